Source: an optimization exercise on an open RTL-to-GDS flow (aim: a short achievable clock period and few clock cycles per item). Production flows keep margins and buffers that such runs may drop. Where RTL was checked, it was by simulation tests only, not by an equivalence proof against the original. Order is by start time. A run may have started before the one above it ended, and the first run may already hold edits. Some runs may be left out. An edit can pass the tests and still lose a function that they never use. For runs 1 to 5, only the layout was checked, not whether the RTL still works. The clock cells of runs 5 to 11 come from the design's own scripts or RTL, not from TritonCTS. The clock input has no modelled driver; a real chip could not lean on it and would need a root buffer or a full tree. Power and IR drop assume default switching activity.

`design/flow/run.sh`:
```
#!/bin/bash
# synth_recipe.tcl (not shown) runs the flow's synth.tcl, then flattens the netlist and writes it again
# the make line also repeats each setting of config.mk as NAME=value (left out here)
make -C /OpenROAD-flow-scripts/flow DESIGN_CONFIG=/design/flow/config.mk WORK_HOME=/design/flow/orfs CLKGATE_MAP_FILE= SYNTH_SCRIPT=/design/flow/synth_recipe.tcl finish
```
`design/flow/config.mk`:
```
export PLATFORM = sky130hd
export DESIGN_NAME = per_source_request_dedup_accumulator
export DESIGN_NICKNAME = per_source_request_dedup_accumulator
export VERILOG_FILES = /design/flow/design.v
export SDC_FILE = /design/flow/constraint.sdc
export NUM_CORES = 4
export LEC_CHECK = 0
export CAP_MARGIN = 20
export CORE_MARGIN = 2
export CORE_UTILIZATION = 40
export SLEW_MARGIN = 20
```
`design/flow/constraint.sdc`:
```
create_clock -name core_clock -period 7.5 [get_ports {clk}]
set_input_delay 1.5000 -clock core_clock [delete_from_list [all_inputs] [get_ports {clk}]]
set_output_delay 1.5000 -clock core_clock [all_outputs]
set_load 0.01 [all_outputs]
```
`design/flow/design.v`:
```
`default_nettype none
package psda_pkg;
  localparam int unsigned CLIENTS_DEF = 10;
  localparam int unsigned IP_W    = 32;
  localparam int unsigned PORT_W  = 16;
  localparam int unsigned DATA_W  = 32;
  localparam int unsigned SL_W    = 8;
  localparam int unsigned NSL     = DATA_W / SL_W;
  localparam int unsigned RB_AW   = 4;
  localparam int unsigned RB_CAP  = 16;
  typedef enum logic {
    OP_CLIENT  = 1'b0,
    OP_REPLICA = 1'b1
  } op_t;
endpackage
`default_nettype wire
`default_nettype none
module psda_table #(
  parameter int unsigned CLIENTS = psda_pkg::CLIENTS_DEF
) (
  input  wire logic                               clk,
  input  wire logic                               rst_q,       
  input  wire logic [psda_pkg::IP_W-1:0]          a_ip,
  input  wire logic [psda_pkg::PORT_W-1:0]        a_port,
  input  wire logic signed [psda_pkg::DATA_W-1:0] a_seq,
  input  wire logic                               b_client,    
  input  wire logic [psda_pkg::IP_W-1:0]          b_ip,
  input  wire logic [psda_pkg::PORT_W-1:0]        b_port,
  input  wire logic signed [psda_pkg::DATA_W-1:0] b_seq,
  output logic                                    c_dup,
  output logic                                    c_untr
);
  logic [CLIENTS-1:0]                 vld_r;
  logic [psda_pkg::IP_W-1:0]          ip_r   [CLIENTS];
  logic [psda_pkg::PORT_W-1:0]        port_r [CLIENTS];
  logic signed [psda_pkg::DATA_W-1:0] seq_r  [CLIENTS];
  logic [CLIENTS-1:0]                 free_r;      
  logic                               full_r;
  logic [CLIENTS-1:0]                 m_r;         
  logic [CLIENTS-1:0]                 g_r;         
  logic                               eqp_r;       
  logic                               lep_r;       
  logic                               c_trk_r;
  logic [CLIENTS-1:0]                 c_slot_r;
  logic [CLIENTS-1:0] m_a, g_a;
  always_comb begin
    for (int i = 0; i < CLIENTS; i++) begin
      m_a[i] = vld_r[i] && ip_r[i] == a_ip && port_r[i] == a_port;
      g_a[i] = a_seq <= seq_r[i];
    end
  end
  always_ff @(posedge clk) begin
    m_r   <= m_a;
    g_r   <= g_a;
    eqp_r <= b_client && a_ip == b_ip && a_port == b_port;
    lep_r <= a_seq <= b_seq;
  end
  logic               fwd_t, hit, alloc, dup, untr;
  logic [CLIENTS-1:0] slot;
  assign fwd_t = eqp_r && c_trk_r;
  assign hit   = (|m_r) || fwd_t;
  assign alloc = b_client && !hit && !full_r;
  assign untr  = !hit && full_r;
  assign dup   = (|(m_r & g_r)) || (fwd_t && lep_r);
  assign slot  = m_r | (eqp_r ? c_slot_r : '0) | (alloc ? free_r : '0);
  always_ff @(posedge clk) begin
    c_trk_r  <= hit || !full_r;
    c_slot_r <= slot;
    c_dup    <= dup;
    c_untr   <= untr;
  end
  always_ff @(posedge clk) begin
    if (!rst_q) begin
      vld_r  <= '0;
      free_r <= CLIENTS'(1);
      full_r <= 1'b0;
    end else if (alloc) begin
      vld_r  <= vld_r | free_r;
      free_r <= free_r << 1;
      full_r <= free_r[CLIENTS-1];
    end
  end
  always_ff @(posedge clk) begin
    for (int i = 0; i < CLIENTS; i++) begin
      if (b_client && slot[i] && !dup) begin
        seq_r[i] <= b_seq;
      end
      if (alloc && free_r[i]) begin
        ip_r[i]   <= b_ip;
        port_r[i] <= b_port;
      end
    end
  end
endmodule
`default_nettype wire
`default_nettype none
module psda_acc (
  input  wire logic                          clk,
  input  wire logic                          rst_q,       
  input  wire logic                          in_v,        
  input  wire logic                          in_add,      
  input  wire logic                          in_load,     
  input  wire logic                          in_dup,
  input  wire logic                          in_untr,
  input  wire logic [psda_pkg::DATA_W-1:0]   in_value,
  input  wire logic [psda_pkg::DATA_W-1:0]   in_lcount,
  input  wire logic [psda_pkg::DATA_W-1:0]   in_lsum,
  output logic                               out_v,
  output logic [psda_pkg::DATA_W-1:0]        out_total,
  output logic [psda_pkg::DATA_W-1:0]        out_count,
  output logic                               out_dup,
  output logic                               out_untr
);
  localparam int unsigned W  = psda_pkg::DATA_W;
  localparam int unsigned SW = psda_pkg::SL_W;
  localparam int unsigned NS = psda_pkg::NSL;
  logic          p_v    [NS+1];
  logic          p_add  [NS+1];
  logic          p_load [NS+1];
  logic          p_dup  [NS+1];
  logic          p_untr [NS+1];
  logic [W-1:0]  p_val  [NS+1];
  logic [W-1:0]  p_lc   [NS+1];
  logic [W-1:0]  p_ls   [NS+1];
  logic [W-1:0]  p_tot  [NS+1];
  logic [W-1:0]  p_cnt  [NS+1];
  logic          p_ct   [NS+1];    
  logic          p_cc   [NS+1];    
  logic [SW-1:0] tot_r [NS];
  logic [SW-1:0] cnt_r [NS];
  assign p_v[0]    = in_v;
  assign p_add[0]  = in_add;
  assign p_load[0] = in_load;
  assign p_dup[0]  = in_dup;
  assign p_untr[0] = in_untr;
  assign p_val[0]  = in_value;
  assign p_lc[0]   = in_lcount;
  assign p_ls[0]   = in_lsum;
  assign p_tot[0]  = '0;
  assign p_cnt[0]  = '0;
  assign p_ct[0]   = 1'b0;
  assign p_cc[0]   = 1'b1;        
  for (genvar k = 0; k < NS; k++) begin : g_st
    logic [SW:0]   tsum, csum;
    logic [SW-1:0] tnxt, cnxt;
    logic          tco, cco;
    assign tsum = {1'b0, tot_r[k]} + {1'b0, p_val[k][k*SW +: SW]} + (SW+1)'(p_ct[k]);
    assign csum = {1'b0, cnt_r[k]} + (SW+1)'(p_cc[k]);
    always_comb begin
      tnxt = tot_r[k];
      cnxt = cnt_r[k];
      tco  = 1'b0;
      cco  = 1'b0;
      if (p_load[k]) begin
        tnxt = p_ls[k][k*SW +: SW];
        cnxt = p_lc[k][k*SW +: SW];
      end else if (p_add[k]) begin
        tnxt = tsum[SW-1:0];
        cnxt = csum[SW-1:0];
        tco  = tsum[SW];
        cco  = csum[SW];
      end
    end
    always_ff @(posedge clk) begin
      if (!rst_q) begin
        tot_r[k] <= '0;
        cnt_r[k] <= '0;
      end else begin
        tot_r[k] <= tnxt;
        cnt_r[k] <= cnxt;
      end
    end
    always_ff @(posedge clk) begin
      if (!rst_q) begin
        p_v[k+1]    <= 1'b0;
        p_add[k+1]  <= 1'b0;
        p_load[k+1] <= 1'b0;
      end else begin
        p_v[k+1]    <= p_v[k];
        p_add[k+1]  <= p_add[k];
        p_load[k+1] <= p_load[k];
      end
    end
    always_ff @(posedge clk) begin
      p_dup[k+1]  <= p_dup[k];
      p_untr[k+1] <= p_untr[k];
      p_val[k+1]  <= p_val[k];
      p_lc[k+1]   <= p_lc[k];
      p_ls[k+1]   <= p_ls[k];
      p_ct[k+1]   <= tco;
      p_cc[k+1]   <= cco;
      p_tot[k+1]  <= p_tot[k];
      p_cnt[k+1]  <= p_cnt[k];
      p_tot[k+1][k*SW +: SW] <= tnxt;
      p_cnt[k+1][k*SW +: SW] <= cnxt;
    end
  end
  assign out_v     = p_v[NS];
  assign out_total = p_tot[NS];
  assign out_count = p_cnt[NS];
  assign out_dup   = p_dup[NS];
  assign out_untr  = p_untr[NS];
endmodule
`default_nettype wire
`default_nettype none
module per_source_request_dedup_accumulator #(
  parameter int unsigned CLIENTS = psda_pkg::CLIENTS_DEF
) (
  input  wire logic                               clk,
  input  wire logic                               rst_n,
  input  wire logic                               in_valid,
  output logic                                    in_ready,
  input  wire logic                               in_operation,
  input  wire logic [psda_pkg::IP_W-1:0]          in_src_ip,
  input  wire logic [psda_pkg::PORT_W-1:0]        in_src_port,
  input  wire logic signed [psda_pkg::DATA_W-1:0] in_seq_num,
  input  wire logic signed [psda_pkg::DATA_W-1:0] in_value,
  input  wire logic [psda_pkg::DATA_W-1:0]        in_replica_count,
  input  wire logic signed [psda_pkg::DATA_W-1:0] in_replica_sum,
  output logic                                    out_valid,
  input  wire logic                               out_ready,
  output logic signed [psda_pkg::DATA_W-1:0]      out_ack_total,
  output logic [psda_pkg::DATA_W-1:0]             out_ack_count,
  output logic                                    out_is_duplicate,
  output logic                                    out_not_tracked
);
  localparam int unsigned W    = psda_pkg::DATA_W;
  localparam int unsigned AW   = psda_pkg::RB_AW;
  localparam int unsigned CAP  = psda_pkg::RB_CAP;
  localparam int unsigned RW   = 2 * W + 2;
  logic rst_q;
  logic rst_any;
  always_ff @(posedge clk) begin
    rst_q <= rst_n;
  end
  assign rst_any = !rst_n || !rst_q;
  logic                  in_ready_r;
  logic                  a_v;
  psda_pkg::op_t         a_op;
  logic [psda_pkg::IP_W-1:0]   a_ip;
  logic [psda_pkg::PORT_W-1:0] a_port;
  logic [W-1:0]          a_seq, a_val, a_rc, a_rs;
  always_ff @(posedge clk) begin
    if (!rst_q) begin
      a_v <= 1'b0;
    end else begin
      a_v <= in_valid && in_ready_r;
    end
  end
  always_ff @(posedge clk) begin
    a_op   <= psda_pkg::op_t'(in_operation);
    a_ip   <= in_src_ip;
    a_port <= in_src_port;
    a_seq  <= in_seq_num;
    a_val  <= in_value;
    a_rc   <= in_replica_count;
    a_rs   <= in_replica_sum;
  end
  logic                  b_v;
  psda_pkg::op_t         b_op;
  logic [psda_pkg::IP_W-1:0]   b_ip;
  logic [psda_pkg::PORT_W-1:0] b_port;
  logic [W-1:0]          b_seq, b_val, b_rc, b_rs;
  logic                  b_client, b_replica;
  always_ff @(posedge clk) begin
    if (!rst_q) begin
      b_v <= 1'b0;
    end else begin
      b_v <= a_v;
    end
  end
  always_ff @(posedge clk) begin
    b_op   <= a_op;
    b_ip   <= a_ip;
    b_port <= a_port;
    b_seq  <= a_seq;
    b_val  <= a_val;
    b_rc   <= a_rc;
    b_rs   <= a_rs;
  end
  assign b_client  = b_v && (b_op == psda_pkg::OP_CLIENT);
  assign b_replica = b_v && (b_op == psda_pkg::OP_REPLICA);
  logic c_dup, c_untr;
  psda_table #(
    .CLIENTS(CLIENTS)
  ) u_table (
    .clk     (clk),
    .rst_q   (rst_q),
    .a_ip    (a_ip),
    .a_port  (a_port),
    .a_seq   (a_seq),
    .b_client(b_client),
    .b_ip    (b_ip),
    .b_port  (b_port),
    .b_seq   (b_seq),
    .c_dup   (c_dup),
    .c_untr  (c_untr)
  );
  logic         c_client, c_load;
  logic [W-1:0] c_val, c_rc, c_rs;
  always_ff @(posedge clk) begin
    if (!rst_q) begin
      c_client <= 1'b0;
      c_load   <= 1'b0;
    end else begin
      c_client <= b_client;
      c_load   <= b_replica;
    end
  end
  always_ff @(posedge clk) begin
    c_val <= b_val;
    c_rc  <= b_rc;
    c_rs  <= b_rs;
  end
  logic         r_v, r_dup, r_untr;
  logic [W-1:0] r_tot, r_cnt;
  psda_acc u_acc (
    .clk      (clk),
    .rst_q    (rst_q),
    .in_v     (c_client),
    .in_add   (c_client && !c_dup),
    .in_load  (c_load),
    .in_dup   (c_dup),
    .in_untr  (c_untr),
    .in_value (c_val),
    .in_lcount(c_rc),
    .in_lsum  (c_rs),
    .out_v    (r_v),
    .out_total(r_tot),
    .out_count(r_cnt),
    .out_dup  (r_dup),
    .out_untr (r_untr)
  );
  logic [RW-1:0] rb [2**AW];
  logic [AW:0]   wr_r, rd_r;
  logic          rb_ne;
  logic          ov_r;
  logic [RW-1:0] o_r;
  logic          o_take;
  assign rb_ne  = (wr_r != rd_r);
  assign o_take = !ov_r || out_ready;
  always_ff @(posedge clk) begin
    if (r_v) begin
      rb[wr_r[AW-1:0]] <= {r_tot, r_cnt, r_dup, r_untr};
    end
  end
  always_ff @(posedge clk) begin
    if (rst_any) begin
      wr_r <= '0;
      rd_r <= '0;
      ov_r <= 1'b0;
    end else begin
      if (r_v) begin
        wr_r <= wr_r + 1'b1;
      end
      if (o_take) begin
        ov_r <= rb_ne;
        if (rb_ne) begin
          rd_r <= rd_r + 1'b1;
        end
      end
    end
  end
  always_ff @(posedge clk) begin
    if (o_take) begin
      o_r <= rb[rd_r[AW-1:0]];
    end
  end
  logic [AW:0] occ_r, occ_base, occ_nxt;
  logic        in_fire, out_fire;
  assign in_fire  = in_valid && in_ready_r;
  assign out_fire = out_ready && ov_r;
  assign occ_base = occ_r - (AW+1)'(b_replica);
  always_comb begin
    case ({in_fire, out_fire})
      2'b10:   occ_nxt = occ_base + 1'b1;
      2'b01:   occ_nxt = occ_base - 1'b1;
      default: occ_nxt = occ_base;
    endcase
  end
  always_ff @(posedge clk) begin
    if (rst_any) begin
      occ_r <= '0;
    end else begin
      occ_r <= occ_nxt;
    end
  end
  always_ff @(posedge clk) begin
    if (!rst_n) begin
      in_ready_r <= 1'b0;
    end else begin
      in_ready_r <= !rst_q || (occ_nxt < (AW+1)'(CAP));
    end
  end
  assign in_ready         = in_ready_r;
  assign out_valid        = ov_r;
  assign out_ack_total    = o_r[RW-1 -: W];
  assign out_ack_count    = o_r[2 +: W];
  assign out_is_duplicate = o_r[1];
  assign out_not_tracked  = o_r[0];
endmodule
`default_nettype wire
```
==> results.ini, run 1 <==
[detailed_routing]
wl_um=258000
drc=0
num_vias=53200
final_antenna_net_count=0
drtIter0Drc=4906
via_per_inst=5.21
wl_per_cell_um=25.2
first_pass_iters=5

[worst_setup_path]
crit_fanout=51
worstSetupPathType=reg2reg
crit_required_ps=7910
crit_arrival_ps=4110
max_stage_delay_ps=870
crit_chain=a211oi_1 -> nand3_1 -> nor3_2 -> and2_2 -> buf_4 -> a211o_1 -> nor2b_4
critPathCaptureType=flip-flop
crit_slowest_cell=nor2b_4
cp-start-kind=flip-flop

[logic_synthesis]
syn_inst=6042
syn_area_per_cell_um2=17.2
synth_edf_count=1922
synth_area_leaders=edfxtp_1, dfxtp_1, mux4_2
ys_top_cells_by_count=edfxtp_1, dfxtp_1, inv_1
synth_top_flop_cell=edfxtp_1
syn-num-nets=6629
yosysUniqueCellTypes=74
synth_top_area_share_pct=55.6
yosys.cell_count.top_type=edfxtp_1
synth.yosys.warnings=20
ys_ff_latch=2842
ys_seq_area_share_pct=73.3
synthesis.area_um2=104000
ys_async_sr_fraction_pct=0
synth.largest_area_cell=edfxtp_1

[clocking]
cts_buffers=298
htree_levels=5
clock_latency_ps=870
clk_pin_slew_ps=60
postCtsSetupBuffers=0
clock-root-buffer=clkbuf_16
cts_tree=built
cts_sinks=2842
cts_hold_buf=0
cts_resized=0
cts_buffer_depth=4

[sta]
tns_ps=0
max_freq_mhz=271
period_share_pct=49.3
worst_slew_pin_slew_ps=1130
skew_ps=95.3
finalSetupViolations=0
relSlewSlack_pct=23.8
holdWs_ps=295
min_period_ps=3700
maxSlewViolCount=0
finalHoldViolCount=0
rsz0062_at_grt=false

[floorplanning]
start_util_pct=40.1
die_h_um=514
pin_count=249
die_w_um=514
core_um2=259000
dieArea_um2=264000
rows=187

[power]
internal_power_uw=25900
p_switching_uw=6680
swShare_pct=20.5
fin_total_pwr_uw=32500
ir_worst_vdd_uv=223
p_leak_uw=0.0413
clkPwrFrac_pct=45.3
seq_power_share_pct=52.3
p_per_area_nw_per_um2=269
combinationalPowerShare_pct=2.4

[layout]
nNetsFinal=7155
fin_area_um2=121000
syn_to_final_growth_pct=16.4
drive_above_1_share_pct=13.9
final_cells=10200

[job]
max_cap_viol_count=0

[run_status]
outcome=complete, no violations

[global_routing]
antenna_found_initial=13
grt_start_max_net_pins=76
grt_pass1_wl_um=369000
gr-total-overflow=0
grt_usage_pct=19.2
grt_pass1_vias=54400

[placed_design]
post-dp-hpwl_um=155000
port-buffer-count=248
placedCellCount=9666
gp_congestion=0.844
dpl-instance-area_um2=111000

[hold_path]
hp-class=reg2reg

==> kinds of logic after synthesis <==
logic type / Yosys count / synth area share, %
flip-flops: 2842 / 73.3
adder cells (fa/ha/maj): 406 / 4.95
AO/OA/AOI/OAI: 534 / 3.24
XOR/XNOR: 549 / 4.63
AND/OR/NAND/NOR: 744 / 3.87
multiplexers: 370 / 7.61
buffers and inverters: 597 / 2.39
==> registers in the layout, indices dropped and copies added, names as in the netlist, 48 cells and up <==
signal,cells
u_table.seq_r,320
u_table.ip_r,320
u_acc.p_val,48
u_acc.p_cnt,80
u_table.port_r,160
o_r,66
u_acc.p_tot,80
u_acc.p_ls,48
u_acc.p_lc,48
rb,1056
==> power groups by stage <==
stage	Sequential (uW)	Combinational (uW)	Clock (uW)
2_1_floorplan	17300	394	0
3_3_place_gp	17400	766	0
3_5_place_dp	17400	783	0
4_1_cts	17000	788	15000
5_1_grt	17000	849	15600
6_report	17000	788	14700
==> stage by stage <==
| stage | utilization [%] | setup WS [ps] |
|---|---|---|
| finish | 46.7 | 3800 |
| global route | 46.7 | 3470 |
| CTS | 46.6 | 3610 |
| detailed placement | 42.9 | 3410 |
| global placement | 42.9 | 3290 |
| floorplan | - | 3110 |
==> layer usage <==
layer	part of all wire [%]	up-vias	global-route usage, %
met1	41	27300	24.9
met2	50	1704	32.9
li1	-	23800	-
met3	6.1	405	3.08
met5	0.0043	-	0
met4	3.2	2	6.48
==> cell type report <==
cell class                      instances  area, um2
Tap cell                             3402       4260
Multi-Input combinational cell       2603      25400
Clock buffer                          410       8360
Timing Repair Buffer                  388       3630
Fill cell                           21900     138000
Clock inverter                        122       1430
Inverter                              435       1630
Sequential cell                      2842      76100
Antenna cell                           10       25.0
==> worst max-delay path, delay by kind of cell (launching register included) <==
kind,cells,cell delay [ps]
simple gates,4,1730
buf+inv,1,570
flops,1,430
compound gates,2,520
==> cells in the final DEF, fill, tap and decap left out, drive strengths merged, types with 9 or more instances in the layout <==
cell and instances:
edfxtp 1922, dfxtp 920, inv 449, clkbuf 410
ha 398, xor2 343, mux4 330, clkdlybuf4s50 248
xnor2 206, a21oi 185, nand2 143, nand4 142
buf 140, o21ai 116, nor4 105, nor2 92
and2 84, clkinv 67, nand3 47, a21o 43
nor2b 34, nor3 33, o211ai 32, a211oi 31
mux2i 30, bufinv 25, o21a 19, and3 16
clkinvlp 16, a211o 14, nand2b 14, o22ai 11
diode 10, a221oi 10, mux2 10, or3 9
==> worst paths after layout <==
path,start,endpoint,slack (ps),depth (start not counted)
setup reg to reg,u_table.eqp_r$_DFF_P_,u_table.seq_r[6][30]$_DFFE_PP_,3800,7
setup / recovery,u_table.eqp_r$_DFF_P_,u_table.seq_r[6][30]$_DFFE_PP_,3800,7
hold reg to reg,u_acc.p_tot[3][10]$_DFF_P_,u_acc.p_tot[4][10]$_DFF_P_,290,0
hold / removal,u_acc.p_tot[3][10]$_DFF_P_,u_acc.p_tot[4][10]$_DFF_P_,290,0
==> run 2, diff against run 1 <==
--- a/design/flow/design.v
+++ b/design/flow/design.v
@@ -4,10 +4,8 @@
   localparam int unsigned IP_W    = 32;
   localparam int unsigned PORT_W  = 16;
   localparam int unsigned DATA_W  = 32;
-  localparam int unsigned SL_W    = 8;
-  localparam int unsigned NSL     = DATA_W / SL_W;
-  localparam int unsigned RB_AW   = 4;
-  localparam int unsigned RB_CAP  = 16;
+  localparam int unsigned RB_AW   = 3;
+  localparam int unsigned RB_CAP  = 8;
   typedef enum logic {
     OP_CLIENT  = 1'b0,
     OP_REPLICA = 1'b1
@@ -27,8 +25,8 @@
   input  wire logic [psda_pkg::IP_W-1:0]          b_ip,
   input  wire logic [psda_pkg::PORT_W-1:0]        b_port,
   input  wire logic signed [psda_pkg::DATA_W-1:0] b_seq,
-  output logic                                    c_dup,
-  output logic                                    c_untr
+  output logic                                    b_dup,
+  output logic                                    b_untr
 );
   logic [CLIENTS-1:0]                 vld_r;
   logic [psda_pkg::IP_W-1:0]          ip_r   [CLIENTS];
@@ -63,11 +61,11 @@
   assign untr  = !hit && full_r;
   assign dup   = (|(m_r & g_r)) || (fwd_t && lep_r);
   assign slot  = m_r | (eqp_r ? c_slot_r : '0) | (alloc ? free_r : '0);
+  assign b_dup  = dup;
+  assign b_untr = untr;
   always_ff @(posedge clk) begin
     c_trk_r  <= hit || !full_r;
     c_slot_r <= slot;
-    c_dup    <= dup;
-    c_untr   <= untr;
   end
   always_ff @(posedge clk) begin
     if (!rst_q) begin
@@ -95,111 +93,33 @@
 `default_nettype wire
 `default_nettype none
 module psda_acc (
-  input  wire logic                          clk,
-  input  wire logic                          rst_q,       
-  input  wire logic                          in_v,        
-  input  wire logic                          in_add,      
-  input  wire logic                          in_load,     
-  input  wire logic                          in_dup,
-  input  wire logic                          in_untr,
-  input  wire logic [psda_pkg::DATA_W-1:0]   in_value,
-  input  wire logic [psda_pkg::DATA_W-1:0]   in_lcount,
-  input  wire logic [psda_pkg::DATA_W-1:0]   in_lsum,
-  output logic                               out_v,
-  output logic [psda_pkg::DATA_W-1:0]        out_total,
-  output logic [psda_pkg::DATA_W-1:0]        out_count,
-  output logic                               out_dup,
-  output logic                               out_untr
+  input  wire logic                               clk,
+  input  wire logic                               rst_q,       
+  input  wire logic                               add,         
+  input  wire logic                               dup,         
+  input  wire logic                               load,        
+  input  wire logic signed [psda_pkg::DATA_W-1:0] value,
+  input  wire logic [psda_pkg::DATA_W-1:0]        load_count,
+  input  wire logic signed [psda_pkg::DATA_W-1:0] load_sum,
+  output logic signed [psda_pkg::DATA_W-1:0]      total_r,
+  output logic [psda_pkg::DATA_W-1:0]             count_r
 );
-  localparam int unsigned W  = psda_pkg::DATA_W;
-  localparam int unsigned SW = psda_pkg::SL_W;
-  localparam int unsigned NS = psda_pkg::NSL;
-  logic          p_v    [NS+1];
-  logic          p_add  [NS+1];
-  logic          p_load [NS+1];
-  logic          p_dup  [NS+1];
-  logic          p_untr [NS+1];
-  logic [W-1:0]  p_val  [NS+1];
-  logic [W-1:0]  p_lc   [NS+1];
-  logic [W-1:0]  p_ls   [NS+1];
-  logic [W-1:0]  p_tot  [NS+1];
-  logic [W-1:0]  p_cnt  [NS+1];
-  logic          p_ct   [NS+1];    
-  logic          p_cc   [NS+1];    
-  logic [SW-1:0] tot_r [NS];
-  logic [SW-1:0] cnt_r [NS];
-  assign p_v[0]    = in_v;
-  assign p_add[0]  = in_add;
-  assign p_load[0] = in_load;
-  assign p_dup[0]  = in_dup;
-  assign p_untr[0] = in_untr;
-  assign p_val[0]  = in_value;
-  assign p_lc[0]   = in_lcount;
-  assign p_ls[0]   = in_lsum;
-  assign p_tot[0]  = '0;
-  assign p_cnt[0]  = '0;
-  assign p_ct[0]   = 1'b0;
-  assign p_cc[0]   = 1'b1;        
-  for (genvar k = 0; k < NS; k++) begin : g_st
-    logic [SW:0]   tsum, csum;
-    logic [SW-1:0] tnxt, cnxt;
-    logic          tco, cco;
-    assign tsum = {1'b0, tot_r[k]} + {1'b0, p_val[k][k*SW +: SW]} + (SW+1)'(p_ct[k]);
-    assign csum = {1'b0, cnt_r[k]} + (SW+1)'(p_cc[k]);
-    always_comb begin
-      tnxt = tot_r[k];
-      cnxt = cnt_r[k];
-      tco  = 1'b0;
-      cco  = 1'b0;
-      if (p_load[k]) begin
-        tnxt = p_ls[k][k*SW +: SW];
-        cnxt = p_lc[k][k*SW +: SW];
-      end else if (p_add[k]) begin
-        tnxt = tsum[SW-1:0];
-        cnxt = csum[SW-1:0];
-        tco  = tsum[SW];
-        cco  = csum[SW];
-      end
-    end
-    always_ff @(posedge clk) begin
-      if (!rst_q) begin
-        tot_r[k] <= '0;
-        cnt_r[k] <= '0;
-      end else begin
-        tot_r[k] <= tnxt;
-        cnt_r[k] <= cnxt;
-      end
-    end
-    always_ff @(posedge clk) begin
-      if (!rst_q) begin
-        p_v[k+1]    <= 1'b0;
-        p_add[k+1]  <= 1'b0;
-        p_load[k+1] <= 1'b0;
-      end else begin
-        p_v[k+1]    <= p_v[k];
-        p_add[k+1]  <= p_add[k];
-        p_load[k+1] <= p_load[k];
-      end
-    end
-    always_ff @(posedge clk) begin
-      p_dup[k+1]  <= p_dup[k];
-      p_untr[k+1] <= p_untr[k];
-      p_val[k+1]  <= p_val[k];
-      p_lc[k+1]   <= p_lc[k];
-      p_ls[k+1]   <= p_ls[k];
-      p_ct[k+1]   <= tco;
-      p_cc[k+1]   <= cco;
-      p_tot[k+1]  <= p_tot[k];
-      p_cnt[k+1]  <= p_cnt[k];
-      p_tot[k+1][k*SW +: SW] <= tnxt;
-      p_cnt[k+1][k*SW +: SW] <= cnxt;
+  logic signed [psda_pkg::DATA_W-1:0] total_sum;
+  logic [psda_pkg::DATA_W-1:0]        count_sum;
+  assign total_sum = total_r + value;
+  assign count_sum = count_r + psda_pkg::DATA_W'(1);
+  always_ff @(posedge clk) begin
+    if (!rst_q) begin
+      total_r <= '0;
+      count_r <= '0;
+    end else if (load) begin
+      total_r <= load_sum;
+      count_r <= load_count;
+    end else if (add && !dup) begin
+      total_r <= total_sum;
+      count_r <= count_sum;
     end
   end
-  assign out_v     = p_v[NS];
-  assign out_total = p_tot[NS];
-  assign out_count = p_cnt[NS];
-  assign out_dup   = p_dup[NS];
-  assign out_untr  = p_untr[NS];
 endmodule
 `default_nettype wire
 `default_nettype none
@@ -280,7 +200,7 @@
   end
   assign b_client  = b_v && (b_op == psda_pkg::OP_CLIENT);
   assign b_replica = b_v && (b_op == psda_pkg::OP_REPLICA);
-  logic c_dup, c_untr;
+  logic b_dup, b_untr;
   psda_table #(
     .CLIENTS(CLIENTS)
   ) u_table (
@@ -293,44 +213,34 @@
     .b_ip    (b_ip),
     .b_port  (b_port),
     .b_seq   (b_seq),
-    .c_dup   (c_dup),
-    .c_untr  (c_untr)
+    .b_dup   (b_dup),
+    .b_untr  (b_untr)
+  );
+  logic [W-1:0] r_tot, r_cnt;
+  psda_acc u_acc (
+    .clk       (clk),
+    .rst_q     (rst_q),
+    .add       (b_client),
+    .dup       (b_dup),
+    .load      (b_replica),
+    .value     (b_val),
+    .load_count(b_rc),
+    .load_sum  (b_rs),
+    .total_r   (r_tot),
+    .count_r   (r_cnt)
   );
-  logic         c_client, c_load;
-  logic [W-1:0] c_val, c_rc, c_rs;
+  logic r_v, r_dup, r_untr;
   always_ff @(posedge clk) begin
     if (!rst_q) begin
-      c_client <= 1'b0;
-      c_load   <= 1'b0;
+      r_v <= 1'b0;
     end else begin
-      c_client <= b_client;
-      c_load   <= b_replica;
+      r_v <= b_client;
     end
   end
   always_ff @(posedge clk) begin
-    c_val <= b_val;
-    c_rc  <= b_rc;
-    c_rs  <= b_rs;
+    r_dup  <= b_dup;
+    r_untr <= b_untr && !b_dup;
   end
-  logic         r_v, r_dup, r_untr;
-  logic [W-1:0] r_tot, r_cnt;
-  psda_acc u_acc (
-    .clk      (clk),
-    .rst_q    (rst_q),
-    .in_v     (c_client),
-    .in_add   (c_client && !c_dup),
-    .in_load  (c_load),
-    .in_dup   (c_dup),
-    .in_untr  (c_untr),
-    .in_value (c_val),
-    .in_lcount(c_rc),
-    .in_lsum  (c_rs),
-    .out_v    (r_v),
-    .out_total(r_tot),
-    .out_count(r_cnt),
-    .out_dup  (r_dup),
-    .out_untr (r_untr)
-  );
   logic [RW-1:0] rb [2**AW];
   logic [AW:0]   wr_r, rd_r;
   logic          rb_ne;
@@ -339,9 +249,11 @@
   logic          o_take;
   assign rb_ne  = (wr_r != rd_r);
   assign o_take = !ov_r || out_ready;
+  logic [RW-1:0] r_rec;
+  assign r_rec = {r_tot, r_cnt, r_dup, r_untr};
   always_ff @(posedge clk) begin
     if (r_v) begin
-      rb[wr_r[AW-1:0]] <= {r_tot, r_cnt, r_dup, r_untr};
+      rb[wr_r[AW-1:0]] <= r_rec;
     end
   end
   always_ff @(posedge clk) begin
@@ -350,11 +262,11 @@
       rd_r <= '0;
       ov_r <= 1'b0;
     end else begin
-      if (r_v) begin
+      if (r_v && !(o_take && !rb_ne)) begin
         wr_r <= wr_r + 1'b1;
       end
       if (o_take) begin
-        ov_r <= rb_ne;
+        ov_r <= rb_ne || r_v;
         if (rb_ne) begin
           rd_r <= rd_r + 1'b1;
         end
@@ -363,7 +275,7 @@
   end
   always_ff @(posedge clk) begin
     if (o_take) begin
-      o_r <= rb[rd_r[AW-1:0]];
+      o_r <= rb_ne ? rb[rd_r[AW-1:0]] : r_rec;
     end
   end
   logic [AW:0] occ_r, occ_base, occ_nxt;
--- a/design/flow/config.mk
+++ b/design/flow/config.mk
@@ -5,7 +5,9 @@
 export SDC_FILE = /design/flow/constraint.sdc
 export NUM_CORES = 4
 export LEC_CHECK = 0
+export ABC_CLOCK_PERIOD_IN_PS = 2500
 export CAP_MARGIN = 20
 export CORE_MARGIN = 2
-export CORE_UTILIZATION = 40
+export CORE_UTILIZATION = 50
+export SETUP_SLACK_MARGIN = 4.5
 export SLEW_MARGIN = 20
==> run 2 against run 1 <==
Effect of this change:
- still clean on timing, DRC and antenna
- clock skew decreased by 56 ps
- total power shrank 31%
- worst hold slack gained 29 ps
- first-iteration DRC count is 17% lower
- cell count decreased by 25%
- area after synthesis fell by 27%
- die area fell by 42%
- final area fell by 27%
- synthesized cell count down 17%
- non-clock buffer count down 6
- global-route usage grew 7.0 points
- routed wire length shrank 21%
- largest cell class unchanged
==> results.ini, run 2 <==
[logic_synthesis]
yosysUniqueCellTypes=73  ; -1.4%
syn-num-nets=5583  ; -16%
synthesis.area_um2=75500  ; -27%
synth_edf_count=1394  ; -27%
syn_inst=5009  ; -17%
synth_top_area_share_pct=55.5  ; -0.13 points
synth.yosys.warnings=6  ; -70%
synth_top_flop_cell=edfxtp_1
ys_top_cells_by_count=edfxtp_1, dfxtp_1, inv_1
synth_area_leaders=edfxtp_1, dfxtp_1, ha_1
ys_seq_area_share_pct=68.6  ; -4.7 points
syn_area_per_cell_um2=15.1  ; -12%
yosys.cell_count.top_type=edfxtp_1
ys_ff_latch=1889  ; -34%
synth.largest_area_cell=edfxtp_1
ys_async_sr_fraction_pct=0  ; unchanged

[layout]
final_common_cell=edfxtp_1
largest_register_ffs=528  ; -50%
nNetsFinal=6030  ; -16%
final_cells=7643  ; -25%
n_antenna_cell=0  ; -10
final_cell_mix=edfxtp_1, dfxtp_1, inv_1, ha_1, xor2_1
drive_above_1_share_pct=13.1  ; -0.77 points
syn_to_final_growth_pct=16.9
fin_util_pct=58.8  ; +12 points

[floorplanning]
rows=142  ; -24%
die_w_um=393  ; -24%
dieArea_um2=154000  ; -42%
start_util_pct=50.3  ; +10 points
pin_count=249  ; unchanged
core_um2=150000  ; -42%
die_h_um=393  ; -24%

[placed_design]
gp_congestion=0.859  ; +1.8%
place_ws_ps=3700  ; +290 ps
port-buffer-count=248  ; unchanged
post-dp-hpwl_um=121000  ; -22%
placedCellCount=7248  ; -25%

[detailed_routing]
first_pass_iters=5  ; unchanged
wl_per_cell_um=26.5  ; +5.0%
drc=0  ; unchanged
final_antenna_net_count=0  ; unchanged
wl_um=203000  ; -21%
via_per_inst=5.67  ; +8.9%
num_vias=43400  ; -18%
drtIter0Drc=4053  ; -17%

[clocking]
cts_hold_buf=0  ; unchanged
cts_tree=built
clk_pin_slew_ps=60  ; about the same
htree_levels=4  ; -1
clock_latency_ps=810  ; -60 ps
cts_buffers=196  ; -34%
cts_sinks=1889  ; -34%
clock-root-buffer=clkbuf_16
cts_buffer_depth=3  ; -1

[sta]
finalHoldViolCount=0  ; unchanged
skew_ps=38.9  ; -56.3 ps
worst_slew_pin_slew_ps=1110  ; -26.5 ps
fin_ws_ps=4470  ; +668 ps
rsz0062_at_grt=true
relSlewSlack_pct=25.6  ; +1.8 points
tns_ps=0  ; unchanged
max_freq_mhz=330  ; +22%
period_share_pct=40.4  ; -8.9 points
finalSetupViolations=0  ; unchanged
min_period_ps=3030  ; -668 ps
maxSlewViolCount=0  ; unchanged

[global_routing]
grt_pass1_wl_um=291000  ; -21%
grt_start_max_net_pins=87  ; +14%
gr-total-overflow=0  ; unchanged
antenna_found_initial=8  ; -5
grt_usage_pct=26.2  ; +7.0 points
grt_pass1_vias=42200  ; -22%

[worst_setup_path]
crit_start=o_r[1]$_DFFE_PN_
reg2reg_to=u_table.lep_r$_DFF_P_
crit_required_ps=6000  ; -1910 ps
crit_fanout=1  ; -98%
endpoint=out_is_duplicate
crit_buf_inv=1  ; unchanged
rr_startpoint=b_seq[31]$_DFF_P_
worstSetupPathType=reg2out
crit_chain=buf_2
cp-start-kind=flip-flop
crit_arrival_ps=1530  ; -2580 ps
crit_slowest_cell=edfxtp_1
critPathCaptureType=primary output
crit_family=flip-flops
rr_worst_depth=6  ; -1
r2r_setup_slack_ps=4530  ; +730 ps
max_stage_delay_ps=530  ; -340 ps
worst-path-stages=1  ; -6

[job]
max_cap_viol_count=0  ; unchanged

[power]
fin_total_pwr_uw=22500  ; -31%
p_leak_uw=0.0333  ; -19%
p_per_area_nw_per_um2=255  ; -5.1%
ir_worst_vdd_uv=245  ; +9.5%

[run_status]
outcome=complete, no violations

[hold_path]
hp-class=reg2reg

run 2: cell count changes in the layout (fill, tap and decap cells not counted), moves of 30 or more:
cell             previous run  this run
edfxtp_1                 1922      1394
dfxtp_1                   915       459
mux4_2                    315       132
a21o_1                     43       156
clkbuf_16                 308       203
clkdlybuf4s50_1           248       180
nor2_1                     92       149
and2_1                     58         5
mux2i_1                    30        71
inv_1                     432       392
o21ai_0                   110       146
buf_2                       0        33
clkbuf_1                   74        42
nand2_1                   143       173
run 2: area by class of cell:
cell class | instances | area [um2]
Multi-Input combinational cell | 2593 | 22000
Sequential cell | 1889 | 51800
Clock inverter | 87 | 1050
Clock buffer | 282 | 5750
Fill cell | 11800 | 61700
Tap cell | 2016 | 2520
Inverter | 394 | 1480
Timing Repair Buffer | 382 | 3520
run 2: kinds of logic (layout without fill, tap and decap cells):
family          count (synthesis)  count (layout)  synth area share (%)
xor+xnor                      551             551                  6.39
buf+inv                       535            1145                  2.67
simple gates                  780             788                  5.32
fa+ha+maj                     393             393                  6.53
flops                        1889            1889                  68.6
compound gates                656             656                  5.59
mux                           205             205                  4.91
run 2: worst min path at each step:
stage	cells past startpoint	start	end	slack [ps]
floorplan	0	a_op$_DFF_P_	b_op$_DFF_P_	310
global placement	0	a_rs[30]$_DFF_P_	b_rs[30]$_DFF_P_	310
detailed placement	0	a_rc[5]$_DFF_P_	b_rc[5]$_DFF_P_	310
CTS	0	a_rc[24]$_DFF_P_	b_rc[24]$_DFF_P_	330
global route	0	a_rc[31]$_DFF_P_	b_rc[31]$_DFF_P_	330
finish	0	a_rc[31]$_DFF_P_	b_rc[31]$_DFF_P_	320
run 2: layer usage:
metal	track usage, %	share of wire, %
met4	6.90	2.3
met3	4.11	7.4
met2	41.1	46
met1	38.2	44
met5	0	0.0040
run 2: metrics by stage:
stage	hold slack, ps	instance area (um2)
3_3_place_gp	312	81000
5_1_grt	329	88200
3_5_place_dp	312	81000
6_report	324	88200
2_1_floorplan	310	75500
4_1_cts	326	87800
run 2: timing repair:
item,CTS,global route
setup buffers,3,14
gates cloned,7,1
resized for setup,246,70
setup endpoints to repair,482,471
pin swaps,5,9
run 2: where the power goes:
part / total [uW] / internal (uW) / switching [uW] / leakage (uW)
Clock: 10100 / 6080 / 4050 / 0.00336
Sequential: 11500 / 11300 / 211 / 0.0171
Combinational: 893 / 374 / 519 / 0.0129
==> run 3, diff against run 2 <==
--- a/design/flow/design.v
+++ b/design/flow/design.v
@@ -4,8 +4,8 @@
   localparam int unsigned IP_W    = 32;
   localparam int unsigned PORT_W  = 16;
   localparam int unsigned DATA_W  = 32;
-  localparam int unsigned RB_AW   = 3;
-  localparam int unsigned RB_CAP  = 8;
+  localparam int unsigned RB_AW   = 2;
+  localparam int unsigned RB_CAP  = 4;
   typedef enum logic {
     OP_CLIENT  = 1'b0,
     OP_REPLICA = 1'b1
@@ -18,15 +18,15 @@
 ) (
   input  wire logic                               clk,
   input  wire logic                               rst_q,       
-  input  wire logic [psda_pkg::IP_W-1:0]          a_ip,
-  input  wire logic [psda_pkg::PORT_W-1:0]        a_port,
-  input  wire logic signed [psda_pkg::DATA_W-1:0] a_seq,
-  input  wire logic                               b_client,    
-  input  wire logic [psda_pkg::IP_W-1:0]          b_ip,
-  input  wire logic [psda_pkg::PORT_W-1:0]        b_port,
-  input  wire logic signed [psda_pkg::DATA_W-1:0] b_seq,
-  output logic                                    b_dup,
-  output logic                                    b_untr
+  input  wire logic [psda_pkg::IP_W-1:0]          lk_ip,
+  input  wire logic [psda_pkg::PORT_W-1:0]        lk_port,
+  input  wire logic signed [psda_pkg::DATA_W-1:0] lk_seq,
+  input  wire logic                               cm_client,    
+  input  wire logic [psda_pkg::IP_W-1:0]          cm_ip,
+  input  wire logic [psda_pkg::PORT_W-1:0]        cm_port,
+  input  wire logic signed [psda_pkg::DATA_W-1:0] cm_seq,
+  output logic                                    cm_dup,
+  output logic                                    cm_untr
 );
   logic [CLIENTS-1:0]                 vld_r;
   logic [psda_pkg::IP_W-1:0]          ip_r   [CLIENTS];
@@ -40,29 +40,29 @@
   logic                               lep_r;       
   logic                               c_trk_r;
   logic [CLIENTS-1:0]                 c_slot_r;
-  logic [CLIENTS-1:0] m_a, g_a;
+  logic [CLIENTS-1:0] m_l, g_l;
   always_comb begin
     for (int i = 0; i < CLIENTS; i++) begin
-      m_a[i] = vld_r[i] && ip_r[i] == a_ip && port_r[i] == a_port;
-      g_a[i] = a_seq <= seq_r[i];
+      m_l[i] = vld_r[i] && ip_r[i] == lk_ip && port_r[i] == lk_port;
+      g_l[i] = lk_seq <= seq_r[i];
     end
   end
   always_ff @(posedge clk) begin
-    m_r   <= m_a;
-    g_r   <= g_a;
-    eqp_r <= b_client && a_ip == b_ip && a_port == b_port;
-    lep_r <= a_seq <= b_seq;
+    m_r   <= m_l;
+    g_r   <= g_l;
+    eqp_r <= cm_client && lk_ip == cm_ip && lk_port == cm_port;
+    lep_r <= lk_seq <= cm_seq;
   end
   logic               fwd_t, hit, alloc, dup, untr;
   logic [CLIENTS-1:0] slot;
   assign fwd_t = eqp_r && c_trk_r;
   assign hit   = (|m_r) || fwd_t;
-  assign alloc = b_client && !hit && !full_r;
+  assign alloc = cm_client && !hit && !full_r;
   assign untr  = !hit && full_r;
   assign dup   = (|(m_r & g_r)) || (fwd_t && lep_r);
   assign slot  = m_r | (eqp_r ? c_slot_r : '0) | (alloc ? free_r : '0);
-  assign b_dup  = dup;
-  assign b_untr = untr;
+  assign cm_dup  = dup;
+  assign cm_untr = untr;
   always_ff @(posedge clk) begin
     c_trk_r  <= hit || !full_r;
     c_slot_r <= slot;
@@ -80,12 +80,12 @@
   end
   always_ff @(posedge clk) begin
     for (int i = 0; i < CLIENTS; i++) begin
-      if (b_client && slot[i] && !dup) begin
-        seq_r[i] <= b_seq;
+      if (cm_client && slot[i] && !dup) begin
+        seq_r[i] <= cm_seq;
       end
       if (alloc && free_r[i]) begin
-        ip_r[i]   <= b_ip;
-        port_r[i] <= b_port;
+        ip_r[i]   <= cm_ip;
+        port_r[i] <= cm_port;
       end
     end
   end
@@ -176,56 +176,35 @@
     a_rc   <= in_replica_count;
     a_rs   <= in_replica_sum;
   end
-  logic                  b_v;
-  psda_pkg::op_t         b_op;
-  logic [psda_pkg::IP_W-1:0]   b_ip;
-  logic [psda_pkg::PORT_W-1:0] b_port;
-  logic [W-1:0]          b_seq, b_val, b_rc, b_rs;
-  logic                  b_client, b_replica;
-  always_ff @(posedge clk) begin
-    if (!rst_q) begin
-      b_v <= 1'b0;
-    end else begin
-      b_v <= a_v;
-    end
-  end
-  always_ff @(posedge clk) begin
-    b_op   <= a_op;
-    b_ip   <= a_ip;
-    b_port <= a_port;
-    b_seq  <= a_seq;
-    b_val  <= a_val;
-    b_rc   <= a_rc;
-    b_rs   <= a_rs;
-  end
-  assign b_client  = b_v && (b_op == psda_pkg::OP_CLIENT);
-  assign b_replica = b_v && (b_op == psda_pkg::OP_REPLICA);
-  logic b_dup, b_untr;
+  logic a_client, a_replica;
+  assign a_client  = a_v && (a_op == psda_pkg::OP_CLIENT);
+  assign a_replica = a_v && (a_op == psda_pkg::OP_REPLICA);
+  logic a_dup, a_untr;
   psda_table #(
     .CLIENTS(CLIENTS)
   ) u_table (
     .clk     (clk),
     .rst_q   (rst_q),
-    .a_ip    (a_ip),
-    .a_port  (a_port),
-    .a_seq   (a_seq),
-    .b_client(b_client),
-    .b_ip    (b_ip),
-    .b_port  (b_port),
-    .b_seq   (b_seq),
-    .b_dup   (b_dup),
-    .b_untr  (b_untr)
+    .lk_ip    (in_src_ip),
+    .lk_port  (in_src_port),
+    .lk_seq   (in_seq_num),
+    .cm_client(a_client),
+    .cm_ip    (a_ip),
+    .cm_port  (a_port),
+    .cm_seq   (a_seq),
+    .cm_dup   (a_dup),
+    .cm_untr  (a_untr)
   );
   logic [W-1:0] r_tot, r_cnt;
   psda_acc u_acc (
     .clk       (clk),
     .rst_q     (rst_q),
-    .add       (b_client),
-    .dup       (b_dup),
-    .load      (b_replica),
-    .value     (b_val),
-    .load_count(b_rc),
-    .load_sum  (b_rs),
+    .add       (a_client),
+    .dup       (a_dup),
+    .load      (a_replica),
+    .value     (a_val),
+    .load_count(a_rc),
+    .load_sum  (a_rs),
     .total_r   (r_tot),
     .count_r   (r_cnt)
   );
@@ -234,12 +213,12 @@
     if (!rst_q) begin
       r_v <= 1'b0;
     end else begin
-      r_v <= b_client;
+      r_v <= a_client;
     end
   end
   always_ff @(posedge clk) begin
-    r_dup  <= b_dup;
-    r_untr <= b_untr && !b_dup;
+    r_dup  <= a_dup;
+    r_untr <= a_untr && !a_dup;
   end
   logic [RW-1:0] rb [2**AW];
   logic [AW:0]   wr_r, rd_r;
@@ -282,7 +261,7 @@
   logic        in_fire, out_fire;
   assign in_fire  = in_valid && in_ready_r;
   assign out_fire = out_ready && ov_r;
-  assign occ_base = occ_r - (AW+1)'(b_replica);
+  assign occ_base = occ_r - (AW+1)'(a_replica);
   always_comb begin
     case ({in_fire, out_fire})
       2'b10:   occ_nxt = occ_base + 1'b1;
==> run 3 against run 2 <==
Effect of this change:
- combinational power grew 15%
- routed wire length is 12% lower
- final area decreased by 17%
- via count decreased by 13%
- worst hold slack improved by 110 ps
==> results.ini, run 3 <==
[global_routing]
grt_start_max_net_pins=67  ; -23%
antenna_found_initial=5  ; -3
grt_busiest_layer=met2
grt_pass1_vias=36000  ; -15%
gr-total-overflow=0  ; unchanged
met2_usage_pct=42.8  ; +1.6 points
grt_pass1_wl_um=254000  ; -13%
grt.met1_usage_pct=40.4  ; +2.2 points
grt_use_met3_pct=4.99  ; +0.88 points
grt_usage_pct=28.0  ; +1.8 points

[logic_synthesis]
synth.yosys.warnings=6  ; unchanged
syn_inst=4322  ; -14%
synth.largest_area_cell=edfxtp_1
synthesis.area_um2=61700  ; -18%
yosysUniqueCellTypes=70  ; -4.1%
ys_ff_latch=1443  ; -24%
ys_async_sr_fraction_pct=0  ; unchanged
synth_edf_count=1130  ; -19%
synth_top_flop_cell=edfxtp_1
synth_area_leaders=edfxtp_1, dfxtp_1, ha_1
synth_top_area_share_pct=55.0  ; -0.49 points
syn_area_per_cell_um2=14.3  ; -5.2%
ys_seq_area_share_pct=65.1  ; -3.5 points
ys_top_cells_by_count=edfxtp_1, inv_1, ha_1
yosys.cell_count.top_type=edfxtp_1
syn-num-nets=4897  ; -12%

[hold_path]
holdPathEnd=u_acc.total_r[2]$_SDFFE_PN0P_
hp-class=reg2reg
worstHoldPathCells=2  ; +2
min_from=a_rs[2]$_DFF_P_

[layout]
final_common_cell=edfxtp_1
final_cell_mix=edfxtp_1, inv_1, ha_1, xor2_1, dfxtp_1
nNetsFinal=5325  ; -12%
syn_to_final_growth_pct=18.1
drive_above_1_share_pct=14.5  ; +1.4 points

[sta]
holdWs_ps=432  ; +108 ps
tns_ps=0  ; unchanged
rsz0062_at_grt=true
worst_slew_pin_slew_ps=1100  ; -0.518 ps
min_period_ps=3090  ; +64.4 ps
skew_ps=37.3  ; -1.62 ps
relSlewSlack_pct=26.3  ; +0.71 points
period_share_pct=41.2  ; +0.86 points
finalSetupViolations=0  ; unchanged
max_freq_mhz=323  ; -2.1%
maxSlewViolCount=0  ; unchanged
fin_ws_ps=4410  ; -64.4 ps
finalHoldViolCount=0  ; unchanged

[worst_setup_path]
crit_arrival_ps=3730  ; +2200 ps
reg2reg_to=u_acc.count_r[30]$_SDFFE_PN0P_
worstSetupPathType=in2reg
critPathCaptureType=flip-flop
crit_required_ps=8140  ; +2140 ps
cp-start-kind=input port
r2r_setup_slack_ps=4540  ; about the same
crit_fanout=11  ; +10
rr_startpoint=u_table.m_r[3]$_DFF_P_
rr_worst_depth=9  ; +3
crit_start=in_src_ip[1]

[detailed_routing]
wl_per_cell_um=27.3  ; +2.9%
drtIter0Drc=3869  ; -4.5%
wl_um=178000  ; -12%
final_antenna_net_count=0  ; unchanged
via_per_inst=5.77  ; +1.7%
first_pass_iters=6  ; +1
num_vias=37600  ; -13%
drc=0  ; unchanged

[clocking]
cts_sinks=1443  ; -24%
cts_buffers=155  ; -21%
cts_tree=built
cts_buffer_depth=3  ; unchanged
clock_latency_ps=790  ; -20 ps
htree_levels=4  ; unchanged
clock-root-buffer=clkbuf_16
clk_pin_slew_ps=60  ; about the same

[floorplanning]
core_um2=122000  ; -19%
start_util_pct=50.5  ; +0.18 points
die_w_um=355  ; -9.5%
rows=128  ; -9.9%
dieArea_um2=126000  ; -18%
die_h_um=355  ; -9.5%
pin_count=249  ; unchanged

[placed_design]
gp_congestion=0.875  ; +1.9%
port-buffer-count=248  ; unchanged
place_ws_ps=2720  ; -980 ps
post-dp-hpwl_um=113000  ; -7.0%

[power]
p_per_area_nw_per_um2=239  ; -6.4%
p_leak_uw=0.0284  ; -15%
ir_worst_vdd_uv=231  ; -5.6%

[job]
max_cap_viol_count=0  ; unchanged

[run_status]
outcome=complete, no violations

run 3: what timing repair did:
item | CTS | global route
setup buffers | 24 | 13
hold buffers | 0 | 0
cloned | 9 | 2
resized for setup | 418 | 126
pin swaps | 16 | 25
setup endpoints to repair | 903 | 315
run 3: report_power, final:
| group | leakage [uW] | switching (uW) | internal [uW] |
|---|---|---|---|
| registers | 0.0133 | 141 | 8710 |
| logic | 0.0127 | 619 | 408 |
| clock network | 0.00245 | 3180 | 4390 |
| total | 0.0284 | 3940 | 13500 |
run 3: logic make-up after synthesis:
family / count (synthesis) / share of synthesized area (%)
and+or+nand+nor: 693 / 5.92
DFF: 1443 / 65.1
buffers and inverters: 526 / 3.22
AOI/OAI and AO/OA: 615 / 6.74
muxes: 140 / 3.75
adders and majority gates: 394 / 8.01
xor gates and xnor gates: 511 / 7.25
run 3: worst max-delay path: stages:
cell             delay, ps
clkdlybuf4s15_1        580
xnor2_1                490
nand4_1                200
nor4_4                 370
nand3_1                180
a2111oi_0              390
run 3: layer usage:
| layer | routed length [um] | vias up |
|---|---|---|
| li1 | - | 16900 |
| met1 | 76800 | 18900 |
| met2 | 80100 | 1519 |
| met3 | 14300 | 273 |
| met4 | 6310 | 0 |
| met5 | 0 | - |
run 3: worst max path at each step:
stage / to / cells past startpoint
finish: u_table.m_r[7]$_DFF_P_ / 6
global route: u_acc.count_r[30]$_SDFFE_PN0P_ / 9
CTS: u_acc.count_r[30]$_SDFFE_PN0P_ / 9
detailed placement: u_table.m_r[2]$_DFF_P_ / 6
global placement: u_table.m_r[2]$_DFF_P_ / 6
floorplan: u_table.lep_r$_DFF_P_ / 7
run 3: per-stage QoR:
step / power [uW] / instance area, um2 / cells / utilization (%)
floorplan: 9460 / 61900 / 4322 / -
global placement: 10000 / 66700 / 6169 / 54.6
detailed placement: 10000 / 66700 / 6170 / 54.6
CTS: 17500 / 72500 / 6492 / 59.3
global route: 18000 / 72900 / 6511 / 59.7
finish: 17400 / 72900 / 6514 / 59.7
run 3: layout make-up:
type | count | area [um2]
timing repair buffer | 371 | 3610
sequential | 1443 | 40200
fill | 9616 | 49300
inverter | 415 | 1570
antenna | 7 | 17.5
clock inverter | 61 | 646
clock buffer | 228 | 4390
multi-input combinational | 2364 | 20500
tap | 1625 | 2030
==> run 4, diff against run 3 <==
--- a/design/flow/design.v
+++ b/design/flow/design.v
@@ -4,8 +4,8 @@
   localparam int unsigned IP_W    = 32;
   localparam int unsigned PORT_W  = 16;
   localparam int unsigned DATA_W  = 32;
-  localparam int unsigned RB_AW   = 2;
-  localparam int unsigned RB_CAP  = 4;
+  localparam int unsigned RB_AW   = 1;
+  localparam int unsigned RB_CAP  = 3;
   typedef enum logic {
     OP_CLIENT  = 1'b0,
     OP_REPLICA = 1'b1
@@ -17,7 +17,7 @@
   parameter int unsigned CLIENTS = psda_pkg::CLIENTS_DEF
 ) (
   input  wire logic                               clk,
-  input  wire logic                               rst_q,       
+  input  wire logic                               rst_n,
   input  wire logic [psda_pkg::IP_W-1:0]          lk_ip,
   input  wire logic [psda_pkg::PORT_W-1:0]        lk_port,
   input  wire logic signed [psda_pkg::DATA_W-1:0] lk_seq,
@@ -68,7 +68,7 @@
     c_slot_r <= slot;
   end
   always_ff @(posedge clk) begin
-    if (!rst_q) begin
+    if (!rst_n) begin
       vld_r  <= '0;
       free_r <= CLIENTS'(1);
       full_r <= 1'b0;
@@ -101,23 +101,31 @@
   input  wire logic signed [psda_pkg::DATA_W-1:0] value,
   input  wire logic [psda_pkg::DATA_W-1:0]        load_count,
   input  wire logic signed [psda_pkg::DATA_W-1:0] load_sum,
-  output logic signed [psda_pkg::DATA_W-1:0]      total_r,
-  output logic [psda_pkg::DATA_W-1:0]             count_r
+  output logic signed [psda_pkg::DATA_W-1:0]      total_nxt,
+  output logic [psda_pkg::DATA_W-1:0]             count_nxt
 );
-  logic signed [psda_pkg::DATA_W-1:0] total_sum;
-  logic [psda_pkg::DATA_W-1:0]        count_sum;
+  logic signed [psda_pkg::DATA_W-1:0] total_r, total_sum;
+  logic [psda_pkg::DATA_W-1:0]        count_r, count_sum;
   assign total_sum = total_r + value;
   assign count_sum = count_r + psda_pkg::DATA_W'(1);
+  always_comb begin
+    total_nxt = total_r;
+    count_nxt = count_r;
+    if (load) begin
+      total_nxt = load_sum;
+      count_nxt = load_count;
+    end else if (add && !dup) begin
+      total_nxt = total_sum;
+      count_nxt = count_sum;
+    end
+  end
   always_ff @(posedge clk) begin
     if (!rst_q) begin
       total_r <= '0;
       count_r <= '0;
-    end else if (load) begin
-      total_r <= load_sum;
-      count_r <= load_count;
-    end else if (add && !dup) begin
-      total_r <= total_sum;
-      count_r <= count_sum;
+    end else begin
+      total_r <= total_nxt;
+      count_r <= count_nxt;
     end
   end
 endmodule
@@ -149,19 +157,17 @@
   localparam int unsigned CAP  = psda_pkg::RB_CAP;
   localparam int unsigned RW   = 2 * W + 2;
   logic rst_q;
-  logic rst_any;
   always_ff @(posedge clk) begin
     rst_q <= rst_n;
   end
-  assign rst_any = !rst_n || !rst_q;
-  logic                  in_ready_r;
-  logic                  a_v;
-  psda_pkg::op_t         a_op;
+  logic                        in_ready_r;
+  logic                        a_v;
+  psda_pkg::op_t               a_op;
   logic [psda_pkg::IP_W-1:0]   a_ip;
   logic [psda_pkg::PORT_W-1:0] a_port;
-  logic [W-1:0]          a_seq, a_val, a_rc, a_rs;
-  always_ff @(posedge clk) begin
-    if (!rst_q) begin
+  logic [W-1:0]                a_seq, a_val, a_rc, a_rs;
+  always_ff @(posedge clk) begin
+    if (!rst_n) begin
       a_v <= 1'b0;
     end else begin
       a_v <= in_valid && in_ready_r;
@@ -183,8 +189,8 @@
   psda_table #(
     .CLIENTS(CLIENTS)
   ) u_table (
-    .clk     (clk),
-    .rst_q   (rst_q),
+    .clk      (clk),
+    .rst_n    (rst_n),
     .lk_ip    (in_src_ip),
     .lk_port  (in_src_port),
     .lk_seq   (in_seq_num),
@@ -195,7 +201,7 @@
     .cm_dup   (a_dup),
     .cm_untr  (a_untr)
   );
-  logic [W-1:0] r_tot, r_cnt;
+  logic [W-1:0] a_tot, a_cnt;
   psda_acc u_acc (
     .clk       (clk),
     .rst_q     (rst_q),
@@ -205,57 +211,46 @@
     .value     (a_val),
     .load_count(a_rc),
     .load_sum  (a_rs),
-    .total_r   (r_tot),
-    .count_r   (r_cnt)
+    .total_nxt (a_tot),
+    .count_nxt (a_cnt)
   );
-  logic r_v, r_dup, r_untr;
-  always_ff @(posedge clk) begin
-    if (!rst_q) begin
-      r_v <= 1'b0;
-    end else begin
-      r_v <= a_client;
-    end
-  end
-  always_ff @(posedge clk) begin
-    r_dup  <= a_dup;
-    r_untr <= a_untr && !a_dup;
-  end
   logic [RW-1:0] rb [2**AW];
   logic [AW:0]   wr_r, rd_r;
   logic          rb_ne;
   logic          ov_r;
   logic [RW-1:0] o_r;
   logic          o_take;
+  logic [RW-1:0] a_rec;
   assign rb_ne  = (wr_r != rd_r);
   assign o_take = !ov_r || out_ready;
-  logic [RW-1:0] r_rec;
-  assign r_rec = {r_tot, r_cnt, r_dup, r_untr};
-  always_ff @(posedge clk) begin
-    if (r_v) begin
-      rb[wr_r[AW-1:0]] <= r_rec;
-    end
-  end
-  always_ff @(posedge clk) begin
-    if (rst_any) begin
+  assign a_rec  = {a_tot, a_cnt, a_dup, a_untr && !a_dup};
+  always_ff @(posedge clk) begin
+    if (a_client) begin
+      rb[wr_r[AW-1:0]] <= a_rec;
+    end
+  end
+  always_ff @(posedge clk) begin
+    if (!rst_n) begin
       wr_r <= '0;
       rd_r <= '0;
       ov_r <= 1'b0;
     end else begin
-      if (r_v && !(o_take && !rb_ne)) begin
+      if (a_client && !(o_take && !rb_ne)) begin
         wr_r <= wr_r + 1'b1;
       end
       if (o_take) begin
-        ov_r <= rb_ne || r_v;
+        ov_r <= rb_ne || a_client;
         if (rb_ne) begin
           rd_r <= rd_r + 1'b1;
         end
       end
     end
   end
-  always_ff @(posedge clk) begin
-    if (o_take) begin
-      o_r <= rb_ne ? rb[rd_r[AW-1:0]] : r_rec;
-    end
+  logic [RW-1:0] o_nxt;
+  assign o_nxt = ({RW{o_take}}  & (rb_ne ? rb[rd_r[AW-1:0]] : a_rec))
+               | ({RW{!o_take}} & o_r);
+  always_ff @(posedge clk) begin
+    o_r <= o_nxt;
   end
   logic [AW:0] occ_r, occ_base, occ_nxt;
   logic        in_fire, out_fire;
@@ -270,7 +265,7 @@
     endcase
   end
   always_ff @(posedge clk) begin
-    if (rst_any) begin
+    if (!rst_n) begin
       occ_r <= '0;
     end else begin
       occ_r <= occ_nxt;
@@ -278,9 +273,9 @@
   end
   always_ff @(posedge clk) begin
     if (!rst_n) begin
-      in_ready_r <= 1'b0;
-    end else begin
-      in_ready_r <= !rst_q || (occ_nxt < (AW+1)'(CAP));
+      in_ready_r <= 1'b1;
+    end else begin
+      in_ready_r <= occ_nxt < (AW+1)'(CAP);
     end
   end
   assign in_ready         = in_ready_r;
==> run 4 against run 3 <==
Effect of this change:
- global-route usage grew 0.60 points
- worst setup slack gained 44 ps
- sequential cell count shrank 139
- maximum frequency grew 1.4%
- via count shrank 3.2%
- synthesized cell count grew 0.76%
- highest routed layer is now met5
==> results.ini, run 4 <==
[layout]
final_cell_mix=edfxtp_1, inv_1, xor2_1, ha_1, dfxtp_1
drive_above_1_share_pct=11.8  ; -2.7 points
final_common_cell=edfxtp_1
syn_to_final_growth_pct=18.7
nNetsFinal=5327  ; +0.038%

[detailed_routing]
num_vias=36400  ; -3.2%
drc=0  ; unchanged
drtIter0Drc=3498  ; -9.6%
via_per_inst=5.68  ; -1.5%
wl_per_cell_um=26.4  ; -3.0%
first_pass_iters=6  ; unchanged
final_antenna_net_count=0  ; unchanged
wl_um=169000  ; -4.7%

[hold_path]
hp-class=reg2reg
worstHoldPathCells=0  ; -2

[sta]
max_freq_mhz=328  ; +1.4%
skew_ps=24.6  ; -12.7 ps
relSlewSlack_pct=27.6  ; +1.3 points
period_share_pct=40.6  ; -0.59 points
tns_ps=0  ; unchanged
rsz0062_at_grt=true
worst_slew_pin_slew_ps=1080  ; -20.3 ps
min_period_ps=3050  ; -44.0 ps
finalHoldViolCount=0  ; unchanged
maxSlewViolCount=0  ; unchanged
finalSetupViolations=0  ; unchanged

[global_routing]
grt_pass1_wl_um=242000  ; -4.6%
grt_start_max_net_pins=81  ; +21%
grt_usage_pct=28.6  ; +0.60 points
grt_pass1_vias=34600  ; -3.7%
antenna_found_initial=11  ; +6
gr-total-overflow=0  ; unchanged

[worst_setup_path]
crit_fanout=9  ; -2
rr_startpoint=u_table.m_r[0]$_DFF_P_
endpoint=u_table.m_r[3]$_DFF_P_
worstSetupPathType=in2reg
crit_slowest_cell=clkdlybuf4s50_1
crit_arrival_ps=3700  ; -30 ps
reg2reg_to=rb[0][65]$_DFFE_PP_
rr_worst_depth=8  ; -1
crit_start=in_src_ip[30]
r2r_setup_slack_ps=4520  ; -20 ps
critPathCaptureType=flip-flop
crit_required_ps=8150  ; about the same
cp-start-kind=input port
max_stage_delay_ps=610  ; +30 ps
crit_chain=clkdlybuf4s50_1 -> buf_4 -> o22ai_1 -> a2111oi_0 -> nand4_1 -> nor4_1

[clocking]
cts_tree=built
cts_buffer_depth=3  ; unchanged
clk_pin_slew_ps=60  ; about the same
cts_hold_buf=0  ; unchanged
cts_buffers=142  ; -8.4%
cts_sinks=1304  ; -9.6%
clock-root-buffer=clkbuf_16
htree_levels=4  ; unchanged
clock_latency_ps=750  ; -40 ps

[logic_synthesis]
ys_async_sr_fraction_pct=0  ; unchanged
ys_seq_area_share_pct=63.0  ; -2.1 points
synth_compound_area_share_pct=7.09  ; +0.35 points
syn_inst=4355  ; +0.76%
yosysUniqueCellTypes=74  ; +5.7%
synth_comb_area_leader=XOR/XNOR gates
synthAdderAreaFrac_pct=8.46  ; +0.45 points
ys_top_cells_by_count=edfxtp_1, inv_1, ha_1
synth_xor_area_share_pct=8.47  ; +1.2 points
syn_area_per_cell_um2=13.2  ; -7.9%
synth_top_area_share_pct=52.3  ; -2.7 points
synth.yosys.warnings=6  ; unchanged
synth_area_leaders=edfxtp_1, dfxtp_1, ha_1
synth.largest_area_cell=edfxtp_1
synth_edf_count=998  ; -12%
synth_top_flop_cell=edfxtp_1
syn-num-nets=4923  ; +0.53%
yosys.cell_count.top_type=edfxtp_1
synthMuxAreaShare_pct=1.51  ; -2.2 points
synthesis.area_um2=57300  ; -7.2%
synth_simple_gate_area_share_pct=7.99  ; +2.1 points
ys_ff_latch=1304  ; -9.6%

[placed_design]
post-dp-hpwl_um=108000  ; -4.1%
gp_congestion=0.897  ; +2.6%
port-buffer-count=248  ; unchanged

[power]
ir_worst_vdd_uv=206  ; -11%
p_per_area_nw_per_um2=253  ; +5.8%
fin_total_pwr_uw=17200  ; -1.4%
p_leak_uw=0.0266  ; -6.4%

[run_status]
outcome=complete, no violations

[floorplanning]
die_w_um=343  ; -3.6%
start_util_pct=50.2  ; -0.28 points
rows=124  ; -3.1%
dieArea_um2=117000  ; -7.1%
pin_count=249  ; unchanged
core_um2=114000  ; -6.7%
die_h_um=343  ; -3.6%

[job]
max_cap_viol_count=0  ; unchanged

[run 4: timing repair]
| action | CTS | global route |
|---|---|---|
| gates resized for setup | 393 | 127 |
| setup buffers | 19 | 15 |
| pin swaps | 11 | 29 |
| cloned | 9 | 2 |
| endpoints found under the setup margin | 771 | 343 |
| hold endpoints to repair | 0 | 0 |
[run 4: metrics by stage]
| stage | util (%) | area [um2] | hold WS [ps] | setup slack (ps) | instances |
|---|---|---|---|---|---|
| after CTS | 59.1 | 67400 | 444 | 4500 | 6376 |
| final | 59.6 | 68000 | 439 | 4450 | 6400 |
| after floorplan | - | 57500 | 414 | 4340 | 4355 |
| after global routing | 59.6 | 68000 | 455 | 4430 | 6398 |
| after global placement | 54.5 | 62100 | 416 | 2740 | 6081 |
| after detailed placement | 54.5 | 62200 | 430 | 2730 | 6082 |
[run 4: final cells by class]
class | count | area (um2)
tap | 1512 | 1890
fill | 9099 | 46000
sequential | 1304 | 36100
multi-input combinational | 2529 | 20300
antenna | 7 | 17.5
timing repair buffer | 369 | 3590
clock inverter | 50 | 497
inverter | 413 | 1550
clock buffer | 216 | 4090
[run 4: cells by family (layout without fill, tap and decap cells)]
| family | after synthesis | count (layout) |
|---|---|---|
| muxes | 83 | 83 |
| buffers and inverters | 532 | 1048 |
| and+or+nand+nor | 862 | 872 |
| DFF | 1304 | 1304 |
| AOI/OAI and AO/OA | 633 | 633 |
| xor gates and xnor gates | 554 | 554 |
| other | 0 | 7 |
| adders and majority gates | 387 | 387 |
[run 4: how the worst min path moves through the flow]
stage / startpoint / to / slack (ps)
after CTS: a_ip[15]$_DFF_P_ / u_table.ip_r[6][15]$_DFFE_PP_ / 440
after global routing: a_ip[15]$_DFF_P_ / u_table.ip_r[6][15]$_DFFE_PP_ / 450
after floorplan: u_table.full_r$_SDFFE_PN0N_ / u_table.c_trk_r$_DFF_P_ / 410
after detailed placement: a_ip[15]$_DFF_P_ / u_table.ip_r[6][15]$_DFFE_PP_ / 430
final: a_ip[15]$_DFF_P_ / u_table.ip_r[6][15]$_DFFE_PP_ / 440
after global placement: a_ip[15]$_DFF_P_ / u_table.ip_r[6][15]$_DFFE_PP_ / 420
[run 4: critical path, delay by kind of cell]
kind | cells | cell delay (ps)
and+or+nand+nor | 2 | 690
AOI/OAI and AO/OA | 2 | 560
buffers and inverters | 2 | 920
[run 4: power by group]
| part | leakage [uW] | total (uW) | internal, uW | switching [uW] |
|---|---|---|---|---|
| logic | 0.0127 | 1940 | 755 | 1180 |
| registers | 0.0117 | 8380 | 8160 | 219 |
| clock network | 0.00223 | 6890 | 3990 | 2900 |
| total | 0.0266 | 17200 | 12900 | 4300 |
[run 4: layer usage]
metal / track usage [%] / wire (um) / vias up
met1: 41.5 / 74600 / 18100
met2: 44.2 / 76300 / 1408
met3: 4.52 / 12800 / 271
li1: - / - / 16600
met4: 9.53 / 5420 / 4
met5: 0 / 27 / -
==> run 5, diff against run 4 <==
--- a/design/flow/design.v
+++ b/design/flow/design.v
@@ -4,8 +4,8 @@
   localparam int unsigned IP_W    = 32;
   localparam int unsigned PORT_W  = 16;
   localparam int unsigned DATA_W  = 32;
-  localparam int unsigned RB_AW   = 1;
-  localparam int unsigned RB_CAP  = 3;
+  localparam int unsigned RB_AW   = 2;
+  localparam int unsigned RB_CAP  = 4;
   typedef enum logic {
     OP_CLIENT  = 1'b0,
     OP_REPLICA = 1'b1
@@ -182,37 +182,58 @@
     a_rc   <= in_replica_count;
     a_rs   <= in_replica_sum;
   end
-  logic a_client, a_replica;
-  assign a_client  = a_v && (a_op == psda_pkg::OP_CLIENT);
-  assign a_replica = a_v && (a_op == psda_pkg::OP_REPLICA);
-  logic a_dup, a_untr;
+  logic                        b_v;
+  psda_pkg::op_t               b_op;
+  logic [psda_pkg::IP_W-1:0]   b_ip;
+  logic [psda_pkg::PORT_W-1:0] b_port;
+  logic [W-1:0]                b_seq, b_val, b_rc, b_rs;
+  always_ff @(posedge clk) begin
+    if (!rst_n) begin
+      b_v <= 1'b0;
+    end else begin
+      b_v <= a_v;
+    end
+  end
+  always_ff @(posedge clk) begin
+    b_op   <= a_op;
+    b_ip   <= a_ip;
+    b_port <= a_port;
+    b_seq  <= a_seq;
+    b_val  <= a_val;
+    b_rc   <= a_rc;
+    b_rs   <= a_rs;
+  end
+  logic b_client, b_replica;
+  assign b_client  = b_v && (b_op == psda_pkg::OP_CLIENT);
+  assign b_replica = b_v && (b_op == psda_pkg::OP_REPLICA);
+  logic b_dup, b_untr;
   psda_table #(
     .CLIENTS(CLIENTS)
   ) u_table (
     .clk      (clk),
     .rst_n    (rst_n),
-    .lk_ip    (in_src_ip),
-    .lk_port  (in_src_port),
-    .lk_seq   (in_seq_num),
-    .cm_client(a_client),
-    .cm_ip    (a_ip),
-    .cm_port  (a_port),
-    .cm_seq   (a_seq),
-    .cm_dup   (a_dup),
-    .cm_untr  (a_untr)
+    .lk_ip    (a_ip),
+    .lk_port  (a_port),
+    .lk_seq   (a_seq),
+    .cm_client(b_client),
+    .cm_ip    (b_ip),
+    .cm_port  (b_port),
+    .cm_seq   (b_seq),
+    .cm_dup   (b_dup),
+    .cm_untr  (b_untr)
   );
-  logic [W-1:0] a_tot, a_cnt;
+  logic [W-1:0] b_tot, b_cnt;
   psda_acc u_acc (
     .clk       (clk),
     .rst_q     (rst_q),
-    .add       (a_client),
-    .dup       (a_dup),
-    .load      (a_replica),
-    .value     (a_val),
-    .load_count(a_rc),
-    .load_sum  (a_rs),
-    .total_nxt (a_tot),
-    .count_nxt (a_cnt)
+    .add       (b_client),
+    .dup       (b_dup),
+    .load      (b_replica),
+    .value     (b_val),
+    .load_count(b_rc),
+    .load_sum  (b_rs),
+    .total_nxt (b_tot),
+    .count_nxt (b_cnt)
   );
   logic [RW-1:0] rb [2**AW];
   logic [AW:0]   wr_r, rd_r;
@@ -220,13 +241,13 @@
   logic          ov_r;
   logic [RW-1:0] o_r;
   logic          o_take;
-  logic [RW-1:0] a_rec;
+  logic [RW-1:0] b_rec;
   assign rb_ne  = (wr_r != rd_r);
   assign o_take = !ov_r || out_ready;
-  assign a_rec  = {a_tot, a_cnt, a_dup, a_untr && !a_dup};
+  assign b_rec  = {b_tot, b_cnt, b_dup, b_untr && !b_dup};
   always_ff @(posedge clk) begin
-    if (a_client) begin
-      rb[wr_r[AW-1:0]] <= a_rec;
+    if (b_client) begin
+      rb[wr_r[AW-1:0]] <= b_rec;
     end
   end
   always_ff @(posedge clk) begin
@@ -235,28 +256,34 @@
       rd_r <= '0;
       ov_r <= 1'b0;
     end else begin
-      if (a_client && !(o_take && !rb_ne)) begin
+      if (b_client && !(o_take && !rb_ne)) begin
         wr_r <= wr_r + 1'b1;
       end
       if (o_take) begin
-        ov_r <= rb_ne || a_client;
+        ov_r <= rb_ne || b_client;
         if (rb_ne) begin
           rd_r <= rd_r + 1'b1;
         end
       end
     end
   end
-  logic [RW-1:0] o_nxt;
-  assign o_nxt = ({RW{o_take}}  & (rb_ne ? rb[rd_r[AW-1:0]] : a_rec))
-               | ({RW{!o_take}} & o_r);
+  logic [RW-1:0] o_new, o_hold;
+  assign o_new = rb_ne ? rb[rd_r[AW-1:0]] : b_rec;
+  always_ff @(posedge clk) begin
+    if (!rst_n) begin
+      o_hold <= '0;
+    end else if (o_take) begin
+      o_hold <= o_new;
+    end
+  end
   always_ff @(posedge clk) begin
-    o_r <= o_nxt;
+    o_r <= o_take ? o_new : o_hold;
   end
   logic [AW:0] occ_r, occ_base, occ_nxt;
   logic        in_fire, out_fire;
   assign in_fire  = in_valid && in_ready_r;
   assign out_fire = out_ready && ov_r;
-  assign occ_base = occ_r - (AW+1)'(a_replica);
+  assign occ_base = occ_r - (AW+1)'(b_replica);
   always_comb begin
     case ({in_fire, out_fire})
       2'b10:   occ_nxt = occ_base + 1'b1;
==> design/flow/flow/run.sh (new file) <==
#!/bin/bash
# The standard layout with two changes:
#  - the port buffers are sky130_fd_sc_hd__buf_4 rather than the small delay buffers
#    buffer_ports picks by default
#  - after CTS, flow/mycts.tcl rebuilds the clock tree as two levels of clkbuf_16
#    (4 roots on the clock port, 60 leaves each driving one cluster of flip-flops)
#    and repairs timing on it; TritonCTS's own repair is skipped, as it would work on
#    the tree that is then replaced
set -euo pipefail
export MYCTS_LEAVES=60
export MYCTS_ROOTS=4
bash standard.sh "BUFFER_PORTS_ARGS=-buffer_cell sky130_fd_sc_hd__buf_4" \
  "POST_CTS_TCL=$PWD/flow/mycts.tcl" SKIP_CTS_REPAIR_TIMING=1 finish > standard.log 2>&1
==> design/flow/flow/mycts.tcl (new file) <==
# POST_CTS hook: rebuild the clock tree of net clk as two levels of clkbuf_16: the clock port drives
# NROOT root buffers, each root drives the leaf buffers of its group, each leaf buffer
# drives one cluster of flip-flop clock pins (k-means on their locations).
proc mycts_build { nleaf nroot } {
  set block [ord::get_db_block]
  set db [ord::get_db]
  set clknet [$block findNet clk]
  # collect clock buffers (anything reached from clk through non-sequential cells) and sinks
  set sinks {}
  set bufs {}
  set todo [list $clknet]
  set seen [dict create]
  while {[llength $todo]} {
    set net [lindex $todo 0]
    set todo [lrange $todo 1 end]
    foreach it [$net getITerms] {
      if {![$it isInputSignal] && ![$it isClocked] && [$it getIoType] ne "INPUT"} { continue }
      set inst [$it getInst]
      set m [[$inst getMaster] getName]
      if {[$it isClocked] || [regexp {df|dl} $m] && ![regexp {dlybuf|dlygate} $m]} {
        lappend sinks $it
      } else {
        set iname [$inst getName]
        if {[dict exists $seen $iname]} { continue }
        dict set seen $iname 1
        lappend bufs $inst
        foreach ot [$inst getITerms] {
          if {[$ot isOutputSignal] && [$ot getNet] ne "NULL"} { lappend todo [$ot getNet] }
        }
      }
    }
  }
  puts "mycts: [llength $sinks] sinks, [llength $bufs] old clock cells"
  # remove old tree
  set oldnets {}
  foreach inst $bufs {
    foreach ot [$inst getITerms] {
      if {[$ot isOutputSignal] && [$ot getNet] ne "NULL"} { lappend oldnets [$ot getNet] }
    }
  }
  foreach inst $bufs { odb::dbInst_destroy $inst }
  foreach n $oldnets {
    foreach it [$n getITerms] { $it disconnect }
    odb::dbNet_destroy $n
  }
  # sink locations
  set pts {}
  foreach it $sinks {
    set inst [$it getInst]
    set bb [$inst getBBox]
    lappend pts [list [expr {([$bb xMin]+[$bb xMax])/2.0}] [expr {([$bb yMin]+[$bb yMax])/2.0}]]
  }
  set cl [mycts_kmeans $pts $nleaf]
  set cent [lindex $cl 0]
  set asg [lindex $cl 1]
  set master [$db findMaster sky130_fd_sc_hd__clkbuf_16]
  # roots: k-means over leaf centroids
  set rc [mycts_kmeans $cent $nroot]
  set rcent [lindex $rc 0]
  set rasg [lindex $rc 1]
  set rnets {}
  for {set r 0} {$r < $nroot} {incr r} {
    set inst [odb::dbInst_create $block $master "cts_root_$r"]
    set net [odb::dbNet_create $block "cts_root_net_$r"]
    $net setSigType CLOCK
    [$inst findITerm A] connect $clknet
    [$inst findITerm X] connect $net
    lassign [lindex $rcent $r] x y
    $inst setLocation [expr {int($x)}] [expr {int($y)}]
    $inst setPlacementStatus PLACED
    lappend rnets $net
  }
  set lnets {}
  for {set k 0} {$k < $nleaf} {incr k} {
    set inst [odb::dbInst_create $block $master "cts_leaf_$k"]
    set net [odb::dbNet_create $block "cts_leaf_net_$k"]
    $net setSigType CLOCK
    [$inst findITerm A] connect [lindex $rnets [lindex $rasg $k]]
    [$inst findITerm X] connect $net
    lassign [lindex $cent $k] x y
    $inst setLocation [expr {int($x)}] [expr {int($y)}]
    $inst setPlacementStatus PLACED
    lappend lnets $net
  }
  set i 0
  foreach it $sinks {
    $it disconnect
    $it connect [lindex $lnets [lindex $asg $i]]
    incr i
  }
  set counts {}
  for {set k 0} {$k < $nleaf} {incr k} { lappend counts [llength [[lindex $lnets $k] getITerms]] }
  puts "mycts: leaf loads $counts"
}

proc mycts_kmeans { pts k } {
  set n [llength $pts]
  # initial centroids: points spread by sorted order
  set sorted [lsort -real -index 0 $pts]
  set cent {}
  for {set i 0} {$i < $k} {incr i} {
    lappend cent [lindex $sorted [expr {int(($i + 0.5) * $n / $k)}]]
  }
  # better init: grid
  set xs [lmap p $pts {lindex $p 0}]
  set ys [lmap p $pts {lindex $p 1}]
  set x0 [tcl::mathfunc::min {*}$xs]; set x1 [tcl::mathfunc::max {*}$xs]
  set y0 [tcl::mathfunc::min {*}$ys]; set y1 [tcl::mathfunc::max {*}$ys]
  set g [expr {int(ceil(sqrt($k)))}]
  set cent {}
  for {set i 0} {$i < $k} {incr i} {
    set gx [expr {$i % $g}]; set gy [expr {$i / $g}]
    set gyn [expr {int(ceil(double($k)/$g))}]
    lappend cent [list [expr {$x0 + ($gx + 0.5) * ($x1 - $x0) / $g}] [expr {$y0 + ($gy + 0.5) * ($y1 - $y0) / $gyn}]]
  }
  set cap [expr {int(ceil(1.15 * $n / $k))}]
  for {set iter 0} {$iter < 30} {incr iter} {
    # capacity-limited assignment: points in order of best distance
    set cand {}
    set pi 0
    foreach p $pts {
      lassign $p px py
      set best {}
      set ci 0
      foreach c $cent {
        lassign $c cx cy
        lappend best [list [expr {abs($px-$cx)+abs($py-$cy)}] $ci]
        incr ci
      }
      set best [lsort -real -index 0 $best]
      lappend cand [list [lindex [lindex $best 0] 0] $pi $best]
      incr pi
    }
    set cnt [lrepeat $k 0]
    set asg [lrepeat $n 0]
    # assign points whose best choice is far first? simple: order by their best distance descending
    set order [lsort -real -index 0 $cand]
    foreach c $order {
      lassign $c d pi best
      foreach b $best {
        set ci [lindex $b 1]
        if {[lindex $cnt $ci] < $cap} {
          lset cnt $ci [expr {[lindex $cnt $ci] + 1}]
          lset asg $pi $ci
          break
        }
      }
    }
    set sx [lrepeat $k 0.0]; set sy [lrepeat $k 0.0]
    set i 0
    foreach p $pts {
      set ci [lindex $asg $i]
      lset sx $ci [expr {[lindex $sx $ci] + [lindex $p 0]}]
      lset sy $ci [expr {[lindex $sy $ci] + [lindex $p 1]}]
      incr i
    }
    set newc {}
    for {set ci 0} {$ci < $k} {incr ci} {
      set m [lindex $cnt $ci]
      if {$m > 0} {
        lappend newc [list [expr {[lindex $sx $ci] / $m}] [expr {[lindex $sy $ci] / $m}]]
      } else {
        lappend newc [lindex $cent $ci]
      }
    }
    set cent $newc
  }
  return [list $cent $asg]
}

# the tree TritonCTS built has three levels of buffers; this one has two, so every
# flip-flop's clock arrives earlier by about the delay of one buffer, with the same
# balance across flip-flops
mycts_build [expr {[info exists ::env(MYCTS_LEAVES)] ? $::env(MYCTS_LEAVES) : 60}] [expr {[info exists ::env(MYCTS_ROOTS)] ? $::env(MYCTS_ROOTS) : 4}]
log_cmd detailed_placement
log_cmd estimate_parasitics -placement
report_clock_latency -clock [all_clocks]
repair_timing_helper
log_cmd detailed_placement
check_placement -verbose
==> design/flow/standard.sh (new file) <==
#!/bin/bash
# synth_recipe.tcl (not shown) runs the flow's synth.tcl, then flattens the netlist and writes it again
# the make line also repeats each setting of config.mk as NAME=value (left out here)
make -C /OpenROAD-flow-scripts/flow DESIGN_CONFIG=/design/flow/config.mk WORK_HOME=/design/flow/orfs CLKGATE_MAP_FILE= SYNTH_SCRIPT=/design/flow/synth_recipe.tcl "${@:-finish}"
--- a/design/flow/config.mk
+++ b/design/flow/config.mk
@@ -5,9 +5,9 @@
 export SDC_FILE = /design/flow/constraint.sdc
 export NUM_CORES = 4
 export LEC_CHECK = 0
-export ABC_CLOCK_PERIOD_IN_PS = 2500
+export ABC_CLOCK_PERIOD_IN_PS = 2000
 export CAP_MARGIN = 20
 export CORE_MARGIN = 2
-export CORE_UTILIZATION = 50
-export SETUP_SLACK_MARGIN = 4.5
+export CORE_UTILIZATION = 60
+export SETUP_SLACK_MARGIN = 5.0
 export SLEW_MARGIN = 20
removed: design/flow/run.sh
==> run 5 against run 4 <==
Effect of this change:
- cell count increased by 9.5%
- sequential cell count increased by 380
- total power down 1.7%
- register-to-register slack worse by 160 ps
- maximum frequency is 2.8% lower
- global-route usage increased by 5.3 points
- critical path type is now reg2reg
- critical endpoint is now o_hold[65]$_SDFF_PN0_
==> results.ini, run 5 <==
[run_status]
outcome=complete, no violations

[floorplanning]
pin_count=249  ; unchanged
dieArea_um2=115000  ; -1.7%
start_util_pct=60.3  ; +10 points
die_h_um=340  ; -0.86%
rows=123  ; -0.81%
core_um2=112000  ; -1.8%
die_w_um=340  ; -0.86%

[layout]
final_common_cell=edfxtp_1
fillCellCount=7624  ; -16%
fin_util_pct=70.8  ; +11 points
final_cell_mix=edfxtp_1, dfxtp_1, buf_4, inv_1, ha_1
drive_above_1_share_pct=24.1  ; +12 points
fin_area_um2=79300  ; +17%
seq_area_um2=44600  ; +24%
nNetsFinal=6081  ; +14%
multi_input_area_um2=24000  ; +18%
syn_to_final_growth_pct=17.4

[clocking]
clock_latency_ps=540  ; -210 ps
clk_pin_slew_ps=120  ; +60 ps
cts_sinks=1684  ; +29%

[placed_design]
port-buffer-count=248  ; unchanged
dpl-instance-area_um2=71800  ; +15%
gp_congestion=0.881  ; -1.9%
post-dp-hpwl_um=117000  ; +7.7%

[logic_synthesis]
yosysUniqueCellTypes=84  ; +14%
ys_top_cells_by_count=edfxtp_1, dfxtp_1, inv_1
synth_top_area_share_pct=47.3  ; -5.0 points
ys_async_sr_fraction_pct=0  ; unchanged
syn_area_per_cell_um2=13.7  ; +4.0%
synthAdderAreaFrac_pct=7.32  ; -1.1 points
ys_seq_area_share_pct=65.7  ; +2.7 points
synth_area_leaders=edfxtp_1, dfxtp_1, ha_1
synth_edf_count=1064  ; +6.6%
synth_comb_area_leader=simple AND/OR/NAND/NOR gates
ys_ff_latch=1684  ; +29%
synth_simple_gate_area_share_pct=7.68  ; -0.30 points
synth_compound_area_share_pct=6.56  ; -0.53 points
synth.largest_area_cell=edfxtp_1
syn_inst=4937  ; +13%
yosys.cell_count.top_type=edfxtp_1
synth_xor_area_share_pct=7.04  ; -1.4 points
synthMuxAreaShare_pct=2.59  ; +1.1 points
syn-num-nets=5512  ; +12%
synth_top_flop_cell=edfxtp_1
synth.yosys.warnings=6  ; unchanged
synthesis.area_um2=67600  ; +18%

[worst_setup_path]
crit_required_ps=7960  ; -190 ps
crit_family=compound AO/OA/AOI/OAI gates
worstSetupPathType=reg2reg
crit_chain=ha_4 -> buf_6 -> a21o_4 -> o21a_1 -> a311oi_4 -> a2111oi_4 -> o21a_1 -> or3_4 -> o311ai_4 -> a211o_1 -> o211a_1
crit_buf_inv=1  ; -1
cp-start-kind=flip-flop
crit_fanout=6  ; -3
crit_arrival_ps=3600  ; -100 ps
critPathMostFrequentCell=o21a_1
max_stage_delay_ps=400  ; -210 ps
critPathCaptureType=flip-flop
crit_slowest_cell=o311ai_4

[sta]
relSlewSlack_pct=42.0  ; +14 points
min_period_ps=3140  ; +88.9 ps
rsz0062_at_grt=true
holdWs_ps=308  ; -131 ps
tns_ps=0  ; unchanged
finalHoldViolCount=0  ; unchanged
worst_slew_pin_slew_ps=870  ; -215 ps
finalSetupViolations=0  ; unchanged
max_freq_mhz=319  ; -2.8%
maxSlewViolCount=0  ; unchanged
period_share_pct=41.8  ; +1.2 points
skew_ps=58.7  ; +34.1 ps

[detailed_routing]
final_antenna_net_count=0  ; unchanged
drtIter0Drc=4992  ; +43%
wl_per_cell_um=28.8  ; +9.0%
via_per_inst=6.13  ; +7.8%
first_pass_iters=6  ; unchanged
num_vias=42900  ; +18%
drc=0  ; unchanged
wl_um=202000  ; +19%

[global_routing]
antenna_found_initial=11  ; unchanged
grt_pass1_vias=40900  ; +18%
gr-total-overflow=0  ; unchanged
grt_pass1_wl_um=284000  ; +17%
grt_usage_pct=34.0  ; +5.3 points
grt_start_max_net_pins=55  ; -32%

[power]
fin_total_pwr_uw=16900  ; -1.7%
p_per_area_nw_per_um2=213  ; -16%
ir_worst_vdd_uv=205  ; -0.29%
p_leak_uw=0.0309  ; +16%

[hold_path]
hp-class=reg2reg

[job]
max_cap_viol_count=0  ; unchanged

## run 5: cell types whose count changed in the layout (fill, tap and decap cells not counted), sizes merged, moves of 36 or more
cell / before / now
buf: 150 / 600
dfxtp: 306 / 620
clkbuf: 229 / 70
clkdlybuf4s50: 130 / 0
and2: 82 / 172
edfxtp: 998 / 1064
mux4: 0 / 66
dlygate4sd2: 48 / 0
mux2i: 56 / 16
nand2: 166 / 206
clkinv: 36 / 0
nand3: 42 / 78
## run 5: power breakdown
| group | internal [uW] | switching (uW) |
|---|---|---|
| clock network | 1530 | 2640 |
| logic | 1030 | 1210 |
| registers | 10200 | 320 |
| total | 12700 | 4170 |
## run 5: final timing paths
| check | startpoint | slack, ps | endpoint | cells after the start |
|---|---|---|---|---|
| min reg2reg | a_rc[31]$_DFF_P_ | 310 | b_rc[31]$_DFF_P_ | 0 |
| max | b_val[13]$_DFF_P_ | 4360 | o_hold[65]$_SDFF_PN0_ | 11 |
| max reg2reg | b_val[13]$_DFF_P_ | 4360 | o_hold[65]$_SDFF_PN0_ | 11 |
| min | a_rc[31]$_DFF_P_ | 310 | b_rc[31]$_DFF_P_ | 0 |
## run 5: area by class of cell
type | instances | share of cell area (%)
diodes | 1 | 0.00316
well taps | 1500 | 2.37
inverters | 413 | 1.96
plain buffers | 64 | 2.02
multi-input cells | 2737 | 30.3
repair buffers | 606 | 7.10
flip-flops and latches | 1684 | 56.3
## run 5: logic make-up (layout without fill, tap and decap cells)
group	count (synthesis)	in the layout
other	0	1
XOR/XNOR	543	543
adder cells (fa/ha/maj)	394	394
AND/OR/NAND/NOR	995	1037
multiplexers	91	91
buffers and inverters	558	1083
AO/OA/AOI/OAI	672	672
flip-flops	1684	1684
## run 5: layer usage
| layer | up-vias | wire length (um) | share of wire, % | global-route usage, % |
|---|---|---|---|---|
| li1 | 18900 | - | - | - |
| met1 | 21500 | 80300 | 40 | 47.1 |
| met2 | 2076 | 94700 | 47 | 54.9 |
| met3 | 450 | 17200 | 8.5 | 4.55 |
| met4 | 4 | 9730 | 4.8 | 13.0 |
| met5 | - | 24 | 0.012 | 0 |
## run 5: stage by stage
stage,std cells,setup WS (ps)
2_1_floorplan,4937,4730
3_3_place_gp,6639,3990
3_5_place_dp,6639,3960
5_1_grt,7004,4290
6_report,7005,4360
## run 5: worst register-to-register path: cells and delay by family (launching register included)
family | cells | cell delay (ps)
AND/OR/NAND/NOR | 1 | 380
AO/OA/AOI/OAI | 8 | 1940
adder cells (fa/ha/maj) | 1 | 260
flip-flops | 1 | 380
buffers and inverters | 1 | 120
==> run 6, diff against run 5 <==
--- a/design/flow/design.v
+++ b/design/flow/design.v
@@ -5,7 +5,7 @@
   localparam int unsigned PORT_W  = 16;
   localparam int unsigned DATA_W  = 32;
   localparam int unsigned RB_AW   = 2;
-  localparam int unsigned RB_CAP  = 4;
+  localparam int unsigned RB_CAP  = 5;
   typedef enum logic {
     OP_CLIENT  = 1'b0,
     OP_REPLICA = 1'b1
@@ -41,17 +41,29 @@
   logic                               c_trk_r;
   logic [CLIENTS-1:0]                 c_slot_r;
   logic [CLIENTS-1:0] m_l, g_l;
+  logic               lep_l;
   always_comb begin
     for (int i = 0; i < CLIENTS; i++) begin
       m_l[i] = vld_r[i] && ip_r[i] == lk_ip && port_r[i] == lk_port;
-      g_l[i] = lk_seq <= seq_r[i];
     end
   end
+  for (genvar i = 0; i < CLIENTS; i++) begin : g_cmp
+    psda_le #(.W(psda_pkg::DATA_W)) u_le (
+      .a (lk_seq),
+      .b (seq_r[i]),
+      .le(g_l[i])
+    );
+  end
+  psda_le #(.W(psda_pkg::DATA_W)) u_lep (
+    .a (lk_seq),
+    .b (cm_seq),
+    .le(lep_l)
+  );
   always_ff @(posedge clk) begin
     m_r   <= m_l;
     g_r   <= g_l;
     eqp_r <= cm_client && lk_ip == cm_ip && lk_port == cm_port;
-    lep_r <= lk_seq <= cm_seq;
+    lep_r <= lep_l;
   end
   logic               fwd_t, hit, alloc, dup, untr;
   logic [CLIENTS-1:0] slot;
@@ -92,42 +104,179 @@
 endmodule
 `default_nettype wire
 `default_nettype none
+module psda_le #(
+  parameter int unsigned W = 32
+) (
+  input  wire logic [W-1:0] a,
+  input  wire logic [W-1:0] b,
+  output logic              le
+);
+  localparam int unsigned L = $clog2(W);
+  localparam int unsigned N = 1 << L;
+  logic [2*N-1:0] gt, eq;
+  logic [N-1:0]   ua, ub;
+  assign ua = N'({~a[W-1], a[W-2:0]});
+  assign ub = N'({~b[W-1], b[W-2:0]});
+  assign gt[0 +: N] = ua & ~ub;
+  assign eq[0 +: N] = ~(ua ^ ub);
+  for (genvar l = 0; l < L; l++) begin : g_lvl
+    localparam int unsigned IN  = 2 * N - (2 * N >> l);
+    localparam int unsigned OUT = 2 * N - (2 * N >> (l + 1));
+    for (genvar i = 0; i < (N >> (l + 1)); i++) begin : g_rng
+      assign gt[OUT + i] = gt[IN + 2*i + 1] | (eq[IN + 2*i + 1] & gt[IN + 2*i]);
+      assign eq[OUT + i] = eq[IN + 2*i + 1] & eq[IN + 2*i];
+    end
+  end
+  assign le = !gt[2*N - 2];
+endmodule
+`default_nettype wire
+`default_nettype none
 module psda_acc (
   input  wire logic                               clk,
+  input  wire logic                               rst_n,
   input  wire logic                               rst_q,       
   input  wire logic                               add,         
   input  wire logic                               dup,         
   input  wire logic                               load,        
-  input  wire logic signed [psda_pkg::DATA_W-1:0] value,
+  input  wire logic [psda_pkg::DATA_W-1:0]        value,
   input  wire logic [psda_pkg::DATA_W-1:0]        load_count,
-  input  wire logic signed [psda_pkg::DATA_W-1:0] load_sum,
-  output logic signed [psda_pkg::DATA_W-1:0]      total_nxt,
-  output logic [psda_pkg::DATA_W-1:0]             count_nxt
+  input  wire logic [psda_pkg::DATA_W-1:0]        load_sum,
+  output logic [psda_pkg::DATA_W-1:0]             c_total,
+  output logic [psda_pkg::DATA_W-1:0]             c_count
 );
-  logic signed [psda_pkg::DATA_W-1:0] total_r, total_sum;
-  logic [psda_pkg::DATA_W-1:0]        count_r, count_sum;
-  assign total_sum = total_r + value;
-  assign count_sum = count_r + psda_pkg::DATA_W'(1);
+  localparam int unsigned W = psda_pkg::DATA_W;
+  localparam int unsigned H = W / 2;
+  logic [H-1:0] tot_lo_r, cnt_lo_r;
+  logic [H-1:0] tot_lo_nxt, cnt_lo_nxt;
+  logic [H:0]   tot_lo_sum, cnt_lo_sum;
+  logic         inc;
+  assign inc        = add && !dup;
+  psda_add #(.W(H)) u_tot_lo (
+    .a   (tot_lo_r),
+    .b   (value[H-1:0]),
+    .cin (1'b0),
+    .sum (tot_lo_sum[H-1:0]),
+    .cout(tot_lo_sum[H])
+  );
+  psda_add #(.W(H)) u_cnt_lo (
+    .a   (cnt_lo_r),
+    .b   (H'(0)),
+    .cin (1'b1),
+    .sum (cnt_lo_sum[H-1:0]),
+    .cout(cnt_lo_sum[H])
+  );
   always_comb begin
-    total_nxt = total_r;
-    count_nxt = count_r;
+    tot_lo_nxt = tot_lo_r;
+    cnt_lo_nxt = cnt_lo_r;
     if (load) begin
-      total_nxt = load_sum;
-      count_nxt = load_count;
-    end else if (add && !dup) begin
-      total_nxt = total_sum;
-      count_nxt = count_sum;
+      tot_lo_nxt = load_sum[H-1:0];
+      cnt_lo_nxt = load_count[H-1:0];
+    end else if (inc) begin
+      tot_lo_nxt = tot_lo_sum[H-1:0];
+      cnt_lo_nxt = cnt_lo_sum[H-1:0];
+    end
+  end
+  always_ff @(posedge clk) begin
+    if (!rst_q) begin
+      tot_lo_r <= '0;
+      cnt_lo_r <= '0;
+    end else begin
+      tot_lo_r <= tot_lo_nxt;
+      cnt_lo_r <= cnt_lo_nxt;
+    end
+  end
+  logic         c_inc, c_load;
+  logic         c_tco, c_cco;
+  logic [H-1:0] c_val_hi, c_ls_hi, c_lc_hi;
+  logic [H-1:0] c_tot_lo, c_cnt_lo;
+  always_ff @(posedge clk) begin
+    if (!rst_n) begin
+      c_inc  <= 1'b0;
+      c_load <= 1'b0;
+    end else begin
+      c_inc  <= inc && !load;
+      c_load <= load;
+    end
+  end
+  always_ff @(posedge clk) begin
+    c_tco    <= tot_lo_sum[H];
+    c_cco    <= cnt_lo_sum[H];
+    c_val_hi <= value[W-1:H];
+    c_ls_hi  <= load_sum[W-1:H];
+    c_lc_hi  <= load_count[W-1:H];
+    c_tot_lo <= tot_lo_nxt;
+    c_cnt_lo <= cnt_lo_nxt;
+  end
+  logic [H-1:0] tot_hi_r, cnt_hi_r;
+  logic [H-1:0] tot_hi_nxt, cnt_hi_nxt;
+  logic [H-1:0] tot_hi_sum, cnt_hi_sum;
+  logic         tot_hi_co, cnt_hi_co;
+  psda_add #(.W(H)) u_tot_hi (
+    .a   (tot_hi_r),
+    .b   (c_val_hi),
+    .cin (c_tco),
+    .sum (tot_hi_sum),
+    .cout(tot_hi_co)
+  );
+  psda_add #(.W(H)) u_cnt_hi (
+    .a   (cnt_hi_r),
+    .b   (H'(0)),
+    .cin (c_cco),
+    .sum (cnt_hi_sum),
+    .cout(cnt_hi_co)
+  );
+  always_comb begin
+    tot_hi_nxt = tot_hi_r;
+    cnt_hi_nxt = cnt_hi_r;
+    if (c_load) begin
+      tot_hi_nxt = c_ls_hi;
+      cnt_hi_nxt = c_lc_hi;
+    end else if (c_inc) begin
+      tot_hi_nxt = tot_hi_sum;
+      cnt_hi_nxt = cnt_hi_sum;
     end
   end
   always_ff @(posedge clk) begin
     if (!rst_q) begin
-      total_r <= '0;
-      count_r <= '0;
+      tot_hi_r <= '0;
+      cnt_hi_r <= '0;
     end else begin
-      total_r <= total_nxt;
-      count_r <= count_nxt;
+      tot_hi_r <= tot_hi_nxt;
+      cnt_hi_r <= cnt_hi_nxt;
     end
   end
+  assign c_total = {tot_hi_nxt, c_tot_lo};
+  assign c_count = {cnt_hi_nxt, c_cnt_lo};
+endmodule
+`default_nettype wire
+`default_nettype none
+module psda_add #(
+  parameter int unsigned W = 16
+) (
+  input  wire logic [W-1:0] a,
+  input  wire logic [W-1:0] b,
+  input  wire logic         cin,
+  output logic [W-1:0]      sum,
+  output logic              cout
+);
+  localparam int unsigned L = $clog2(W + 1);
+  localparam int unsigned N = W + 1;
+  logic [(L+1)*N-1:0] g, p;
+  assign g[0 +: N] = {a & b, cin};
+  assign p[0 +: N] = {a ^ b, 1'b0};
+  for (genvar l = 0; l < L; l++) begin : g_lvl
+    for (genvar i = 0; i < N; i++) begin : g_bit
+      if (i >= (1 << l)) begin : g_comb
+        assign g[(l+1)*N + i] = g[l*N + i] | (p[l*N + i] & g[l*N + i - (1 << l)]);
+        assign p[(l+1)*N + i] = p[l*N + i] & p[l*N + i - (1 << l)];
+      end else begin : g_pass
+        assign g[(l+1)*N + i] = g[l*N + i];
+        assign p[(l+1)*N + i] = p[l*N + i];
+      end
+    end
+  end
+  assign sum  = p[1 +: W] ^ g[L*N +: W];
+  assign cout = g[L*N + W];
 endmodule
 `default_nettype wire
 `default_nettype none
@@ -222,9 +371,10 @@
     .cm_dup   (b_dup),
     .cm_untr  (b_untr)
   );
-  logic [W-1:0] b_tot, b_cnt;
+  logic [W-1:0] c_tot, c_cnt;
   psda_acc u_acc (
     .clk       (clk),
+    .rst_n     (rst_n),
     .rst_q     (rst_q),
     .add       (b_client),
     .dup       (b_dup),
@@ -232,22 +382,34 @@
     .value     (b_val),
     .load_count(b_rc),
     .load_sum  (b_rs),
-    .total_nxt (b_tot),
-    .count_nxt (b_cnt)
+    .c_total   (c_tot),
+    .c_count   (c_cnt)
   );
+  logic c_client, c_dup, c_untr;
+  always_ff @(posedge clk) begin
+    if (!rst_n) begin
+      c_client <= 1'b0;
+    end else begin
+      c_client <= b_client;
+    end
+  end
+  always_ff @(posedge clk) begin
+    c_dup  <= b_dup;
+    c_untr <= b_untr && !b_dup;
+  end
   logic [RW-1:0] rb [2**AW];
   logic [AW:0]   wr_r, rd_r;
   logic          rb_ne;
   logic          ov_r;
   logic [RW-1:0] o_r;
   logic          o_take;
-  logic [RW-1:0] b_rec;
+  logic [RW-1:0] c_rec;
   assign rb_ne  = (wr_r != rd_r);
   assign o_take = !ov_r || out_ready;
-  assign b_rec  = {b_tot, b_cnt, b_dup, b_untr && !b_dup};
+  assign c_rec  = {c_tot, c_cnt, c_dup, c_untr};
   always_ff @(posedge clk) begin
-    if (b_client) begin
-      rb[wr_r[AW-1:0]] <= b_rec;
+    if (c_client) begin
+      rb[wr_r[AW-1:0]] <= c_rec;
     end
   end
   always_ff @(posedge clk) begin
@@ -256,11 +418,11 @@
       rd_r <= '0;
       ov_r <= 1'b0;
     end else begin
-      if (b_client && !(o_take && !rb_ne)) begin
+      if (c_client && !(o_take && !rb_ne)) begin
         wr_r <= wr_r + 1'b1;
       end
       if (o_take) begin
-        ov_r <= rb_ne || b_client;
+        ov_r <= rb_ne || c_client;
         if (rb_ne) begin
           rd_r <= rd_r + 1'b1;
         end
@@ -268,7 +430,7 @@
     end
   end
   logic [RW-1:0] o_new, o_hold;
-  assign o_new = rb_ne ? rb[rd_r[AW-1:0]] : b_rec;
+  assign o_new = rb_ne ? rb[rd_r[AW-1:0]] : c_rec;
   always_ff @(posedge clk) begin
     if (!rst_n) begin
       o_hold <= '0;
@@ -279,16 +441,19 @@
   always_ff @(posedge clk) begin
     o_r <= o_take ? o_new : o_hold;
   end
-  logic [AW:0] occ_r, occ_base, occ_nxt;
-  logic        in_fire, out_fire;
+  logic [CAP-1:0] occ_r, occ_nxt;
+  logic [CAP+1:0] occ_x;        
+  logic           in_fire, out_fire;
   assign in_fire  = in_valid && in_ready_r;
   assign out_fire = out_ready && ov_r;
-  assign occ_base = occ_r - (AW+1)'(b_replica);
+  assign occ_x    = {2'b00, occ_r};
   always_comb begin
-    case ({in_fire, out_fire})
-      2'b10:   occ_nxt = occ_base + 1'b1;
-      2'b01:   occ_nxt = occ_base - 1'b1;
-      default: occ_nxt = occ_base;
+    case ({in_fire, out_fire, b_replica})
+      3'b100:          occ_nxt = {occ_r[CAP-2:0], 1'b1};        
+      3'b010, 3'b001,
+      3'b111:          occ_nxt = occ_x[CAP:1];                  
+      3'b011:          occ_nxt = occ_x[CAP+1:2];                
+      default:         occ_nxt = occ_r;                         
     endcase
   end
   always_ff @(posedge clk) begin
@@ -302,7 +467,7 @@
     if (!rst_n) begin
       in_ready_r <= 1'b1;
     end else begin
-      in_ready_r <= occ_nxt < (AW+1)'(CAP);
+      in_ready_r <= !occ_nxt[CAP-1];
     end
   end
   assign in_ready         = in_ready_r;
==> design/flow/flow/run.sh (replaced) <==
#!/bin/bash
# The standard layout with two changes:
#  - the port buffers are sky130_fd_sc_hd__buf_4 rather than the small delay buffers
#    buffer_ports picks by default
#  - after CTS, flow/mycts.tcl rebuilds the clock tree as two levels of clkbuf_16
#    (4 roots on the clock port, 80 leaves each driving one cluster of flip-flops)
#    and repairs timing on it; TritonCTS's own repair is skipped, as it would work on
#    the tree that is then replaced
set -euo pipefail
export MYCTS_LEAVES=80
export MYCTS_ROOTS=4
bash standard.sh "BUFFER_PORTS_ARGS=-buffer_cell sky130_fd_sc_hd__buf_4" \
  "POST_CTS_TCL=$PWD/flow/mycts.tcl" SKIP_CTS_REPAIR_TIMING=1 finish > standard.log 2>&1
--- a/design/flow/flow/mycts.tcl
+++ b/design/flow/flow/mycts.tcl
@@ -113,7 +113,7 @@
     set gyn [expr {int(ceil(double($k)/$g))}]
     lappend cent [list [expr {$x0 + ($gx + 0.5) * ($x1 - $x0) / $g}] [expr {$y0 + ($gy + 0.5) * ($y1 - $y0) / $gyn}]]
   }
-  set cap [expr {int(ceil(1.15 * $n / $k))}]
+  set cap [expr {int(ceil(1.1 * $n / $k))}]
   for {set iter 0} {$iter < 30} {incr iter} {
     # capacity-limited assignment: points in order of best distance
     set cand {}
@@ -171,7 +171,7 @@
 # the tree TritonCTS built has three levels of buffers; this one has two, so every
 # flip-flop's clock arrives earlier by about the delay of one buffer, with the same
 # balance across flip-flops
-mycts_build [expr {[info exists ::env(MYCTS_LEAVES)] ? $::env(MYCTS_LEAVES) : 60}] [expr {[info exists ::env(MYCTS_ROOTS)] ? $::env(MYCTS_ROOTS) : 4}]
+mycts_build [expr {[info exists ::env(MYCTS_LEAVES)] ? $::env(MYCTS_LEAVES) : 80}] [expr {[info exists ::env(MYCTS_ROOTS)] ? $::env(MYCTS_ROOTS) : 4}]
 log_cmd detailed_placement
 log_cmd estimate_parasitics -placement
 report_clock_latency -clock [all_clocks]
==> run 6 against run 5 <==
Effect of this change:
- area after synthesis increased by 1.3%
- register-to-register slack improved by 600 ps
- via count decreased by 6.1%
- worst hold slack improved by 12 ps
- sequential cell count increased by 89
- highest routed layer unchanged
- total power increased by 6.0%
==> results.ini, run 6 <==
[run_status]
outcome=complete, no violations

[sta]
max_freq_mhz=389  ; +22%
worst_slew_pin_slew_ps=1030  ; +163 ps
maxSlewViolCount=0  ; unchanged
finalHoldViolCount=0  ; unchanged
holdWs_ps=321  ; +12.5 ps
relSlewSlack_pct=31.0  ; -11 points
period_share_pct=34.3  ; -7.6 points
skew_ps=76.2  ; +17.5 ps
tns_ps=0  ; unchanged
min_period_ps=2570  ; -568 ps
finalSetupViolations=0  ; unchanged
rsz0062_at_grt=true

[worst_setup_path]
crit_arrival_ps=1070  ; -2530 ps
critPathCaptureType=primary output
crit_fanout=1  ; -5
crit_family=flip-flops
crit_buf_inv=1  ; unchanged
crit_chain=buf_6
worstSetupPathType=reg2out
crit_slowest_cell=dfxtp_4
crit_required_ps=6000  ; -1960 ps
cp-start-kind=flip-flop
max_stage_delay_ps=380  ; -20 ps

[global_routing]
grt_pass1_wl_um=261000  ; -8.0%
gr-total-overflow=0  ; unchanged
met2_usage_pct=49.3  ; -5.7 points
antenna_found_initial=12  ; +1
grt_busiest_layer=met2
grt_pass1_vias=38600  ; -5.7%
grt_use_met3_pct=3.79  ; -0.76 points
grt_start_max_net_pins=66  ; +20%
grt.met1_usage_pct=44.3  ; -2.8 points
grt_usage_pct=30.9  ; -3.1 points

[layout]
syn_to_final_growth_pct=12.3
fillCellCount=7916  ; +3.8%
seq_area_um2=46300  ; +3.8%
nNetsFinal=5874  ; -3.4%
final_cell_mix=edfxtp_1, dfxtp_1, inv_1, ha_1, xor2_1
drive_above_1_share_pct=15.6  ; -8.4 points
final_common_cell=edfxtp_1
multi_input_area_um2=21100  ; -12%
fin_util_pct=68.1  ; -2.7 points

[placed_design]
post-dp-hpwl_um=109000  ; -6.8%
gp_congestion=0.892  ; +1.3%
port-buffer-count=248  ; unchanged

[logic_synthesis]
synth.largest_area_cell=edfxtp_1
ys_ff_latch=1773  ; +5.3%
synth_top_flop_cell=edfxtp_1
syn_inst=4910  ; -0.55%
yosysUniqueCellTypes=71  ; -15%
yosys.cell_count.top_type=edfxtp_1
ys_async_sr_fraction_pct=0  ; unchanged
syn-num-nets=5472  ; -0.73%
synth_edf_count=1064  ; unchanged
synth_top_area_share_pct=46.7  ; -0.59 points
ys_seq_area_share_pct=67.4  ; +1.8 points
synth_area_leaders=edfxtp_1, dfxtp_1, ha_1
syn_area_per_cell_um2=13.9  ; +1.8%
synth.yosys.warnings=9  ; +3
synthesis.area_um2=68400  ; +1.3%
ys_top_cells_by_count=edfxtp_1, dfxtp_1, inv_1

[clocking]
cts_sinks=1773  ; +5.3%
clk_pin_slew_ps=90  ; -30 ps
clock_latency_ps=570  ; +30 ps

[detailed_routing]
first_pass_iters=5  ; -1
drc=0  ; unchanged
wl_um=181000  ; -10%
drtIter0Drc=4489  ; -10%
final_antenna_net_count=0  ; unchanged
via_per_inst=5.91  ; -3.5%
wl_per_cell_um=26.6  ; -7.6%
num_vias=40300  ; -6.1%

[power]
ir_worst_vdd_uv=261  ; +27%
internal_power_uw=13600  ; +7.1%
seq_power_share_pct=61.7  ; -0.4 points
swShare_pct=23.9  ; -0.76 points
p_per_area_nw_per_um2=233  ; +9.5%
p_switching_uw=4280  ; +2.8%
combinationalPowerShare_pct=11.9  ; -1.3 points
fin_total_pwr_uw=17900  ; +6.0%
p_leak_uw=0.0301  ; -2.4%
clkPwrFrac_pct=26.5  ; +1.9 points

[floorplanning]
die_w_um=342  ; +0.62%
dieArea_um2=117000  ; +1.3%
start_util_pct=60.7  ; +0.35 points
die_h_um=342  ; +0.62%
pin_count=249  ; unchanged
rows=123  ; unchanged
core_um2=113000  ; +0.69%

[hold_path]
hp-class=reg2reg

[job]
max_cap_viol_count=0  ; unchanged

[run 6: area by class of cell]
type	count	share of cell area [%]
diodes	4	0.0130
plain buffers	84	2.74
inverters	397	1.94
repair buffers	418	5.04
multi-input cells	2638	27.5
flip-flops and latches	1773	60.3
well taps	1500	2.44
[run 6: worst paths after layout]
| path | slack, ps | to | from | cells after the start |
|---|---|---|---|---|
| min | 320 | b_rc[31]$_DFF_P_ | a_rc[31]$_DFF_P_ | 0 |
| max reg2reg | 4960 | o_hold[57]$_SDFF_PN0_ | u_acc.tot_hi_r[0]$_SDFF_PN0_ | 12 |
| max | 4930 | out_ack_count[18] | o_r[20]$_DFF_P_ | 1 |
| min reg2reg | 320 | b_rc[31]$_DFF_P_ | a_rc[31]$_DFF_P_ | 0 |
[run 6: kinds of logic after synthesis]
logic type	after synthesis	synth area share [%]
compound gates	633	5.94
xor+xnor	538	6.89
fa+ha+maj	381	6.99
buf+inv	531	2.94
flops	1773	67.4
mux	89	2.52
simple gates	965	7.28
[run 6: power groups by stage]
stage | registers [uW] | logic (uW) | clock network [uW]
2_1_floorplan | 11100 | 1200 | 0
3_3_place_gp | 11300 | 1910 | 0
3_5_place_dp | 11300 | 1940 | 0
5_1_grt | 11100 | 2300 | 5120
6_report | 11100 | 2130 | 4740
[run 6: metal layers]
layer / vias up / share of wire [%]
met5: - / 0.014
met4: 4 / 3.8
met3: 335 / 8.5
met2: 1755 / 46
met1: 19900 / 41
li1: 18300 / -
[run 6: stage by stage]
| stage | std cells | cell area, um2 | setup WS [ps] |
|---|---|---|---|
| floorplan | 4910 | 68500 | 5010 |
| global placement | 6615 | 72400 | 4160 |
| detailed placement | 6615 | 72400 | 4090 |
| global route | 6811 | 76800 | 4830 |
| finish | 6814 | 76800 | 4930 |
Testbench counts for the RTL of run 6, summed over its fixed seeds: cycles 12,032, items 12,000.
==> run 7, diff against run 6 <==
--- a/design/flow/config.mk
+++ b/design/flow/config.mk
@@ -8,6 +8,6 @@
 export ABC_CLOCK_PERIOD_IN_PS = 2000
 export CAP_MARGIN = 20
 export CORE_MARGIN = 2
-export CORE_UTILIZATION = 60
+export CORE_UTILIZATION = 70
 export SETUP_SLACK_MARGIN = 5.0
 export SLEW_MARGIN = 20
==> run 7 against run 6 <==
Effect of this change:
- now fails the layout checks on antenna violations
- register-to-register slack worse by 50 ps
- final area is 0.63% lower
- via count is 3.2% higher
- clock power hardly changed
- cell count is 3.3% lower
- critical path depth is 9 higher
- worst hold slack worse by 7.8 ps
- maximum frequency is 0.99% lower
- sequential cell count stayed put
- clock skew is 20 ps higher
- sequential share of layout area is 0.37 points higher
- global-route usage is 4.6 points higher
- critical path type is now reg2reg
- highest routed layer unchanged
==> results.ini, run 7 <==
[run_status]
outcome=complete, but fails checks
check.faults=antenna violations

[power]
p_switching_uw=4300  ; +0.26%
swShare_pct=23.9  ; +0.044 points
clkPwrFrac_pct=26.4  ; about the same
seq_power_share_pct=61.6  ; about the same
p_per_area_nw_per_um2=235  ; +0.71%
internal_power_uw=13600  ; about the same
ir_worst_vdd_uv=249  ; -4.6%
combinationalPowerShare_pct=12.1  ; +0.2 points
p_leak_uw=0.0300  ; -0.41%

[sta]
fin_ws_ps=4910  ; -25.7 ps
relSlewSlack_pct=25.4  ; -5.6 points
maxSlewViolCount=0  ; unchanged
finalHoldViolCount=0  ; unchanged
period_share_pct=34.6  ; +0.34 points
finalSetupViolations=0  ; unchanged
max_freq_mhz=385  ; -0.99%
worst_slew_pin_slew_ps=1120  ; +85.9 ps
tns_ps=0  ; unchanged
skew_ps=96.6  ; +20.4 ps
rsz0062_at_grt=true
min_period_ps=2590  ; +25.7 ps

[layout]
syn_to_final_growth_pct=11.5
final_common_cell=edfxtp_1
final_cell_mix=edfxtp_1, dfxtp_1, inv_1, ha_1, xor2_1
drive_above_1_share_pct=15.5  ; -0.13 points
fillCellCount=5546  ; -30%
fin_area_um2=76300  ; -0.63%
nNetsFinal=5866  ; -0.14%

[worst_setup_path]
worstSetupPathType=reg2reg
crit_chain=fa_2 -> a21oi_2 -> o211ai_1 -> a32oi_2 -> buf_4 -> a211o_1 -> o311ai_2 -> a21o_2 -> buf_6 -> and2_4
crit_fanout=5  ; +4
critPathCaptureType=flip-flop
cp-start-kind=flip-flop
crit_required_ps=7960  ; +1960 ps
rr_worst_depth=10  ; -2
crit_arrival_ps=3060  ; +1990 ps
r2r_setup_slack_ps=4910  ; -50 ps
crit_slowest_cell=fa_2
max_stage_delay_ps=390  ; about the same

[global_routing]
grt_pass1_wl_um=257000  ; -1.5%
antenna_found_initial=12  ; unchanged
grt_usage_pct=35.5  ; +4.6 points
grt_start_max_net_pins=68  ; +3.0%
gr-total-overflow=0  ; unchanged
grt_pass1_vias=40400  ; +4.8%

[floorplanning]
core_um2=96900  ; -14%
dieArea_um2=100000  ; -14%
die_w_um=317  ; -7.3%
die_h_um=317  ; -7.3%
start_util_pct=70.6  ; +10 points
pin_count=249  ; unchanged
rows=114  ; -7.3%

[detailed_routing]
first_pass_iters=6  ; +1
via_per_inst=6.31  ; +6.8%
wl_per_cell_um=27.2  ; +2.2%
drtIter0Drc=5438  ; +21%
wl_um=179000  ; -1.2%
final_antenna_net_count=1  ; +1
drc=0  ; unchanged
num_vias=41600  ; +3.2%

[logic_synthesis]
synth_area_leaders=edfxtp_1, dfxtp_1, ha_1
synthesis.area_um2=68400  ; unchanged
ys_top_cells_by_count=edfxtp_1, dfxtp_1, inv_1
synth_edf_count=1064  ; unchanged
ys_seq_area_share_pct=67.4  ; unchanged
syn_area_per_cell_um2=13.9  ; unchanged
synth.largest_area_cell=edfxtp_1
yosysUniqueCellTypes=71  ; unchanged
synth_top_area_share_pct=46.7  ; unchanged
syn-num-nets=5472  ; unchanged
synth.yosys.warnings=9  ; unchanged
syn_inst=4910  ; unchanged
ys_async_sr_fraction_pct=0  ; unchanged
ys_ff_latch=1773  ; unchanged
synth_top_flop_cell=edfxtp_1
yosys.cell_count.top_type=edfxtp_1

[placed_design]
post-dp-hpwl_um=104000  ; -4.2%
port-buffer-count=248  ; unchanged
place_ws_ps=3970  ; -124 ps
gp_congestion=0.917  ; +2.8%
dpl-instance-area_um2=72100  ; -0.40%

[clocking]
cts_sinks=1773  ; unchanged
clk_pin_slew_ps=90  ; about the same
clock_latency_ps=590  ; +20 ps

[job]
max_cap_viol_count=0  ; unchanged

[hold_path]
hp-class=reg2reg
worstHoldPathCells=0  ; unchanged

run 7: cell counts after synthesis:
No cell type changed its count.
run 7: power by group through the flow:
stage	combinational (uW)	clock [uW]	sequential, uW
finish	2170	4730	11000
global route	2330	5030	11100
global placement	1890	0	11200
detailed placement	1950	0	11200
floorplan	1200	0	11100
run 7: cell type report:
type / instances / area (um2) / area share [%]
Buffer: 84 / 2100 / 2.75
Sequential cell: 1773 / 46300 / 60.7
Antenna cell: 11 / 27.5 / 0.0361
Multi-Input combinational cell: 2647 / 21200 / 27.8
Tap cell: 1276 / 1600 / 2.09
Inverter: 397 / 1490 / 1.96
Timing Repair Buffer: 401 / 3580 / 4.69
run 7: worst paths after layout:
kind / from / end
min reg2reg: a_val[2]$_DFF_P_ / b_val[2]$_DFF_P_
min: a_val[2]$_DFF_P_ / b_val[2]$_DFF_P_
max: u_acc.c_tco$_DFF_P_ / u_acc.tot_hi_r[13]$_SDFF_PN0_
max reg2reg: u_acc.c_tco$_DFF_P_ / u_acc.tot_hi_r[13]$_SDFF_PN0_
run 7: layer usage:
metal / routed length, um / global-route usage (%)
met1: 67400 / 48.9
met4: 8140 / 13.5
met2: 83200 / 56.1
met5: 120 / 0
met3: 20400 / 7.48
run 7: kinds of logic after synthesis:
kind of cell | count (synthesis) | share of synthesized area (%)
AO/OA/AOI/OAI | 633 | 5.94
multiplexers | 89 | 2.52
buffers and inverters | 531 | 2.94
AND/OR/NAND/NOR | 965 | 7.28
adder cells (fa/ha/maj) | 381 | 6.99
XOR/XNOR | 538 | 6.89
flip-flops | 1773 | 67.4
run 7: stage by stage:
stage / total power (uW) / cells / utilization [%] / hold slack (ps)
floorplan: 12300 / 4910 / - / 310
global placement: 13100 / 6389 / 74.5 / 310
detailed placement: 13200 / 6390 / 74.5 / 312
global route: 18400 / 6581 / 78.8 / 318
finish: 17900 / 6589 / 78.8 / 313
run 7: worst max-delay path, delay by kind of cell, from the launching register on:
family	cells	cell delay [ps]
AND/OR/NAND/NOR	1	150
buffers and inverters	2	320
flip-flops	1	360
adder cells (fa/ha/maj)	1	390
AO/OA/AOI/OAI	6	1270
==> run 8, diff against run 7 <==
==> design/flow/flow/run.sh (replaced) <==
#!/bin/bash
# The standard layout with two changes:
#  - the port buffers are sky130_fd_sc_hd__buf_4 rather than the small delay buffers
#    buffer_ports picks by default
#  - after CTS, flow/mycts.tcl rebuilds the clock tree as two levels of clkbuf_16
#    (4 roots on the clock port, 64 leaves each driving one cluster of flip-flops)
#    and repairs timing on it; TritonCTS's own repair is skipped, as it would work on
#    the tree that is then replaced
set -euo pipefail
export MYCTS_LEAVES=64
export MYCTS_ROOTS=4
bash standard.sh "BUFFER_PORTS_ARGS=-buffer_cell sky130_fd_sc_hd__buf_4" \
  "POST_CTS_TCL=$PWD/flow/mycts.tcl" SKIP_CTS_REPAIR_TIMING=1 finish > standard.log 2>&1
--- a/design/flow/flow/mycts.tcl
+++ b/design/flow/flow/mycts.tcl
@@ -171,7 +171,7 @@
 # the tree TritonCTS built has three levels of buffers; this one has two, so every
 # flip-flop's clock arrives earlier by about the delay of one buffer, with the same
 # balance across flip-flops
-mycts_build [expr {[info exists ::env(MYCTS_LEAVES)] ? $::env(MYCTS_LEAVES) : 80}] [expr {[info exists ::env(MYCTS_ROOTS)] ? $::env(MYCTS_ROOTS) : 4}]
+mycts_build [expr {[info exists ::env(MYCTS_LEAVES)] ? $::env(MYCTS_LEAVES) : 64}] [expr {[info exists ::env(MYCTS_ROOTS)] ? $::env(MYCTS_ROOTS) : 4}]
 log_cmd detailed_placement
 log_cmd estimate_parasitics -placement
 report_clock_latency -clock [all_clocks]
--- a/design/flow/config.mk
+++ b/design/flow/config.mk
@@ -8,6 +8,6 @@
 export ABC_CLOCK_PERIOD_IN_PS = 2000
 export CAP_MARGIN = 20
 export CORE_MARGIN = 2
-export CORE_UTILIZATION = 70
+export CORE_UTILIZATION = 60
 export SETUP_SLACK_MARGIN = 5.0
 export SLEW_MARGIN = 20
==> run 8 against run 7 <==
Effect of this change:
- now clean on timing, DRC and antenna
- maximum frequency is 2.0% higher
- clock power is 8.5% lower
- cell count is 3.1% higher
- worst setup slack better by 50 ps
- total power is 2.5% lower
- sequential cell count stayed put
- global-route usage is 4.6 points lower
- via count is 3.3% lower
- routed wire length is 1.1% higher
==> results.ini, run 8 <==
[global_routing]
grt_pass1_wl_um=260000  ; +1.1%
grt_pass1_vias=38300  ; -5.2%
gr-total-overflow=0  ; unchanged
antenna_found_initial=8  ; -4
grt_start_max_net_pins=66  ; -2.9%
grt_usage_pct=30.8  ; -4.6 points

[worst_setup_path]
cp-start-kind=flip-flop
r2r_setup_slack_ps=4960  ; +50 ps
crit_fanout=12  ; +7
crit_arrival_ps=2950  ; -110 ps
critPathCaptureType=flip-flop
reg2reg_to=u_table.m_r[7]$_DFF_P_
crit_start=a_ip[27]$_DFF_P_
worstSetupPathType=reg2reg
crit_slowest_cell=nor4_1
max_stage_delay_ps=840  ; +450 ps
critPathMostFrequentCell=nor4_1
crit_chain=buf_4 -> xor2_1 -> nor4_1 -> nand2_1 -> nor4_1
rr_startpoint=a_ip[27]$_DFF_P_
rr_worst_depth=5  ; -5
crit_required_ps=7900  ; -60 ps

[job]
max_cap_viol_count=0  ; unchanged

[layout]
syn_to_final_growth_pct=11.6  ; about the same
final_cell_mix=edfxtp_1, dfxtp_1, inv_1, ha_1, xor2_1
nNetsFinal=5855  ; -0.19%
final_common_cell=edfxtp_1
fin_util_pct=67.7  ; -11 points
drive_above_1_share_pct=15.2  ; -0.29 points

[floorplanning]
die_h_um=342  ; +7.9%
pin_count=249  ; unchanged
core_um2=113000  ; +16%
die_w_um=342  ; +7.9%
rows=123  ; +7.9%
dieArea_um2=117000  ; +16%
start_util_pct=60.7  ; -10 points

[hold_path]
hp-class=reg2reg
holdPathEnd=b_val[2]$_DFF_P_
worstHoldPathCells=0  ; unchanged
min_from=a_val[2]$_DFF_P_

[sta]
relSlewSlack_pct=27.4  ; +2.0 points
max_freq_mhz=393  ; +2.0%
tns_ps=0  ; unchanged
finalHoldViolCount=0  ; unchanged
maxSlewViolCount=0  ; unchanged
finalSetupViolations=0  ; unchanged
period_share_pct=33.9  ; -0.67 points
skew_ps=46.7  ; -49.9 ps
min_period_ps=2540  ; -50.1 ps
rsz0062_at_grt=true
worst_slew_pin_slew_ps=1080  ; -39.7 ps

[power]
p_leak_uw=0.0299  ; -0.49%
ir_worst_vdd_uv=220  ; -12%
p_per_area_nw_per_um2=229  ; -2.5%

[logic_synthesis]
synth_top_area_share_pct=46.7  ; unchanged
synthesis.area_um2=68400  ; unchanged
syn_area_per_cell_um2=13.9  ; unchanged
ys_top_cells_by_count=edfxtp_1, dfxtp_1, inv_1
yosys.cell_count.top_type=edfxtp_1
ys_ff_latch=1773  ; unchanged
synth.largest_area_cell=edfxtp_1
ys_async_sr_fraction_pct=0  ; unchanged
ys_seq_area_share_pct=67.4  ; unchanged
yosysUniqueCellTypes=71  ; unchanged
synth_area_leaders=edfxtp_1, dfxtp_1, ha_1
synth_edf_count=1064  ; unchanged
syn-num-nets=5472  ; unchanged
synth.yosys.warnings=9  ; unchanged
synth_top_flop_cell=edfxtp_1
syn_inst=4910  ; unchanged

[placed_design]
port-buffer-count=248  ; unchanged
gp_congestion=0.892  ; -2.7%
post-dp-hpwl_um=109000  ; +4.3%

[detailed_routing]
drtIter0Drc=4524  ; -17%
via_per_inst=5.92  ; -6.2%
final_antenna_net_count=0  ; -1
wl_per_cell_um=26.7  ; -2.0%
wl_um=181000  ; +1.1%
first_pass_iters=7  ; +1
drc=0  ; unchanged
num_vias=40200  ; -3.3%

[clocking]
clk_pin_slew_ps=120  ; +30 ps
cts_sinks=1773  ; unchanged
clock_latency_ps=540  ; -50 ps

[run_status]
outcome=complete, no violations

-- run 8: critical path: cells and delay by family, from the launching register on --
kind / cells / cell delay, ps
xor+xnor: 1 / 130
buf+inv: 1 / 380
flops: 1 / 320
simple gates: 3 / 1560
-- run 8: worst max path at each step --
| stage | end | cells after the start |
|---|---|---|
| detailed placement | u_table.seq_r[9][28]$_DFFE_PP_ | 6 |
| floorplan | o_hold[24]$_SDFF_PN0_ | 5 |
| global route | o_hold[57]$_SDFF_PN0_ | 10 |
| global placement | o_hold[10]$_SDFF_PN0_ | 5 |
| finish | u_table.m_r[7]$_DFF_P_ | 5 |
-- run 8: power breakdown --
group / switching [uW] / total (uW) / internal [uW] / leakage (uW)
clock network: 2710 / 4330 / 1620 / 0.000838
registers: 351 / 11100 / 10700 / 0.0155
logic: 1150 / 2120 / 967 / 0.0135
total: 4210 / 17500 / 13300 / 0.0299
-- run 8: logic make-up (layout without fill, tap and decap cells) --
family                     count (synthesis)  count (layout)  share of synthesized area (%)
AOI/OAI and AO/OA                        633             633                           5.94
xor gates and xnor gates                 538             538                           6.89
adders and majority gates                381             381                           6.99
buffers and inverters                    531             880                           2.94
DFF                                     1773            1773                           67.4
muxes                                     89              89                           2.52
other                                      0               5                              0
and+or+nand+nor                          965             997                           7.28
-- run 8: through the flow --
step / hold slack, ps / cells / setup WS (ps) / total power (uW) / area [um2]
6_report: 320 / 6796 / 4960 / 17500 / 76300
5_1_grt: 323 / 6792 / 4870 / 18100 / 76300
3_5_place_dp: 312 / 6615 / 4090 / 13200 / 72400
3_3_place_gp: 310 / 6615 / 4160 / 13200 / 72400
2_1_floorplan: 310 / 4910 / 5010 / 12300 / 68500
-- run 8: metal layers --
metal	up-vias	share of wire (%)	track usage [%]	wire [um]
met5	-	0.013	0	24
met4	4	3.8	9.51	6880
met3	345	8.6	4.73	15600
met2	1734	46	48.8	82900
met1	19900	42	44.3	75800
li1	18200	-	-	-
-- run 8: layout make-up --
cell class / count / area, um2
Buffer: 68 / 1700
Sequential cell: 1773 / 46300
Inverter: 397 / 1490
Multi-Input combinational cell: 2638 / 21100
Antenna cell: 5 / 12.5
Tap cell: 1500 / 1880
Fill cell: 7946 / 36500
Timing Repair Buffer: 415 / 3820
==> run 9, diff against run 8 <==
--- a/design/flow/design.v
+++ b/design/flow/design.v
@@ -35,16 +35,23 @@
   logic [CLIENTS-1:0]                 free_r;      
   logic                               full_r;
   logic [CLIENTS-1:0]                 m_r;         
+  logic [CLIENTS-1:0]                 ma_r, mb_r;  
   logic [CLIENTS-1:0]                 g_r;         
   logic                               eqp_r;       
+  logic                               eqpa_r, eqpb_r;  
   logic                               lep_r;       
   logic                               c_trk_r;
   logic [CLIENTS-1:0]                 c_slot_r;
-  logic [CLIENTS-1:0] m_l, g_l;
+  localparam int unsigned SA = 24;
+  logic [psda_pkg::IP_W+psda_pkg::PORT_W-1:0] lk_src, cm_src;
+  logic [CLIENTS-1:0] ma_l, mb_l, g_l;
+  assign lk_src = {lk_port, lk_ip};
+  assign cm_src = {cm_port, cm_ip};
   logic               lep_l;
   always_comb begin
     for (int i = 0; i < CLIENTS; i++) begin
-      m_l[i] = vld_r[i] && ip_r[i] == lk_ip && port_r[i] == lk_port;
+      ma_l[i] = vld_r[i] && ip_r[i][SA-1:0] == lk_ip[SA-1:0];
+      mb_l[i] = {port_r[i], ip_r[i][psda_pkg::IP_W-1:SA]} == lk_src[psda_pkg::IP_W+psda_pkg::PORT_W-1:SA];
     end
   end
   for (genvar i = 0; i < CLIENTS; i++) begin : g_cmp
@@ -60,11 +67,15 @@
     .le(lep_l)
   );
   always_ff @(posedge clk) begin
-    m_r   <= m_l;
+    ma_r  <= ma_l;
+    mb_r  <= mb_l;
     g_r   <= g_l;
-    eqp_r <= cm_client && lk_ip == cm_ip && lk_port == cm_port;
+    eqpa_r <= cm_client && lk_src[SA-1:0] == cm_src[SA-1:0];
+    eqpb_r <= lk_src[psda_pkg::IP_W+psda_pkg::PORT_W-1:SA] == cm_src[psda_pkg::IP_W+psda_pkg::PORT_W-1:SA];
     lep_r <= lep_l;
   end
+  assign m_r   = ma_r & mb_r;
+  assign eqp_r = eqpa_r && eqpb_r;
   logic               fwd_t, hit, alloc, dup, untr;
   logic [CLIENTS-1:0] slot;
   assign fwd_t = eqp_r && c_trk_r;
==> run 9 against run 8 <==
Effect of this change:
- cell count is 1.1% lower
- die area grew 0.87%
- sequential power about the same
- synthesized cell count is 0.39% higher
- sequential cell count increased by 11
- area after synthesis grew 0.88%
- worst setup slack worse by 8.1 ps
- largest cell class unchanged
==> results.ini, run 9 <==
[sta]
period_share_pct=34.0  ; +0.11 points
tns_ps=0  ; unchanged
maxSlewViolCount=0  ; unchanged
worst_slew_pin_slew_ps=954  ; -125 ps
finalHoldViolCount=0  ; unchanged
rsz0062_at_grt=true
holdWs_ps=324  ; +3.71 ps
max_freq_mhz=392  ; -0.32%
min_period_ps=2550  ; +8.06 ps
skew_ps=47.6  ; +0.945 ps
relSlewSlack_pct=36.3  ; +8.9 points
finalSetupViolations=0  ; unchanged

[logic_synthesis]
yosys.cell_count.top_type=edfxtp_1
synthesis.area_um2=69000  ; +0.88%
synth_edf_count=1064  ; unchanged
synth.yosys.warnings=9  ; unchanged
synthMuxAreaShare_pct=2.42  ; -0.093 points
yosysUniqueCellTypes=78  ; +9.9%
ys_async_sr_fraction_pct=0  ; unchanged
ys_ff_latch=1784  ; +0.62%
synth_top_area_share_pct=46.3  ; -0.41 points
synth_compound_area_share_pct=6.27  ; +0.33 points
synth.largest_area_cell=edfxtp_1
syn-num-nets=5491  ; +0.35%
synth_simple_gate_area_share_pct=7.02  ; -0.26 points
ys_seq_area_share_pct=67.2  ; -0.27 points
syn_area_per_cell_um2=14.0  ; +0.49%
synth_comb_area_leader=XOR/XNOR gates
synthAdderAreaFrac_pct=6.93  ; -0.061 points
synth_xor_area_share_pct=7.31  ; +0.42 points
synth_top_flop_cell=edfxtp_1
synth_area_leaders=edfxtp_1, dfxtp_1, ha_1
syn_inst=4929  ; +0.39%
ys_top_cells_by_count=edfxtp_1, dfxtp_1, ha_1

[clocking]
clock_latency_ps=540  ; about the same
cts_sinks=1784  ; +0.62%
clk_pin_slew_ps=110  ; about the same

[detailed_routing]
drc=0  ; unchanged
drtIter0Drc=3471  ; -23%
first_pass_iters=6  ; -1
wl_um=161000  ; -11%
num_vias=38800  ; -3.5%
wl_per_cell_um=23.9  ; -10%
via_per_inst=5.77  ; -2.5%
final_antenna_net_count=0  ; unchanged

[worst_setup_path]
r2r_setup_slack_ps=4970  ; about the same
cp-start-kind=flip-flop
reg2reg_to=u_table.ma_r[9]$_DFF_P_
rr_startpoint=a_ip[7]$_DFF_P_
crit_family=flip-flops
critPathCaptureType=primary output
max_stage_delay_ps=420  ; -420 ps
rr_worst_depth=4  ; -1
crit_required_ps=6000  ; -1900 ps
crit_fanout=2  ; -10
worstSetupPathType=reg2out
crit_chain=buf_6
crit_arrival_ps=1050  ; -1900 ps
crit_slowest_cell=dfxtp_4
crit_buf_inv=1  ; unchanged

[hold_path]
hp-class=reg2reg
min_from=a_rc[9]$_DFF_P_
worstHoldPathCells=0  ; unchanged
holdPathEnd=b_rc[9]$_DFF_P_

[power]
p_per_area_nw_per_um2=221  ; -3.5%
ir_worst_vdd_uv=253  ; +15%
combinationalPowerShare_pct=8.2  ; -3.9 points
p_switching_uw=3820  ; -9.2%
internal_power_uw=13000  ; -1.9%
swShare_pct=22.7  ; -1.4 points
p_leak_uw=0.0295  ; -1.3%
seq_power_share_pct=66.1  ; +2.9 points
clkPwrFrac_pct=25.7  ; +1.0 points

[layout]
nNetsFinal=5775  ; -1.4%
multi_input_area_um2=21300  ; +0.78%
seq_area_um2=46600  ; +0.61%
final_common_cell=edfxtp_1
final_cell_mix=edfxtp_1, dfxtp_1, ha_1, inv_1, xor2_1
drive_above_1_share_pct=14.5  ; -0.76 points
syn_to_final_growth_pct=10.4
fin_area_um2=76200  ; -0.19%
fillCellCount=8298  ; +4.4%

[placed_design]
post-dp-hpwl_um=102000  ; -5.7%
gp_congestion=0.830  ; -6.9%
dpl-instance-area_um2=73000  ; +0.79%
port-buffer-count=248  ; unchanged

[floorplanning]
die_w_um=343  ; +0.43%
core_um2=114000  ; +1.2%
die_h_um=343  ; +0.43%
start_util_pct=60.4  ; -0.21 points
rows=124  ; +0.81%
dieArea_um2=118000  ; +0.87%
pin_count=249  ; unchanged

[global_routing]
grt_pass1_wl_um=237000  ; -8.8%
gr-total-overflow=0  ; unchanged
grt_start_max_net_pins=91  ; +38%
grt_pass1_vias=37400  ; -2.6%
grt_usage_pct=27.1  ; -3.7 points
antenna_found_initial=4  ; -4

[job]
max_cap_viol_count=0  ; unchanged

[run_status]
outcome=complete, no violations

[run 9: cell types whose count changed after synthesis, moves of 13 or more]
cell / previous run / this run
a21o_1: 131 / 165
nor2b_1: 32 / 10
xnor2_1: 195 / 226
o21ai_0: 125 / 89
a221oi_1: 13 / 0
nor3_1: 36 / 57
nand3_1: 50 / 65
inv_1: 395 / 377
nor2_1: 191 / 146
o21a_1: 23 / 39
a31oi_1: 56 / 80
and2_1: 132 / 110
[run 9: cell families (layout without fill, tap and decap cells)]
group,after synthesis,after routing
flip-flops,1784,1784
AND/OR/NAND/NOR,929,932
AO/OA/AOI/OAI,656,656
XOR/XNOR,576,576
buffers and inverters,519,798
adder cells (fa/ha/maj),381,381
multiplexers,84,84
other,0,1
[run 9: power by group through the flow]
stage / registers (uW) / logic (uW) / clock network (uW)
2_1_floorplan: 11100 / 767 / 0
3_3_place_gp: 11300 / 1250 / 0
3_5_place_dp: 11300 / 1280 / 0
5_1_grt: 11200 / 1530 / 4720
6_report: 11100 / 1390 / 4330
[run 9: layout make-up]
cell class	count	share of cell area [%]
inverter	378	1.91
timing repair inverter	3	0.0230
multi-input combinational	2629	27.9
timing repair buffer	349	4.26
buffer	68	2.23
antenna	1	0.00328
tap	1512	2.48
sequential	1784	61.2
[run 9: metrics by stage]
stage          power, uW  worst slack, ps  cells  util (%)
5_1_grt            17400             4910   6723      66.7
2_1_floorplan      11900             4740   4929         -
3_3_place_gp       12600             4060   6613      63.9
3_5_place_dp       12600             4010   6616      63.9
6_report           16900             4950   6724      66.7
[run 9: worst max path at each step]
| stage | depth (start not counted) | endpoint | startpoint |
|---|---|---|---|
| finish | 1 | in_ready | in_ready_r$_SDFF_PN1_ |
| detailed placement | 6 | o_hold[22]$_SDFF_PN0_ | out_ready |
| global placement | 6 | o_hold[22]$_SDFF_PN0_ | out_ready |
| global route | 1 | out_not_tracked | o_r[0]$_DFF_P_ |
| floorplan | 7 | u_table.seq_r[9][0]$_DFFE_PP_ | u_table.ma_r[1]$_DFF_P_ |
[run 9: per-layer routing]
metal / vias to the layer above / global-route usage, % / share of wire, %
li1: 18200 / - / -
met1: 19400 / 39.7 / 44
met2: 1098 / 43.9 / 47
met3: 156 / 3.52 / 6.4
met4: 2 / 5.31 / 2.0
met5: - / 0 / 0.0068
Testbench counts for the RTL of run 9, summed over its fixed seeds: cycles 12,032, items 12,000.
==> run 10, diff against run 9 <==
--- a/design/flow/design.v
+++ b/design/flow/design.v
@@ -440,17 +440,20 @@
       end
     end
   end
-  logic [RW-1:0] o_new, o_hold;
-  assign o_new = rb_ne ? rb[rd_r[AW-1:0]] : c_rec;
+  logic [RW-1:0] o_hold, o_keep, o_hkeep;
+  logic          o_use_c;
+  assign o_use_c = o_take && !rb_ne;
+  assign o_keep  = o_take ? rb[rd_r[AW-1:0]] : o_hold;
+  assign o_hkeep = rb_ne ? rb[rd_r[AW-1:0]] : o_hold;
   always_ff @(posedge clk) begin
     if (!rst_n) begin
       o_hold <= '0;
     end else if (o_take) begin
-      o_hold <= o_new;
+      o_hold <= o_use_c ? c_rec : o_hkeep;
     end
   end
   always_ff @(posedge clk) begin
-    o_r <= o_take ? o_new : o_hold;
+    o_r <= o_use_c ? c_rec : o_keep;
   end
   logic [CAP-1:0] occ_r, occ_nxt;
   logic [CAP+1:0] occ_x;        
==> run 10 against run 9 <==
Effect of this change:
- sequential share of layout area is 0.25 points lower
- clock power is 0.9% higher
- routed wire length is 4.3% higher
- total power is 1.3% higher
- combinational power is 7% higher
- register-to-register slack worse by 30 ps
- first-iteration DRC count is 2.1% higher
- synthesized cell count is 0.61% higher
- final area is 0.40% higher
- die area hardly changed
- critical path depth stayed put
- global-route usage is 0.91 points higher
- largest cell class unchanged
- largest power group unchanged
==> results.ini, run 10 <==
[run_status]
outcome=complete, no violations

[power]
p_leak_uw=0.0292  ; -0.83%
p_switching_uw=3960  ; +3.5%
ir_worst_vdd_uv=214  ; -16%
internal_power_uw=13100  ; +0.68%
clkPwrFrac_pct=25.6  ; about the same
combinationalPowerShare_pct=8.7  ; +0.5 points
seq_power_share_pct=65.7  ; -0.4 points
p_per_area_nw_per_um2=223  ; +0.91%
swShare_pct=23.2  ; +0.49 points

[worst_setup_path]
crit_required_ps=6000  ; about the same
critPathCaptureType=primary output
crit_buf_inv=1  ; unchanged
crit_start=o_r[46]$_DFF_P_
crit_arrival_ps=1070  ; +20 ps
rr_startpoint=a_ip[30]$_DFF_P_
crit_slowest_cell=dfxtp_4
crit_chain=buf_6
max_stage_delay_ps=420  ; about the same
crit_fanout=1  ; -1
worstSetupPathType=reg2out
cp-start-kind=flip-flop
crit_family=flip-flops

[logic_synthesis]
synthesis.area_um2=69000  ; about the same
ys_top_cells_by_count=edfxtp_1, dfxtp_1, inv_1
synth_edf_count=1064  ; unchanged
yosys.cell_count.top_type=edfxtp_1
syn-num-nets=5521  ; +0.55%
ys_async_sr_fraction_pct=0  ; unchanged
synth.yosys.warnings=9  ; unchanged
synth_area_leaders=edfxtp_1, dfxtp_1, ha_1
synth_top_area_share_pct=46.3  ; about the same
syn_inst=4959  ; +0.61%
ys_ff_latch=1784  ; unchanged
ys_seq_area_share_pct=67.2  ; about the same
synth.largest_area_cell=edfxtp_1
yosysUniqueCellTypes=78  ; unchanged
syn_area_per_cell_um2=13.9  ; -0.61%
synth_top_flop_cell=edfxtp_1

[global_routing]
gr-total-overflow=0  ; unchanged
grt_use_met3_pct=3.53  ; +0.0055 points
grt_busiest_layer=met2
met2_usage_pct=45.9  ; +2.0 points
grt_usage_pct=28.0  ; +0.91 points
grt_start_max_net_pins=85  ; -6.6%
grt.met1_usage_pct=40.0  ; +0.33 points
grt_pass1_vias=38300  ; +2.6%
antenna_found_initial=10  ; +6
grt_pass1_wl_um=244000  ; +2.9%

[sta]
min_period_ps=2570  ; +15.8 ps
period_share_pct=34.2  ; +0.21 points
max_freq_mhz=389  ; -0.62%
worst_slew_pin_slew_ps=1140  ; +184 ps
finalSetupViolations=0  ; unchanged
relSlewSlack_pct=23.7  ; -13 points
rsz0062_at_grt=true
fin_ws_ps=4930  ; -15.8 ps
maxSlewViolCount=0  ; unchanged
skew_ps=42.1  ; -5.52 ps
finalHoldViolCount=0  ; unchanged
tns_ps=0  ; unchanged

[detailed_routing]
final_antenna_net_count=0  ; unchanged
via_per_inst=5.84  ; +1.2%
drtIter0Drc=3543  ; +2.1%
drc=0  ; unchanged
first_pass_iters=6  ; unchanged
wl_um=168000  ; +4.3%
num_vias=39600  ; +1.9%
wl_per_cell_um=24.8  ; +3.6%

[floorplanning]
start_util_pct=60.4  ; about the same
pin_count=249  ; unchanged
die_h_um=343  ; about the same
dieArea_um2=118000  ; about the same
die_w_um=343  ; about the same
rows=124  ; unchanged
core_um2=114000  ; unchanged

[placed_design]
gp_congestion=0.903  ; +8.8%
place_ws_ps=3850  ; -157 ps
post-dp-hpwl_um=106000  ; +3.7%
port-buffer-count=248  ; unchanged
dpl-instance-area_um2=73000  ; about the same

[layout]
nNetsFinal=5816  ; +0.71%
fin_area_um2=76500  ; +0.40%
final_common_cell=edfxtp_1
drive_above_1_share_pct=14.5  ; -0.018 points
fin_util_pct=67.0  ; +0.27 points
syn_to_final_growth_pct=10.8
final_cell_mix=edfxtp_1, dfxtp_1, inv_1, ha_1, xor2_1

[clocking]
clock_latency_ps=540  ; about the same
clk_pin_slew_ps=110  ; about the same
cts_sinks=1784  ; unchanged

[hold_path]
min_from=a_val[24]$_DFF_P_
hp-class=reg2reg

[job]
max_cap_viol_count=0  ; unchanged

## run 10: path summary, 6_finish.rpt
check	end	slack, ps	cells past startpoint
worst max-delay path	out_ack_total[12]	4930	1
worst min register to register	b_val[24]$_DFF_P_	310	0
worst min-delay path	b_val[24]$_DFF_P_	310	0
worst max register to register	u_table.mb_r[2]$_DFF_P_	4940	4
## run 10: stage by stage
stage                     cells  power, uW  hold slack (ps)
after global routing       6764      17600              326
after global placement     6651      12700              310
after floorplan            4959      11900              310
final                      6769      17100              311
after detailed placement   6651      12700              312
## run 10: area by class of cell
class / instances / area [um2]
multi-input cells: 2656 / 21400
well taps: 1512 / 1890
flip-flops and latches: 1784 / 46600
plain buffers: 68 / 1700
repair buffers: 360 / 3370
fillers: 8337 / 37700
diodes: 5 / 12.5
repair inverters: 1 / 5.00
inverters: 383 / 1480
## run 10: logic make-up (layout without fill, tap and decap cells)
group | count (synthesis) | in the layout | synth area share (%)
other cells | 0 | 5 | 0
xor+xnor | 572 | 572 | 7.26
compound gates | 644 | 644 | 6.04
fa+ha+maj | 381 | 381 | 6.93
mux | 88 | 88 | 2.48
simple gates | 966 | 971 | 7.24
buf+inv | 524 | 812 | 2.88
flops | 1784 | 1784 | 67.2
## run 10: power groups by stage
stage	Combinational, uW	Clock [uW]	Sequential (uW)
3_3_place_gp	1290	0	11400
6_report	1490	4370	11200
2_1_floorplan	755	0	11200
5_1_grt	1620	4720	11300
3_5_place_dp	1320	0	11400
## run 10: metal layers
layer,up-vias,share of wire (%)
li1,18300,-
met1,19800,44
met2,1284,47
met3,215,6.3
met4,6,2.7
met5,-,0.020
Testbench counts for the RTL of run 10, summed over its fixed seeds: cycles 12,032, items 12,000.
==> run 11, diff against run 10 <==
--- a/design/flow/flow/mycts.tcl
+++ b/design/flow/flow/mycts.tcl
@@ -175,6 +175,15 @@
 log_cmd detailed_placement
 log_cmd estimate_parasitics -placement
 report_clock_latency -clock [all_clocks]
+# the output ports' paths are the longest and cannot be repaired further, which makes
+# repair_timing give up before it has worked on the paths between registers; so
+# repair first with the output delay eased by 1 ns, then again with the real one
+# (the SDC written after this step is the real one)
+set mycts_clk [lindex [all_clocks] 0]
+set mycts_od [expr {0.2 * [get_property $mycts_clk period]}]
+set_output_delay [expr {$mycts_od - 1.0}] -clock $mycts_clk [all_outputs]
+repair_timing_helper
+set_output_delay $mycts_od -clock $mycts_clk [all_outputs]
 repair_timing_helper
 log_cmd detailed_placement
 check_placement -verbose
==> run 11 against run 10 <==
Effect of this change:
- die area unchanged
- routed wire length increased by 0.14%
- synthesized cell count unchanged
- largest cell class unchanged
- via count decreased by 0.19%
- cell count about the same
- sequential cell count unchanged
- maximum frequency decreased by 0.66%
- highest routed layer unchanged
- clock skew increased by 2.3 ps
- utilization about the same
- total power about the same
==> results.ini, run 11 <==
[sta]
worst_slew_pin_slew_ps=1110  ; -23.9 ps
max_freq_mhz=387  ; -0.66%
min_period_ps=2590  ; +17.2 ps
skew_ps=44.4  ; +2.28 ps
tns_ps=0  ; unchanged
period_share_pct=34.5  ; +0.23 points
maxSlewViolCount=0  ; unchanged
finalHoldViolCount=0  ; unchanged
rsz0062_at_grt=true
relSlewSlack_pct=25.3  ; +1.6 points
finalSetupViolations=0  ; unchanged

[floorplanning]
die_w_um=343  ; unchanged
dieArea_um2=118000  ; unchanged
start_util_pct=60.4  ; unchanged
pin_count=249  ; unchanged
die_h_um=343  ; unchanged
rows=124  ; unchanged
core_um2=114000  ; unchanged

[logic_synthesis]
synth_compound_area_share_pct=6.04  ; unchanged
synth_edf_count=1064  ; unchanged
synth_area_leaders=edfxtp_1, dfxtp_1, ha_1
synth_top_area_share_pct=46.3  ; unchanged
syn-num-nets=5521  ; unchanged
yosys.cell_count.top_type=edfxtp_1
synth_xor_area_share_pct=7.26  ; unchanged
ys_ff_latch=1784  ; unchanged
synth.yosys.warnings=9  ; unchanged
yosysUniqueCellTypes=78  ; unchanged
synthAdderAreaFrac_pct=6.93  ; unchanged
synth_simple_gate_area_share_pct=7.24  ; unchanged
ys_seq_area_share_pct=67.2  ; unchanged
syn_area_per_cell_um2=13.9  ; unchanged
synthMuxAreaShare_pct=2.48  ; unchanged
synth_comb_area_leader=XOR/XNOR gates
synth.largest_area_cell=edfxtp_1
ys_async_sr_fraction_pct=0  ; unchanged
syn_inst=4959  ; unchanged
synth_top_flop_cell=edfxtp_1
synthesis.area_um2=69000  ; unchanged
ys_top_cells_by_count=edfxtp_1, dfxtp_1, inv_1

[detailed_routing]
drtIter0Drc=3603  ; +1.7%
drc=0  ; unchanged
wl_per_cell_um=24.8  ; +0.11%
num_vias=39500  ; -0.19%
final_antenna_net_count=0  ; unchanged
via_per_inst=5.83  ; -0.22%
first_pass_iters=6  ; unchanged
wl_um=168000  ; +0.14%

[layout]
seq_area_um2=46600  ; unchanged
drive_above_1_share_pct=14.7  ; +0.21 points
final_common_cell=edfxtp_1
multi_input_area_um2=21400  ; about the same
fillCellCount=8332  ; -0.060%
syn_to_final_growth_pct=10.9  ; about the same
final_cell_mix=edfxtp_1, dfxtp_1, ha_1, inv_1, xor2_1
fin_util_pct=67.0  ; about the same
nNetsFinal=5822  ; +0.10%

[worst_setup_path]
rr_startpoint=a_ip[30]$_DFF_P_
crit_chain=xor2_1 -> nor4_1 -> nand4_1 -> nor3_1
crit_fanout=12  ; +11
critPathCaptureType=flip-flop
crit_slowest_cell=dfxtp_1
r2r_setup_slack_ps=4910  ; -30 ps
crit_arrival_ps=3000  ; +1930 ps
crit_required_ps=7910  ; +1910 ps
worstSetupPathType=reg2reg
reg2reg_to=u_table.mb_r[2]$_DFF_P_
max_stage_delay_ps=930  ; +510 ps
rr_worst_depth=4  ; unchanged
cp-start-kind=flip-flop

[power]
p_per_area_nw_per_um2=223  ; about the same
clkPwrFrac_pct=25.5  ; about the same
internal_power_uw=13100  ; about the same
swShare_pct=23.2  ; about the same
seq_power_share_pct=65.7  ; about the same
p_leak_uw=0.0293  ; +0.18%
combinationalPowerShare_pct=8.8  ; about the same
ir_worst_vdd_uv=215  ; +0.81%
p_switching_uw=3960  ; about the same

[clocking]
clock_latency_ps=540  ; about the same
clk_pin_slew_ps=110  ; about the same
cts_sinks=1784  ; unchanged

[global_routing]
grt_pass1_wl_um=245000  ; +0.34%
gr-total-overflow=0  ; unchanged
grt_start_max_net_pins=54  ; -36%
grt_usage_pct=28.1  ; +0.13 points
antenna_found_initial=6  ; -4
grt_pass1_vias=38300  ; +0.037%

[run_status]
outcome=complete, no violations

[placed_design]
post-dp-hpwl_um=106000  ; unchanged
gp_congestion=0.903  ; unchanged
port-buffer-count=248  ; unchanged

[hold_path]
min_from=a_val[24]$_DFF_P_
hp-class=reg2reg
worstHoldPathCells=0  ; unchanged
holdPathEnd=b_val[24]$_DFF_P_

[job]
max_cap_viol_count=0  ; unchanged

-- run 11: cells by family after synthesis --
family / Yosys count
xor gates and xnor gates: 572
muxes: 88
and+or+nand+nor: 966
buffers and inverters: 524
adders and majority gates: 381
DFF: 1784
AOI/OAI and AO/OA: 644
-- run 11: final cells by class --
cell class | count | share of cell area [%]
sequential | 1784 | 60.9
inverter | 383 | 1.93
antenna | 1 | 0.00327
multi-input combinational | 2656 | 28.0
timing repair inverter | 1 | 0.00654
buffer | 68 | 2.22
tap | 1512 | 2.47
timing repair buffer | 366 | 4.48
-- run 11: how the worst max path moves through the flow --
stage	end	start	slack, ps	cells after the start
global placement	o_hold[61]$_SDFFE_PN0P_	out_ready	3900	5
detailed placement	o_hold[61]$_SDFFE_PN0P_	out_ready	3850	5
floorplan	u_table.seq_r[9][0]$_DFFE_PP_	u_table.ma_r[6]$_DFF_P_	4730	7
global route	o_hold[59]$_SDFFE_PN0P_	u_acc.c_val_hi[0]$_DFF_P_	4840	8
finish	u_table.mb_r[2]$_DFF_P_	a_ip[30]$_DFF_P_	4910	4
-- run 11: power by group through the flow --
stage	sequential, uW	clock, uW	combinational [uW]
global placement	11400	0	1290
finish	11200	4360	1500
floorplan	11200	0	755
global route	11300	4720	1640
detailed placement	11400	0	1320
-- run 11: per-stage QoR --
step | cell area (um2) | cells | power (uW) | worst slack [ps] | hold WS (ps)
floorplan | 69300 | 4959 | 11900 | 4730 | 310
global placement | 73000 | 6651 | 12700 | 3900 | 310
detailed placement | 73000 | 6651 | 12700 | 3850 | 312
global route | 76600 | 6770 | 17600 | 4840 | 326
finish | 76600 | 6771 | 17100 | 4910 | 310
-- run 11: per-layer routing --
metal / wire, um / up-vias / global-route usage, %
met3: 10500 / 201 / 3.58
met5: 34 / - / 0
met4: 4240 / 6 / 6.68
met1: 73500 / 19800 / 40.3
met2: 79700 / 1197 / 46.1
li1: - / 18300 / -
-- run 11: worst max-delay path: cells and delay by family, from the launching register on --
kind | cells | cell delay, ps
flops | 1 | 930
xor+xnor | 1 | 140
simple gates | 3 | 1410

==> port drivers added, routing unchanged <==
Ports are ideal in the flow. The routed layouts listed here were re-timed in OpenROAD.
Step 1 assumes that a clkbuf_16 drives the clock port and a buf_2 every other input.
Step 2 adds t to the input delays and takes it off the output delays; t is the mean of the earliest and latest rising clock arrival at the registers after step 1. Input paths then give back, and output paths get back, about the clock's delay inside the block.
a / b / c = ideal ports / drivers / drivers and shift; a / b = the first two.
run | t, ns | setup WS [ns] | worst hold slack (ns) | worst slew at a driven data input, ns
run 1 | 0.917 | 3.803 / 3.803 / 3.390 | 0.295 / 0.295 / 0.295 | 0.11
run 2 | 0.869 | 4.472 / 4.395 / 3.887 | 0.324 / 0.324 / 0.324 | 0.17
run 3 | 0.846 | 4.407 / 4.398 / 3.552 | 0.432 / 0.432 / 0.432 | 0.14
run 4 | 0.824 | 4.451 / 4.472 / 3.687 | 0.439 / 0.439 / 0.439 | 0.13
run 5 | 0.673 | 4.362 / 4.362 / 4.272 | 0.308 / 0.308 / 0.308 | 0.07
run 6 | 0.699 | 4.931 / 4.769 / 4.553 | 0.321 / 0.321 / 0.321 | 0.15
run 7 | 0.706 | 4.905 / 4.782 / 4.547 | 0.313 / 0.313 / 0.313 | 0.12
run 8 | 0.684 | 4.955 / 4.808 / 4.494 | 0.320 / 0.320 / 0.320 | 0.15
run 9 | 0.680 | 4.947 / 4.780 / 4.461 | 0.324 / 0.324 / 0.324 | 0.11
run 10 | 0.674 | 4.931 / 4.769 / 4.377 | 0.311 / 0.311 / 0.311 | 0.12
run 11 | 0.675 | 4.914 / 4.777 / 4.457 | 0.310 / 0.310 / 0.310 | 0.13
The setup slack of run 3, which loses most, moves by -0.009 ns with the drivers and by -0.855 ns with both steps.
